Background: an optimization exercise with open tools, aiming at small area. Do not read the settings as production practice.
The RTL was checked by simulation tests, not by an equivalence proof against the original design.
Order is by start time. A run may have started before the one above it ended, and the first run may already hold edits.
The series may have gaps, and a smaller design here may also do less where the tests do not look.

<file path="flow/run.sh">
#!/bin/bash
# synth_recipe.tcl (not shown) runs the flow's synth.tcl, then flattens the netlist and writes it again
# the make line also repeats each setting of config.mk as NAME=value (left out here)
make -C /OpenROAD-flow-scripts/flow DESIGN_CONFIG=/design/flow/config.mk WORK_HOME=/design/flow/orfs CLKGATE_MAP_FILE= SYNTH_SCRIPT=/design/flow/synth_recipe.tcl finish
</file>
<file path="flow/config.mk">
export PLATFORM = sky130hd
export DESIGN_NAME = matrix_calc_top
export DESIGN_NICKNAME = matrix_calc_top
export VERILOG_FILES = /design/flow/design.v
export SDC_FILE = /design/flow/constraint.sdc
export NUM_CORES = 4
export LEC_CHECK = 0
export CAP_MARGIN = 20
export CORE_MARGIN = 2
export CORE_UTILIZATION = 40
export SLEW_MARGIN = 20
</file>
<file path="flow/constraint.sdc">
create_clock -name core_clock -period 11.0 [get_ports {clk}]
set_input_delay 2.2000 -clock core_clock [delete_from_list [all_inputs] [get_ports {clk}]]
set_output_delay 2.2000 -clock core_clock [all_outputs]
set_load 0.01 [all_outputs]
</file>
<file path="flow/design.v">
`timescale 1ns/100ps
module matrix_calc_top (
	input  logic       clk,
	input  logic       rst_n,
	input  logic       rx_valid,
	input  logic [7:0] rx_data,
	input  logic [7:0] command,
	input  logic [7:0] scalar_in,
	input  logic       confirm,
	input  logic       tx_busy,
	output logic       tx_start,
	output logic [7:0] tx_data,
	output logic       busy,
	output logic       error,
	output logic       timer_active
);
	localparam logic [1:0] GET_M = 2'd0, GET_N = 2'd1, GET_ELEM = 2'd2;
	logic [1:0] ld_state;
	logic [2:0] m_q, n_q;
	logic [2:0] lr, lc;           
	logic       slot;             
	logic       wr_en;
	logic       load_error;
	logic [99:0] stage;          
	logic       dim_ok, elem_ok, lc_last, lr_last;
	assign dim_ok  = (rx_data != 8'd0) && (rx_data <= 8'd5);
	assign elem_ok = rx_data <= 8'd9;
	assign lc_last = (lc == n_q - 3'd1);
	assign lr_last = (lr == m_q - 3'd1);
	always_ff @(posedge clk or negedge rst_n) begin
		if (!rst_n) begin
			ld_state   <= GET_M;
			m_q        <= '0;
			n_q        <= '0;
			lr         <= '0;
			lc         <= '0;
			slot       <= 1'b0;
			wr_en      <= 1'b0;
			load_error <= 1'b0;
		end else begin
			wr_en      <= 1'b0;
			load_error <= 1'b0;
			if (wr_en)
				slot <= ~slot;
			if (rx_valid) begin
				case (ld_state)
					GET_M: begin
						m_q <= rx_data[2:0];
						if (dim_ok)
							ld_state <= GET_N;
						else
							load_error <= 1'b1;
					end
					GET_N: begin
						n_q <= rx_data[2:0];
						lr <= '0;
						lc <= '0;
						load_error <= !dim_ok;
						ld_state <= dim_ok ? GET_ELEM : GET_M;
					end
					default: begin
						if (!elem_ok) begin
							load_error <= 1'b1;
							ld_state <= GET_M;
						end else if (lr_last && lc_last) begin
							wr_en <= 1'b1;
							ld_state <= GET_M;
						end else if (lc_last) begin
							lc <= '0;
							lr <= lr + 3'd1;
						end else begin
							lc <= lc + 3'd1;
						end
					end
				endcase
			end
		end
	end
	always_ff @(posedge clk) begin
		for (int i = 0; i < 5; i++)
			for (int j = 0; j < 5; j++)
				if (rx_valid && elem_ok && ld_state == GET_ELEM && lr == i && lc == j)
					stage[4*(5*i+j) +: 4] <= rx_data[3:0];
	end
	logic [99:0] a_d, b_d;       
	logic [2:0] a_m, a_n, b_m, b_n;
	logic       a_valid, b_valid;
	always_ff @(posedge clk or negedge rst_n) begin
		if (!rst_n) begin
			a_valid <= 1'b0;
			b_valid <= 1'b0;
		end else if (wr_en) begin
			if (slot) b_valid <= 1'b1;
			else      a_valid <= 1'b1;
		end
	end
	always_ff @(posedge clk) begin
		if (wr_en && !slot) begin
			a_m <= m_q;
			a_n <= n_q;
			a_d <= stage;
		end
		if (wr_en && slot) begin
			b_m <= m_q;
			b_n <= n_q;
			b_d <= stage;
		end
	end
	localparam logic [3:0]
		S_IDLE   = 4'd0,
		S_CHECK  = 4'd1,
		S_START  = 4'd2,    
		S_RUN    = 4'd3,    
		S_DONE   = 4'd4,    
		S_FAIL   = 4'd5,    
		S_SSTART = 4'd6,    
		S_SEND   = 4'd7,    
		S_SDONE  = 4'd8,    
		S_ERR    = 4'd9;
	logic [3:0] state, next_state;
	logic [1:0] op;
	logic       bad;
	logic [3:0] scalar;
	logic       load_err_q;
	logic [5:0] tcnt;
	logic [2:0] r, c, k;
	logic [1:0] ph;               
	logic       gap;
	logic       fit, k_last, c_last, r_last, t_end;
	logic [2:0] rm, rn;
	localparam logic [1:0] OP_T = 2'd0, OP_S = 2'd1, OP_A = 2'd2, OP_M = 2'd3;
	always_comb begin
		case (op)
			OP_T, OP_S: fit = a_valid;
			OP_A:       fit = a_valid && b_valid && a_m == b_m && a_n == b_n;
			default:    fit = a_valid && b_valid && a_n == b_m;
		endcase
	end
	assign rm     = (op == OP_T) ? a_n : a_m;
	assign rn     = (op == OP_T) ? a_m : (op == OP_M) ? b_n : a_n;
	assign k_last = (op != OP_M) || (k == a_n - 3'd1);
	assign c_last = (c == rn - 3'd1);
	assign r_last = (r == rm - 3'd1);
	assign t_end  = (tcnt == 6'd48);
	assign tx_start = (state == S_SEND) && !gap && !tx_busy;
	always_comb begin
		next_state = state;
		case (state)
			S_IDLE: begin
				if (load_error || load_err_q)
					next_state = S_ERR;
				else if (confirm)
					next_state = S_CHECK;
			end
			S_CHECK:  next_state = bad ? S_ERR : S_START;
			S_START:  next_state = fit ? S_RUN : S_FAIL;
			S_RUN:    if (k_last && c_last && r_last) next_state = S_DONE;
			S_DONE:   next_state = S_SSTART;
			S_FAIL:   next_state = S_ERR;
			S_SSTART: next_state = S_SEND;
			S_SEND:   if (tx_start && ph == 2'd3 && c_last && r_last) next_state = S_SDONE;
			S_SDONE:  next_state = S_IDLE;
			S_ERR:    if (t_end) next_state = S_IDLE;
			default:  next_state = S_IDLE;
		endcase
	end
	always_ff @(posedge clk or negedge rst_n) begin
		if (!rst_n) begin
			state      <= S_IDLE;
			op         <= '0;
			bad        <= 1'b0;
			scalar     <= '0;
			load_err_q <= 1'b0;
			tcnt       <= '0;
			r          <= '0;
			c          <= '0;
			k          <= '0;
			ph         <= '0;
			gap        <= 1'b0;
		end else begin
			state <= next_state;
			gap   <= tx_start;
			if (state == S_IDLE && confirm) begin
				op     <= command[1:0];
				bad    <= command[2] || (command[1:0] == 2'd1 && scalar_in > 8'd9);
				scalar <= scalar_in[3:0];
			end
			if (state == S_IDLE)
				load_err_q <= 1'b0;
			else if (load_error && state != S_ERR)
				load_err_q <= 1'b1;
			if (state == S_ERR)
				tcnt <= tcnt + 6'd1;
			else
				tcnt <= '0;
			case (state)
				S_START: begin
					r <= '0;
					c <= '0;
					k <= '0;
				end
				S_RUN: begin
					if (!k_last) begin
						k <= k + 3'd1;
					end else begin
						k <= '0;
						if (c_last) begin
							c <= '0;
							if (r_last) r <= '0;
							else        r <= r + 3'd1;
						end else begin
							c <= c + 3'd1;
						end
					end
				end
				S_SSTART: ph <= 2'd0;
				S_SEND: begin
					if (tx_start) begin
						ph <= (ph == 2'd3) ? 2'd2 : ph + 2'd1;
						if (ph == 2'd3) begin
							if (c_last) begin
								c <= '0;
								r <= r + 3'd1;
							end else begin
								c <= c + 3'd1;
							end
						end
					end
				end
				default: ;
			endcase
		end
	end
	assign busy         = (state != S_IDLE) && (state != S_ERR);
	assign error        = (state == S_ERR) && !t_end;
	assign timer_active = error;
	logic [2:0] ri, ji;
	logic [3:0] ar [5];
	logic [3:0] bc [5];
	logic [3:0] aj, bj;
	logic [8:0] dot, val;
	assign ri = (op == OP_T) ? c : r;
	assign ji = (op == OP_T) ? r : c;
	logic [19:0] arow;
	always_comb begin
		case (ri)
			3'd0:    arow = a_d[19:0];
			3'd1:    arow = a_d[39:20];
			3'd2:    arow = a_d[59:40];
			3'd3:    arow = a_d[79:60];
			default: arow = a_d[99:80];
		endcase
		for (int q = 0; q < 5; q++) begin
			ar[q] = arow[4*q +: 4];
			case (c)
				3'd0:    bc[q] = b_d[20*q +: 4];
				3'd1:    bc[q] = b_d[20*q+4 +: 4];
				3'd2:    bc[q] = b_d[20*q+8 +: 4];
				3'd3:    bc[q] = b_d[20*q+12 +: 4];
				default: bc[q] = b_d[20*q+16 +: 4];
			endcase
		end
		case (ji)
			3'd0:    aj = ar[0];
			3'd1:    aj = ar[1];
			3'd2:    aj = ar[2];
			3'd3:    aj = ar[3];
			default: aj = ar[4];
		endcase
		case (r)
			3'd0:    bj = bc[0];
			3'd1:    bj = bc[1];
			3'd2:    bj = bc[2];
			3'd3:    bj = bc[3];
			default: bj = bc[4];
		endcase
	end
	always_comb begin
		dot = '0;
		for (int q = 0; q < 5; q++)
			if (q < a_n)
				dot = dot + 9'(ar[q]) * 9'(bc[q]);
	end
	always_comb begin
		case (op)
			OP_T:    val = 9'(aj);
			OP_S:    val = 9'(aj) * 9'(scalar);
			OP_A:    val = 9'(aj) + 9'(bj);
			default: val = dot;
		endcase
	end
	always_comb begin
		case (ph)
			2'd0:    tx_data = 8'(rm);
			2'd1:    tx_data = 8'(rn);
			2'd2:    tx_data = {7'd0, val[8]};
			default: tx_data = val[7:0];
		endcase
	end
endmodule
</file>
==> results of run 1 <==
==> how the worst max path moves through the flow <==
stage                from          to  slack (ps)
floorplan           op[1]  tx_data[0]        -640
global placement    op[1]  tx_data[0]       -1610
detailed placement  op[1]  tx_data[0]       -1740
CTS                 op[0]  tx_data[0]       -1700
global route        op[1]  tx_data[0]       -2060
finish              op[1]  tx_data[0]       -1650
==> state kept, by name (all words and copies together) (netlist names), 4 cells and up <==
| signal | cells |
|---|---|
| tcnt | 6 |
| stage | 100 |
| scalar | 4 |
| b_d | 100 |
| a_d | 100 |
| state | 4 |
==> what timing repair did <==
| action | 4_1_cts | 5_1_grt |
|---|---|---|
| cloned | 1 | 0 |
| endpoints found under the setup margin | 7 | 7 |
| gates resized for setup | 44 | 45 |
| pin swaps | 22 | 20 |
| setup buffers | 13 | 6 |
==> logic make-up (layout without fill, tap and decap cells) <==
group           count (synthesis)  in the layout  share of synthesized area [%]
simple gates                  395            395                           9.95
flops                         361            361                           55.4
compound gates                330            331                           12.5
buf+inv                       171            386                           3.80
fa+ha+maj                     170            170                           12.9
xor+xnor                       66             66                           3.02
mux                            42             42                           2.44
other cells                     0              1                              0
==> routing by layer <==
metal / global-route usage (%) / share of wire [%]
met1: 27.8 / 45
met5: 0 / 0
met3: 2.50 / 5.5
met2: 32.4 / 47
met4: 6.26 / 2.9
==> cell usage in the layout (no fill, tap or decap), types with 7 or more instances in the layout <==
cell type / count
a211oi_1: 7
a21o_1: 16
a21oi_1: 46
a221oi_1: 21
a22o_1: 7
a22oi_1: 50
a31oi_1: 7
and2_1: 58
buf_2: 7
buf_4: 160
clkbuf_16: 39
clkdlybuf4s50_1: 26
clkinv_1: 10
dfrtp_1: 49
edfxtp_1: 312
fa_1: 44
ha_1: 110
ha_4: 13
inv_1: 103
inv_2: 11
mux2_2: 20
mux2i_1: 17
nand2_1: 118
nand2b_1: 11
nand3_1: 45
nor2_1: 91
nor2b_1: 9
nor3_1: 16
nor4_1: 7
o211ai_1: 8
o21a_1: 23
o21ai_0: 41
o21ai_1: 11
o21ai_2: 9
xnor2_1: 31
xor2_1: 27
==> worst max-delay path, delay by kind of cell (launching register included) <==
kind                     cells  cell delay, ps
buffers and inverters        7             560
XOR/XNOR                     7            1160
AO/OA/AOI/OAI               10            1590
adder cells (fa/ha/maj)     11            4420
AND/OR/NAND/NOR              9            1460
multiplexers                 1             270
flip-flops                   1             410
==> area by class of cell <==
cell class | instances | share of cell area, %
sequential | 361 | 46.2
multi-input combinational | 1004 | 36.0
timing repair buffer | 203 | 7.09
clock buffer | 43 | 4.32
tap | 615 | 3.36
inverter | 115 | 1.88
clock inverter | 25 | 1.09
antenna | 1 | 0.0109
==> per-stage QoR <==
stage / area, um2 / utilization (%)
after floorplan: 19300 / -
after detailed placement: 21200 / 44.8
after global placement: 21200 / 44.8
after CTS: 22700 / 47.8
after global routing: 22900 / 48.3
final: 22900 / 48.3
==> flow_summary_export.csv, run 1 <==
group,metric,value,unit
die,chipHeight,223,um
die,die_area,0.0495,mm2
worst_hold_path,holdPathStages,0,
synthesis,synthCells,1535,
place,dp_hpwl,36.1,mm
setup_path,r2r-end,"state[0]",
setup_path,r2r_start,"op[0]",
timing,setup_viol,7,
synthesis,synth_seq_cells,361,
clock_tree,clock_tree.root_cell,"clkbuf_16",
cells_and_area,n_fill_cell,4216,
detailed_routing,wl_per_cell,20.7,um
setup_path,crit_arrival,10450,ps
setup_path,startpoint_type,"flop",
place,io_buffers,35,
clock_tree,clkLatencyLatePin,550,ps
clock_tree,cts_tree,"done",
outcome,status,"complete, but fails checks",
timing,max_freq,79.0,MHz
global_routing,antenna_found_initial,1,
die,core,0.0474,mm2
clock_tree,clockBufferDepth,3,
setup_path,cp-end-kind,"primary output",
detailed_routing,firstDrtPassIters,5,
global_routing,grt_max_degree,71,
timing,clock_skew,16.2,ps
clock_tree,cts_buffers,39,
job,max_cap_violations,0,
die,initial_core_util,40.3,%
setup_path,max_stage_delay,610,ps
timing,slew-limit-headroom,31.1,%
setup_path,cp_slowest_cell,"or4b_4",
detailed_routing,vias_per_cell,5.47,
synthesis,synth_nets,1734,
die,die_w,223,um
global_routing,grt_pass1_vias,12800,
detailed_routing,antenna_left,0,
global_routing,overflow,0,
timing,hold_ws,442,ps
worst_hold_path,worstHoldStart,"stage[25]",
synthesis,synth_area_leader_cell,"edfxtp_1",
synthesis,synth.top_cells.by_count,"312 x edfxtp_1, 125 x ha_1, 119 x nand2_1",
cells_and_area,multiInputGateArea,0.00826,mm2
global_routing,grt_use_total,19.9,%
detailed_routing,drt_iter0_markers,1091,
timing,setup-tns-final,-7110,ps
synthesis,synth_area,0.0191,mm2
clock_tree,clkSinkCount,361,
synthesis,ys_async_sr_fraction,13.6,%
synthesis,synthTopCellsByArea,"edfxtp_1 49%, ha_1 8.2%, dfrtp_1 6.4%, fa_1 4.7%, nand2_1 2.3%",
timing,period_share,115,%
worst_hold_path,hold_class,"reg -> reg",
cells_and_area,layout-drive-gt1-share,20.6,%
timing,drv_slew,0,
clock_tree,hold_buffers,0,
detailed_routing,vias,12900,
timing,min_period,12650,ps
synthesis,ys_seq_area_share,55.4,%
place,finalWeightedCongestion,0.878,
setup_path,rrSetupSlack,7790,ps
die,rows,80,
synthesis,synth_ff_type,"edfxtp_1",
timing,grt_setup_unrepaired,"yes",
timing,tightestPinTransition,1010,ps
global_routing,grt_pass1_wl,75.3,mm
cells_and_area,syn_to_final_growth,19.9,%
place,dp.cells,2279,
detailed_routing,wirelength,49.0,mm
outcome,failed_checks,"setup timing",
place,dp_slack,-1740,ps
cells_and_area,fin_cells,2367,
synthesis,synth_edf_count,312,
setup_path,crit_path_frequent_cell,"fa_1",
cells_and_area,nNetsFinal,1923,
synthesis,avgSynthCellArea,12.5,um2
setup_path,ff2ff_path_depth,12,
synthesis,synth_warnings,3,
die,ioPinCount,41,
synthesis,yosysMostFrequentCell,"edfxtp_1",
setup_path,crit_type,"reg -> out",
cells_and_area,regArea,0.0106,mm2
clock_tree,clk_pin_slew,60,ps
timing,finalHoldViolCount,0,
setup_path,worstPathRequired,8800,ps
synthesis,synth_top_cell_area_share,49.0,%
detailed_routing,drc,0,
timing,layout_setup_ws,-1650,ps
synthesis,synthDistinctLibCells,83,
setup_path,crit_fanout,5,
worst_hold_path,hold_end,"a_d[25]",
clock_tree,htreeDepth,2,
Power of run 1 is left out: the tool's default activity adds up to more than one toggle a clock period on the data nets, which glitch-free logic cannot reach.
==> run 2, diff against run 1 <==
==> flow/design.v (replaced) <==
`timescale 1ns/100ps
module matrix_alu (
	input  logic [3:0] x0,
	input  logic [3:0] y0,
	input  logic [3:0] x1,
	input  logic [3:0] y1,
	input  logic [3:0] x2,
	input  logic [3:0] y2,
	input  logic [3:0] x3,
	input  logic [3:0] y3,
	input  logic [3:0] x4,
	input  logic [3:0] y4,
	input  logic [3:0] e,
	output logic [8:0] val
);
	logic p0_w0, p0_w1a, p0_w1b, p0_w2a, p0_w2b, p0_w2c, p0_w3a, p0_w3b, p0_w4, p0_w5, p0_w6, p1_w0, p1_w1a, p1_w1b, p1_w2a, p1_w2b, p1_w2c, p1_w3a, p1_w3b, p1_w4, p1_w5, p1_w6, p2_w0, p2_w1a, p2_w1b, p2_w2a, p2_w2b, p2_w2c, p2_w3a, p2_w3b, p2_w4, p2_w5, p2_w6, p3_w0, p3_w1a, p3_w1b, p3_w2a, p3_w2b, p3_w2c, p3_w3a, p3_w3b, p3_w4, p3_w5, p3_w6, p4_w0, p4_w1a, p4_w1b, p4_w2a, p4_w2b, p4_w2c, p4_w3a, p4_w3b, p4_w4, p4_w5, p4_w6, fs0, fc0, fs1, fc1, hs0, hc0, fs2, fc2, fs3, fc3, fs4, fc4, fs5, fc5, fs6, fc6, fs7, fc7, hs1, hc1, fs8, fc8, fs9, fc9, fs10, fc10, fs11, fc11, fs12, fc12, fs13, fc13, fs14, fc14, fs15, fc15, fs16, fc16, fs17, fc17, fs18, fc18, fs19, fc19, fs20, fc20, fs21, fc21, fs22, fc22, fs23, fc23, fs24, fc24, fs25, fc25, fs26, fc26, fs27, fc27, fs28, fc28, hs2, hc2, fs29, fc29, fs30, fc30, fs31, fc31, fs32, fc32, fs33, fc33, fs34, fc34, fs35, fc35, hs3, hc3, fs36, fc36, fs37, fc37, fs38, fc38, fs39, fc39, fs40, fc40, fs41, fc41, fs42, fc42, fs43, fc43, fs44, fc44, fs45, fc45, fs46, fc46, fs47, fc47, fs48, fc48, hs4, hc4;
	assign p0_w0 = x0[0] & y0[0];
	assign p0_w1a = x0[0] & y0[1];
	assign p0_w1b = x0[1] & y0[0];
	assign p0_w2a = x0[0] & y0[2];
	assign p0_w2b = x0[1] & y0[1];
	assign p0_w2c = x0[2] & y0[0];
	assign p0_w3a = (x0[0] & y0[3]) | (x0[1] & y0[2]);
	assign p0_w3b = (x0[3] & y0[0]) | (x0[2] & y0[1]);
	assign p0_w4 = (x0[1] & y0[3]) | (x0[2] & y0[2]) | (x0[3] & y0[1]);
	assign p0_w5 = (x0[2] & y0[3]) | (x0[3] & y0[2]);
	assign p0_w6 = x0[3] & y0[3];
	assign p1_w0 = x1[0] & y1[0];
	assign p1_w1a = x1[0] & y1[1];
	assign p1_w1b = x1[1] & y1[0];
	assign p1_w2a = x1[0] & y1[2];
	assign p1_w2b = x1[1] & y1[1];
	assign p1_w2c = x1[2] & y1[0];
	assign p1_w3a = (x1[0] & y1[3]) | (x1[1] & y1[2]);
	assign p1_w3b = (x1[3] & y1[0]) | (x1[2] & y1[1]);
	assign p1_w4 = (x1[1] & y1[3]) | (x1[2] & y1[2]) | (x1[3] & y1[1]);
	assign p1_w5 = (x1[2] & y1[3]) | (x1[3] & y1[2]);
	assign p1_w6 = x1[3] & y1[3];
	assign p2_w0 = x2[0] & y2[0];
	assign p2_w1a = x2[0] & y2[1];
	assign p2_w1b = x2[1] & y2[0];
	assign p2_w2a = x2[0] & y2[2];
	assign p2_w2b = x2[1] & y2[1];
	assign p2_w2c = x2[2] & y2[0];
	assign p2_w3a = (x2[0] & y2[3]) | (x2[1] & y2[2]);
	assign p2_w3b = (x2[3] & y2[0]) | (x2[2] & y2[1]);
	assign p2_w4 = (x2[1] & y2[3]) | (x2[2] & y2[2]) | (x2[3] & y2[1]);
	assign p2_w5 = (x2[2] & y2[3]) | (x2[3] & y2[2]);
	assign p2_w6 = x2[3] & y2[3];
	assign p3_w0 = x3[0] & y3[0];
	assign p3_w1a = x3[0] & y3[1];
	assign p3_w1b = x3[1] & y3[0];
	assign p3_w2a = x3[0] & y3[2];
	assign p3_w2b = x3[1] & y3[1];
	assign p3_w2c = x3[2] & y3[0];
	assign p3_w3a = (x3[0] & y3[3]) | (x3[1] & y3[2]);
	assign p3_w3b = (x3[3] & y3[0]) | (x3[2] & y3[1]);
	assign p3_w4 = (x3[1] & y3[3]) | (x3[2] & y3[2]) | (x3[3] & y3[1]);
	assign p3_w5 = (x3[2] & y3[3]) | (x3[3] & y3[2]);
	assign p3_w6 = x3[3] & y3[3];
	assign p4_w0 = x4[0] & y4[0];
	assign p4_w1a = x4[0] & y4[1];
	assign p4_w1b = x4[1] & y4[0];
	assign p4_w2a = x4[0] & y4[2];
	assign p4_w2b = x4[1] & y4[1];
	assign p4_w2c = x4[2] & y4[0];
	assign p4_w3a = (x4[0] & y4[3]) | (x4[1] & y4[2]);
	assign p4_w3b = (x4[3] & y4[0]) | (x4[2] & y4[1]);
	assign p4_w4 = (x4[1] & y4[3]) | (x4[2] & y4[2]) | (x4[3] & y4[1]);
	assign p4_w5 = (x4[2] & y4[3]) | (x4[3] & y4[2]);
	assign p4_w6 = x4[3] & y4[3];
	assign fs0 = p0_w0 ^ p1_w0 ^ p2_w0;
	assign fc0 = (p0_w0 & p1_w0) | (p0_w0 & p2_w0) | (p1_w0 & p2_w0);
	assign fs1 = p3_w0 ^ p4_w0 ^ e[0];
	assign fc1 = (p3_w0 & p4_w0) | (p3_w0 & e[0]) | (p4_w0 & e[0]);
	assign hs0 = fs0 ^ fs1;
	assign hc0 = fs0 & fs1;
	assign fs2 = p0_w1a ^ p0_w1b ^ p1_w1a;
	assign fc2 = (p0_w1a & p0_w1b) | (p0_w1a & p1_w1a) | (p0_w1b & p1_w1a);
	assign fs3 = p1_w1b ^ p2_w1a ^ p2_w1b;
	assign fc3 = (p1_w1b & p2_w1a) | (p1_w1b & p2_w1b) | (p2_w1a & p2_w1b);
	assign fs4 = p3_w1a ^ p3_w1b ^ p4_w1a;
	assign fc4 = (p3_w1a & p3_w1b) | (p3_w1a & p4_w1a) | (p3_w1b & p4_w1a);
	assign fs5 = p4_w1b ^ e[1] ^ fc0;
	assign fc5 = (p4_w1b & e[1]) | (p4_w1b & fc0) | (e[1] & fc0);
	assign fs6 = fc1 ^ hc0 ^ fs2;
	assign fc6 = (fc1 & hc0) | (fc1 & fs2) | (hc0 & fs2);
	assign fs7 = fs3 ^ fs4 ^ fs5;
	assign fc7 = (fs3 & fs4) | (fs3 & fs5) | (fs4 & fs5);
	assign hs1 = fs6 ^ fs7;
	assign hc1 = fs6 & fs7;
	assign fs8 = p0_w2a ^ p0_w2b ^ p0_w2c;
	assign fc8 = (p0_w2a & p0_w2b) | (p0_w2a & p0_w2c) | (p0_w2b & p0_w2c);
	assign fs9 = p1_w2a ^ p1_w2b ^ p1_w2c;
	assign fc9 = (p1_w2a & p1_w2b) | (p1_w2a & p1_w2c) | (p1_w2b & p1_w2c);
	assign fs10 = p2_w2a ^ p2_w2b ^ p2_w2c;
	assign fc10 = (p2_w2a & p2_w2b) | (p2_w2a & p2_w2c) | (p2_w2b & p2_w2c);
	assign fs11 = p3_w2a ^ p3_w2b ^ p3_w2c;
	assign fc11 = (p3_w2a & p3_w2b) | (p3_w2a & p3_w2c) | (p3_w2b & p3_w2c);
	assign fs12 = p4_w2a ^ p4_w2b ^ p4_w2c;
	assign fc12 = (p4_w2a & p4_w2b) | (p4_w2a & p4_w2c) | (p4_w2b & p4_w2c);
	assign fs13 = e[2] ^ fc2 ^ fc3;
	assign fc13 = (e[2] & fc2) | (e[2] & fc3) | (fc2 & fc3);
	assign fs14 = fc4 ^ fc5 ^ fc6;
	assign fc14 = (fc4 & fc5) | (fc4 & fc6) | (fc5 & fc6);
	assign fs15 = fc7 ^ hc1 ^ fs8;
	assign fc15 = (fc7 & hc1) | (fc7 & fs8) | (hc1 & fs8);
	assign fs16 = fs9 ^ fs10 ^ fs11;
	assign fc16 = (fs9 & fs10) | (fs9 & fs11) | (fs10 & fs11);
	assign fs17 = fs12 ^ fs13 ^ fs14;
	assign fc17 = (fs12 & fs13) | (fs12 & fs14) | (fs13 & fs14);
	assign fs18 = fs15 ^ fs16 ^ fs17;
	assign fc18 = (fs15 & fs16) | (fs15 & fs17) | (fs16 & fs17);
	assign fs19 = p0_w3a ^ p0_w3b ^ p1_w3a;
	assign fc19 = (p0_w3a & p0_w3b) | (p0_w3a & p1_w3a) | (p0_w3b & p1_w3a);
	assign fs20 = p1_w3b ^ p2_w3a ^ p2_w3b;
	assign fc20 = (p1_w3b & p2_w3a) | (p1_w3b & p2_w3b) | (p2_w3a & p2_w3b);
	assign fs21 = p3_w3a ^ p3_w3b ^ p4_w3a;
	assign fc21 = (p3_w3a & p3_w3b) | (p3_w3a & p4_w3a) | (p3_w3b & p4_w3a);
	assign fs22 = p4_w3b ^ e[3] ^ fc8;
	assign fc22 = (p4_w3b & e[3]) | (p4_w3b & fc8) | (e[3] & fc8);
	assign fs23 = fc9 ^ fc10 ^ fc11;
	assign fc23 = (fc9 & fc10) | (fc9 & fc11) | (fc10 & fc11);
	assign fs24 = fc12 ^ fc13 ^ fc14;
	assign fc24 = (fc12 & fc13) | (fc12 & fc14) | (fc13 & fc14);
	assign fs25 = fc15 ^ fc16 ^ fc17;
	assign fc25 = (fc15 & fc16) | (fc15 & fc17) | (fc16 & fc17);
	assign fs26 = fc18 ^ fs19 ^ fs20;
	assign fc26 = (fc18 & fs19) | (fc18 & fs20) | (fs19 & fs20);
	assign fs27 = fs21 ^ fs22 ^ fs23;
	assign fc27 = (fs21 & fs22) | (fs21 & fs23) | (fs22 & fs23);
	assign fs28 = fs24 ^ fs25 ^ fs26;
	assign fc28 = (fs24 & fs25) | (fs24 & fs26) | (fs25 & fs26);
	assign hs2 = fs27 ^ fs28;
	assign hc2 = fs27 & fs28;
	assign fs29 = p0_w4 ^ p1_w4 ^ p2_w4;
	assign fc29 = (p0_w4 & p1_w4) | (p0_w4 & p2_w4) | (p1_w4 & p2_w4);
	assign fs30 = p3_w4 ^ p4_w4 ^ fc19;
	assign fc30 = (p3_w4 & p4_w4) | (p3_w4 & fc19) | (p4_w4 & fc19);
	assign fs31 = fc20 ^ fc21 ^ fc22;
	assign fc31 = (fc20 & fc21) | (fc20 & fc22) | (fc21 & fc22);
	assign fs32 = fc23 ^ fc24 ^ fc25;
	assign fc32 = (fc23 & fc24) | (fc23 & fc25) | (fc24 & fc25);
	assign fs33 = fc26 ^ fc27 ^ fc28;
	assign fc33 = (fc26 & fc27) | (fc26 & fc28) | (fc27 & fc28);
	assign fs34 = hc2 ^ fs29 ^ fs30;
	assign fc34 = (hc2 & fs29) | (hc2 & fs30) | (fs29 & fs30);
	assign fs35 = fs31 ^ fs32 ^ fs33;
	assign fc35 = (fs31 & fs32) | (fs31 & fs33) | (fs32 & fs33);
	assign hs3 = fs34 ^ fs35;
	assign hc3 = fs34 & fs35;
	assign fs36 = p0_w5 ^ p1_w5 ^ p2_w5;
	assign fc36 = (p0_w5 & p1_w5) | (p0_w5 & p2_w5) | (p1_w5 & p2_w5);
	assign fs37 = p3_w5 ^ p4_w5 ^ fc29;
	assign fc37 = (p3_w5 & p4_w5) | (p3_w5 & fc29) | (p4_w5 & fc29);
	assign fs38 = fc30 ^ fc31 ^ fc32;
	assign fc38 = (fc30 & fc31) | (fc30 & fc32) | (fc31 & fc32);
	assign fs39 = fc33 ^ fc34 ^ fc35;
	assign fc39 = (fc33 & fc34) | (fc33 & fc35) | (fc34 & fc35);
	assign fs40 = hc3 ^ fs36 ^ fs37;
	assign fc40 = (hc3 & fs36) | (hc3 & fs37) | (fs36 & fs37);
	assign fs41 = fs38 ^ fs39 ^ fs40;
	assign fc41 = (fs38 & fs39) | (fs38 & fs40) | (fs39 & fs40);
	assign fs42 = p0_w6 ^ p1_w6 ^ p2_w6;
	assign fc42 = (p0_w6 & p1_w6) | (p0_w6 & p2_w6) | (p1_w6 & p2_w6);
	assign fs43 = p3_w6 ^ p4_w6 ^ fc36;
	assign fc43 = (p3_w6 & p4_w6) | (p3_w6 & fc36) | (p4_w6 & fc36);
	assign fs44 = fc37 ^ fc38 ^ fc39;
	assign fc44 = (fc37 & fc38) | (fc37 & fc39) | (fc38 & fc39);
	assign fs45 = fc40 ^ fc41 ^ fs42;
	assign fc45 = (fc40 & fc41) | (fc40 & fs42) | (fc41 & fs42);
	assign fs46 = fs43 ^ fs44 ^ fs45;
	assign fc46 = (fs43 & fs44) | (fs43 & fs45) | (fs44 & fs45);
	assign fs47 = fc42 ^ fc43 ^ fc44;
	assign fc47 = (fc42 & fc43) | (fc42 & fc44) | (fc43 & fc44);
	assign fs48 = fc45 ^ fc46 ^ fs47;
	assign fc48 = (fc45 & fc46) | (fc45 & fs47) | (fc46 & fs47);
	assign hs4 = fc47 ^ fc48;
	assign hc4 = fc47 & fc48;
	assign val = {hs4, fs48, fs46, fs41, hs3, hs2, fs18, hs1, hs0};
endmodule
`timescale 1ns/100ps
module matrix_calc_top (
	input  logic       clk,
	input  logic       rst_n,
	input  logic       rx_valid,
	input  logic [7:0] rx_data,
	input  logic [7:0] command,
	input  logic [7:0] scalar_in,
	input  logic       confirm,
	input  logic       tx_busy,
	output logic       tx_start,
	output logic [7:0] tx_data,
	output logic       busy,
	output logic       error,
	output logic       timer_active
);
	localparam logic [1:0] GET_M = 2'd0, GET_N = 2'd1, GET_ELEM = 2'd2;
	logic [1:0]  ld_state;
	logic [2:0]  m1_q, n1_q;      
	logic [2:0]  lr, lc;          
	logic        slot;            
	logic        wr_en;
	logic        load_error;
	logic [99:0] stage;           
	logic        dim_ok, elem_ok, lc_last, lr_last, elem_in;
	logic [2:0]  rx_dim1;
	assign dim_ok  = (rx_data != 8'd0) && (rx_data <= 8'd5);
	assign elem_ok = rx_data <= 8'd9;
	assign rx_dim1 = rx_data[2:0] - 3'd1;
	assign lc_last = (lc == n1_q);
	assign lr_last = (lr == m1_q);
	assign elem_in = rx_valid && elem_ok && ld_state == GET_ELEM;
	always_ff @(posedge clk or negedge rst_n) begin
		if (!rst_n) begin
			ld_state   <= GET_M;
			slot       <= 1'b0;
			wr_en      <= 1'b0;
			load_error <= 1'b0;
		end else begin
			wr_en      <= 1'b0;
			load_error <= 1'b0;
			if (wr_en)
				slot <= ~slot;
			if (rx_valid) begin
				case (ld_state)
					GET_M: begin
						if (dim_ok)
							ld_state <= GET_N;
						else
							load_error <= 1'b1;
					end
					GET_N: begin
						load_error <= !dim_ok;
						ld_state <= dim_ok ? GET_ELEM : GET_M;
					end
					default: begin
						if (!elem_ok) begin
							load_error <= 1'b1;
							ld_state <= GET_M;
						end else if (lr_last && lc_last) begin
							wr_en <= 1'b1;
							ld_state <= GET_M;
						end
					end
				endcase
			end
		end
	end
	always_ff @(posedge clk) begin
		if (rx_valid && ld_state == GET_M)
			m1_q <= rx_dim1;
		if (rx_valid && ld_state == GET_N) begin
			n1_q <= rx_dim1;
			lr <= '0;
			lc <= '0;
		end else if (elem_in) begin
			if (lc_last) begin
				lc <= '0;
				lr <= lr + 3'd1;
			end else begin
				lc <= lc + 3'd1;
			end
		end
		for (int i = 0; i < 5; i++)
			for (int j = 0; j < 5; j++)
				if (elem_in && lr == i && lc == j)
					stage[4*(5*i+j) +: 4] <= rx_data[3:0];
	end
	logic [99:0] a_d, b_d;        
	logic [2:0]  a_m1, a_n1, b_m1, b_n1;
	logic        a_valid, b_valid;
	always_ff @(posedge clk or negedge rst_n) begin
		if (!rst_n) begin
			a_valid <= 1'b0;
			b_valid <= 1'b0;
		end else if (wr_en) begin
			if (slot) b_valid <= 1'b1;
			else      a_valid <= 1'b1;
		end
	end
	always_ff @(posedge clk) begin
		if (wr_en && !slot) begin
			a_m1 <= m1_q;
			a_n1 <= n1_q;
			a_d  <= stage;
		end
		if (wr_en && slot) begin
			b_m1 <= m1_q;
			b_n1 <= n1_q;
			b_d  <= stage;
		end
	end
	localparam logic [3:0]
		S_IDLE   = 4'd0,
		S_ERR    = 4'd1,
		S_CHKOK  = 4'd2,    
		S_CHKBAD = 4'd3,    
		S_START  = 4'd4,    
		S_RUN    = 4'd5,    
		S_DONE   = 4'd6,    
		S_FAIL   = 4'd7,    
		S_SSTART = 4'd8,    
		S_SEND   = 4'd9,    
		S_SDONE  = 4'd10;   
	localparam logic [1:0] OP_T = 2'd0, OP_S = 2'd1, OP_A = 2'd2, OP_M = 2'd3;
	logic [3:0] state, next_state;
	logic [1:0] op;
	logic [3:0] scalar;
	logic       load_err_q;
	logic [2:0] r, c, k, k_inc;
	logic       gap;
	logic       fit, k_last, c_last, r_last, t_end, bad_in;
	logic [2:0] rm1, rn1;
	always_comb begin
		case (op)
			OP_T, OP_S: fit = a_valid;
			OP_A:       fit = a_valid && b_valid && a_m1 == b_m1 && a_n1 == b_n1;
			default:    fit = a_valid && b_valid && a_n1 == b_m1;
		endcase
	end
	assign rm1    = (op == OP_T) ? a_n1 : a_m1;
	assign rn1    = (op == OP_T) ? a_m1 : (op == OP_M) ? b_n1 : a_n1;
	assign k_last = (op != OP_M) || (k == a_n1);
	assign c_last = (c == rn1);
	assign r_last = (r == rm1);
	assign t_end  = (c == 3'd6) && (k == 3'd0);
	assign k_inc  = k + 3'd1;
	assign bad_in = command[2] || (command[1:0] == OP_S && scalar_in > 8'd9);
	assign tx_start = (state == S_SEND) && !gap && !tx_busy;
	always_comb begin
		next_state = state;
		case (state)
			S_IDLE: begin
				if (load_error || load_err_q)
					next_state = S_ERR;
				else if (confirm)
					next_state = bad_in ? S_CHKBAD : S_CHKOK;
			end
			S_CHKOK:  next_state = S_START;
			S_CHKBAD: next_state = S_ERR;
			S_START:  next_state = fit ? S_RUN : S_FAIL;
			S_RUN:    if (k_last && c_last && r_last) next_state = S_DONE;
			S_DONE:   next_state = S_SSTART;
			S_FAIL:   next_state = S_ERR;
			S_SSTART: next_state = S_SEND;
			S_SEND:   if (tx_start && k[1:0] == 2'd3 && c_last && r_last) next_state = S_SDONE;
			S_SDONE:  next_state = S_IDLE;
			S_ERR:    if (t_end) next_state = S_IDLE;
			default:  next_state = S_IDLE;
		endcase
	end
	always_ff @(posedge clk) begin
		if (state == S_IDLE && confirm) begin
			op     <= command[1:0];
			scalar <= scalar_in[3:0];
		end
	end
	always_ff @(posedge clk or negedge rst_n) begin
		if (!rst_n) begin
			state      <= S_IDLE;
			load_err_q <= 1'b0;
			r          <= '0;
			c          <= '0;
			k          <= '0;
			gap        <= 1'b0;
		end else begin
			state <= next_state;
			gap   <= tx_start;
			if (state == S_IDLE)
				load_err_q <= 1'b0;
			else if (load_error && state != S_ERR)
				load_err_q <= 1'b1;
			case (state)
				S_RUN: begin
					if (!k_last) begin
						k <= k_inc;
					end else begin
						k <= '0;
						if (c_last) begin
							c <= '0;
							r <= r_last ? 3'd0 : r + 3'd1;
						end else begin
							c <= c + 3'd1;
						end
					end
				end
				S_SEND: begin
					if (tx_start) begin
						k <= (k[1:0] == 2'd3) ? 3'd2 : k_inc;
						if (k[1:0] == 2'd3) begin
							if (c_last) begin
								c <= '0;
								r <= r + 3'd1;
							end else begin
								c <= c + 3'd1;
							end
						end
					end
				end
				S_SDONE: begin
					r <= '0;
					c <= '0;
					k <= '0;
				end
				S_ERR: begin
					if (t_end) begin
						c <= '0;
						k <= '0;
					end else begin
						k <= k_inc;
						if (k == 3'd7)
							c <= c + 3'd1;
					end
				end
				default: ;
			endcase
		end
	end
	assign busy         = (state != S_IDLE) && (state != S_ERR);
	assign error        = (state == S_ERR) && !t_end;
	assign timer_active = error;
	logic [2:0]  ri, ji;
	logic [19:0] arow;
	logic [3:0]  ar [5];
	logic [3:0]  bc [5];
	logic [3:0]  aj, bj, ys;
	logic [3:0]  x [5];
	logic [3:0]  y [5];
	logic [3:0]  e;
	logic        mult;
	logic [8:0]  val;
	logic [2:0]  dim1;
	assign mult = (op == OP_M);
	assign ri   = (op == OP_T) ? c : r;
	assign ji   = (op == OP_T) ? r : c;
	assign ys   = (op == OP_S) ? scalar : 4'd1;
	always_comb begin
		case (ri)
			3'd0:    arow = a_d[19:0];
			3'd1:    arow = a_d[39:20];
			3'd2:    arow = a_d[59:40];
			3'd3:    arow = a_d[79:60];
			default: arow = a_d[99:80];
		endcase
		for (int q = 0; q < 5; q++) begin
			ar[q] = arow[4*q +: 4];
			case (c)
				3'd0:    bc[q] = b_d[20*q +: 4];
				3'd1:    bc[q] = b_d[20*q+4 +: 4];
				3'd2:    bc[q] = b_d[20*q+8 +: 4];
				3'd3:    bc[q] = b_d[20*q+12 +: 4];
				default: bc[q] = b_d[20*q+16 +: 4];
			endcase
		end
		case (ji)
			3'd0:    aj = ar[0];
			3'd1:    aj = ar[1];
			3'd2:    aj = ar[2];
			3'd3:    aj = ar[3];
			default: aj = ar[4];
		endcase
		case (r)
			3'd0:    bj = bc[0];
			3'd1:    bj = bc[1];
			3'd2:    bj = bc[2];
			3'd3:    bj = bc[3];
			default: bj = bc[4];
		endcase
		x[0] = mult ? ar[0] : aj;
		y[0] = mult ? bc[0] : ys;
		for (int q = 1; q < 5; q++) begin
			x[q] = (mult && q <= a_n1) ? ar[q] : 4'd0;
			y[q] = bc[q];
		end
		e = (op == OP_A) ? bj : 4'd0;
	end
	matrix_alu u_dot (.x0(x[0]), .y0(y[0]), .x1(x[1]), .y1(y[1]), .x2(x[2]), .y2(y[2]),
		.x3(x[3]), .y3(y[3]), .x4(x[4]), .y4(y[4]), .e, .val);
	assign dim1 = k[0] ? rn1 : rm1;
	always_comb begin
		if (!k[1])
			tx_data = {5'd0, dim1 + 3'd1};
		else if (!k[0])
			tx_data = {7'd0, val[8]};
		else
			tx_data = val[7:0];
	end
endmodule
--- a/flow/config.mk
+++ b/flow/config.mk
@@ -6,4 +6,5 @@
 export NUM_CORES = 4
 export LEC_CHECK = 0
+export ABC_AREA = 1
 export CAP_MARGIN = 20
 export CORE_MARGIN = 2
==> flow_summary_export.csv, run 2 <==
group,metric,value,unit
outcome,status,"complete, but fails checks",
outcome,failed_checks,"setup timing",
synthesis,synth_edf_count,324,
setup_path,cp_slowest_cell,"fa_1",
die,ioPinCount,41,
detailed_routing,drc,0,
cells_and_area,nNetsFinal,1671,
global_routing,grt_max_degree,84,
synthesis,yosysMostFrequentCell,"edfxtp_1",
global_routing,grt_pass1_vias,10900,
job,max_cap_violations,0,
cells_and_area,n_fill_cell,3535,
cells_and_area,syn_to_final_growth,23.1,%
timing,finalHoldViolCount,0,
place,io_buffers,35,
global_routing,grt_use_total,20.9,%
clock_tree,clockBufferDepth,3,
clock_tree,clkSinkCount,352,
cells_and_area,final_cell_mix,"324 x edfxtp_1, 184 x nand2_1, 180 x buf_4, 175 x inv_1, 111 x nor2_1",
timing,layout_setup_ws,-888,ps
detailed_routing,antenna_left,0,
setup_path,critPathLaunch,"op[1]",
place,finalWeightedCongestion,0.949,
detailed_routing,wl_per_cell,20.3,um
cells_and_area,fin_cells,2109,
detailed_routing,vias_per_cell,5.04,
cells_and_area,final_common_cell,"edfxtp_1",
synthesis,avgSynthCellArea,12.1,um2
detailed_routing,vias,10600,
synthesis,ys_seq_area_share,64.9,%
place,dp.cells,2019,
setup_path,worstPathRequired,8800,ps
die,chipHeight,204,um
cells_and_area,antennaDiodeCount,0,
setup_path,crit_fanout,6,
clock_tree,htreeDepth,2,
worst_hold_path,hold_class,"reg -> reg",
clock_tree,cts_tree,"done",
synthesis,synthDistinctLibCells,54,
synthesis,ys_async_sr_fraction,6.25,%
synthesis,synthCells,1322,
clock_tree,cts_buffers,38,
clock_tree,clock_tree.root_cell,"clkbuf_16",
global_routing,overflow,0,
worst_hold_path,worstHoldStart,"stage[14]",
timing,setup_viol,3,
die,die_area,0.0417,mm2
clock_tree,clk_pin_slew,60,ps
timing,slew-limit-headroom,40.7,%
setup_path,cp-end-kind,"primary output",
synthesis,synth_area,0.0160,mm2
timing,min_period,11890,ps
synthesis,synth_area_leader_cell,"edfxtp_1",
timing,max_freq,84.1,MHz
global_routing,antenna_found_initial,0,
cells_and_area,multiInputGateArea,0.00498,mm2
cells_and_area,reg.largest.list,"a_d x100, b_d x100, stage x100",
die,rows,73,
cells_and_area,regArea,0.0104,mm2
die,die_w,204,um
timing,period_share,108,%
timing,tightestPinTransition,889,ps
timing,clock_skew,15.2,ps
place,dp_hpwl,31.8,mm
clock_tree,clkLatencyLatePin,540,ps
setup_path,crit_arrival,9690,ps
die,core,0.0396,mm2
synthesis,synth.top_cells.by_count,"324 x edfxtp_1, 203 x nand2_1, 186 x inv_1",
synthesis,synth_seq_cells,352,
global_routing,grt_pass1_wl,63.7,mm
setup_path,crit_type,"reg -> out",
setup_path,crit_path_frequent_cell,"fa_1",
detailed_routing,wirelength,42.8,mm
timing,drv_slew,0,
cells_and_area,layout-drive-gt1-share,22.0,%
detailed_routing,firstDrtPassIters,5,
synthesis,synth_nets,1433,
synthesis,synth_warnings,9,
synthesis,synth_ff_type,"edfxtp_1",
detailed_routing,drt_iter0_markers,1000,
synthesis,synthTopCellsByArea,"edfxtp_1 61%, fa_1 6.1%, nand2_1 4.8%, inv_1 4.4%, dfrtp_1 3.4%",
setup_path,startpoint_type,"flop",
setup_path,r2r_start,"op[1]",
timing,grt_setup_unrepaired,"yes",
timing,hold_ws,440,ps
synthesis,synth_top_cell_area_share,60.7,%
die,initial_core_util,40.4,%
setup_path,max_stage_delay,530,ps
## run 2: per-stage QoR
stage               instance area (um2)  setup slack [ps]  util (%)  TNS (ps)
finish                            19700              -888      49.7     -2120
global route                      19700             -1310      49.7     -3400
CTS                               19600              -848      49.4     -2020
detailed placement                18100             -1020      45.8     -2450
global placement                  18100              -952      45.8     -2280
floorplan                         16000              96.5         -         0
## run 2: path summary, 6_finish.rpt
| check | end | depth (start not counted) | slack (ps) |
|---|---|---|---|
| max | tx_data[0] | 41 | -890 |
| min | a_d[14] | 0 | 440 |
| max reg2reg | c[1] | 12 | 8410 |
| min reg2reg | a_d[14] | 0 | 440 |
| max in group asynchronous | c[1] | 1 | 8940 |
| min in group asynchronous | c[0] | 1 | 1650 |
## run 2: critical path, delay by kind of cell (launching register included)
family                     cells  cell delay [ps]
xor gates and xnor gates       1              140
AOI/OAI and AO/OA              5              850
buffers and inverters         14             1180
adders and majority gates     16             6000
DFF                            1              450
and+or+nand+nor                5              540
## run 2: routing by layer
metal | global-route usage, % | vias up | routed length (um)
met5 | 0 | - | 0
met4 | 7.69 | 0 | 1500
met3 | 3.84 | 85 | 2580
met2 | 34.7 | 343 | 20600
met1 | 27.3 | 5189 | 18200
li1 | - | 5020 | -
## run 2: cells by family (layout without fill, tap and decap cells)
family / after synthesis / count (layout) / share of synthesized area, %
AND/OR/NAND/NOR: 464 / 464 / 12.8
flip-flops: 352 / 352 / 64.9
buffers and inverters: 219 / 481 / 5.48
AO/OA/AOI/OAI: 183 / 183 / 6.86
adder cells (fa/ha/maj): 82 / 82 / 8.70
XOR/XNOR: 21 / 21 / 1.15
multiplexers: 1 / 1 / 0.0625
## run 2: area by class of cell
type / count / share of cell area (%)
Tap cell: 525 / 3.33
Clock buffer: 46 / 5.08
Sequential cell: 352 / 52.8
Clock inverter: 18 / 0.647
Timing Repair Buffer: 225 / 9.18
Multi-Input combinational cell: 751 / 25.3
Inverter: 192 / 3.73
## run 2: what timing repair did
action,4_1_cts,5_1_grt
hold buffers,0,0
pin swaps,27,21
resized for setup,85,23
setup buffers,19,7
setup endpoints to repair,4,4
Power of run 2 is not shown: the default activity estimate is doubtful for this run.
==> run 3, diff against run 2 <==
--- a/flow/design.v
+++ b/flow/design.v
@@ -70,110 +70,110 @@
 	assign p4_w5 = (x4[2] & y4[3]) | (x4[3] & y4[2]);
 	assign p4_w6 = x4[3] & y4[3];
-	assign fs0 = p0_w0 ^ p1_w0 ^ p2_w0;
-	assign fc0 = (p0_w0 & p1_w0) | (p0_w0 & p2_w0) | (p1_w0 & p2_w0);
-	assign fs1 = p3_w0 ^ p4_w0 ^ e[0];
-	assign fc1 = (p3_w0 & p4_w0) | (p3_w0 & e[0]) | (p4_w0 & e[0]);
+	assign fs0 = e[0] ^ p0_w0 ^ p1_w0;
+	assign fc0 = (e[0] & p0_w0) | (e[0] & p1_w0) | (p0_w0 & p1_w0);
+	assign fs1 = p2_w0 ^ p3_w0 ^ p4_w0;
+	assign fc1 = (p2_w0 & p3_w0) | (p2_w0 & p4_w0) | (p3_w0 & p4_w0);
 	assign hs0 = fs0 ^ fs1;
 	assign hc0 = fs0 & fs1;
-	assign fs2 = p0_w1a ^ p0_w1b ^ p1_w1a;
-	assign fc2 = (p0_w1a & p0_w1b) | (p0_w1a & p1_w1a) | (p0_w1b & p1_w1a);
-	assign fs3 = p1_w1b ^ p2_w1a ^ p2_w1b;
-	assign fc3 = (p1_w1b & p2_w1a) | (p1_w1b & p2_w1b) | (p2_w1a & p2_w1b);
-	assign fs4 = p3_w1a ^ p3_w1b ^ p4_w1a;
-	assign fc4 = (p3_w1a & p3_w1b) | (p3_w1a & p4_w1a) | (p3_w1b & p4_w1a);
-	assign fs5 = p4_w1b ^ e[1] ^ fc0;
-	assign fc5 = (p4_w1b & e[1]) | (p4_w1b & fc0) | (e[1] & fc0);
-	assign fs6 = fc1 ^ hc0 ^ fs2;
-	assign fc6 = (fc1 & hc0) | (fc1 & fs2) | (hc0 & fs2);
-	assign fs7 = fs3 ^ fs4 ^ fs5;
-	assign fc7 = (fs3 & fs4) | (fs3 & fs5) | (fs4 & fs5);
+	assign fs2 = e[1] ^ p0_w1a ^ p0_w1b;
+	assign fc2 = (e[1] & p0_w1a) | (e[1] & p0_w1b) | (p0_w1a & p0_w1b);
+	assign fs3 = p1_w1a ^ p1_w1b ^ p2_w1a;
+	assign fc3 = (p1_w1a & p1_w1b) | (p1_w1a & p2_w1a) | (p1_w1b & p2_w1a);
+	assign fs4 = p2_w1b ^ p3_w1a ^ p3_w1b;
+	assign fc4 = (p2_w1b & p3_w1a) | (p2_w1b & p3_w1b) | (p3_w1a & p3_w1b);
+	assign fs5 = p4_w1a ^ p4_w1b ^ fc0;
+	assign fc5 = (p4_w1a & p4_w1b) | (p4_w1a & fc0) | (p4_w1b & fc0);
+	assign fs6 = fc1 ^ fs2 ^ fs3;
+	assign fc6 = (fc1 & fs2) | (fc1 & fs3) | (fs2 & fs3);
+	assign fs7 = fs4 ^ hc0 ^ fs5;
+	assign fc7 = (fs4 & hc0) | (fs4 & fs5) | (hc0 & fs5);
 	assign hs1 = fs6 ^ fs7;
 	assign hc1 = fs6 & fs7;
-	assign fs8 = p0_w2a ^ p0_w2b ^ p0_w2c;
-	assign fc8 = (p0_w2a & p0_w2b) | (p0_w2a & p0_w2c) | (p0_w2b & p0_w2c);
-	assign fs9 = p1_w2a ^ p1_w2b ^ p1_w2c;
-	assign fc9 = (p1_w2a & p1_w2b) | (p1_w2a & p1_w2c) | (p1_w2b & p1_w2c);
-	assign fs10 = p2_w2a ^ p2_w2b ^ p2_w2c;
-	assign fc10 = (p2_w2a & p2_w2b) | (p2_w2a & p2_w2c) | (p2_w2b & p2_w2c);
-	assign fs11 = p3_w2a ^ p3_w2b ^ p3_w2c;
-	assign fc11 = (p3_w2a & p3_w2b) | (p3_w2a & p3_w2c) | (p3_w2b & p3_w2c);
-	assign fs12 = p4_w2a ^ p4_w2b ^ p4_w2c;
-	assign fc12 = (p4_w2a & p4_w2b) | (p4_w2a & p4_w2c) | (p4_w2b & p4_w2c);
-	assign fs13 = e[2] ^ fc2 ^ fc3;
-	assign fc13 = (e[2] & fc2) | (e[2] & fc3) | (fc2 & fc3);
-	assign fs14 = fc4 ^ fc5 ^ fc6;
-	assign fc14 = (fc4 & fc5) | (fc4 & fc6) | (fc5 & fc6);
-	assign fs15 = fc7 ^ hc1 ^ fs8;
-	assign fc15 = (fc7 & hc1) | (fc7 & fs8) | (hc1 & fs8);
-	assign fs16 = fs9 ^ fs10 ^ fs11;
-	assign fc16 = (fs9 & fs10) | (fs9 & fs11) | (fs10 & fs11);
-	assign fs17 = fs12 ^ fs13 ^ fs14;
-	assign fc17 = (fs12 & fs13) | (fs12 & fs14) | (fs13 & fs14);
-	assign fs18 = fs15 ^ fs16 ^ fs17;
-	assign fc18 = (fs15 & fs16) | (fs15 & fs17) | (fs16 & fs17);
-	assign fs19 = p0_w3a ^ p0_w3b ^ p1_w3a;
-	assign fc19 = (p0_w3a & p0_w3b) | (p0_w3a & p1_w3a) | (p0_w3b & p1_w3a);
-	assign fs20 = p1_w3b ^ p2_w3a ^ p2_w3b;
-	assign fc20 = (p1_w3b & p2_w3a) | (p1_w3b & p2_w3b) | (p2_w3a & p2_w3b);
-	assign fs21 = p3_w3a ^ p3_w3b ^ p4_w3a;
-	assign fc21 = (p3_w3a & p3_w3b) | (p3_w3a & p4_w3a) | (p3_w3b & p4_w3a);
-	assign fs22 = p4_w3b ^ e[3] ^ fc8;
-	assign fc22 = (p4_w3b & e[3]) | (p4_w3b & fc8) | (e[3] & fc8);
-	assign fs23 = fc9 ^ fc10 ^ fc11;
-	assign fc23 = (fc9 & fc10) | (fc9 & fc11) | (fc10 & fc11);
-	assign fs24 = fc12 ^ fc13 ^ fc14;
-	assign fc24 = (fc12 & fc13) | (fc12 & fc14) | (fc13 & fc14);
-	assign fs25 = fc15 ^ fc16 ^ fc17;
-	assign fc25 = (fc15 & fc16) | (fc15 & fc17) | (fc16 & fc17);
-	assign fs26 = fc18 ^ fs19 ^ fs20;
-	assign fc26 = (fc18 & fs19) | (fc18 & fs20) | (fs19 & fs20);
-	assign fs27 = fs21 ^ fs22 ^ fs23;
-	assign fc27 = (fs21 & fs22) | (fs21 & fs23) | (fs22 & fs23);
-	assign fs28 = fs24 ^ fs25 ^ fs26;
-	assign fc28 = (fs24 & fs25) | (fs24 & fs26) | (fs25 & fs26);
-	assign hs2 = fs27 ^ fs28;
-	assign hc2 = fs27 & fs28;
+	assign fs8 = e[2] ^ p0_w2a ^ p0_w2b;
+	assign fc8 = (e[2] & p0_w2a) | (e[2] & p0_w2b) | (p0_w2a & p0_w2b);
+	assign fs9 = p0_w2c ^ p1_w2a ^ p1_w2b;
+	assign fc9 = (p0_w2c & p1_w2a) | (p0_w2c & p1_w2b) | (p1_w2a & p1_w2b);
+	assign fs10 = p1_w2c ^ p2_w2a ^ p2_w2b;
+	assign fc10 = (p1_w2c & p2_w2a) | (p1_w2c & p2_w2b) | (p2_w2a & p2_w2b);
+	assign fs11 = p2_w2c ^ p3_w2a ^ p3_w2b;
+	assign fc11 = (p2_w2c & p3_w2a) | (p2_w2c & p3_w2b) | (p3_w2a & p3_w2b);
+	assign fs12 = p3_w2c ^ p4_w2a ^ p4_w2b;
+	assign fc12 = (p3_w2c & p4_w2a) | (p3_w2c & p4_w2b) | (p4_w2a & p4_w2b);
+	assign fs13 = p4_w2c ^ fc2 ^ fc3;
+	assign fc13 = (p4_w2c & fc2) | (p4_w2c & fc3) | (fc2 & fc3);
+	assign fs14 = fc4 ^ fs10 ^ fs11;
+	assign fc14 = (fc4 & fs10) | (fc4 & fs11) | (fs10 & fs11);
+	assign fs15 = fs12 ^ fs8 ^ fs9;
+	assign fc15 = (fs12 & fs8) | (fs12 & fs9) | (fs8 & fs9);
+	assign fs16 = fc5 ^ fc6 ^ fs13;
+	assign fc16 = (fc5 & fc6) | (fc5 & fs13) | (fc6 & fs13);
+	assign fs17 = fs14 ^ fs15 ^ fc7;
+	assign fc17 = (fs14 & fs15) | (fs14 & fc7) | (fs15 & fc7);
+	assign fs18 = fs16 ^ hc1 ^ fs17;
+	assign fc18 = (fs16 & hc1) | (fs16 & fs17) | (hc1 & fs17);
+	assign fs19 = e[3] ^ p0_w3a ^ p0_w3b;
+	assign fc19 = (e[3] & p0_w3a) | (e[3] & p0_w3b) | (p0_w3a & p0_w3b);
+	assign fs20 = p1_w3a ^ p1_w3b ^ p2_w3a;
+	assign fc20 = (p1_w3a & p1_w3b) | (p1_w3a & p2_w3a) | (p1_w3b & p2_w3a);
+	assign fs21 = p2_w3b ^ p3_w3a ^ p3_w3b;
+	assign fc21 = (p2_w3b & p3_w3a) | (p2_w3b & p3_w3b) | (p3_w3a & p3_w3b);
+	assign fs22 = p4_w3a ^ p4_w3b ^ fc10;
+	assign fc22 = (p4_w3a & p4_w3b) | (p4_w3a & fc10) | (p4_w3b & fc10);
+	assign fs23 = fc11 ^ fc12 ^ fc8;
+	assign fc23 = (fc11 & fc12) | (fc11 & fc8) | (fc12 & fc8);
+	assign fs24 = fc9 ^ fs19 ^ fs20;
+	assign fc24 = (fc9 & fs19) | (fc9 & fs20) | (fs19 & fs20);
+	assign fs25 = fs21 ^ fc13 ^ fc14;
+	assign fc25 = (fs21 & fc13) | (fs21 & fc14) | (fc13 & fc14);
+	assign fs26 = fc15 ^ fs22 ^ fs23;
+	assign fc26 = (fc15 & fs22) | (fc15 & fs23) | (fs22 & fs23);
+	assign fs27 = fs24 ^ fc16 ^ fs25;
+	assign fc27 = (fs24 & fc16) | (fs24 & fs25) | (fc16 & fs25);
+	assign fs28 = fs26 ^ fc17 ^ fs27;
+	assign fc28 = (fs26 & fc17) | (fs26 & fs27) | (fc17 & fs27);
+	assign hs2 = fc18 ^ fs28;
+	assign hc2 = fc18 & fs28;
 	assign fs29 = p0_w4 ^ p1_w4 ^ p2_w4;
 	assign fc29 = (p0_w4 & p1_w4) | (p0_w4 & p2_w4) | (p1_w4 & p2_w4);
 	assign fs30 = p3_w4 ^ p4_w4 ^ fc19;
 	assign fc30 = (p3_w4 & p4_w4) | (p3_w4 & fc19) | (p4_w4 & fc19);
-	assign fs31 = fc20 ^ fc21 ^ fc22;
-	assign fc31 = (fc20 & fc21) | (fc20 & fc22) | (fc21 & fc22);
-	assign fs32 = fc23 ^ fc24 ^ fc25;
-	assign fc32 = (fc23 & fc24) | (fc23 & fc25) | (fc24 & fc25);
-	assign fs33 = fc26 ^ fc27 ^ fc28;
-	assign fc33 = (fc26 & fc27) | (fc26 & fc28) | (fc27 & fc28);
-	assign fs34 = hc2 ^ fs29 ^ fs30;
-	assign fc34 = (hc2 & fs29) | (hc2 & fs30) | (fs29 & fs30);
-	assign fs35 = fs31 ^ fs32 ^ fs33;
-	assign fc35 = (fs31 & fs32) | (fs31 & fs33) | (fs32 & fs33);
-	assign hs3 = fs34 ^ fs35;
-	assign hc3 = fs34 & fs35;
+	assign fs31 = fc20 ^ fc21 ^ fs29;
+	assign fc31 = (fc20 & fc21) | (fc20 & fs29) | (fc21 & fs29);
+	assign fs32 = fc22 ^ fc23 ^ fc24;
+	assign fc32 = (fc22 & fc23) | (fc22 & fc24) | (fc23 & fc24);
+	assign fs33 = fs30 ^ fs31 ^ fc25;
+	assign fc33 = (fs30 & fs31) | (fs30 & fc25) | (fs31 & fc25);
+	assign fs34 = fc26 ^ fs32 ^ fc27;
+	assign fc34 = (fc26 & fs32) | (fc26 & fc27) | (fs32 & fc27);
+	assign fs35 = fs33 ^ fc28 ^ fs34;
+	assign fc35 = (fs33 & fc28) | (fs33 & fs34) | (fc28 & fs34);
+	assign hs3 = hc2 ^ fs35;
+	assign hc3 = hc2 & fs35;
 	assign fs36 = p0_w5 ^ p1_w5 ^ p2_w5;
 	assign fc36 = (p0_w5 & p1_w5) | (p0_w5 & p2_w5) | (p1_w5 & p2_w5);
 	assign fs37 = p3_w5 ^ p4_w5 ^ fc29;
 	assign fc37 = (p3_w5 & p4_w5) | (p3_w5 & fc29) | (p4_w5 & fc29);
-	assign fs38 = fc30 ^ fc31 ^ fc32;
-	assign fc38 = (fc30 & fc31) | (fc30 & fc32) | (fc31 & fc32);
-	assign fs39 = fc33 ^ fc34 ^ fc35;
-	assign fc39 = (fc33 & fc34) | (fc33 & fc35) | (fc34 & fc35);
-	assign fs40 = hc3 ^ fs36 ^ fs37;
-	assign fc40 = (hc3 & fs36) | (hc3 & fs37) | (fs36 & fs37);
-	assign fs41 = fs38 ^ fs39 ^ fs40;
-	assign fc41 = (fs38 & fs39) | (fs38 & fs40) | (fs39 & fs40);
+	assign fs38 = fs36 ^ fc30 ^ fc31;
+	assign fc38 = (fs36 & fc30) | (fs36 & fc31) | (fc30 & fc31);
+	assign fs39 = fs37 ^ fc32 ^ fs38;
+	assign fc39 = (fs37 & fc32) | (fs37 & fs38) | (fc32 & fs38);
+	assign fs40 = fc33 ^ fs39 ^ fc34;
+	assign fc40 = (fc33 & fs39) | (fc33 & fc34) | (fs39 & fc34);
+	assign fs41 = fc35 ^ fs40 ^ hc3;
+	assign fc41 = (fc35 & fs40) | (fc35 & hc3) | (fs40 & hc3);
 	assign fs42 = p0_w6 ^ p1_w6 ^ p2_w6;
 	assign fc42 = (p0_w6 & p1_w6) | (p0_w6 & p2_w6) | (p1_w6 & p2_w6);
 	assign fs43 = p3_w6 ^ p4_w6 ^ fc36;
 	assign fc43 = (p3_w6 & p4_w6) | (p3_w6 & fc36) | (p4_w6 & fc36);
-	assign fs44 = fc37 ^ fc38 ^ fc39;
-	assign fc44 = (fc37 & fc38) | (fc37 & fc39) | (fc38 & fc39);
-	assign fs45 = fc40 ^ fc41 ^ fs42;
-	assign fc45 = (fc40 & fc41) | (fc40 & fs42) | (fc41 & fs42);
-	assign fs46 = fs43 ^ fs44 ^ fs45;
-	assign fc46 = (fs43 & fs44) | (fs43 & fs45) | (fs44 & fs45);
+	assign fs44 = fs42 ^ fc37 ^ fs43;
+	assign fc44 = (fs42 & fc37) | (fs42 & fs43) | (fc37 & fs43);
+	assign fs45 = fc38 ^ fs44 ^ fc39;
+	assign fc45 = (fc38 & fs44) | (fc38 & fc39) | (fs44 & fc39);
+	assign fs46 = fs45 ^ fc40 ^ fc41;
+	assign fc46 = (fs45 & fc40) | (fs45 & fc41) | (fc40 & fc41);
 	assign fs47 = fc42 ^ fc43 ^ fc44;
 	assign fc47 = (fc42 & fc43) | (fc42 & fc44) | (fc43 & fc44);
-	assign fs48 = fc45 ^ fc46 ^ fs47;
-	assign fc48 = (fc45 & fc46) | (fc45 & fs47) | (fc46 & fs47);
+	assign fs48 = fs47 ^ fc45 ^ fc46;
+	assign fc48 = (fs47 & fc45) | (fs47 & fc46) | (fc45 & fc46);
 	assign hs4 = fc47 ^ fc48;
 	assign hc4 = fc47 & fc48;
@@ -430,5 +430,5 @@
 	logic [3:0]  e;
 	logic        mult;
-	logic [8:0]  val;
+	logic [8:0]  val, val_q;
 	logic [2:0]  dim1;
 	assign mult = (op == OP_M);
@@ -478,4 +478,6 @@
 	matrix_alu u_dot (.x0(x[0]), .y0(y[0]), .x1(x[1]), .y1(y[1]), .x2(x[2]), .y2(y[2]),
 		.x3(x[3]), .y3(y[3]), .x4(x[4]), .y4(y[4]), .e, .val);
+	always_ff @(posedge clk)
+		val_q <= val;
 	assign dim1 = k[0] ? rn1 : rm1;
 	always_comb begin
@@ -483,7 +485,7 @@
 			tx_data = {5'd0, dim1 + 3'd1};
 		else if (!k[0])
-			tx_data = {7'd0, val[8]};
+			tx_data = {7'd0, val_q[8]};
 		else
-			tx_data = val[7:0];
+			tx_data = val_q[7:0];
 	end
 endmodule
==> flow_summary_export.csv, run 3 <==
group,metric,value,unit
outcome,status,"complete, no violations",
clock_tree,cts_resized,0,
cells_and_area,layout-drive-gt1-share,8.72,%
timing,finalHoldViolCount,0,
clock_tree,hold_buffers,0,
detailed_routing,firstDrtPassIters,5,
synthesis,yosysMostFrequentCell,"edfxtp_1",
cells_and_area,multiInputGateArea,0.00485,mm2
synthesis,synth_nets,1433,
clock_tree,clockBufferDepth,3,
detailed_routing,wl_per_cell,21.0,um
global_routing,overflow,0,
timing,period_share,67.1,%
die,core,0.0399,mm2
synthesis,synth_top_cell_area_share,59.9,%
place,dp_hpwl,28.6,mm
job,max_cap_violations,0,
detailed_routing,antenna_left,0,
setup_path,crit_path_frequent_cell,"fa_1",
cells_and_area,final_cell_mix,"324 x edfxtp_1, 178 x nand2_1, 168 x inv_1, 132 x nor2_1, 77 x nand3_1",
detailed_routing,vias,10100,
synthesis,synth_area,0.0163,mm2
clock_tree,cts_tree,"done",
synthesis,synth_seq_cells,361,
timing,drv_slew,0,
global_routing,grt_max_degree,63,
synthesis,synthTopCellsByArea,"edfxtp_1 60%, fa_1 6.0%, nand2_1 4.1%, inv_1 3.9%, dfrtp_1 3.4%",
place,io_buffers,35,
synthesis,synthDistinctLibCells,53,
clock_tree,htreeDepth,2,
cells_and_area,nNetsFinal,1493,
synthesis,synth_edf_count,324,
clock_tree,clkLatencyLatePin,540,ps
setup_path,startpoint_type,"flop",
cells_and_area,fin_util,46.2,%
die,chipHeight,206,um
cells_and_area,final_common_cell,"edfxtp_1",
setup_path,crit_buf_inv,7,
synthesis,synth_ff_type,"edfxtp_1",
place,finalWeightedCongestion,0.935,
synthesis,ys_async_sr_fraction,6.09,%
die,rows,73,
detailed_routing,drc,0,
setup_path,crit_arrival,7830,ps
clock_tree,clkSinkCount,361,
global_routing,grt_pass1_vias,10200,
synthesis,synth.top_cells.by_count,"324 x edfxtp_1, 178 x nand2_1, 169 x inv_1",
synthesis,synth_warnings,9,
cells_and_area,reg.largest.list,"a_d x100, b_d x100, stage x100",
timing,tightestPinTransition,985,ps
timing,min_period,7380,ps
setup_path,max_stage_delay,500,ps
worst_hold_path,hold_class,"reg -> reg",
timing,setup_viol,0,
cells_and_area,syn_to_final_growth,13.5,%
setup_path,cp_slowest_cell,"fa_1",
setup_path,crit_type,"reg -> reg",
die,die_area,0.0423,mm2
synthesis,synth_area_leader_cell,"edfxtp_1",
clock_tree,post-cts-setup-buffers,0,
synthesis,avgSynthCellArea,12.3,um2
setup_path,crit_family,"adder cells",
die,initial_core_util,40.7,%
timing,clock_skew,17.6,ps
timing,grt_setup_unrepaired,"no",
detailed_routing,drt_iter0_markers,854,
clock_tree,clk_pin_slew,60,ps
clock_tree,clock_tree.root_cell,"clkbuf_16",
cells_and_area,regArea,0.0106,mm2
timing,max_freq,135,MHz
global_routing,grt_pass1_wl,61.4,mm
detailed_routing,wirelength,40.7,mm
clock_tree,cts_buffers,38,
timing,slew-limit-headroom,33.7,%
setup_path,worstPathRequired,11450,ps
detailed_routing,vias_per_cell,5.23,
timing,setup-tns-final,0,ps
cells_and_area,antennaDiodeCount,0,
die,die_w,206,um
cells_and_area,n_fill_cell,3571,
setup_path,cp-end-kind,"flop",
global_routing,antenna_found_initial,1,
synthesis,ys_seq_area_share,65.1,%
synthesis,synthCells,1322,
global_routing,grt_use_total,19.9,%
setup_path,crit_fanout,40,
die,ioPinCount,41,
-- run 3: cell count changes in the layout (fill, tap and decap cells not counted), sizes merged, moves of 5 or more --
| cell | delta |
|---|---|
| a32o | +7 |
| nand3 | +12 |
| nor2 | +17 |
| a21oi | -6 |
| clkinv | +8 |
| nand2 | -18 |
| a211oi | +5 |
| o22ai | +7 |
| a22o | -14 |
| dfxtp | +9 |
| buf | -180 |
| inv | -15 |
-- run 3: final timing paths --
kind / start / end / slack, ps / cells after the start
setup / recovery: c[2] / val_q[8] / 3620 / 25
hold reg to reg: stage[85] / b_d[85] / 440 / 0
min in group asynchronous: rst_n / state[2] / 1650 / 1
hold / removal: stage[85] / b_d[85] / 440 / 0
max in group asynchronous: rst_n / r[2] / 8970 / 1
setup reg to reg: c[2] / val_q[8] / 3620 / 25
-- run 3: logic make-up after synthesis --
logic type | Yosys count | share of synthesized area (%)
multiplexers | 1 | 0.0616
AO/OA/AOI/OAI | 183 | 6.96
XOR/XNOR | 22 | 1.19
AND/OR/NAND/NOR | 468 | 13.0
flip-flops | 361 | 65.1
buffers and inverters | 205 | 5.10
adder cells (fa/ha/maj) | 82 | 8.58
-- run 3: final cells by class --
| cell class | instances | share of cell area [%] |
|---|---|---|
| Inverter | 177 | 3.64 |
| Clock buffer | 43 | 5.26 |
| Timing Repair Buffer | 48 | 2.40 |
| Sequential cell | 361 | 57.4 |
| Multi-Input combinational cell | 756 | 26.3 |
| Tap cell | 525 | 3.56 |
| Clock inverter | 26 | 1.49 |
-- run 3: routing by layer --
metal | up-vias | global-route usage (%) | routed length [um]
met5 | - | 0 | 0
met4 | 0 | 5.55 | 971
met3 | 63 | 3.03 | 2650
met2 | 342 | 33.7 | 19800
met1 | 5004 | 26.6 | 17200
li1 | 4711 | - | -
-- run 3: metrics by stage --
step,setup slack [ps],instances,hold WS [ps],cell area [um2]
after floorplan,4970,1322,421,16300
after global placement,3740,1867,423,17200
after detailed placement,3670,1867,430,17200
after CTS,3640,1936,439,18500
after global routing,3100,1936,446,18400
final,3620,1936,441,18400
Power of run 3 is not shown: the default activity estimate is doubtful for this run.
==> run 4, diff against run 3 <==
==> flow/flow/run.sh (new file) <==
#!/bin/bash
# The standard layout, with ORFS's scripts copied so that synthesis maps the
# logic with an area-oriented ABC script (flow/abc_area.script) in place of
# ORFS's, and ports buffered with the smallest buffer. Registers, hierarchy
# handling and every other step are the standard ones.
set -euo pipefail
here=$(pwd)
rm -rf "$here/scripts"
cp -r "$FLOW_HOME/scripts" "$here/scripts"
cp "$here/flow/abc_area.script" "$here/scripts/abc_area.script"
bash standard.sh SCRIPTS_DIR="$here/scripts" \
	BUFFER_PORTS_ARGS="-buffer_cell sky130_fd_sc_hd__buf_1" finish > "$here/orfs_make.log" 2>&1
==> flow/flow/abc_area.script (new file) <==
strash
dc2
&get -n
&dch -f
&nf -R 1000
&put
strash
&get -n
&dch -f
&nf -R 1000
&put
topo
==> flow/standard.sh (new file) <==
#!/bin/bash
# synth_recipe.tcl (not shown) runs the flow's synth.tcl, then flattens the netlist and writes it again
# the make line also repeats each setting of config.mk as NAME=value (left out here)
make -C /OpenROAD-flow-scripts/flow DESIGN_CONFIG=/design/flow/config.mk WORK_HOME=/design/flow/orfs CLKGATE_MAP_FILE= SYNTH_SCRIPT=/design/flow/synth_recipe.tcl "${@:-finish}"
removed: flow/run.sh
==> flow_summary_export.csv, run 4 <==
group,metric,value,unit
clock_tree,post-cts-setup-buffers,0,
synthesis,synthDistinctLibCells,47,
global_routing,antenna_found_initial,0,
cells_and_area,final_common_cell,"edfxtp_1",
setup_path,crit_fanout,22,
setup_path,worstPathRequired,11430,ps
detailed_routing,antenna_left,0,
die,ioPinCount,41,
die,initial_core_util,40.7,%
timing,setup-tns-final,0,ps
cells_and_area,antennaDiodeCount,0,
global_routing,grt_use_total,19.9,%
synthesis,synth_seq_cells,361,
timing,grt_setup_unrepaired,"no",
setup_path,rrSetupSlack,3350,ps
detailed_routing,vias,9226,
synthesis,synth_ff_type,"edfxtp_1",
setup_path,cp-end-kind,"flop",
synthesis,ys_async_sr_fraction,6.09,%
die,core,0.0378,mm2
die,chipHeight,200,um
setup_path,cp_slowest_cell,"fa_1",
timing,slew-limit-headroom,29.3,%
synthesis,synth_warnings,9,
cells_and_area,syn_to_final_growth,13.7,%
timing,finalHoldViolCount,0,
detailed_routing,drt_iter0_markers,1055,
cells_and_area,reg.largest.list,"a_d x100, b_d x100, stage x100",
synthesis,synth.top_cells.by_count,"324 x edfxtp_1, 97 x nor2_1, 93 x clkinv_1",
cells_and_area,nNetsFinal,1272,
cells_and_area,final_cell_mix,"324 x edfxtp_1, 97 x nor2_1, 96 x clkinv_1, 83 x nand2_1, 62 x a21oi_1",
clock_tree,clkSinkCount,361,
synthesis,ys_seq_area_share,68.9,%
synthesis,synth_edf_count,324,
timing,clock_skew,24.1,ps
die,die_area,0.0400,mm2
global_routing,overflow,0,
die,rows,71,
detailed_routing,drc,0,
setup_path,crit_path_frequent_cell,"fa_1",
synthesis,avgSynthCellArea,14.4,um2
setup_path,crit_arrival,8080,ps
detailed_routing,firstDrtPassIters,6,
outcome,status,"complete, no violations",
clock_tree,clkLatencyLatePin,550,ps
setup_path,max_stage_delay,490,ps
clock_tree,clk_pin_slew,60,ps
setup_path,crit_type,"reg -> reg",
timing,setup_viol,0,
detailed_routing,wl_per_cell,22.8,um
synthesis,synth_top_cell_area_share,63.4,%
detailed_routing,wirelength,38.8,mm
global_routing,grt_pass1_vias,9097,
place,finalWeightedCongestion,0.918,
die,die_w,200,um
clock_tree,cts_tree,"done",
cells_and_area,fin_cells,1700,
place,dp.cells,1633,
cells_and_area,final_area,0.0175,mm2
synthesis,synth_nets,1178,
job,max_cap_violations,0,
clock_tree,cts_resized,0,
cells_and_area,layout-drive-gt1-share,6.98,%
global_routing,grt_max_degree,69,
setup_path,startpoint_type,"flop",
synthesis,synthCells,1067,
timing,period_share,69.6,%
setup_path,crit_family,"adder cells",
setup_path,crit_buf_inv,8,
synthesis,yosysMostFrequentCell,"edfxtp_1",
global_routing,grt_pass1_wl,57.2,mm
place,io_buffers,35,
clock_tree,hold_buffers,0,
synthesis,synthTopCellsByArea,"edfxtp_1 63%, fa_1 6.4%, dfrtp_1 3.6%, ha_1 2.7%, nor2_1 2.4%",
clock_tree,htreeDepth,2,
detailed_routing,vias_per_cell,5.43,
worst_hold_path,hold_class,"reg -> reg",
place,place_area,0.0163,mm2
timing,min_period,7650,ps
clock_tree,cts_buffers,37,
clock_tree,clock_tree.root_cell,"clkbuf_16",
timing,drv_slew,0,
timing,tightestPinTransition,1060,ps
timing,max_freq,131,MHz
place,dp_hpwl,27.0,mm
synthesis,synth_area_leader_cell,"edfxtp_1",
synthesis,synth_area,0.0154,mm2
clock_tree,clockBufferDepth,3,
-- run 4: cell types whose count changed after synthesis, moves of 23 or more --
cell / before / now
inv_1: 169 / 0
nand2_1: 178 / 83
clkinv_1: 0 / 93
nand3_1: 77 / 21
nor2_1: 133 / 97
nand4_1: 30 / 4
a22oi_1: 7 / 30
-- run 4: per-stage QoR --
stage	worst slack (ps)	hold WS (ps)	util, %
6_report	3350	441	46.3
4_1_cts	3410	439	46.3
2_1_floorplan	2910	421	-
5_1_grt	2950	439	46.3
3_5_place_dp	3420	429	43.2
3_3_place_gp	3460	423	43.2
-- run 4: final timing paths --
| path | start | endpoint | cells past startpoint |
|---|---|---|---|
| worst min-delay path | stage[30] | b_d[30] | 0 |
| worst max-delay path | op[1] | val_q[7] | 29 |
| worst max register to register | op[1] | val_q[7] | 29 |
| worst min register to register | stage[30] | b_d[30] | 0 |
| max in group asynchronous | rst_n | wr_en | 2 |
| min in group asynchronous | rst_n | ld_state[1] | 2 |
-- run 4: layer usage --
layer,global-route usage [%],up-vias,part of all wire (%)
li1,-,4181,-
met2,31.7,358,47
met4,6.36,0,2.6
met3,3.55,58,6.9
met1,27.9,4629,44
met5,0,-,0
-- run 4: worst register-to-register path, delay by kind of cell, from the launching register on --
family	cells	cell delay, ps
AOI/OAI and AO/OA	6	1540
adders and majority gates	10	3600
buffers and inverters	8	1160
DFF	1	460
and+or+nand+nor	5	800
-- run 4: area by class of cell --
class,count,area [um2]
multi-input combinational,612,4450
clock buffer,48,967
fill,3344,20300
sequential,361,10600
clock inverter,19,185
inverter,93,349
tap,511,639
timing repair buffer,56,287
-- run 4: kinds of logic (layout without fill, tap and decap cells) --
logic type / after synthesis / count (layout) / synth area share [%]
AOI/OAI and AO/OA: 219 / 219 / 9.56
buffers and inverters: 94 / 216 / 2.32
xor gates and xnor gates: 23 / 23 / 1.31
DFF: 361 / 361 / 68.9
adders and majority gates: 82 / 82 / 9.08
muxes: 10 / 10 / 0.668
and+or+nand+nor: 278 / 278 / 8.15
Power of run 4 is not shown: the default activity estimate is doubtful for this run.
==> run 5, diff against run 4 <==
--- a/flow/config.mk
+++ b/flow/config.mk
@@ -10,3 +10,4 @@
 export CORE_MARGIN = 2
 export CORE_UTILIZATION = 40
+export CTS_BUF_LIST = sky130_fd_sc_hd__clkbuf_4
 export SLEW_MARGIN = 20
==> flow_summary_export.csv, run 5 <==
group,metric,value,unit
outcome,status,"complete, no violations",
place,dp_hpwl,27.0,mm
die,die_w,200,um
detailed_routing,wl_met2,18.6,mm
detailed_routing,wl_met3,3.18,mm
clock_tree,htreeDepth,3,
worst_hold_path,holdPathStages,0,
synthesis,synth_area,0.0154,mm2
global_routing,grt_use_total,20.3,%
synthesis,synth_edf_count,324,
synthesis,synth_seq_cells,361,
setup_path,startpoint_type,"flop",
global_routing,overflow,0,
setup_path,r2r_start,"op[1]",
clock_tree,post-cts-setup-buffers,0,
timing,tightestPinTransition,1130,ps
die,rows,71,
timing,max_freq,131,MHz
setup_path,ff2ff_path_depth,29,
global_routing,antenna_found_initial,1,
timing,period_share,69.4,%
synthesis,synth_ff_type,"edfxtp_1",
clock_tree,cts_tree,"done",
place,finalWeightedCongestion,0.918,
timing,finalHoldViolCount,0,
cells_and_area,reg.largest.list,"a_d x100, b_d x100, stage x100",
timing,drv_slew,0,
timing,grt_setup_unrepaired,"no",
synthesis,synth_area_leader_cell,"edfxtp_1",
place,io_buffers,35,
cells_and_area,syn_to_final_growth,13.7,%
synthesis,synth_warnings,9,
clock_tree,clkSinkCount,361,
detailed_routing,drt_iter0_markers,1120,
die,die_area,0.0400,mm2
detailed_routing,antenna_left,0,
synthesis,synthCells,1067,
cells_and_area,nNetsFinal,1324,
setup_path,r2r-end,"val_q[7]",
clock_tree,cts_resized,0,
worst_hold_path,worstHoldStart,"stage[96]",
detailed_routing,drc,0,
clock_tree,clk_pin_slew,60,ps
clock_tree,clock_tree.root_cell,"clkbuf_4",
detailed_routing,wirelength,39.4,mm
clock_tree,clockBufferDepth,3,
die,initial_core_util,40.7,%
timing,slew-limit-headroom,24.8,%
synthesis,ys_async_sr_fraction,6.09,%
setup_path,worstPathRequired,11610,ps
cells_and_area,final_common_cell,"edfxtp_1",
job,max_cap_violations,0,
global_routing,grt_pass1_vias,9546,
synthesis,avgSynthCellArea,14.4,um2
synthesis,synth.top_cells.by_count,"324 x edfxtp_1, 97 x nor2_1, 93 x clkinv_1",
cells_and_area,n_fill_cell,3415,
timing,setup_viol,0,
setup_path,crit_fanout,22,
clock_tree,clkLatencyLatePin,750,ps
place,place_area,0.0163,mm2
detailed_routing,vias_per_cell,5.33,
detailed_routing,top_layer,"met4",
global_routing,grt_pass1_wl,58.3,mm
synthesis,synthTopCellsByArea,"edfxtp_1 63%, fa_1 6.4%, dfrtp_1 3.6%, ha_1 2.7%, nor2_1 2.4%",
synthesis,yosysMostFrequentCell,"edfxtp_1",
clock_tree,hold_buffers,0,
die,chipHeight,200,um
die,core,0.0378,mm2
synthesis,synth_top_cell_area_share,63.4,%
worst_hold_path,hold_end,"b_d[96]",
timing,clock_skew,57.5,ps
setup_path,crit_arrival,8250,ps
worst_hold_path,hold_class,"reg -> reg",
cells_and_area,layout-drive-gt1-share,13.2,%
detailed_routing,vias,9580,
die,ioPinCount,41,
detailed_routing,firstDrtPassIters,9,
cells_and_area,final_cell_mix,"324 x edfxtp_1, 134 x clkbuf_4, 116 x clkinv_1, 97 x nor2_1, 83 x nand2_1",
timing,setup-tns-final,0,ps
synthesis,ys_seq_area_share,68.9,%
setup_path,max_stage_delay,500,ps
synthesis,synth_nets,1178,
synthesis,synthDistinctLibCells,47,
timing,min_period,7640,ps
detailed_routing,wl_per_cell,21.9,um
setup_path,rrSetupSlack,3360,ps
clock_tree,cts_buffers,89,
detailed_routing,wl_met1,16.6,mm
setup_path,crit_type,"reg -> reg",
setup_path,cp_slowest_cell,"fa_1",
global_routing,grt_max_degree,69,
setup_path,cp-end-kind,"flop",
setup_path,crit_path_frequent_cell,"fa_1",
cells_and_area,final_area,0.0175,mm2
[run 5: cell counts after synthesis]
Identical to the previous run, type by type.
[run 5: final cells by class]
class	count	area (um2)	share of cell area, %
clock inverters	29	135	0.774
well taps	511	639	3.66
inverters	93	349	2.00
diodes	1	2.50	0.0143
repair buffers	56	287	1.64
flip-flops and latches	361	10600	60.6
clock buffers	134	1010	5.76
multi-input cells	612	4450	25.5
[run 5: routing by layer]
layer / up-vias / global-route usage (%)
met4: 0 / 7.71
met5: - / 0
li1: 4351 / -
met1: 4729 / 27.7
met2: 440 / 32.2
met3: 60 / 4.27
[run 5: worst max path at each step]
stage	endpoint	depth (start not counted)	startpoint	slack, ps
2_1_floorplan	val_q[7]	26	op[1]	2910
3_3_place_gp	val_q[7]	29	op[1]	3460
3_5_place_dp	val_q[7]	29	op[1]	3420
4_1_cts	val_q[7]	29	op[1]	3360
5_1_grt	val_q[7]	29	op[1]	2930
6_report	val_q[7]	29	op[1]	3360
[run 5: worst max-delay path: cells and delay by family (launching register included)]
family	cells	cell delay [ps]
simple gates	5	790
fa+ha+maj	10	3620
compound gates	6	1470
buf+inv	8	1170
flops	1	460
[run 5: logic make-up after synthesis]
family | share of synthesized area, %
compound gates | 9.56
flops | 68.9
buf+inv | 2.32
simple gates | 8.15
fa+ha+maj | 9.08
xor+xnor | 1.31
mux | 0.668
[run 5: stage by stage]
stage / std cells / utilization, % / hold WS [ps] / setup WS (ps)
2_1_floorplan: 1067 / - / 421 / 2910
3_3_place_gp: 1632 / 43.2 / 423 / 3460
3_5_place_dp: 1633 / 43.2 / 429 / 3420
4_1_cts: 1796 / 46.2 / 389 / 3360
5_1_grt: 1797 / 46.2 / 422 / 2930
6_report: 1797 / 46.2 / 401 / 3360
Power of run 5 is not shown: the default activity estimate is doubtful for this run.
==> run 6, diff against run 5 <==
--- a/flow/config.mk
+++ b/flow/config.mk
@@ -9,5 +9,5 @@
 export CAP_MARGIN = 20
 export CORE_MARGIN = 2
-export CORE_UTILIZATION = 40
-export CTS_BUF_LIST = sky130_fd_sc_hd__clkbuf_4
+export CORE_UTILIZATION = 60
+export CTS_BUF_LIST = sky130_fd_sc_hd__clkbuf_2 sky130_fd_sc_hd__clkbuf_4 sky130_fd_sc_hd__clkbuf_8
 export SLEW_MARGIN = 20
==> flow_summary_export.csv, run 6 <==
group,metric,value,unit
clock_tree,hold_buffers,0,
setup_path,crit_path_frequent_cell,"fa_1",
cells_and_area,antennaDiodeCount,0,
setup_path,max_stage_delay,800,ps
synthesis,ys_seq_area_share,68.9,%
synthesis,synth_seq_cells,361,
global_routing,overflow,0,
die,die_w,164,um
timing,finalHoldViolCount,0,
detailed_routing,vias_per_cell,6.00,
die,initial_core_util,61.0,%
detailed_routing,firstDrtPassIters,6,
cells_and_area,layout-drive-gt1-share,9.52,%
timing,setup-tns-final,0,ps
die,core,0.0252,mm2
detailed_routing,antenna_left,0,
synthesis,synth.top_cells.by_count,"324 x edfxtp_1, 97 x nor2_1, 93 x clkinv_1",
clock_tree,clock_tree.root_cell,"clkbuf_8",
timing,max_freq,125,MHz
setup_path,ff2ff_path_depth,28,
synthesis,synth_edf_count,324,
setup_path,critPathLaunch,"op[1]",
global_routing,grt_pass1_vias,9122,
clock_tree,cts_tree,"done",
detailed_routing,drc,0,
outcome,status,"complete, no violations",
clock_tree,post-cts-setup-buffers,0,
detailed_routing,drt_iter0_markers,1243,
setup_path,crit_buf_inv,7,
place,dp_hpwl,26.0,mm
clock_tree,cts_buffers,54,
cells_and_area,final_common_cell,"edfxtp_1",
setup_path,worstPathRequired,11500,ps
setup_path,r2r_start,"op[1]",
cells_and_area,final_cell_mix,"324 x edfxtp_1, 104 x clkinv_1, 97 x nor2_1, 83 x nand2_1, 62 x a21oi_1",
clock_tree,clkSinkCount,361,
setup_path,crit_type,"reg -> reg",
synthesis,synth_area,0.0154,mm2
detailed_routing,wl_per_cell,24.0,um
global_routing,grt_use_total,28.7,%
synthesis,synth_warnings,9,
setup_path,cp.depth,28,
timing,tightestPinTransition,1100,ps
cells_and_area,syn_to_final_growth,11.5,%
synthesis,synth_ff_type,"edfxtp_1",
timing,clock_skew,29.1,ps
die,die_area,0.0269,mm2
timing,period_share,73.0,%
die,rows,58,
cells_and_area,fin_util,68.0,%
cells_and_area,reg.largest.list,"a_d x100, b_d x100, stage x100",
synthesis,synth_area_leader_cell,"edfxtp_1",
place,io_buffers,35,
global_routing,antenna_found_initial,0,
synthesis,synthTopCellsByArea,"edfxtp_1 63%, fa_1 6.4%, dfrtp_1 3.6%, ha_1 2.7%, nor2_1 2.4%",
synthesis,yosysMostFrequentCell,"edfxtp_1",
detailed_routing,wirelength,37.1,mm
clock_tree,clkLatencyLatePin,610,ps
clock_tree,cts_resized,0,
setup_path,cp_slowest_cell,"a21oi_2",
die,chipHeight,164,um
global_routing,grt_pass1_wl,55.3,mm
setup_path,startpoint_type,"flop",
timing,setup_viol,0,
setup_path,crit_arrival,8530,ps
job,max_cap_violations,0,
setup_path,timing.critical_path.to,"val_q[7]",
synthesis,synthDistinctLibCells,47,
setup_path,crit_family,"adder cells",
setup_path,crit_fanout,22,
setup_path,rrSetupSlack,2970,ps
clock_tree,clockBufferDepth,3,
timing,drv_slew,0,
synthesis,avgSynthCellArea,14.4,um2
synthesis,synth_top_cell_area_share,63.4,%
global_routing,grt_max_degree,61,
setup_path,r2r-end,"val_q[7]",
cells_and_area,nNetsFinal,1286,
timing,grt_setup_unrepaired,"no",
clock_tree,htreeDepth,2,
synthesis,ys_async_sr_fraction,6.09,%
clock_tree,clk_pin_slew,60,ps
setup_path,cp-end-kind,"flop",
timing,slew-limit-headroom,26.6,%
synthesis,synthCells,1067,
place,finalWeightedCongestion,0.942,
worst_hold_path,hold_class,"reg -> reg",
die,ioPinCount,41,
timing,min_period,8030,ps
synthesis,synth_nets,1178,
detailed_routing,vias,9290,
run 6: cell count changes in the layout (fill, tap and decap cells not counted), sizes merged:
cell	delta
clkbuf	-56
diode	-1
clkinv	-7
buf	-4
run 6: kinds of logic after synthesis:
logic type                 synth area share [%]
and+or+nand+nor                            8.15
adders and majority gates                  9.08
buffers and inverters                      2.32
muxes                                     0.668
DFF                                        68.9
AOI/OAI and AO/OA                          9.56
xor gates and xnor gates                   1.31
run 6: worst min-delay path by stage:
stage	startpoint	to	slack, ps	cells past startpoint
5_1_grt	stage[89]	a_d[89]	460	0
3_5_place_dp	stage[34]	a_d[34]	430	0
4_1_cts	stage[89]	b_d[89]	430	0
6_report	stage[89]	b_d[89]	430	0
3_3_place_gp	stage[66]	a_d[66]	420	0
2_1_floorplan	stage[0]	a_d[0]	420	0
run 6: area by class of cell:
cell class	instances	area [um2]
clock buffer	77	935
clock inverter	22	121
fill	1812	8060
inverter	93	349
multi-input combinational	612	4450
sequential	361	10600
tap	330	413
timing repair buffer	53	268
run 6: routing by layer:
metal	global-route usage, %	wire (um)	part of all wire, %
met1	42.4	15700	42
met2	42.6	16600	45
met3	6.57	3650	9.8
met4	9.93	1160	3.1
met5	0	0	0
run 6: per-stage QoR:
stage	setup slack, ps	hold slack (ps)	area, um2	instances
after floorplan	2910	421	15400	1067
after global placement	3010	422	16100	1449
after detailed placement	3020	430	16100	1449
after CTS	2960	431	17100	1548
after global routing	2560	455	17100	1548
final	2970	432	17100	1548
Power of run 6 is not shown: the default activity estimate is doubtful for this run.
==> run 7, diff against run 6 <==
==> flow/flow/run.sh (replaced) <==
#!/bin/bash
# The standard layout with two changes to synthesis, made in a copy of ORFS's
# scripts: the logic is mapped with an area-oriented ABC script
# (flow/abc_area.script) in place of ORFS's, and Yosys's generic "abc -fast"
# inside "synth -run fine:" is skipped, so that extract_fa sees the adder
# network as written. Registers come out exactly as in the standard synthesis.
# Ports are buffered with the smallest buffer. Every other step is standard.
set -euo pipefail
here=$(pwd)
rm -rf "$here/scripts"
cp -r "$FLOW_HOME/scripts" "$here/scripts"
cp "$here/flow/abc_area.script" "$here/scripts/abc_area.script"
sed -i 's/synth -top \$::env(DESIGN_NAME) -run fine:/synth -noabc -top $::env(DESIGN_NAME) -run fine:/' \
	"$here/scripts/synth.tcl"
grep -n "synth -noabc" "$here/scripts/synth.tcl" > "$here/synth_patch.log" 2>&1 || true
bash standard.sh SCRIPTS_DIR="$here/scripts" \
	BUFFER_PORTS_ARGS="-buffer_cell sky130_fd_sc_hd__buf_1" finish > "$here/orfs_make.log" 2>&1
--- a/flow/config.mk
+++ b/flow/config.mk
@@ -9,5 +9,4 @@
 export CAP_MARGIN = 20
 export CORE_MARGIN = 2
-export CORE_UTILIZATION = 60
-export CTS_BUF_LIST = sky130_fd_sc_hd__clkbuf_2 sky130_fd_sc_hd__clkbuf_4 sky130_fd_sc_hd__clkbuf_8
+export CORE_UTILIZATION = 40
 export SLEW_MARGIN = 20
==> flow_summary_export.csv, run 7 <==
group,metric,value,unit
outcome,status,"complete, no violations",
setup_path,crit_arrival,8600,ps
clock_tree,cts_tree,"done",
detailed_routing,wirelength,37.2,mm
synthesis,synth_seq_cells,361,
cells_and_area,final_common_cell,"edfxtp_1",
job,max_cap_violations,0,
global_routing,overflow,0,
synthesis,avgSynthCellArea,15.1,um2
synthesis,synth_warnings,9,
timing,setup-tns-final,0,ps
place,finalWeightedCongestion,0.867,
detailed_routing,drt_iter0_markers,945,
timing,period_share,74.3,%
timing,tightestPinTransition,1060,ps
clock_tree,clkSinkCount,361,
timing,clock_skew,19.2,ps
cells_and_area,antennaDiodeCount,0,
synthesis,synth_top_cell_area_share,64.3,%
cells_and_area,syn_to_final_growth,14.1,%
synthesis,synth_ff_type,"edfxtp_1",
timing,min_period,8180,ps
setup_path,crit_fanout,20,
die,core,0.0375,mm2
detailed_routing,firstDrtPassIters,5,
clock_tree,clockBufferDepth,3,
detailed_routing,vias,8852,
synthesis,ys_seq_area_share,69.9,%
synthesis,synth_nets,1112,
timing,setup_viol,0,
die,die_w,199,um
clock_tree,clkLatencyLatePin,550,ps
cells_and_area,final_cell_mix,"324 x edfxtp_1, 95 x nor2_1, 75 x nand2_1, 62 x a21oi_1, 49 x fa_1",
global_routing,grt_pass1_wl,54.7,mm
clock_tree,htreeDepth,2,
synthesis,synthDistinctLibCells,45,
place,io_buffers,35,
synthesis,yosysMostFrequentCell,"edfxtp_1",
clock_tree,clk_pin_slew,60,ps
die,initial_core_util,40.4,%
detailed_routing,drc,0,
timing,grt_setup_unrepaired,"no",
global_routing,antenna_found_initial,0,
clock_tree,hold_buffers,0,
timing,drv_slew,0,
timing,max_freq,122,MHz
timing,slew-limit-headroom,29.3,%
cells_and_area,nNetsFinal,1203,
cells_and_area,n_fill_cell,3330,
synthesis,synth.top_cells.by_count,"324 x edfxtp_1, 95 x nor2_1, 75 x nand2_1",
setup_path,worstPathRequired,11430,ps
clock_tree,cts_resized,0,
detailed_routing,vias_per_cell,5.41,
global_routing,grt_max_degree,60,
place,dp_hpwl,25.7,mm
setup_path,cp-end-kind,"flop",
die,chipHeight,199,um
clock_tree,cts_buffers,38,
detailed_routing,wl_per_cell,22.7,um
global_routing,grt_use_total,19.1,%
synthesis,ys_async_sr_fraction,6.09,%
detailed_routing,antenna_left,0,
synthesis,synth_edf_count,324,
synthesis,synth_area_leader_cell,"edfxtp_1",
setup_path,startpoint_type,"flop",
synthesis,synth_area,0.0151,mm2
die,ioPinCount,41,
setup_path,crit_type,"reg -> reg",
global_routing,grt_pass1_vias,8839,
clock_tree,clock_tree.root_cell,"clkbuf_16",
clock_tree,post-cts-setup-buffers,0,
cells_and_area,reg.largest.list,"a_d x100, b_d x100, stage x100",
synthesis,synthCells,1004,
worst_hold_path,hold_class,"reg -> reg",
synthesis,synthTopCellsByArea,"edfxtp_1 64%, fa_1 6.5%, dfrtp_1 3.6%, ha_1 2.5%, nor2_1 2.4%",
timing,finalHoldViolCount,0,
cells_and_area,layout-drive-gt1-share,6.93,%
die,rows,71,
die,die_area,0.0394,mm2
-- run 7: cell count changes in the layout (fill, tap and decap cells not counted), moves of 6 or more --
cell	delta
or2_0	-8
clkbuf_16	+38
clkbuf_1	+7
a22oi_1	+9
clkbuf_4	-20
clkbuf_8	-56
clkinv_1	-64
o21ai_0	-8
nand2_1	-8
o22ai_1	+6
nand2b_1	+10
-- run 7: cells by family after synthesis --
| group | Yosys count | share of synthesized area, % |
|---|---|---|
| muxes | 13 | 0.876 |
| buffers and inverters | 30 | 0.769 |
| and+or+nand+nor | 282 | 8.62 |
| DFF | 361 | 69.9 |
| AOI/OAI and AO/OA | 218 | 9.67 |
| xor gates and xnor gates | 21 | 1.22 |
| adders and majority gates | 79 | 8.96 |
-- run 7: worst max-delay path: stages (launching register included) --
cell	delay [ps]
edfxtp_1	490
nor2_1	130
buf_4	260
mux2i_1	620
and3_1	940
a222oi_1	250
nand2_1	280
a221oi_1	110
nand2_1	90
o21a_1	130
a21oi_1	150
nor2_1	180
fa_1	460
fa_1	440
fa_1	450
fa_1	400
fa_1	500
fa_1	490
ha_1	230
fa_1	420
fa_1	430
fa_1	410
xor2_1	160
-- run 7: final cells by class --
| cell class | instances | area [um2] | area share, % |
|---|---|---|---|
| flip-flops and latches | 361 | 10600 | 61.2 |
| multi-input cells | 613 | 4490 | 26.0 |
| clock inverters | 24 | 208 | 1.20 |
| clock buffers | 46 | 991 | 5.74 |
| repair buffers | 52 | 259 | 1.50 |
| inverters | 29 | 109 | 0.630 |
| well taps | 511 | 639 | 3.70 |
-- run 7: final timing paths --
path | slack [ps] | start | endpoint | cells after the start
min in group asynchronous | 1630 | rst_n | k[2] | 2
worst min register to register | 440 | gap | gap | 1
worst max-delay path | 2820 | op[1] | val_q[8] | 22
worst max register to register | 2820 | op[1] | val_q[8] | 22
worst min-delay path | 440 | gap | gap | 1
max in group asynchronous | 9120 | rst_n | c[2] | 2
-- run 7: per-layer routing --
metal / track usage, % / routed length (um) / share of wire, % / vias to the layer above
li1: - / - / - / 4049
met1: 26.9 / 16500 / 44 / 4470
met2: 31.2 / 17700 / 47 / 277
met3: 2.46 / 2090 / 5.6 / 56
met4: 5.72 / 898 / 2.4 / 0
met5: 0 / 0 / 0 / -
-- run 7: metrics by stage --
step	cell area, um2	cells	setup WS, ps	utilization [%]	hold slack [ps]
3_3_place_gp	16100	1566	2930	42.9	425
2_1_floorplan	15100	1004	2670	-	421
3_5_place_dp	16100	1566	2870	42.9	424
6_report	17300	1636	2820	46.1	436
5_1_grt	17300	1636	2460	46.1	450
4_1_cts	17300	1636	2840	46.1	432
Power of run 7 is not shown: the default activity estimate is doubtful for this run.
==> run 8, diff against run 7 <==
--- a/flow/config.mk
+++ b/flow/config.mk
@@ -10,3 +10,5 @@
 export CORE_MARGIN = 2
 export CORE_UTILIZATION = 40
+export CTS_CLUSTER_DIAMETER = 100
+export CTS_CLUSTER_SIZE = 24
 export SLEW_MARGIN = 20
==> flow_summary_export.csv, run 8 <==
group,metric,value,unit
synthesis,synth_warnings,9,
synthesis,synth_seq_cells,361,
setup_path,worstPathRequired,11430,ps
timing,setup-tns-final,0,ps
global_routing,grt_pass1_vias,8702,
cells_and_area,n_fill_cell,3370,
detailed_routing,vias,8738,
timing,period_share,74.4,%
synthesis,synthDistinctLibCells,45,
place,dp_hpwl,25.7,mm
die,ioPinCount,41,
timing,max_freq,122,MHz
clock_tree,htreeDepth,1,
detailed_routing,wirelength,36.7,mm
clock_tree,hold_buffers,0,
detailed_routing,firstDrtPassIters,5,
detailed_routing,drc,0,
global_routing,grt_use_total,18.8,%
die,die_area,0.0394,mm2
timing,finalHoldViolCount,0,
timing,setup_viol,0,
timing,grt_setup_unrepaired,"no",
setup_path,crit_type,"reg -> reg",
setup_path,crit_arrival,8620,ps
worst_hold_path,hold_class,"reg -> reg",
cells_and_area,syn_to_final_growth,10.5,%
clock_tree,clock_tree.root_cell,"clkbuf_16",
global_routing,antenna_found_initial,0,
global_routing,overflow,0,
detailed_routing,wl_per_cell,22.9,um
synthesis,synth_edf_count,324,
synthesis,synth_area_leader_cell,"edfxtp_1",
die,die_w,199,um
detailed_routing,antenna_left,0,
synthesis,synthTopCellsByArea,"edfxtp_1 64%, fa_1 6.5%, dfrtp_1 3.6%, ha_1 2.5%, nor2_1 2.4%",
setup_path,startpoint_type,"flop",
synthesis,ys_async_sr_fraction,6.09,%
synthesis,avgSynthCellArea,15.1,um2
timing,slew-limit-headroom,29.6,%
global_routing,grt_pass1_wl,53.8,mm
setup_path,crit_fanout,20,
clock_tree,post-cts-setup-buffers,0,
synthesis,yosysMostFrequentCell,"edfxtp_1",
clock_tree,clkSinkCount,361,
cells_and_area,antennaDiodeCount,0,
synthesis,synth.top_cells.by_count,"324 x edfxtp_1, 95 x nor2_1, 75 x nand2_1",
outcome,status,"complete, no violations",
die,initial_core_util,40.4,%
cells_and_area,layout-drive-gt1-share,4.76,%
place,io_buffers,35,
detailed_routing,drt_iter0_markers,974,
synthesis,ys_seq_area_share,69.9,%
synthesis,synth_nets,1112,
cells_and_area,final_cell_mix,"324 x edfxtp_1, 95 x nor2_1, 75 x nand2_1, 62 x a21oi_1, 49 x fa_1",
place,finalWeightedCongestion,0.867,
cells_and_area,fin_util,44.6,%
job,max_cap_violations,0,
cells_and_area,final_common_cell,"edfxtp_1",
timing,min_period,8190,ps
synthesis,synthCells,1004,
die,chipHeight,199,um
timing,drv_slew,0,
timing,clock_skew,26.0,ps
synthesis,synth_ff_type,"edfxtp_1",
clock_tree,cts_resized,0,
clock_tree,clockBufferDepth,3,
timing,tightestPinTransition,1060,ps
clock_tree,clkLatencyLatePin,560,ps
setup_path,cp-end-kind,"flop",
clock_tree,clk_pin_slew,90,ps
clock_tree,cts_buffers,21,
clock_tree,cts_tree,"done",
die,core,0.0375,mm2
cells_and_area,regArea,0.0106,mm2
global_routing,grt_max_degree,60,
die,rows,71,
cells_and_area,reg.largest.list,"a_d x100, b_d x100, stage x100",
cells_and_area,nNetsFinal,1186,
detailed_routing,vias_per_cell,5.45,
cells_and_area,multiInputGateArea,0.00449,mm2
synthesis,synth_area,0.0151,mm2
synthesis,synth_top_cell_area_share,64.3,%
run 8: cell counts after synthesis:
No cell type changed its count.
run 8: worst paths after layout:
path | start | end | depth (start not counted) | slack, ps
worst max-delay path | op[1] | val_q[8] | 22 | 2810
worst min-delay path | stage[35] | b_d[35] | 0 | 430
worst max register to register | op[1] | val_q[8] | 22 | 2810
worst min register to register | stage[35] | b_d[35] | 0 | 430
max in group asynchronous | rst_n | k[0] | 2 | 9130
min in group asynchronous | rst_n | state[2] | 2 | 1600
run 8: metrics by stage:
stage / instances / area (um2) / hold WS, ps / worst slack (ps)
floorplan: 1004 / 15100 / 421 / 2670
global placement: 1566 / 16100 / 425 / 2930
detailed placement: 1566 / 16100 / 424 / 2870
CTS: 1604 / 16700 / 435 / 2840
global route: 1604 / 16700 / 439 / 2470
finish: 1604 / 16700 / 435 / 2810
run 8: logic make-up after synthesis:
family / after synthesis / synth area share (%)
flip-flops: 361 / 69.9
AND/OR/NAND/NOR: 282 / 8.62
AO/OA/AOI/OAI: 218 / 9.67
adder cells (fa/ha/maj): 79 / 8.96
buffers and inverters: 30 / 0.769
XOR/XNOR: 21 / 1.22
multiplexers: 13 / 0.876
run 8: per-layer routing:
layer | routed length [um] | up-vias | share of wire [%] | global-route usage [%]
li1 | - | 3999 | - | -
met1 | 16000 | 4390 | 44 | 26.2
met2 | 17400 | 303 | 47 | 31.0
met3 | 2410 | 46 | 6.6 | 2.70
met4 | 888 | 0 | 2.4 | 4.78
met5 | 0 | - | 0 | 0
run 8: area by class of cell:
class,count,share of cell area [%]
sequential,361,63.2
clock buffer,33,3.41
timing repair buffer,52,1.55
multi-input combinational,613,26.8
tap,511,3.82
clock inverter,5,0.508
inverter,29,0.651
run 8: critical path, stage by stage (launching register included):
cell	delay [ps]
edfxtp_1	500
nor2_1	130
buf_4	260
mux2i_1	260
and3_1	610
a222oi_1	520
nand2_1	260
a221oi_1	340
nand2_1	90
o21a_1	140
a21oi_1	390
nor2_1	120
fa_1	410
fa_1	510
fa_1	480
fa_1	400
fa_1	500
fa_1	490
ha_1	230
fa_1	420
fa_1	430
fa_1	410
xor2_1	160
Power of run 8 is not shown: the default activity estimate is doubtful for this run.
==> run 9, diff against run 8 <==
--- a/flow/config.mk
+++ b/flow/config.mk
@@ -11,4 +11,4 @@
 export CORE_UTILIZATION = 40
 export CTS_CLUSTER_DIAMETER = 100
-export CTS_CLUSTER_SIZE = 24
+export CTS_CLUSTER_SIZE = 30
 export SLEW_MARGIN = 20
==> flow_summary_export.csv, run 9 <==
group,metric,value,unit
global_routing,grt_max_degree,60,
place,finalWeightedCongestion,0.867,
setup_path,crit_arrival,8610,ps
detailed_routing,vias,8742,
detailed_routing,antenna_left,0,
synthesis,ys_async_sr_fraction,6.09,%
synthesis,ys_seq_area_share,69.9,%
cells_and_area,layout-drive-gt1-share,4.51,%
setup_path,crit_type,"reg -> reg",
timing,period_share,74.5,%
clock_tree,cts_tree,"done",
cells_and_area,syn_to_final_growth,10.2,%
synthesis,synthCells,1004,
worst_hold_path,hold_class,"reg -> reg",
setup_path,cp-end-kind,"flop",
clock_tree,clk_pin_slew,100,ps
clock_tree,clkLatencyLatePin,560,ps
cells_and_area,fin_util,44.5,%
cells_and_area,n_fill_cell,3380,
die,die_w,199,um
timing,finalHoldViolCount,0,
synthesis,synth_nets,1112,
place,io_buffers,35,
synthesis,synth_area,0.0151,mm2
synthesis,avgSynthCellArea,15.1,um2
setup_path,worstPathRequired,11410,ps
timing,setup_viol,0,
setup_path,cp_slowest_cell,"and3_1",
detailed_routing,firstDrtPassIters,5,
timing,setup-tns-final,0,ps
synthesis,synth_ff_type,"edfxtp_1",
timing,max_freq,122,MHz
synthesis,synth_top_cell_area_share,64.3,%
outcome,status,"complete, no violations",
cells_and_area,nNetsFinal,1183,
die,chipHeight,199,um
synthesis,yosysMostFrequentCell,"edfxtp_1",
place,dp.cells,1566,
synthesis,synth_area_leader_cell,"edfxtp_1",
setup_path,startpoint_type,"flop",
timing,tightestPinTransition,1080,ps
cells_and_area,fin_cells,1598,
synthesis,synthTopCellsByArea,"edfxtp_1 64%, fa_1 6.5%, dfrtp_1 3.6%, ha_1 2.5%, nor2_1 2.4%",
job,max_cap_violations,0,
clock_tree,clkSinkCount,361,
synthesis,synth_seq_cells,361,
clock_tree,hold_buffers,0,
die,ioPinCount,41,
die,rows,71,
detailed_routing,drc,0,
global_routing,grt_use_total,18.7,%
setup_path,path_cells,"nor2_1 -> buf_4 -> mux2i_1 -> and3_1 -> a222oi_1 -> nand2_1 -> a221oi_1 -> nand2_1 -> o21a_1 -> a21oi_1 -> nor2_1 -> fa_1 -> fa_1 -> fa_1 -> fa_1 -> fa_1 -> fa_1 -> ha_1 -> fa_1 -> fa_1 -> fa_1 -> xor2_1",
die,core,0.0375,mm2
timing,slew-limit-headroom,28.2,%
cells_and_area,final_cell_mix,"324 x edfxtp_1, 95 x nor2_1, 75 x nand2_1, 62 x a21oi_1, 49 x fa_1",
timing,clock_skew,46.1,ps
die,die_area,0.0394,mm2
global_routing,grt_pass1_wl,53.7,mm
clock_tree,cts_resized,0,
synthesis,synth_edf_count,324,
clock_tree,clock_tree.root_cell,"clkbuf_16",
cells_and_area,reg.largest.list,"a_d x100, b_d x100, stage x100",
setup_path,crit_buf_inv,1,
timing,drv_slew,0,
die,initial_core_util,40.4,%
clock_tree,clockBufferDepth,3,
place,dp_hpwl,25.7,mm
cells_and_area,final_common_cell,"edfxtp_1",
setup_path,crit_path_frequent_cell,"fa_1",
detailed_routing,wl_per_cell,22.9,um
synthesis,synth_warnings,9,
setup_path,max_stage_delay,620,ps
global_routing,overflow,0,
detailed_routing,drt_iter0_markers,970,
setup_path,crit_family,"adder cells",
detailed_routing,wirelength,36.7,mm
clock_tree,post-cts-setup-buffers,0,
timing,hold_ws,438,ps
synthesis,synthDistinctLibCells,45,
timing,grt_setup_unrepaired,"no",
detailed_routing,vias_per_cell,5.47,
setup_path,crit_fanout,20,
global_routing,antenna_found_initial,0,
clock_tree,cts_buffers,18,
synthesis,synth.top_cells.by_count,"324 x edfxtp_1, 95 x nor2_1, 75 x nand2_1",
global_routing,grt_pass1_vias,8663,
timing,min_period,8200,ps
cells_and_area,antennaDiodeCount,0,
clock_tree,htreeDepth,1,
==> run 9: cell count changes in the layout (fill, tap and decap cells not counted), sizes merged <==
| cell | previous run | this run |
|---|---|---|
| clkbuf | 33 | 27 |
| clkinv | 29 | 33 |
| inv | 5 | 1 |
==> run 9: worst paths after layout <==
path / depth (start not counted) / start / slack [ps] / to
min: 0 / stage[35] / 440 / a_d[35]
min in group asynchronous: 2 / rst_n / 1610 / state[2]
max reg2reg: 22 / op[1] / 2800 / val_q[8]
max: 22 / op[1] / 2800 / val_q[8]
max in group asynchronous: 2 / rst_n / 9130 / k[0]
min reg2reg: 0 / stage[35] / 440 / a_d[35]
==> run 9: worst register-to-register path: stages, from the launching register on <==
cell and delay [ps]:
edfxtp_1 500, nor2_1 130, buf_4 260, mux2i_1 270
and3_1 620, a222oi_1 540, nand2_1 250, a221oi_1 340
nand2_1 90, o21a_1 140, a21oi_1 380, nor2_1 120
fa_1 420, fa_1 510, fa_1 480, fa_1 400
fa_1 500, fa_1 490, ha_1 230, fa_1 420
fa_1 430, fa_1 410, xor2_1 150
==> run 9: per-stage QoR <==
stage	worst slack, ps	cell area [um2]
final	2800	16700
after global routing	2450	16700
after CTS	2830	16700
after detailed placement	2870	16100
after global placement	2930	16100
after floorplan	2670	15100
==> run 9: logic make-up (layout without fill, tap and decap cells) <==
family,count (synthesis),after routing,synth area share (%)
DFF,361,361,69.9
and+or+nand+nor,282,282,8.62
AOI/OAI and AO/OA,218,218,9.67
adders and majority gates,79,79,8.96
buffers and inverters,30,113,0.769
xor gates and xnor gates,21,21,1.22
muxes,13,13,0.876
==> run 9: per-layer routing <==
layer  GRT usage (%)  routed length [um]  vias to the layer above
met3            1.75                1890                       46
li1                -                   -                     3978
met4            4.84                 947                        0
met1            26.6               16400                     4430
met2            31.0               17400                      288
met5               0                   0                        -
==> run 9: layout make-up <==
class	count	area, um2	share of cell area, %
flip-flops and latches	361	10600	63.4
multi-input cells	613	4490	26.9
well taps	511	639	3.83
clock buffers	27	484	2.90
repair buffers	52	259	1.55
clock inverters	5	126	0.757
inverters	29	109	0.652
Power of run 9 is not shown: the default activity estimate is doubtful for this run.
==> run 10, diff against run 9 <==
--- a/flow/flow/run.sh
+++ b/flow/flow/run.sh
@@ -5,5 +5,6 @@
 # inside "synth -run fine:" is skipped, so that extract_fa sees the adder
 # network as written. Registers come out exactly as in the standard synthesis.
-# Ports are buffered with the smallest buffer. Every other step is standard.
+# Ports are buffered with the smallest buffer; clock tree synthesis uses
+# larger sink clusters and no dummy loads. Every other step is standard.
 set -euo pipefail
 here=$(pwd)
@@ -15,3 +16,4 @@
 grep -n "synth -noabc" "$here/scripts/synth.tcl" > "$here/synth_patch.log" 2>&1 || true
 bash standard.sh SCRIPTS_DIR="$here/scripts" \
+	CTS_ARGS="-sink_clustering_enable -repair_clock_nets -dont_use_dummy_load -sink_clustering_size 24 -sink_clustering_max_diameter 100" \
 	BUFFER_PORTS_ARGS="-buffer_cell sky130_fd_sc_hd__buf_1" finish > "$here/orfs_make.log" 2>&1
--- a/flow/config.mk
+++ b/flow/config.mk
@@ -11,4 +11,4 @@
 export CORE_UTILIZATION = 40
 export CTS_CLUSTER_DIAMETER = 100
-export CTS_CLUSTER_SIZE = 30
+export CTS_CLUSTER_SIZE = 24
 export SLEW_MARGIN = 20
==> flow_summary_export.csv, run 10 <==
group,metric,value,unit
die,die_area,0.0394,mm2
place,dp_hpwl,25.7,mm
synthesis,ys_async_sr_fraction,6.09,%
global_routing,overflow,0,
synthesis,synthCells,1004,
place,finalWeightedCongestion,0.867,
die,rows,71,
setup_path,rrSetupSlack,2820,ps
die,chipHeight,199,um
cells_and_area,final_cell_mix,"324 x edfxtp_1, 95 x nor2_1, 75 x nand2_1, 62 x a21oi_1, 49 x fa_1",
detailed_routing,vias,8697,
clock_tree,htreeDepth,1,
clock_tree,clkLatencyLatePin,560,ps
timing,slew-limit-headroom,30.3,%
synthesis,synth_top_cell_area_share,64.3,%
cells_and_area,n_fill_cell,3379,
clock_tree,cts_resized,0,
timing,clock_skew,60.3,ps
setup_path,startpoint_type,"flop",
cells_and_area,syn_to_final_growth,9.68,%
global_routing,grt_use_total,18.7,%
timing,min_period,8180,ps
die,core,0.0375,mm2
detailed_routing,drt_iter0_markers,991,
outcome,status,"complete, no violations",
synthesis,synth_edf_count,324,
synthesis,synthTopCellsByArea,"edfxtp_1 64%, fa_1 6.5%, dfrtp_1 3.6%, ha_1 2.5%, nor2_1 2.4%",
cells_and_area,nNetsFinal,1186,
synthesis,synth_ff_type,"edfxtp_1",
cells_and_area,final_common_cell,"edfxtp_1",
synthesis,synth_area_leader_cell,"edfxtp_1",
timing,drv_slew,0,
timing,max_freq,122,MHz
timing,period_share,74.4,%
cells_and_area,reg.largest.list,"a_d x100, b_d x100, stage x100",
detailed_routing,wirelength,36.5,mm
synthesis,ys_seq_area_share,69.9,%
detailed_routing,vias_per_cell,5.48,
detailed_routing,drc,0,
synthesis,synth_nets,1112,
job,max_cap_violations,0,
die,ioPinCount,41,
clock_tree,clkSinkCount,361,
setup_path,crit_fanout,20,
clock_tree,hold_buffers,0,
synthesis,synth_seq_cells,361,
place,io_buffers,35,
global_routing,grt_pass1_wl,53.7,mm
clock_tree,clk_pin_slew,90,ps
global_routing,antenna_found_initial,0,
setup_path,crit_type,"reg -> reg",
detailed_routing,firstDrtPassIters,5,
cells_and_area,fin_cells,1587,
synthesis,synth.top_cells.by_count,"324 x edfxtp_1, 95 x nor2_1, 75 x nand2_1",
die,initial_core_util,40.4,%
place,dp.cells,1566,
global_routing,grt_pass1_vias,8663,
place,dp_slack,2870,ps
clock_tree,post-cts-setup-buffers,0,
clock_tree,cts_buffers,21,
timing,layout_setup_ws,2820,ps
setup_path,crit_arrival,8560,ps
synthesis,synthDistinctLibCells,45,
setup_path,worstPathRequired,11380,ps
synthesis,synth_warnings,9,
synthesis,yosysMostFrequentCell,"edfxtp_1",
clock_tree,cts_tree,"done",
timing,finalHoldViolCount,0,
synthesis,avgSynthCellArea,15.1,um2
timing,setup-tns-final,0,ps
clock_tree,clock_tree.root_cell,"clkbuf_16",
worst_hold_path,hold_class,"reg -> reg",
detailed_routing,antenna_left,0,
die,die_w,199,um
timing,setup_viol,0,
cells_and_area,antennaDiodeCount,0,
cells_and_area,layout-drive-gt1-share,4.37,%
timing,tightestPinTransition,1040,ps
timing,grt_setup_unrepaired,"no",
clock_tree,clockBufferDepth,3,
setup_path,cp-end-kind,"flop",
synthesis,synth_area,0.0151,mm2
global_routing,grt_max_degree,60,
detailed_routing,wl_per_cell,23.0,um
[run 10: cell count changes in the layout (fill, tap and decap cells not counted)]
cell / before / now
clkbuf_1: 9 / 0
clkinv_8: 1 / 0
clkinv_16: 3 / 0
clkbuf_16: 18 / 21
inv_16: 1 / 0
[run 10: layout make-up]
type	count	area (um2)	area share [%]
Tap cell	511	639	3.85
Timing Repair Buffer	52	259	1.56
Sequential cell	361	10600	63.7
Multi-Input combinational cell	613	4490	27.0
Inverter	29	109	0.656
Clock buffer	21	526	3.17
[run 10: stage by stage]
| stage | hold slack (ps) | cell area (um2) | util (%) |
|---|---|---|---|
| 3_3_place_gp | 425 | 16100 | 42.9 |
| 5_1_grt | 405 | 16600 | 44.3 |
| 3_5_place_dp | 424 | 16100 | 42.9 |
| 2_1_floorplan | 421 | 15100 | - |
| 4_1_cts | 397 | 16600 | 44.3 |
| 6_report | 394 | 16600 | 44.3 |
[run 10: kinds of logic (layout without fill, tap and decap cells)]
kind of cell / Yosys count / count (layout) / share of synthesized area [%]
DFF: 361 / 361 / 69.9
and+or+nand+nor: 282 / 282 / 8.62
AOI/OAI and AO/OA: 218 / 218 / 9.67
adders and majority gates: 79 / 79 / 8.96
buffers and inverters: 30 / 102 / 0.769
xor gates and xnor gates: 21 / 21 / 1.22
muxes: 13 / 13 / 0.876
[run 10: final timing paths]
path,startpoint,to,cells after the start
max in group asynchronous,rst_n,k[0],2
setup / recovery,op[1],val_q[8],22
setup reg to reg,op[1],val_q[8],22
hold / removal,stage[35],b_d[35],0
hold reg to reg,stage[35],b_d[35],0
min in group asynchronous,rst_n,state[2],2
[run 10: critical path, cell delays in order (launching register included)]
cell and delay [ps]:
edfxtp_1 490, nor2_1 130, buf_4 260, mux2i_1 620
and3_1 950, a222oi_1 260, nand2_1 280, a221oi_1 110
nand2_1 90, o21a_1 130, a21oi_1 150, nor2_1 180
fa_1 460, fa_1 430, fa_1 450, fa_1 400
fa_1 500, fa_1 490, ha_1 230, fa_1 420
fa_1 430, fa_1 410, xor2_1 160
[run 10: per-layer routing]
layer	up-vias	GRT usage (%)	wire length [um]
li1	3978	-	-
met2	265	31.0	17400
met5	-	0	0
met1	4410	26.5	16300
met3	44	2.36	2020
met4	0	4.45	831
Power of run 10 is not shown: the default activity estimate is doubtful for this run.
==> run 11, diff against run 10 <==
--- a/flow/design.v
+++ b/flow/design.v
@@ -198,6 +198,7 @@
 	localparam logic [1:0] GET_M = 2'd0, GET_N = 2'd1, GET_ELEM = 2'd2;
 	logic [1:0]  ld_state;
-	logic [2:0]  m1_q, n1_q;      
+	logic [2:0]  m_q, n_q;
 	logic [2:0]  lr, lc;          
+	logic [2:0]  lr_inc, lc_inc;
 	logic        slot;            
 	logic        wr_en;
@@ -205,10 +206,10 @@
 	logic [99:0] stage;           
 	logic        dim_ok, elem_ok, lc_last, lr_last, elem_in;
-	logic [2:0]  rx_dim1;
 	assign dim_ok  = (rx_data != 8'd0) && (rx_data <= 8'd5);
 	assign elem_ok = rx_data <= 8'd9;
-	assign rx_dim1 = rx_data[2:0] - 3'd1;
-	assign lc_last = (lc == n1_q);
-	assign lr_last = (lr == m1_q);
+	assign lr_inc  = lr + 3'd1;
+	assign lc_inc  = lc + 3'd1;
+	assign lc_last = (lc_inc == n_q);
+	assign lr_last = (lr_inc == m_q);
 	assign elem_in = rx_valid && elem_ok && ld_state == GET_ELEM;
 	always_ff @(posedge clk or negedge rst_n) begin
@@ -250,7 +251,7 @@
 	always_ff @(posedge clk) begin
 		if (rx_valid && ld_state == GET_M)
-			m1_q <= rx_dim1;
+			m_q <= rx_data[2:0];
 		if (rx_valid && ld_state == GET_N) begin
-			n1_q <= rx_dim1;
+			n_q <= rx_data[2:0];
 			lr <= '0;
 			lc <= '0;
@@ -258,7 +259,7 @@
 			if (lc_last) begin
 				lc <= '0;
-				lr <= lr + 3'd1;
+				lr <= lr_inc;
 			end else begin
-				lc <= lc + 3'd1;
+				lc <= lc_inc;
 			end
 		end
@@ -269,5 +270,5 @@
 	end
 	logic [99:0] a_d, b_d;        
-	logic [2:0]  a_m1, a_n1, b_m1, b_n1;
+	logic [2:0]  a_m, a_n, b_m, b_n;
 	logic        a_valid, b_valid;
 	always_ff @(posedge clk or negedge rst_n) begin
@@ -282,11 +283,11 @@
 	always_ff @(posedge clk) begin
 		if (wr_en && !slot) begin
-			a_m1 <= m1_q;
-			a_n1 <= n1_q;
+			a_m <= m_q;
+			a_n <= n_q;
 			a_d  <= stage;
 		end
 		if (wr_en && slot) begin
-			b_m1 <= m1_q;
-			b_n1 <= n1_q;
+			b_m <= m_q;
+			b_n <= n_q;
 			b_d  <= stage;
 		end
@@ -309,22 +310,24 @@
 	logic [3:0] scalar;
 	logic       load_err_q;
-	logic [2:0] r, c, k, k_inc;
+	logic [2:0] r, c, k, r_inc, c_inc, k_inc;
 	logic       gap;
 	logic       fit, k_last, c_last, r_last, t_end, bad_in;
-	logic [2:0] rm1, rn1;
+	logic [2:0] rm, rn;
 	always_comb begin
 		case (op)
 			OP_T, OP_S: fit = a_valid;
-			OP_A:       fit = a_valid && b_valid && a_m1 == b_m1 && a_n1 == b_n1;
-			default:    fit = a_valid && b_valid && a_n1 == b_m1;
+			OP_A:       fit = a_valid && b_valid && a_m == b_m && a_n == b_n;
+			default:    fit = a_valid && b_valid && a_n == b_m;
 		endcase
 	end
-	assign rm1    = (op == OP_T) ? a_n1 : a_m1;
-	assign rn1    = (op == OP_T) ? a_m1 : (op == OP_M) ? b_n1 : a_n1;
-	assign k_last = (op != OP_M) || (k == a_n1);
-	assign c_last = (c == rn1);
-	assign r_last = (r == rm1);
-	assign t_end  = (c == 3'd6) && (k == 3'd0);
+	assign rm     = (op == OP_T) ? a_n : a_m;
+	assign rn     = (op == OP_T) ? a_m : (op == OP_M) ? b_n : a_n;
+	assign r_inc  = r + 3'd1;
+	assign c_inc  = c + 3'd1;
 	assign k_inc  = k + 3'd1;
+	assign k_last = (op != OP_M) || (k_inc == a_n);
+	assign c_last = (c_inc == rn);
+	assign r_last = (r_inc == rm);
+	assign t_end  = (c == 3'd6) && (k == 3'd0);
 	assign bad_in = command[2] || (command[1:0] == OP_S && scalar_in > 8'd9);
 	assign tx_start = (state == S_SEND) && !gap && !tx_busy;
@@ -351,4 +354,6 @@
 		endcase
 	end
+	always_ff @(posedge clk)
+		gap <= tx_start;
 	always_ff @(posedge clk) begin
 		if (state == S_IDLE && confirm) begin
@@ -364,8 +369,6 @@
 			c          <= '0;
 			k          <= '0;
-			gap        <= 1'b0;
 		end else begin
 			state <= next_state;
-			gap   <= tx_start;
 			if (state == S_IDLE)
 				load_err_q <= 1'b0;
@@ -380,7 +383,7 @@
 						if (c_last) begin
 							c <= '0;
-							r <= r_last ? 3'd0 : r + 3'd1;
+							r <= r_last ? 3'd0 : r_inc;
 						end else begin
-							c <= c + 3'd1;
+							c <= c_inc;
 						end
 					end
@@ -392,7 +395,7 @@
 							if (c_last) begin
 								c <= '0;
-								r <= r + 3'd1;
+								r <= r_inc;
 							end else begin
-								c <= c + 3'd1;
+								c <= c_inc;
 							end
 						end
@@ -411,5 +414,5 @@
 						k <= k_inc;
 						if (k == 3'd7)
-							c <= c + 3'd1;
+							c <= c_inc;
 					end
 				end
@@ -431,5 +434,4 @@
 	logic        mult;
 	logic [8:0]  val, val_q;
-	logic [2:0]  dim1;
 	assign mult = (op == OP_M);
 	assign ri   = (op == OP_T) ? c : r;
@@ -471,5 +473,5 @@
 		y[0] = mult ? bc[0] : ys;
 		for (int q = 1; q < 5; q++) begin
-			x[q] = (mult && q <= a_n1) ? ar[q] : 4'd0;
+			x[q] = (mult && q < a_n) ? ar[q] : 4'd0;
 			y[q] = bc[q];
 		end
@@ -480,8 +482,7 @@
 	always_ff @(posedge clk)
 		val_q <= val;
-	assign dim1 = k[0] ? rn1 : rm1;
 	always_comb begin
 		if (!k[1])
-			tx_data = {5'd0, dim1 + 3'd1};
+			tx_data = {5'd0, k[0] ? rn : rm};
 		else if (!k[0])
 			tx_data = {7'd0, val_q[8]};
--- a/flow/flow/run.sh
+++ b/flow/flow/run.sh
@@ -5,6 +5,5 @@
 # inside "synth -run fine:" is skipped, so that extract_fa sees the adder
 # network as written. Registers come out exactly as in the standard synthesis.
-# Ports are buffered with the smallest buffer; clock tree synthesis uses
-# larger sink clusters and no dummy loads. Every other step is standard.
+# Ports are buffered with the smallest buffer. Every other step is standard.
 set -euo pipefail
 here=$(pwd)
@@ -16,4 +15,3 @@
 grep -n "synth -noabc" "$here/scripts/synth.tcl" > "$here/synth_patch.log" 2>&1 || true
 bash standard.sh SCRIPTS_DIR="$here/scripts" \
-	CTS_ARGS="-sink_clustering_enable -repair_clock_nets -dont_use_dummy_load -sink_clustering_size 24 -sink_clustering_max_diameter 100" \
 	BUFFER_PORTS_ARGS="-buffer_cell sky130_fd_sc_hd__buf_1" finish > "$here/orfs_make.log" 2>&1
==> flow_summary_export.csv, run 11 <==
group,metric,value,unit
die,core,0.0374,mm2
timing,tightestPinTransition,935,ps
worst_hold_path,hold_class,"reg -> reg",
synthesis,synthTopCellsByArea,"edfxtp_1 65%, fa_1 6.5%, dfrtp_1 3.5%, nor2_1 2.7%, ha_1 2.2%",
synthesis,synth_top_cell_area_share,64.6,%
cells_and_area,layout-drive-gt1-share,4.97,%
setup_path,cp-end-kind,"flop",
die,rows,71,
cells_and_area,syn_to_final_growth,10.8,%
global_routing,grt_pass1_wl,54.5,mm
timing,setup-tns-final,0,ps
clock_tree,cts_resized,0,
setup_path,crit_fanout,22,
synthesis,synth_area_leader_cell,"edfxtp_1",
synthesis,synthDistinctLibCells,46,
detailed_routing,antenna_left,0,
clock_tree,hold_buffers,0,
worst_hold_path,holdPathStages,1,
place,finalWeightedCongestion,0.907,
global_routing,grt_use_total,19.1,%
setup_path,worstPathRequired,11460,ps
die,die_w,198,um
setup_path,startpoint_type,"flop",
setup_path,crit_path_frequent_cell,"fa_1",
synthesis,synth.top_cells.by_count,"324 x edfxtp_1, 107 x nor2_1, 90 x nand2_1",
global_routing,overflow,0,
synthesis,synth_area,0.0151,mm2
synthesis,ys_async_sr_fraction,5.82,%
cells_and_area,final_cell_mix,"324 x edfxtp_1, 107 x nor2_1, 90 x nand2_1, 49 x fa_1, 43 x a21oi_1",
synthesis,synth_edf_count,324,
clock_tree,post-cts-setup-buffers,0,
timing,slew-limit-headroom,37.6,%
timing,finalHoldViolCount,0,
global_routing,grt_max_degree,65,
timing,clock_skew,30.5,ps
place,dp_hpwl,26.1,mm
setup_path,rrSetupSlack,2970,ps
cells_and_area,final_common_cell,"edfxtp_1",
setup_path,cp_slowest_cell,"nor3_4",
detailed_routing,firstDrtPassIters,6,
setup_path,ff2ff_path_depth,21,
synthesis,synthCells,995,
global_routing,grt_pass1_vias,8599,
detailed_routing,drc,0,
outcome,status,"complete, no violations",
clock_tree,clkLatencyLatePin,560,ps
timing,period_share,73.0,%
detailed_routing,vias,8713,
clock_tree,htreeDepth,1,
die,die_area,0.0392,mm2
cells_and_area,fin_cells,1598,
timing,min_period,8030,ps
cells_and_area,nNetsFinal,1177,
place,io_buffers,35,
timing,max_freq,125,MHz
die,ioPinCount,41,
setup_path,r2r_start,"op[1]",
clock_tree,cts_buffers,21,
cells_and_area,reg.largest.list,"a_d x100, b_d x100, stage x100",
clock_tree,clockBufferDepth,3,
clock_tree,clkSinkCount,361,
synthesis,synth_ff_type,"edfxtp_1",
synthesis,avgSynthCellArea,15.1,um2
setup_path,max_stage_delay,730,ps
clock_tree,clk_pin_slew,100,ps
detailed_routing,wirelength,37.1,mm
die,initial_core_util,40.3,%
job,max_cap_violations,0,
global_routing,antenna_found_initial,0,
synthesis,yosysMostFrequentCell,"edfxtp_1",
worst_hold_path,hold_end,"gap",
setup_path,crit_arrival,8490,ps
timing,setup_viol,0,
setup_path,r2r-end,"val_q[8]",
synthesis,ys_seq_area_share,70.2,%
worst_hold_path,worstHoldStart,"gap",
synthesis,synth_nets,1100,
synthesis,synth_seq_cells,361,
cells_and_area,antennaDiodeCount,0,
clock_tree,clock_tree.root_cell,"clkbuf_16",
die,chipHeight,198,um
setup_path,crit_type,"reg -> reg",
timing,drv_slew,0,
setup_path,path_cells,"nor2_1 -> buf_4 -> mux2_1 -> buf_4 -> nor3_4 -> buf_4 -> a22oi_1 -> nand3_1 -> nand3_1 -> nor2_1 -> fa_1 -> fa_1 -> fa_1 -> fa_1 -> fa_1 -> fa_1 -> ha_1 -> fa_1 -> fa_1 -> fa_1 -> xor2_1",
synthesis,synth_warnings,9,
detailed_routing,wl_per_cell,23.2,um
detailed_routing,drt_iter0_markers,932,
place,dp.cells,1560,
clock_tree,cts_tree,"done",
detailed_routing,vias_per_cell,5.45,
timing,grt_setup_unrepaired,"no",
[run 11: changes by cell type after synthesis, moves of 9 or more]
cell,previous run,this run
a21oi_1,62,43
clkinv_1,29,20
nand2_1,75,90
nand2b_1,25,15
nor2_1,95,107
xnor2_1,9,19
[run 11: cell families after synthesis]
group | Yosys count | synth area share (%)
AO/OA/AOI/OAI | 199 | 9.02
XOR/XNOR | 28 | 1.63
adder cells (fa/ha/maj) | 76 | 8.75
buffers and inverters | 21 | 0.548
flip-flops | 361 | 70.2
multiplexers | 13 | 0.972
AND/OR/NAND/NOR | 297 | 8.87
[run 11: critical path, delay by kind of cell, from the launching register on]
kind	cells	cell delay, ps
xor gates and xnor gates	1	260
and+or+nand+nor	5	1530
AOI/OAI and AO/OA	1	120
buffers and inverters	3	780
DFF	1	500
muxes	1	350
adders and majority gates	10	4370
[run 11: metrics by stage]
step                      setup WS (ps)  area [um2]  hold WS, ps  utilization (%)
after floorplan                    2660       15100          421                -
after global placement             3020       16000          409             42.8
after CTS                          2920       16700          426             44.6
final                              2970       16700          425             44.6
after detailed placement           2980       16000          411             42.8
after global routing               2600       16700          452             44.6
[run 11: final cells by class]
type / instances / area [um2]
sequential: 361 / 10600
inverter: 20 / 75.1
clock inverter: 5 / 95.1
fill: 3359 / 20700
timing repair buffer: 55 / 282
clock buffer: 33 / 571
multi-input combinational: 613 / 4450
tap: 511 / 639
[run 11: worst max-delay path by stage]
stage               start       end  slack, ps  depth (start not counted)
finish              op[1]  val_q[8]       2970                         21
global route        op[1]  val_q[8]       2600                         20
CTS                 op[1]  val_q[8]       2920                         21
detailed placement  op[1]  val_q[8]       2980                         21
global placement    op[1]  val_q[8]       3020                         21
floorplan           op[1]  val_q[8]       2660                         18
[run 11: per-layer routing]
layer	global-route usage [%]	up-vias	wire (um)
met5	0	-	0
met4	5.82	0	1180
met3	2.86	65	2220
met2	30.5	302	17300
met1	27.1	4383	16500
li1	-	3963	-
Power of run 11 is not shown: the default activity estimate is doubtful for this run.
==> run 12, diff against run 11 <==
--- a/flow/flow/run.sh
+++ b/flow/flow/run.sh
@@ -5,5 +5,6 @@
 # inside "synth -run fine:" is skipped, so that extract_fa sees the adder
 # network as written. Registers come out exactly as in the standard synthesis.
-# Ports are buffered with the smallest buffer. Every other step is standard.
+# Ports are buffered with the smallest buffer; clock tree synthesis uses
+# larger sink clusters and no dummy loads. Every other step is standard.
 set -euo pipefail
 here=$(pwd)
@@ -15,3 +16,4 @@
 grep -n "synth -noabc" "$here/scripts/synth.tcl" > "$here/synth_patch.log" 2>&1 || true
 bash standard.sh SCRIPTS_DIR="$here/scripts" \
+	CTS_ARGS="-sink_clustering_enable -repair_clock_nets -dont_use_dummy_load -sink_clustering_size 24 -sink_clustering_max_diameter 100" \
 	BUFFER_PORTS_ARGS="-buffer_cell sky130_fd_sc_hd__buf_1" finish > "$here/orfs_make.log" 2>&1
==> flow_summary_export.csv, run 12 <==
group,metric,value,unit
place,finalWeightedCongestion,0.907,
timing,drv_slew,0,
detailed_routing,vias_per_cell,5.52,
global_routing,grt_pass1_vias,8587,
timing,grt_setup_unrepaired,"no",
synthesis,synthCells,995,
detailed_routing,drt_iter0_markers,1000,
cells_and_area,syn_to_final_growth,9.84,%
clock_tree,cts_tree,"done",
die,die_area,0.0392,mm2
timing,hold_ws,421,ps
synthesis,synth_warnings,9,
synthesis,synth_nets,1100,
synthesis,synth_ff_type,"edfxtp_1",
clock_tree,clk_pin_slew,100,ps
synthesis,synth_seq_cells,361,
synthesis,synth.top_cells.by_count,"324 x edfxtp_1, 107 x nor2_1, 90 x nand2_1",
job,max_cap_violations,0,
detailed_routing,antenna_left,0,
timing,finalHoldViolCount,0,
timing,tightestPinTransition,926,ps
die,die_w,198,um
timing,setup_viol,0,
detailed_routing,firstDrtPassIters,7,
synthesis,yosysMostFrequentCell,"edfxtp_1",
global_routing,grt_pass1_wl,54.4,mm
clock_tree,post-cts-setup-buffers,0,
synthesis,ys_seq_area_share,70.2,%
worst_hold_path,hold_class,"reg -> reg",
clock_tree,cts_resized,0,
synthesis,synthDistinctLibCells,46,
outcome,status,"complete, no violations",
worst_hold_path,holdPathStages,0,
die,chipHeight,198,um
synthesis,ys_async_sr_fraction,5.82,%
timing,max_freq,124,MHz
global_routing,grt_use_total,19.1,%
cells_and_area,final_cell_mix,"324 x edfxtp_1, 107 x nor2_1, 90 x nand2_1, 49 x fa_1, 43 x a21oi_1",
setup_path,cp-end-kind,"flop",
setup_path,rrSetupSlack,2960,ps
timing,period_share,73.1,%
cells_and_area,layout-drive-gt1-share,4.58,%
synthesis,synthTopCellsByArea,"edfxtp_1 65%, fa_1 6.5%, dfrtp_1 3.5%, nor2_1 2.7%, ha_1 2.2%",
cells_and_area,final_common_cell,"edfxtp_1",
setup_path,startpoint_type,"flop",
timing,setup-tns-final,0,ps
cells_and_area,nNetsFinal,1177,
timing,min_period,8040,ps
setup_path,crit_type,"reg -> reg",
clock_tree,clkSinkCount,361,
setup_path,ff2ff_path_depth,21,
place,dp_hpwl,26.1,mm
timing,slew-limit-headroom,38.2,%
die,core,0.0374,mm2
clock_tree,cts_buffers,21,
cells_and_area,reg.largest.list,"a_d x100, b_d x100, stage x100",
setup_path,crit_arrival,8480,ps
setup_path,worstPathRequired,11440,ps
clock_tree,clock_tree.root_cell,"clkbuf_16",
detailed_routing,wirelength,37.1,mm
clock_tree,hold_buffers,0,
synthesis,avgSynthCellArea,15.1,um2
setup_path,crit_fanout,22,
global_routing,overflow,0,
clock_tree,clkLatencyLatePin,550,ps
cells_and_area,antennaDiodeCount,0,
detailed_routing,vias,8734,
synthesis,synth_area,0.0151,mm2
die,rows,71,
global_routing,antenna_found_initial,0,
die,ioPinCount,41,
detailed_routing,drc,0,
synthesis,synth_area_leader_cell,"edfxtp_1",
place,io_buffers,35,
timing,clock_skew,75.4,ps
clock_tree,clockBufferDepth,3,
die,initial_core_util,40.3,%
global_routing,grt_max_degree,65,
detailed_routing,wl_per_cell,23.5,um
synthesis,synth_top_cell_area_share,64.6,%
clock_tree,htreeDepth,1,
synthesis,synth_edf_count,324,
-- run 12: cells by family after synthesis --
group	after synthesis	share of synthesized area (%)
flops	361	70.2
compound gates	199	9.02
xor+xnor	28	1.63
buf+inv	21	0.548
fa+ha+maj	76	8.75
simple gates	297	8.87
mux	13	0.972
-- run 12: critical path, cell delays in order, from the launching register on --
cell	delay (ps)
edfxtp_1	500
nor2_1	140
buf_4	250
mux2_1	350
buf_4	240
nor3_4	720
buf_4	290
a22oi_1	130
nand3_1	250
nand3_1	210
nor2_1	210
fa_1	480
fa_1	480
fa_1	500
fa_1	450
fa_1	500
fa_1	490
ha_1	230
fa_1	410
fa_1	420
fa_1	410
xor2_1	260
-- run 12: through the flow --
step | setup WS, ps | cell area (um2) | instances | util [%]
5_1_grt | 2600 | 16500 | 1581 | 44.2
3_5_place_dp | 2980 | 16000 | 1560 | 42.8
3_3_place_gp | 3020 | 16000 | 1560 | 42.8
4_1_cts | 2920 | 16500 | 1581 | 44.2
2_1_floorplan | 2660 | 15100 | 995 | -
6_report | 2960 | 16500 | 1581 | 44.2
-- run 12: path summary, 6_finish.rpt --
check	start	endpoint
min	stage[72]	a_d[72]
min in group asynchronous	rst_n	state[0]
min reg2reg	stage[72]	a_d[72]
max	op[1]	val_q[8]
max reg2reg	op[1]	val_q[8]
max in group asynchronous	rst_n	load_error
-- run 12: per-layer routing --
metal | global-route usage [%] | wire, um | up-vias | part of all wire (%)
met1 | 26.9 | 16400 | 4385 | 44
met2 | 30.5 | 17200 | 331 | 46
li1 | - | - | 3945 | -
met5 | 0 | 0 | - | 0
met4 | 6.10 | 1330 | 0 | 3.6
met3 | 2.95 | 2240 | 73 | 6.0
-- run 12: layout make-up --
| cell class | instances | area [um2] |
|---|---|---|
| multi-input cells | 613 | 4450 |
| fillers | 3354 | 20900 |
| clock buffers | 21 | 526 |
| repair buffers | 55 | 282 |
| inverters | 20 | 75.1 |
| well taps | 511 | 639 |
| flip-flops and latches | 361 | 10600 |
Power of run 12 is not shown: the default activity estimate is doubtful for this run.
==> run 13, diff against run 12 <==
--- a/flow/flow/run.sh
+++ b/flow/flow/run.sh
@@ -16,4 +16,4 @@
 grep -n "synth -noabc" "$here/scripts/synth.tcl" > "$here/synth_patch.log" 2>&1 || true
 bash standard.sh SCRIPTS_DIR="$here/scripts" \
-	CTS_ARGS="-sink_clustering_enable -repair_clock_nets -dont_use_dummy_load -sink_clustering_size 24 -sink_clustering_max_diameter 100" \
+	CTS_ARGS="-sink_clustering_enable -repair_clock_nets -dont_use_dummy_load -sink_clustering_size 20 -sink_clustering_max_diameter 80 -buf_list sky130_fd_sc_hd__clkbuf_8" \
 	BUFFER_PORTS_ARGS="-buffer_cell sky130_fd_sc_hd__buf_1" finish > "$here/orfs_make.log" 2>&1
==> flow_summary_export.csv, run 13 <==
group,metric,value,unit
outcome,status,"complete, no violations",
timing,clock_skew,127,ps
clock_tree,clock_tree.root_cell,"clkbuf_8",
cells_and_area,antennaDiodeCount,0,
detailed_routing,drc,0,
clock_tree,htreeDepth,1,
cells_and_area,layout-drive-gt1-share,4.85,%
timing,finalHoldViolCount,0,
timing,layout_setup_ws,2970,ps
detailed_routing,wirelength,37.1,mm
detailed_routing,wl_per_cell,23.4,um
setup_path,cp_slowest_cell,"nor3_4",
die,rows,71,
synthesis,synthDistinctLibCells,46,
clock_tree,post-cts-setup-buffers,0,
synthesis,synth_edf_count,324,
die,chipHeight,198,um
die,ioPinCount,41,
place,dp_slack,2980,ps
setup_path,crit_buf_inv,3,
setup_path,rrSetupSlack,2970,ps
setup_path,path_cells,"nor2_1 -> buf_4 -> mux2_1 -> buf_4 -> nor3_4 -> buf_4 -> a22oi_1 -> nand3_1 -> nand3_1 -> nor2_1 -> fa_1 -> fa_1 -> fa_1 -> fa_1 -> fa_1 -> fa_1 -> ha_1 -> fa_1 -> fa_1 -> fa_1 -> xor2_1",
setup_path,crit_type,"reg -> reg",
clock_tree,clk_pin_slew,120,ps
synthesis,ys_async_sr_fraction,5.82,%
setup_path,r2r_start,"op[1]",
timing,setup-tns-final,0,ps
detailed_routing,vias,8760,
place,dp_hpwl,26.1,mm
timing,slew-limit-headroom,37.9,%
setup_path,r2r-end,"val_q[8]",
synthesis,synth_nets,1100,
setup_path,max_stage_delay,720,ps
cells_and_area,regArea,0.0106,mm2
setup_path,timing.critical_path.to,"val_q[8]",
setup_path,ff2ff_path_depth,21,
synthesis,synth_top_cell_area_share,64.6,%
global_routing,overflow,0,
global_routing,grt_pass1_wl,54.5,mm
cells_and_area,reg.largest.list,"a_d x100, b_d x100, stage x100",
synthesis,synth_area_leader_cell,"edfxtp_1",
synthesis,synthTopCellsByArea,"edfxtp_1 65%, fa_1 6.5%, dfrtp_1 3.5%, nor2_1 2.7%, ha_1 2.2%",
setup_path,cp.depth,21,
job,max_cap_violations,0,
synthesis,ys_seq_area_share,70.2,%
cells_and_area,final_cell_mix,"324 x edfxtp_1, 107 x nor2_1, 90 x nand2_1, 49 x fa_1, 43 x a21oi_1",
setup_path,crit_fanout,22,
setup_path,critPathLaunch,"op[1]",
place,io_buffers,35,
setup_path,crit_arrival,8510,ps
synthesis,synth_warnings,9,
global_routing,antenna_found_initial,0,
cells_and_area,nNetsFinal,1180,
cells_and_area,n_fill_cell,3367,
detailed_routing,vias_per_cell,5.53,
worst_hold_path,hold_class,"reg -> reg",
clock_tree,clkSinkCount,361,
cells_and_area,final_common_cell,"edfxtp_1",
timing,max_freq,125,MHz
clock_tree,clockBufferDepth,3,
global_routing,grt_pass1_vias,8582,
die,die_area,0.0392,mm2
synthesis,synthCells,995,
setup_path,cp-end-kind,"flop",
setup_path,crit_family,"adder cells",
synthesis,synth_area,0.0151,mm2
synthesis,synth.top_cells.by_count,"324 x edfxtp_1, 107 x nor2_1, 90 x nand2_1",
synthesis,synth_ff_type,"edfxtp_1",
cells_and_area,final_area,0.0164,mm2
timing,period_share,73.0,%
place,place_area,0.0160,mm2
die,core,0.0374,mm2
setup_path,crit_path_frequent_cell,"fa_1",
setup_path,startpoint_type,"flop",
die,die_w,198,um
timing,grt_setup_unrepaired,"no",
timing,drv_slew,0,
global_routing,grt_use_total,19.1,%
synthesis,avgSynthCellArea,15.1,um2
global_routing,grt_max_degree,65,
cells_and_area,multiInputGateArea,0.00445,mm2
timing,tightestPinTransition,932,ps
timing,min_period,8030,ps
setup_path,worstPathRequired,11480,ps
detailed_routing,drt_iter0_markers,993,
timing,setup_viol,0,
clock_tree,cts_resized,0,
cells_and_area,syn_to_final_growth,8.55,%
detailed_routing,firstDrtPassIters,7,
clock_tree,hold_buffers,0,
detailed_routing,antenna_left,0,
place,dp.cells,1560,
place,finalWeightedCongestion,0.907,
die,initial_core_util,40.3,%
synthesis,synth_seq_cells,361,
synthesis,yosysMostFrequentCell,"edfxtp_1",
clock_tree,cts_tree,"done",
clock_tree,clkLatencyLatePin,650,ps
clock_tree,cts_buffers,24,
cells_and_area,fin_cells,1584,
run 13: cell families (layout without fill, tap and decap cells):
| kind of cell | after synthesis | in the layout | synth area share, % |
|---|---|---|---|
| flip-flops | 361 | 361 | 70.2 |
| AND/OR/NAND/NOR | 297 | 297 | 8.87 |
| AO/OA/AOI/OAI | 199 | 199 | 9.02 |
| adder cells (fa/ha/maj) | 76 | 76 | 8.75 |
| XOR/XNOR | 28 | 28 | 1.63 |
| buffers and inverters | 21 | 99 | 0.548 |
| multiplexers | 13 | 13 | 0.972 |
run 13: per-layer routing:
metal	GRT usage, %	up-vias	wire length, um
met5	0	-	0
met4	6.15	0	1140
met2	30.5	324	17400
met1	26.9	4431	16400
li1	-	3940	-
met3	3.15	65	2220
run 13: through the flow:
step / utilization [%] / hold WS [ps]
floorplan: - / 421
global placement: 42.8 / 409
detailed placement: 42.8 / 411
CTS: 43.7 / 414
global route: 43.7 / 435
finish: 43.7 / 421
run 13: worst min-delay path by stage:
stage               startpoint  endpoint  slack [ps]  cells past startpoint
finish               stage[37]   b_d[37]         420                      0
CTS                  stage[37]   b_d[37]         410                      0
global route         stage[61]   b_d[61]         440                      0
detailed placement         gap       gap         410                      1
floorplan             stage[0]    a_d[0]         420                      0
global placement           gap       gap         410                      1
run 13: cell type report:
| cell class | count | share of cell area (%) |
|---|---|---|
| inverters | 20 | 0.459 |
| multi-input cells | 613 | 27.2 |
| repair buffers | 55 | 1.72 |
| well taps | 511 | 3.91 |
| flip-flops and latches | 361 | 64.7 |
| clock buffers | 24 | 2.02 |
Power of run 13 is not shown: the default activity estimate is doubtful for this run.
==> run 14, diff against run 13 <==
--- a/flow/design.v
+++ b/flow/design.v
@@ -428,5 +428,5 @@
 	logic [3:0]  ar [5];
 	logic [3:0]  bc [5];
-	logic [3:0]  aj, bj, ys;
+	logic [3:0]  aj, ys;
 	logic [3:0]  x [5];
 	logic [3:0]  y [5];
@@ -463,18 +463,11 @@
 			default: aj = ar[4];
 		endcase
-		case (r)
-			3'd0:    bj = bc[0];
-			3'd1:    bj = bc[1];
-			3'd2:    bj = bc[2];
-			3'd3:    bj = bc[3];
-			default: bj = bc[4];
-		endcase
 		x[0] = mult ? ar[0] : aj;
 		y[0] = mult ? bc[0] : ys;
 		for (int q = 1; q < 5; q++) begin
-			x[q] = (mult && q < a_n) ? ar[q] : 4'd0;
+			x[q] = (mult && q < a_n) ? ar[q] : {3'd0, op == OP_A && r == q};
 			y[q] = bc[q];
 		end
-		e = (op == OP_A) ? bj : 4'd0;
+		e = (op == OP_A && r == 3'd0) ? bc[0] : 4'd0;
 	end
 	matrix_alu u_dot (.x0(x[0]), .y0(y[0]), .x1(x[1]), .y1(y[1]), .x2(x[2]), .y2(y[2]),
--- a/flow/flow/run.sh
+++ b/flow/flow/run.sh
@@ -16,4 +16,4 @@
 grep -n "synth -noabc" "$here/scripts/synth.tcl" > "$here/synth_patch.log" 2>&1 || true
 bash standard.sh SCRIPTS_DIR="$here/scripts" \
-	CTS_ARGS="-sink_clustering_enable -repair_clock_nets -dont_use_dummy_load -sink_clustering_size 20 -sink_clustering_max_diameter 80 -buf_list sky130_fd_sc_hd__clkbuf_8" \
+	CTS_ARGS="-sink_clustering_enable -repair_clock_nets -dont_use_dummy_load -sink_clustering_size 16 -sink_clustering_max_diameter 70 -buf_list sky130_fd_sc_hd__clkbuf_8" \
 	BUFFER_PORTS_ARGS="-buffer_cell sky130_fd_sc_hd__buf_1" finish > "$here/orfs_make.log" 2>&1
==> flow_summary_export.csv, run 14 <==
group,metric,value,unit
outcome,status,"complete, no violations",
cells_and_area,layout-drive-gt1-share,5.33,%
synthesis,ys_seq_area_share,70.8,%
place,io_buffers,35,
synthesis,synth_area,0.0149,mm2
synthesis,ys_async_sr_fraction,5.82,%
cells_and_area,final_cell_mix,"324 x edfxtp_1, 106 x nor2_1, 83 x nand2_1, 58 x a21oi_1, 49 x fa_1",
detailed_routing,firstDrtPassIters,6,
clock_tree,clk_pin_slew,100,ps
global_routing,antenna_found_initial,1,
synthesis,synthDistinctLibCells,47,
cells_and_area,reg.largest.list,"a_d x100, b_d x100, stage x100",
timing,min_period,8160,ps
clock_tree,hold_buffers,0,
worst_hold_path,hold_class,"reg -> reg",
global_routing,overflow,0,
die,rows,70,
timing,grt_setup_unrepaired,"no",
cells_and_area,fin_util,44.2,%
synthesis,avgSynthCellArea,15.4,um2
setup_path,crit_arrival,8580,ps
synthesis,synth.top_cells.by_count,"324 x edfxtp_1, 106 x nor2_1, 83 x nand2_1",
timing,drv_slew,0,
clock_tree,htreeDepth,1,
cells_and_area,nNetsFinal,1157,
detailed_routing,vias_per_cell,5.69,
detailed_routing,wl_per_cell,24.2,um
global_routing,grt_use_total,19.2,%
die,die_w,197,um
clock_tree,clkLatencyLatePin,630,ps
detailed_routing,drc,0,
job,max_cap_violations,0,
synthesis,synth_edf_count,324,
clock_tree,clockBufferDepth,3,
setup_path,crit_type,"reg -> reg",
clock_tree,cts_buffers,28,
clock_tree,post-cts-setup-buffers,0,
setup_path,worstPathRequired,11430,ps
synthesis,synth_top_cell_area_share,65.1,%
die,ioPinCount,41,
setup_path,cp-end-kind,"flop",
timing,setup_viol,0,
synthesis,synth_area_leader_cell,"edfxtp_1",
place,finalWeightedCongestion,0.917,
cells_and_area,syn_to_final_growth,8.52,%
synthesis,synthTopCellsByArea,"edfxtp_1 65%, fa_1 6.6%, dfrtp_1 3.5%, nor2_1 2.7%, ha_1 2.3%",
synthesis,synth_warnings,9,
setup_path,crit_fanout,22,
timing,tightestPinTransition,1040,ps
global_routing,grt_max_degree,75,
synthesis,synth_nets,1074,
die,core,0.0367,mm2
global_routing,grt_pass1_vias,8624,
cells_and_area,antennaDiodeCount,0,
detailed_routing,drt_iter0_markers,881,
timing,max_freq,123,MHz
global_routing,grt_pass1_wl,54.3,mm
detailed_routing,wirelength,36.8,mm
timing,slew-limit-headroom,30.5,%
setup_path,startpoint_type,"flop",
timing,finalHoldViolCount,0,
die,initial_core_util,40.7,%
timing,setup-tns-final,0,ps
synthesis,synth_ff_type,"edfxtp_1",
synthesis,yosysMostFrequentCell,"edfxtp_1",
synthesis,synth_seq_cells,361,
die,die_area,0.0389,mm2
detailed_routing,vias,8643,
cells_and_area,final_common_cell,"edfxtp_1",
clock_tree,clock_tree.root_cell,"clkbuf_8",
place,dp_hpwl,25.5,mm
clock_tree,cts_tree,"done",
clock_tree,cts_resized,0,
die,chipHeight,197,um
detailed_routing,antenna_left,0,
synthesis,synthCells,969,
timing,period_share,74.2,%
timing,clock_skew,98.6,ps
clock_tree,clkSinkCount,361,
## run 14: cell types whose count changed after synthesis, sizes merged, moves of 6 or more
cell,before,now
xor2,9,15
o21ai,34,27
a222oi,23,31
nand2,90,83
nand3,22,12
a22oi,36,9
a21oi,43,58
## run 14: final timing paths
path	to	start	cells after the start	slack, ps
worst max-delay path	val_q[8]	op[1]	23	2840
worst min-delay path	a_d[68]	stage[68]	0	400
worst max register to register	val_q[8]	op[1]	23	2840
worst min register to register	a_d[68]	stage[68]	0	400
max in group asynchronous	r[0]	rst_n	2	9170
min in group asynchronous	state[0]	rst_n	2	1580
## run 14: routing by layer
metal | vias to the layer above | share of wire [%] | track usage, %
met5 | - | 0.024 | 0
met4 | 2 | 2.8 | 4.93
met3 | 57 | 8.1 | 3.96
met2 | 360 | 47 | 30.9
met1 | 4360 | 42 | 26.7
li1 | 3864 | - | -
## run 14: kinds of logic (layout without fill, tap and decap cells)
kind of cell | Yosys count | in the layout | share of synthesized area (%)
simple gates | 268 | 268 | 7.94
compound gates | 199 | 199 | 9.24
fa+ha+maj | 76 | 76 | 8.83
xor+xnor | 29 | 29 | 1.70
flops | 361 | 361 | 70.8
mux | 14 | 14 | 0.955
buf+inv | 22 | 103 | 0.578
## run 14: area by class of cell
class / count / area [um2]
fill: 3304 / 20500
sequential: 361 / 10600
multi-input combinational: 586 / 4320
tap: 468 / 586
clock buffer: 28 / 385
timing repair buffer: 54 / 274
inverter: 21 / 78.8
## run 14: metrics by stage
stage	setup slack (ps)	instance area, um2	instances	hold slack [ps]
final	2840	16200	1518	398
after global routing	2460	16200	1518	407
after CTS	2870	16200	1518	396
after detailed placement	2940	15800	1490	426
after global placement	3060	15800	1490	423
after floorplan	2640	14900	969	421
## run 14: critical path, stage by stage, from the launching register on
cell and delay [ps]:
edfxtp_1 470, nor2_1 140, buf_4 260, mux2_1 170, buf_4 270, nor3_2 80
buf_4 250, a222oi_1 630, and3_1 340, o22ai_1 90, or3_1 310, a21oi_1 390
nor2_1 130, fa_1 410, fa_1 450, fa_1 490, fa_1 460, fa_1 520
fa_1 500, ha_1 230, fa_1 410, fa_1 430, fa_1 420, xor2_1 150
Power of run 14 is not shown: the default activity estimate is doubtful for this run.
==> run 15, diff against run 14 <==
--- a/flow/config.mk
+++ b/flow/config.mk
@@ -7,8 +7,7 @@
 export LEC_CHECK = 0
 export ABC_AREA = 1
-export CAP_MARGIN = 20
+export CAP_MARGIN = 5
 export CORE_MARGIN = 2
 export CORE_UTILIZATION = 40
-export CTS_CLUSTER_DIAMETER = 100
-export CTS_CLUSTER_SIZE = 24
-export SLEW_MARGIN = 20
+export GPL_TIMING_DRIVEN = 0
+export SLEW_MARGIN = 5
==> flow_summary_export.csv, run 15 <==
group,metric,value,unit
outcome,status,"complete, no violations",
cells_and_area,nNetsFinal,1155,
clock_tree,cts_tree,"done",
detailed_routing,firstDrtPassIters,5,
synthesis,synth_comb_area_leader,"compound AO/OA/AOI/OAI gates",
die,chipHeight,197,um
cells_and_area,final_cell_mix,"324 x edfxtp_1, 104 x nor2_1, 83 x nand2_1, 58 x a21oi_1, 49 x fa_1",
synthesis,synth_seq_cells,361,
synthesis,synthTopCellsByArea,"edfxtp_1 65%, fa_1 6.6%, dfrtp_1 3.5%, nor2_1 2.7%, ha_1 2.3%",
setup_path,cp-end-kind,"flop",
detailed_routing,vias,8649,
detailed_routing,drt_iter0_markers,911,
synthesis,synth_nets,1074,
setup_path,cp_slowest_cell,"mux2_1",
timing,slew-limit-headroom,21.9,%
synthesis,synth-simple-area-share,7.94,%
setup_path,crit_type,"reg -> reg",
cells_and_area,final_common_cell,"edfxtp_1",
synthesis,synth_xor_area_share,1.70,%
global_routing,grt_pass1_wl,54.3,mm
setup_path,crit_fanout,22,
synthesis,ys_seq_area_share,70.8,%
die,ioPinCount,41,
synthesis,avgSynthCellArea,15.4,um2
timing,period_share,83.6,%
timing,max_freq,109,MHz
timing,min_period,9190,ps
global_routing,overflow,0,
clock_tree,clockBufferDepth,3,
synthesis,synth_area,0.0149,mm2
synthesis,ys_async_sr_fraction,5.82,%
cells_and_area,syn_to_final_growth,9.40,%
clock_tree,htreeDepth,1,
timing,grt_setup_unrepaired,"no",
place,dp_hpwl,26.6,mm
global_routing,grt_use_total,19.2,%
cells_and_area,final_area,0.0163,mm2
clock_tree,cts_resized,0,
synthesis,synth-compound-area-share,9.24,%
job,max_cap_violations,0,
die,core,0.0367,mm2
global_routing,antenna_found_initial,2,
synthesis,yosys-mux-area-fraction,0.955,%
setup_path,startpoint_type,"flop",
detailed_routing,antenna_left,0,
die,die_area,0.0389,mm2
clock_tree,post-cts-setup-buffers,0,
synthesis,synth_warnings,9,
setup_path,max_stage_delay,820,ps
synthesis,synth_area_leader_cell,"edfxtp_1",
global_routing,grt_max_degree,59,
timing,drv_slew,0,
synthesis,synth.top_cells.by_count,"324 x edfxtp_1, 106 x nor2_1, 83 x nand2_1",
setup_path,crit_family,"adder cells",
cells_and_area,reg.largest.list,"a_d x100, b_d x100, stage x100",
timing,finalHoldViolCount,0,
place,place_area,0.0160,mm2
timing,tightestPinTransition,1170,ps
detailed_routing,wl_per_cell,24.5,um
clock_tree,cts_buffers,28,
synthesis,synthDistinctLibCells,47,
cells_and_area,layout-drive-gt1-share,5.82,%
setup_path,path_cells,"nor2_2 -> mux2_1 -> nor3_2 -> buf_6 -> buf_6 -> a222oi_1 -> and3_1 -> o22ai_1 -> or3_1 -> a21oi_1 -> nor2_1 -> fa_1 -> fa_1 -> fa_1 -> fa_1 -> fa_1 -> fa_1 -> ha_1 -> fa_1 -> fa_1 -> fa_1 -> xor2_1",
place,finalWeightedCongestion,0.913,
die,rows,70,
die,die_w,197,um
detailed_routing,vias_per_cell,5.71,
place,io_buffers,35,
synthesis,synth_edf_count,324,
clock_tree,clkSinkCount,361,
clock_tree,hold_buffers,0,
detailed_routing,wirelength,37.2,mm
cells_and_area,antennaDiodeCount,0,
setup_path,worstPathRequired,11460,ps
place,dp_slack,1510,ps
worst_hold_path,hold_class,"reg -> reg",
global_routing,grt_pass1_vias,8520,
clock_tree,clk_pin_slew,100,ps
synthesis,synth_top_cell_area_share,65.1,%
timing,clock_skew,118,ps
die,initial_core_util,40.7,%
synthesis,synthCells,969,
clock_tree,clock_tree.root_cell,"clkbuf_8",
synthesis,synth_fa_ha_area_share,8.83,%
setup_path,crit_buf_inv,2,
timing,layout_setup_ws,1810,ps
synthesis,synth_ff_type,"edfxtp_1",
synthesis,yosysMostFrequentCell,"edfxtp_1",
clock_tree,clkLatencyLatePin,650,ps
detailed_routing,drc,0,
setup_path,crit_arrival,9650,ps
timing,setup_viol,0,
setup_path,crit_path_frequent_cell,"fa_1",
## run 15: cell count changes in the layout (fill, tap and decap cells not counted)
cell / change
buf_8: +4
buf_12: +3
nor2_1: -2
buf_6: +2
buf_2: +4
nor2_2: +2
buf_16: +3
buf_1: -5
clkbuf_2: +1
buf_4: -14
## run 15: through the flow
stage / hold slack, ps / instances / TNS, ps / util (%)
after detailed placement: 427 / 1488 / 0 / 43.5
after global routing: 444 / 1516 / 0 / 44.5
after CTS: 428 / 1516 / 0 / 44.5
final: 431 / 1516 / 0 / 44.5
after global placement: 423 / 1472 / -304 / 42.7
after floorplan: 421 / 969 / 0 / -
## run 15: worst paths after layout
path	from	end	slack, ps	cells after the start
setup / recovery	op[1]	val_q[8]	1810	22
hold / removal	stage[71]	b_d[71]	430	0
setup reg to reg	op[1]	val_q[8]	1810	22
hold reg to reg	stage[71]	b_d[71]	430	0
max in group asynchronous	rst_n	slot	9010	1
min in group asynchronous	rst_n	state[1]	1600	1
## run 15: logic make-up (layout without fill, tap and decap cells)
kind of cell / Yosys count / in the layout
AOI/OAI and AO/OA: 199 / 199
xor gates and xnor gates: 29 / 29
adders and majority gates: 76 / 76
buffers and inverters: 22 / 101
DFF: 361 / 361
muxes: 14 / 14
and+or+nand+nor: 268 / 268
## run 15: cell type report
cell class              count  area [um2]
multi-input cells         586        4320
clock buffers              28         385
plain buffers               1        7.51
fillers                  3269       20300
repair buffers             51         393
inverters                  21        78.8
flip-flops and latches    361       10600
well taps                 468         586
## run 15: per-layer routing
metal	vias up	track usage (%)	share of wire (%)	wire length [um]
met4	2	5.10	2.7	1020
li1	3861	-	-	-
met5	-	0	0.024	9
met2	345	30.4	46	17200
met1	4390	27.4	43	16000
met3	51	3.65	7.8	2900
Power of run 15 is not shown: the default activity estimate is doubtful for this run.
==> run 16, diff against run 15 <==
--- a/flow/config.mk
+++ b/flow/config.mk
@@ -7,7 +7,7 @@
 export LEC_CHECK = 0
 export ABC_AREA = 1
-export CAP_MARGIN = 5
+export CAP_MARGIN = 20
 export CORE_MARGIN = 2
 export CORE_UTILIZATION = 40
 export GPL_TIMING_DRIVEN = 0
-export SLEW_MARGIN = 5
+export SLEW_MARGIN = 20
==> flow_summary_export.csv, run 16 <==
group,metric,value,unit
die,initial_core_util,40.7,%
global_routing,grt_pass1_wl,54.8,mm
outcome,status,"complete, no violations",
worst_hold_path,holdPathStages,0,
global_routing,grt_util_met2,31.4,%
global_routing,grt_use_total,19.3,%
cells_and_area,reg.largest.list,"a_d x100, b_d x100, stage x100",
timing,hold_ws,418,ps
synthesis,synth_area,0.0149,mm2
synthesis,synth_seq_cells,361,
detailed_routing,drt_iter0_markers,879,
global_routing,grt_max_degree,43,
setup_path,cp-end-kind,"flop",
cells_and_area,antennaDiodeCount,0,
synthesis,synth_area_leader_cell,"edfxtp_1",
synthesis,yosysMostFrequentCell,"edfxtp_1",
cells_and_area,syn_to_final_growth,9.60,%
die,die_w,197,um
die,core,0.0367,mm2
clock_tree,htreeDepth,1,
clock_tree,clkLatencyLatePin,640,ps
die,die_area,0.0389,mm2
clock_tree,cts_resized,0,
global_routing,grt_pass1_vias,8610,
global_routing,overflow,0,
place,dp_hpwl,26.5,mm
synthesis,synth.top_cells.by_count,"324 x edfxtp_1, 106 x nor2_1, 83 x nand2_1",
timing,finalHoldViolCount,0,
place,dp.cells,1488,
die,chipHeight,197,um
worst_hold_path,hold_class,"reg -> reg",
synthesis,ys_async_sr_fraction,5.82,%
detailed_routing,antenna_left,0,
synthesis,synthDistinctLibCells,47,
global_routing,gr-usage-met3,2.82,%
setup_path,worstPathRequired,11460,ps
synthesis,synthTopCellsByArea,"edfxtp_1 65%, fa_1 6.6%, dfrtp_1 3.5%, nor2_1 2.7%, ha_1 2.3%",
setup_path,r2r-end,"val_q[8]",
place,place_area,0.0160,mm2
detailed_routing,wl_per_cell,24.5,um
synthesis,synthCells,969,
cells_and_area,fin_cells,1516,
timing,drv_slew,0,
clock_tree,clock_tree.root_cell,"clkbuf_8",
setup_path,r2r_start,"op[1]",
setup_path,crit_fanout,22,
clock_tree,cts_tree,"done",
synthesis,ys_seq_area_share,70.8,%
setup_path,crit_type,"reg -> reg",
cells_and_area,layout-drive-gt1-share,5.82,%
place,finalWeightedCongestion,0.913,
detailed_routing,vias,8561,
timing,max_freq,108,MHz
clock_tree,hold_buffers,0,
detailed_routing,wirelength,37.1,mm
timing,period_share,84.5,%
die,rows,70,
timing,min_period,9300,ps
cells_and_area,final_cell_mix,"324 x edfxtp_1, 104 x nor2_1, 83 x nand2_1, 58 x a21oi_1, 49 x fa_1",
detailed_routing,firstDrtPassIters,6,
cells_and_area,final_area,0.0164,mm2
clock_tree,clkSinkCount,361,
setup_path,ff2ff_path_depth,22,
global_routing,antenna_found_initial,0,
setup_path,startpoint_type,"flop",
die,ioPinCount,41,
timing,clock_skew,114,ps
synthesis,avgSynthCellArea,15.4,um2
worst_hold_path,hold_end,"a_d[71]",
setup_path,rrSetupSlack,1700,ps
clock_tree,clockBufferDepth,3,
timing,tightestPinTransition,1140,ps
timing,slew-limit-headroom,23.9,%
global_routing,gr-usage-met1,27.7,%
clock_tree,post-cts-setup-buffers,0,
timing,grt_setup_unrepaired,"no",
cells_and_area,nNetsFinal,1155,
global_routing,busiest_layer,"met2",
timing,setup_viol,0,
place,io_buffers,35,
timing,setup-tns-final,0,ps
setup_path,critPathLaunch,"op[1]",
synthesis,synth_warnings,9,
setup_path,crit_arrival,9760,ps
synthesis,synth_edf_count,324,
worst_hold_path,worstHoldStart,"stage[71]",
synthesis,synth_ff_type,"edfxtp_1",
synthesis,synth_nets,1074,
clock_tree,clk_pin_slew,90,ps
detailed_routing,drc,0,
detailed_routing,vias_per_cell,5.65,
cells_and_area,final_common_cell,"edfxtp_1",
job,max_cap_violations,0,
synthesis,synth_top_cell_area_share,65.1,%
clock_tree,cts_buffers,28,
==> run 16: cell counts after synthesis <==
Identical to the previous run, type by type.
==> run 16: cells by family (layout without fill, tap and decap cells) <==
group / after synthesis / in the layout / share of synthesized area, %
compound gates: 199 / 199 / 9.24
xor+xnor: 29 / 29 / 1.70
fa+ha+maj: 76 / 76 / 8.83
buf+inv: 22 / 101 / 0.578
flops: 361 / 361 / 70.8
mux: 14 / 14 / 0.955
simple gates: 268 / 268 / 7.94
==> run 16: worst max path at each step <==
stage	endpoint	slack, ps	cells after the start
after floorplan	val_q[8]	2640	19
after global placement	val_q[8]	-270	18
after detailed placement	val_q[8]	1740	22
after CTS	val_q[8]	1730	22
after global routing	val_q[8]	1510	22
final	val_q[8]	1700	22
==> run 16: layer usage <==
layer | vias to the layer above | wire [um]
li1 | 3867 | -
met1 | 4353 | 16700
met2 | 299 | 17500
met3 | 42 | 2290
met4 | 0 | 684
met5 | - | 0
==> run 16: cell type report <==
cell class	count	area, um2
Buffer	1	7.51
Clock buffer	28	385
Fill cell	3213	20300
Inverter	21	78.8
Multi-Input combinational cell	586	4340
Sequential cell	361	10600
Tap cell	468	586
Timing Repair Buffer	51	403
==> run 16: through the flow <==
stage | worst slack [ps] | utilization, %
global placement | -274 | 42.7
detailed placement | 1740 | 43.6
CTS | 1730 | 44.6
floorplan | 2640 | -
global route | 1510 | 44.6
finish | 1700 | 44.6
==> run 16: worst max-delay path, cell delays in order (launching register included) <==
cell and delay (ps):
edfxtp_1 480, nor2_2 700, mux2_1 830, nor3_2 270
buf_6 230, buf_4 180, a222oi_1 590, and3_1 360
o22ai_1 100, or3_1 300, a21oi_1 420, nor2_1 130
fa_1 420, fa_1 450, fa_1 480, fa_1 450
fa_1 510, fa_1 490, ha_1 240, fa_1 420
fa_1 420, fa_1 410, xor2_1 290
Power of run 16 is not shown: the default activity estimate is doubtful for this run.
==> run 17, diff against run 16 <==
==> flow/flow/abc_area.script (replaced) <==
strash
dc2
&get -n
&dch -f
&nf -R 1000
&put
strash
&get -n
&dch -f
&nf -R 1000
&put
strash
dc2
&get -n
&dch -f
&nf -R 1000
&put
topo
--- a/flow/config.mk
+++ b/flow/config.mk
@@ -10,4 +10,3 @@
 export CORE_MARGIN = 2
 export CORE_UTILIZATION = 40
-export GPL_TIMING_DRIVEN = 0
 export SLEW_MARGIN = 20
==> flow_summary_export.csv, run 17 <==
group,metric,value,unit
outcome,status,"complete, no violations",
clock_tree,clkSinkCount,361,
detailed_routing,vias,8432,
timing,period_share,72.0,%
setup_path,crit_fanout,20,
synthesis,synth_xor_area_share,1.82,%
synthesis,synth_area_leader_cell,"edfxtp_1",
timing,setup_viol,0,
timing,finalHoldViolCount,0,
setup_path,startpoint_type,"flop",
clock_tree,post-cts-setup-buffers,0,
clock_tree,clockBufferDepth,3,
synthesis,synthTopCellsByArea,"edfxtp_1 65%, fa_1 6.6%, dfrtp_1 3.5%, nor2_1 2.6%, ha_1 2.3%",
synthesis,synth_warnings,9,
place,dp_hpwl,25.6,mm
synthesis,yosys-mux-area-fraction,0.883,%
synthesis,synth_ff_type,"edfxtp_1",
detailed_routing,firstDrtPassIters,8,
die,die_area,0.0388,mm2
setup_path,worstPathRequired,11490,ps
die,initial_core_util,40.6,%
clock_tree,hold_buffers,0,
place,dp_slack,3140,ps
synthesis,synth_comb_area_leader,"compound AO/OA/AOI/OAI gates",
die,die_w,197,um
place,finalWeightedCongestion,0.889,
global_routing,grt_max_degree,59,
global_routing,grt_use_total,19.3,%
synthesis,ys_async_sr_fraction,5.82,%
clock_tree,htreeDepth,1,
die,core,0.0366,mm2
cells_and_area,final_cell_mix,"324 x edfxtp_1, 103 x nor2_1, 81 x nand2_1, 49 x fa_1, 42 x a22oi_1",
synthesis,synth_edf_count,324,
timing,layout_setup_ws,3080,ps
synthesis,ys_seq_area_share,71.1,%
timing,drv_slew,0,
cells_and_area,syn_to_final_growth,8.58,%
synthesis,synth_seq_cells,361,
place,dp.cells,1470,
synthesis,synth_area,0.0149,mm2
timing,grt_setup_unrepaired,"no",
setup_path,ff2ff_path_depth,21,
timing,min_period,7920,ps
detailed_routing,drc,0,
synthesis,synth_nets,1056,
clock_tree,clock_tree.root_cell,"clkbuf_8",
die,ioPinCount,41,
synthesis,synth-simple-area-share,7.62,%
die,rows,70,
synthesis,synth_top_cell_area_share,65.4,%
cells_and_area,antennaDiodeCount,0,
place,io_buffers,35,
cells_and_area,multiInputGateArea,0.00427,mm2
synthesis,avgSynthCellArea,15.6,um2
cells_and_area,fin_cells,1499,
worst_hold_path,holdPathStages,0,
global_routing,grt_pass1_wl,54.7,mm
timing,tightestPinTransition,970,ps
setup_path,crit_arrival,8410,ps
cells_and_area,regArea,0.0106,mm2
detailed_routing,wl_met1,16.3,mm
clock_tree,clkLatencyLatePin,650,ps
cells_and_area,nNetsFinal,1138,
timing,clock_skew,70.8,ps
timing,setup-tns-final,0,ps
cells_and_area,reg.largest.list,"a_d x100, b_d x100, stage x100",
clock_tree,cts_resized,0,
synthesis,synth-compound-area-share,9.22,%
timing,max_freq,126,MHz
global_routing,overflow,0,
detailed_routing,wl_met2,16.8,mm
synthesis,yosysMostFrequentCell,"edfxtp_1",
setup_path,cp-end-kind,"flop",
cells_and_area,n_fill_cell,3287,
detailed_routing,wl_per_cell,24.6,um
global_routing,antenna_found_initial,0,
clock_tree,cts_buffers,29,
detailed_routing,wl_met3,2.73,mm
clock_tree,clk_pin_slew,90,ps
synthesis,synthDistinctLibCells,48,
synthesis,synth.top_cells.by_count,"324 x edfxtp_1, 103 x nor2_1, 81 x nand2_1",
job,max_cap_violations,0,
cells_and_area,layout-drive-gt1-share,5.33,%
detailed_routing,drt_iter0_markers,828,
detailed_routing,top_layer,"met4",
clock_tree,cts_tree,"done",
detailed_routing,vias_per_cell,5.63,
detailed_routing,antenna_left,0,
synthesis,synthCells,951,
synthesis,synth_fa_ha_area_share,8.86,%
die,chipHeight,197,um
timing,hold_ws,422,ps
cells_and_area,final_common_cell,"edfxtp_1",
setup_path,crit_type,"reg -> reg",
timing,slew-limit-headroom,35.3,%
detailed_routing,wirelength,36.9,mm
worst_hold_path,hold_class,"reg -> reg",
global_routing,grt_pass1_vias,8431,
==> run 17: changes by cell type in the layout (fill, tap and decap cells not counted), moves of 8 or more <==
cell | before | now
a22o_1 | 10 | 1
a221o_1 | 8 | 0
buf_4 | 5 | 17
a22oi_1 | 9 | 42
a21oi_1 | 58 | 38
==> run 17: cell families (layout without fill, tap and decap cells) <==
group | count (synthesis) | after routing
AO/OA/AOI/OAI | 194 | 194
XOR/XNOR | 31 | 31
adder cells (fa/ha/maj) | 76 | 76
buffers and inverters | 20 | 100
flip-flops | 361 | 361
multiplexers | 13 | 13
AND/OR/NAND/NOR | 256 | 256
==> run 17: through the flow <==
step           utilization [%]  cell area, um2
5_1_grt                   44.1           16200
3_5_place_dp              43.0           15800
6_report                  44.1           16200
3_3_place_gp              43.0           15800
4_1_cts                   44.1           16200
2_1_floorplan                -           14900
==> run 17: worst max-delay path, stage by stage (launching register included) <==
cell and delay (ps):
edfxtp_1 480, nor2_1 130, buf_4 250, mux2i_1 520
and3_1 890, a222oi_1 360, nand2_1 230, a22oi_1 80
a31oi_1 180, nor2_1 100, nor2_1 150, fa_1 500
fa_1 440, fa_1 420, fa_1 400, fa_1 490
fa_1 490, ha_1 220, fa_1 420, fa_1 420
fa_1 420, xor2_1 200
==> run 17: worst paths after layout <==
path / startpoint / to / slack [ps]
max in group asynchronous: rst_n / c[0] / 9160
setup / recovery: op[1] / val_q[8] / 3080
hold / removal: stage[15] / a_d[15] / 420
min in group asynchronous: rst_n / wr_en / 1520
setup reg to reg: op[1] / val_q[8] / 3080
hold reg to reg: stage[15] / a_d[15] / 420
==> run 17: cell type report <==
type | instances | area share [%]
flip-flops and latches | 361 | 65.4
multi-input cells | 570 | 26.4
well taps | 468 | 3.62
clock buffers | 29 | 2.47
repair buffers | 52 | 1.60
inverters | 19 | 0.441
==> run 17: per-layer routing <==
| metal | vias up | track usage (%) |
|---|---|---|
| li1 | 3821 | - |
| met1 | 4237 | 27.5 |
| met2 | 315 | 30.3 |
| met3 | 59 | 4.16 |
| met4 | 0 | 5.35 |
| met5 | - | 0 |
Power of run 17 is not shown: the default activity estimate is doubtful for this run.
==> run 18, diff against run 17 <==
--- a/flow/config.mk
+++ b/flow/config.mk
@@ -9,4 +9,4 @@
 export CAP_MARGIN = 20
 export CORE_MARGIN = 2
-export CORE_UTILIZATION = 40
+export CORE_UTILIZATION = 60
 export SLEW_MARGIN = 20
==> flow_summary_export.csv, run 18 <==
group,metric,value,unit
setup_path,crit_arrival,8540,ps
synthesis,avgSynthCellArea,15.6,um2
setup_path,timing.critical_path.to,"val_q[8]",
cells_and_area,layout-drive-gt1-share,4.77,%
clock_tree,clock_tree.root_cell,"clkbuf_8",
setup_path,worstPathRequired,11460,ps
cells_and_area,syn_to_final_growth,7.01,%
setup_path,crit_type,"reg -> reg",
clock_tree,clkLatencyLatePin,600,ps
timing,finalHoldViolCount,0,
setup_path,crit_fanout,22,
setup_path,critPathLaunch,"op[1]",
synthesis,synth_fa_ha_area_share,8.86,%
timing,setup-tns-final,0,ps
job,max_cap_violations,0,
die,core,0.0243,mm2
timing,period_share,73.4,%
synthesis,synth_edf_count,324,
setup_path,r2r-end,"val_q[8]",
synthesis,synth-simple-area-share,7.62,%
synthesis,synth_seq_cells,361,
detailed_routing,firstDrtPassIters,9,
worst_hold_path,hold_class,"reg -> reg",
synthesis,synthCells,951,
clock_tree,cts_buffers,27,
synthesis,yosys-mux-area-fraction,0.883,%
synthesis,synth_xor_area_share,1.82,%
cells_and_area,nNetsFinal,1134,
die,chipHeight,161,um
clock_tree,clkSinkCount,361,
place,finalWeightedCongestion,0.962,
timing,hold_ws,422,ps
clock_tree,cts_resized,0,
cells_and_area,final_cell_mix,"324 x edfxtp_1, 103 x nor2_1, 81 x nand2_1, 49 x fa_1, 42 x a22oi_1",
synthesis,synth_area,0.0149,mm2
setup_path,rrSetupSlack,2920,ps
die,rows,57,
synthesis,ys_async_sr_fraction,5.82,%
global_routing,grt_use_total,28.4,%
synthesis,synth_area_leader_cell,"edfxtp_1",
global_routing,grt_max_degree,73,
die,die_w,161,um
global_routing,grt_pass1_vias,8607,
die,ioPinCount,41,
synthesis,synth_warnings,9,
timing,tightestPinTransition,1060,ps
global_routing,overflow,0,
outcome,status,"complete, no violations",
clock_tree,post-cts-setup-buffers,0,
setup_path,r2r_start,"op[1]",
clock_tree,hold_buffers,0,
cells_and_area,final_common_cell,"edfxtp_1",
synthesis,synthDistinctLibCells,48,
timing,clock_skew,69.8,ps
timing,max_freq,124,MHz
cells_and_area,n_fill_cell,1717,
cells_and_area,reg.largest.list,"a_d x100, b_d x100, stage x100",
detailed_routing,drt_iter0_markers,1187,
synthesis,ys_seq_area_share,71.1,%
setup_path,cp-end-kind,"flop",
setup_path,startpoint_type,"flop",
clock_tree,clockBufferDepth,3,
clock_tree,htreeDepth,1,
detailed_routing,vias_per_cell,6.49,
synthesis,synth_nets,1056,
detailed_routing,vias,8769,
synthesis,synth_comb_area_leader,"compound AO/OA/AOI/OAI gates",
die,die_area,0.0261,mm2
global_routing,grt_pass1_wl,54.0,mm
synthesis,yosysMostFrequentCell,"edfxtp_1",
global_routing,antenna_found_initial,0,
detailed_routing,antenna_left,0,
timing,setup_viol,0,
timing,slew-limit-headroom,29.3,%
detailed_routing,wl_per_cell,26.7,um
synthesis,synth_top_cell_area_share,65.4,%
place,io_buffers,35,
detailed_routing,wirelength,36.1,mm
synthesis,synth-compound-area-share,9.22,%
die,initial_core_util,61.2,%
timing,grt_setup_unrepaired,"no",
cells_and_area,antennaDiodeCount,0,
synthesis,synthTopCellsByArea,"edfxtp_1 65%, fa_1 6.6%, dfrtp_1 3.5%, nor2_1 2.6%, ha_1 2.3%",
timing,drv_slew,0,
place,dp_hpwl,25.7,mm
detailed_routing,drc,0,
setup_path,ff2ff_path_depth,21,
synthesis,synth_ff_type,"edfxtp_1",
clock_tree,clk_pin_slew,100,ps
clock_tree,cts_tree,"done",
timing,min_period,8080,ps
synthesis,synth.top_cells.by_count,"324 x edfxtp_1, 103 x nor2_1, 81 x nand2_1",
[run 18: cell types whose count changed in the layout (fill, tap and decap cells not counted), sizes merged]
| cell | change |
|---|---|
| buf | -3 |
| clkbuf | -1 |
[run 18: area by class of cell]
type	instances	area [um2]	share of cell area (%)
Clock buffer	27	372	2.33
Inverter	19	71.3	0.448
Multi-Input combinational cell	570	4260	26.7
Sequential cell	361	10600	66.4
Tap cell	324	405	2.55
Timing Repair Buffer	50	245	1.54
[run 18: kinds of logic (layout without fill, tap and decap cells)]
| kind of cell | after synthesis | count (layout) |
|---|---|---|
| buffers and inverters | 20 | 96 |
| adder cells (fa/ha/maj) | 76 | 76 |
| AND/OR/NAND/NOR | 256 | 256 |
| AO/OA/AOI/OAI | 194 | 194 |
| XOR/XNOR | 31 | 31 |
| flip-flops | 361 | 361 |
| multiplexers | 13 | 13 |
[run 18: per-stage QoR]
| stage | utilization, % | cell area [um2] | worst slack [ps] | cells |
|---|---|---|---|---|
| global route | 65.5 | 15900 | 2490 | 1351 |
| CTS | 65.5 | 15900 | 2990 | 1351 |
| finish | 65.5 | 15900 | 2920 | 1351 |
| global placement | 64.0 | 15600 | 3080 | 1324 |
| detailed placement | 64.0 | 15600 | 3000 | 1324 |
| floorplan | - | 14900 | 2690 | 951 |
[run 18: how the worst min path moves through the flow]
stage               from       to  slack (ps)  depth (start not counted)
2_1_floorplan   stage[0]   a_d[0]         420                          0
4_1_cts        stage[67]  b_d[67]         420                          0
5_1_grt        stage[67]  b_d[67]         420                          0
6_report       stage[67]  b_d[67]         420                          0
3_3_place_gp         gap      gap         420                          1
3_5_place_dp         gap      gap         430                          1
[run 18: metal layers]
metal / share of wire [%] / track usage, % / up-vias
met2: 48 / 45.9 / 499
met5: 0 / 0 / -
met4: 2.4 / 6.41 / 0
li1: - / - / 3818
met3: 9.4 / 3.67 / 58
met1: 40 / 42.3 / 4394
[run 18: critical path: stages (launching register included)]
cell	delay [ps]
edfxtp_1	480
nor2_1	190
mux2_1	830
nor3b_2	110
buf_4	270
a222oi_1	710
nand2_1	170
a22oi_1	220
a31oi_1	110
nor2_1	250
nor2_1	100
fa_1	440
fa_1	450
fa_1	500
fa_1	460
fa_1	500
fa_1	500
ha_1	230
fa_1	410
fa_1	430
fa_1	420
xor2_1	160
Power of run 18 is not shown: the default activity estimate is doubtful for this run.
==> run 19, diff against run 18 <==
--- a/flow/config.mk
+++ b/flow/config.mk
@@ -9,4 +9,4 @@
 export CAP_MARGIN = 20
 export CORE_MARGIN = 2
-export CORE_UTILIZATION = 60
+export CORE_UTILIZATION = 70
 export SLEW_MARGIN = 20
==> flow_summary_export.csv, run 19 <==
group,metric,value,unit
outcome,status,"complete, no violations",
cells_and_area,syn_to_final_growth,6.68,%
timing,slew-limit-headroom,30.6,%
detailed_routing,wirelength,36.8,mm
detailed_routing,drt_iter0_markers,1522,
detailed_routing,vias_per_cell,6.92,
cells_and_area,antennaDiodeCount,0,
synthesis,synth_warnings,9,
global_routing,antenna_found_initial,1,
detailed_routing,wl_per_cell,28.3,um
timing,finalHoldViolCount,0,
cells_and_area,final_area,0.0159,mm2
synthesis,synth_ff_type,"edfxtp_1",
synthesis,synth_comb_area_leader,"compound AO/OA/AOI/OAI gates",
timing,hold_ws,441,ps
cells_and_area,n_fill_cell,1212,
synthesis,synth_seq_cells,361,
global_routing,grt_use_total,33.9,%
clock_tree,clk_pin_slew,100,ps
synthesis,synth_nets,1056,
clock_tree,cts_resized,0,
global_routing,grt_pass1_wl,54.6,mm
cells_and_area,final_common_cell,"edfxtp_1",
detailed_routing,antenna_left,0,
die,core,0.0210,mm2
place,finalWeightedCongestion,0.929,
timing,grt_setup_unrepaired,"no",
place,dp_hpwl,26.1,mm
die,die_area,0.0224,mm2
clock_tree,clkLatencyLatePin,600,ps
synthesis,synth_fa_ha_area_share,8.86,%
timing,min_period,8440,ps
synthesis,synth-compound-area-share,9.22,%
die,initial_core_util,71.0,%
synthesis,synthCells,951,
synthesis,synthTopCellsByArea,"edfxtp_1 65%, fa_1 6.6%, dfrtp_1 3.5%, nor2_1 2.6%, ha_1 2.3%",
global_routing,grt_pass1_vias,8910,
timing,setup_viol,0,
timing,max_freq,118,MHz
global_routing,overflow,0,
detailed_routing,firstDrtPassIters,8,
setup_path,cp-end-kind,"flop",
die,ioPinCount,41,
cells_and_area,nNetsFinal,1134,
cells_and_area,layout-drive-gt1-share,4.77,%
clock_tree,cts_tree,"done",
worst_hold_path,holdPathStages,0,
detailed_routing,vias,9016,
synthesis,ys_async_sr_fraction,5.82,%
synthesis,synth_area,0.0149,mm2
synthesis,synth.top_cells.by_count,"324 x edfxtp_1, 103 x nor2_1, 81 x nand2_1",
synthesis,synthDistinctLibCells,48,
synthesis,synth_edf_count,324,
die,chipHeight,150,um
timing,clock_skew,71.0,ps
detailed_routing,drc,0,
clock_tree,htreeDepth,1,
cells_and_area,final_cell_mix,"324 x edfxtp_1, 102 x nor2_1, 81 x nand2_1, 49 x fa_1, 42 x a22oi_1",
clock_tree,clock_tree.root_cell,"clkbuf_8",
clock_tree,clkSinkCount,361,
global_routing,grt_max_degree,71,
die,die_w,150,um
timing,period_share,76.7,%
clock_tree,post-cts-setup-buffers,0,
job,max_cap_violations,0,
timing,drv_slew,0,
synthesis,ys_seq_area_share,71.1,%
synthesis,synth-simple-area-share,7.62,%
cells_and_area,reg.largest.list,"a_d x100, b_d x100, stage x100",
synthesis,avgSynthCellArea,15.6,um2
clock_tree,cts_buffers,27,
setup_path,worstPathRequired,11430,ps
synthesis,synth_area_leader_cell,"edfxtp_1",
place,io_buffers,35,
place,place_area,0.0155,mm2
synthesis,synth_top_cell_area_share,65.4,%
cells_and_area,fin_util,75.8,%
setup_path,crit_type,"reg -> reg",
timing,tightestPinTransition,1040,ps
synthesis,yosys-mux-area-fraction,0.883,%
synthesis,synth_xor_area_share,1.82,%
timing,setup-tns-final,0,ps
setup_path,crit_fanout,22,
clock_tree,hold_buffers,0,
clock_tree,clockBufferDepth,3,
synthesis,yosysMostFrequentCell,"edfxtp_1",
worst_hold_path,hold_class,"reg -> reg",
setup_path,crit_arrival,8880,ps
setup_path,startpoint_type,"flop",
setup_path,ff2ff_path_depth,22,
die,rows,53,
[run 19: cell counts after synthesis]
No cell type changed its count.
[run 19: cell type report]
type	instances	area [um2]	share of cell area, %
clock buffers	27	372	2.34
inverters	19	71.3	0.449
multi-input cells	570	4260	26.8
flip-flops and latches	361	10600	66.6
well taps	275	344	2.17
repair buffers	50	258	1.62
[run 19: layer usage]
metal	track usage (%)	up-vias	wire (um)	part of all wire [%]
li1	-	3809	-	-
met1	49.0	4455	13700	37
met2	54.6	660	17800	48
met3	5.79	90	4150	11
met4	10.1	2	1160	3.1
met5	0	-	13	0.035
[run 19: final timing paths]
check	slack, ps	from	endpoint
worst max-delay path	2560	op[0]	val_q[8]
worst min-delay path	440	stage[70]	a_d[70]
worst max register to register	2560	op[0]	val_q[8]
worst min register to register	440	stage[70]	a_d[70]
max in group asynchronous	9150	rst_n	c[1]
min in group asynchronous	1560	rst_n	load_error
[run 19: critical path, cell delays in order (launching register included)]
cell	delay (ps)
edfxtp_1	480
nor2_1	120
buf_4	260
mux2_1	810
nor3b_2	100
buf_4	270
a222oi_1	830
nand2_1	200
a22oi_1	200
a31oi_1	110
nor2_1	300
nor2_1	110
fa_1	430
fa_1	510
fa_1	500
fa_1	420
fa_1	500
fa_1	490
ha_1	220
fa_1	410
fa_1	420
fa_1	410
xor2_1	150
[run 19: metrics by stage]
step | setup slack (ps) | std cells
6_report | 2560 | 1302
5_1_grt | 2200 | 1302
4_1_cts | 2670 | 1301
3_5_place_dp | 2750 | 1274
3_3_place_gp | 2820 | 1274
2_1_floorplan | 2690 | 951
[run 19: kinds of logic (layout without fill, tap and decap cells)]
group | count (synthesis) | in the layout
flip-flops | 361 | 361
adder cells (fa/ha/maj) | 76 | 76
XOR/XNOR | 31 | 31
AO/OA/AOI/OAI | 194 | 194
multiplexers | 13 | 13
buffers and inverters | 20 | 96
AND/OR/NAND/NOR | 256 | 256
Power of run 19 is not shown: the default activity estimate is doubtful for this run.
==> run 20, diff against run 19 <==
--- a/flow/design.v
+++ b/flow/design.v
@@ -402,9 +402,4 @@
 					end
 				end
-				S_SDONE: begin
-					r <= '0;
-					c <= '0;
-					k <= '0;
-				end
 				S_ERR: begin
 					if (t_end) begin
@@ -417,5 +412,9 @@
 					end
 				end
-				default: ;
+				default: begin    
+					r <= '0;
+					c <= '0;
+					k <= '0;
+				end
 			endcase
 		end
--- a/flow/config.mk
+++ b/flow/config.mk
@@ -9,4 +9,4 @@
 export CAP_MARGIN = 20
 export CORE_MARGIN = 2
-export CORE_UTILIZATION = 70
+export CORE_UTILIZATION = 60
 export SLEW_MARGIN = 20
==> flow_summary_export.csv, run 20 <==
group,metric,value,unit
synthesis,synth_area,0.0149,mm2
detailed_routing,drc,0,
clock_tree,cts_buffers,27,
cells_and_area,syn_to_final_growth,7.07,%
setup_path,crit_arrival,8750,ps
clock_tree,clk_pin_slew,100,ps
synthesis,synth_nets,1052,
synthesis,synthDistinctLibCells,48,
clock_tree,cts_tree,"done",
cells_and_area,final_area,0.0159,mm2
timing,grt_setup_unrepaired,"no",
detailed_routing,vias_per_cell,6.45,
global_routing,gr-usage-met3,4.03,%
detailed_routing,wirelength,36.2,mm
global_routing,antenna_found_initial,0,
synthesis,synth-compound-area-share,9.48,%
place,dp_slack,2780,ps
clock_tree,htreeDepth,1,
clock_tree,cts_resized,0,
global_routing,grt_use_total,28.3,%
clock_tree,clockBufferDepth,3,
global_routing,busiest_layer,"met2",
cells_and_area,regArea,0.0106,mm2
die,die_w,161,um
setup_path,crit_fanout,22,
synthesis,synthCells,947,
synthesis,synth-simple-area-share,7.63,%
timing,hold_ws,445,ps
setup_path,cp-end-kind,"flop",
synthesis,synth_comb_area_leader,"compound AO/OA/AOI/OAI gates",
global_routing,grt_util_met2,46.4,%
synthesis,synthTopCellsByArea,"edfxtp_1 65%, fa_1 6.6%, dfrtp_1 3.5%, nand2_1 2.3%, ha_1 2.3%",
cells_and_area,reg.largest.list,"a_d x100, b_d x100, stage x100",
setup_path,crit_buf_inv,3,
synthesis,synth.top_cells.by_count,"324 x edfxtp_1, 93 x nand2_1, 87 x nor2_1",
timing,clock_skew,21.7,ps
place,place_area,0.0156,mm2
cells_and_area,nNetsFinal,1131,
clock_tree,hold_buffers,0,
outcome,status,"complete, no violations",
synthesis,synth_xor_area_share,1.47,%
synthesis,synth_fa_ha_area_share,8.86,%
setup_path,worstPathRequired,11460,ps
global_routing,grt_pass1_vias,8624,
setup_path,startpoint_type,"flop",
die,rows,57,
timing,drv_slew,0,
setup_path,crit_path_frequent_cell,"fa_1",
clock_tree,post-cts-setup-buffers,0,
detailed_routing,drt_iter0_markers,1278,
synthesis,synth_warnings,9,
setup_path,cp_slowest_cell,"nor3b_2",
detailed_routing,vias,8696,
cells_and_area,layout-drive-gt1-share,4.98,%
cells_and_area,final_common_cell,"edfxtp_1",
timing,finalHoldViolCount,0,
setup_path,crit_family,"adder cells",
detailed_routing,antenna_left,0,
timing,slew-limit-headroom,27.8,%
global_routing,overflow,0,
global_routing,grt_pass1_wl,53.6,mm
synthesis,synth_area_leader_cell,"edfxtp_1",
clock_tree,clkSinkCount,361,
timing,min_period,8290,ps
die,initial_core_util,61.2,%
place,io_buffers,35,
synthesis,synth_edf_count,324,
cells_and_area,n_fill_cell,1704,
place,finalWeightedCongestion,0.912,
job,max_cap_violations,0,
synthesis,yosys-mux-area-fraction,0.883,%
cells_and_area,final_cell_mix,"324 x edfxtp_1, 93 x nand2_1, 87 x nor2_1, 49 x fa_1, 43 x a22oi_1",
synthesis,yosysMostFrequentCell,"edfxtp_1",
timing,max_freq,121,MHz
cells_and_area,multiInputGateArea,0.00424,mm2
die,chipHeight,161,um
place,dp_hpwl,25.8,mm
timing,layout_setup_ws,2710,ps
global_routing,grt_max_degree,74,
setup_path,path_cells,"nor2_1 -> buf_4 -> mux2_1 -> buf_4 -> nor3b_2 -> buf_4 -> a22oi_1 -> nand2_1 -> a22oi_1 -> nand3_1 -> o21ai_0 -> o22ai_1 -> and2_0 -> fa_1 -> fa_1 -> fa_1 -> fa_1 -> fa_1 -> fa_1 -> ha_1 -> fa_1 -> fa_1 -> fa_1 -> xor2_1",
detailed_routing,firstDrtPassIters,9,
cells_and_area,antennaDiodeCount,0,
timing,setup_viol,0,
die,ioPinCount,41,
synthesis,synth_top_cell_area_share,65.4,%
synthesis,synth_ff_type,"edfxtp_1",
timing,period_share,75.4,%
synthesis,ys_seq_area_share,71.1,%
worst_hold_path,hold_class,"reg -> reg",
synthesis,synth_seq_cells,361,
detailed_routing,wl_per_cell,26.9,um
synthesis,ys_async_sr_fraction,5.82,%
clock_tree,clkLatencyLatePin,580,ps
setup_path,crit_type,"reg -> reg",
setup_path,max_stage_delay,910,ps
die,die_area,0.0261,mm2
timing,tightestPinTransition,1080,ps
synthesis,avgSynthCellArea,15.7,um2
clock_tree,clock_tree.root_cell,"clkbuf_8",
die,core,0.0243,mm2
global_routing,gr-usage-met1,40.2,%
timing,setup-tns-final,0,ps
run 20: changes by cell type after synthesis, sizes merged, moves of 3 or more:
cell and change:
a211oi -3, a21oi -6, a22o +7, and2 +5, clkinv +3, nand2 +12
nand3 +3, nor2 -16, nor2b +3, nor3 -5, xnor2 -4
run 20: layout make-up:
cell class | count | share of cell area [%]
Multi-Input combinational cell | 563 | 26.6
Timing Repair Buffer | 51 | 1.59
Inverter | 22 | 0.518
Sequential cell | 361 | 66.4
Clock buffer | 27 | 2.33
Tap cell | 324 | 2.54
run 20: worst paths after layout:
path	startpoint	to	slack, ps	cells after the start
worst min register to register	stage[60]	b_d[60]	450	0
worst min-delay path	stage[60]	b_d[60]	450	0
min in group asynchronous	rst_n	state[2]	1580	2
worst max register to register	op[0]	val_q[8]	2710	24
max in group asynchronous	rst_n	c[0]	9160	2
worst max-delay path	op[0]	val_q[8]	2710	24
run 20: layer usage:
metal	wire length, um	up-vias
met5	0	-
met4	1130	0
met3	3170	64
met2	17500	443
met1	14400	4378
li1	-	3811
run 20: kinds of logic after synthesis:
| logic type | Yosys count |
|---|---|
| flip-flops | 361 |
| adder cells (fa/ha/maj) | 76 |
| XOR/XNOR | 25 |
| multiplexers | 13 |
| AND/OR/NAND/NOR | 255 |
| buffers and inverters | 23 |
| AO/OA/AOI/OAI | 194 |
run 20: through the flow:
step	cells	util [%]
2_1_floorplan	947	-
3_3_place_gp	1321	64.0
3_5_place_dp	1321	64.0
4_1_cts	1348	65.5
5_1_grt	1348	65.5
6_report	1348	65.5
Power of run 20 is not shown: the default activity estimate is doubtful for this run.

static timing again, ports no longer ideal:
The results above use ideal ports. As a check the final layouts listed here were re-extracted and re-timed, cells and wires unchanged. Step 1, drivers: a clkbuf_16 drives clk and a buf_2 each remaining input, both assumed. Step 2, shift: input delay + t, output delay - t, t = (earliest + latest rising clock arrival at the registers) / 2. This alone moves slack from input paths to output paths. Slacks: ideal ports / drivers / drivers and shift; pairs: ideal ports / drivers.
run	t (ns)	setup WS [ns]	hold WS [ns]	worst setup path after step 2
run 1	0.596	-1.654 / -1.706 / -1.110	0.442 / 0.442 / 0.442	register to output
run 2	0.579	-0.888 / -0.939 / -0.360	0.440 / 0.440 / 0.440	register to output
run 3	0.587	3.618 / 3.618 / 3.618	0.441 / 0.441 / 0.441	register to register
run 4	0.591	3.348 / 3.348 / 3.348	0.441 / 0.441 / 0.441	register to register
run 5	0.760	3.362 / 3.362 / 3.362	0.401 / 0.401 / 0.401	register to register
run 6	0.637	2.969 / 2.969 / 2.969	0.432 / 0.432 / 0.432	register to register
run 7	0.586	2.824 / 2.824 / 2.824	0.436 / 0.436 / 0.436	register to register
run 8	0.595	2.811 / 2.811 / 2.811	0.435 / 0.435 / 0.435	register to register
run 9	0.586	2.801 / 2.801 / 2.801	0.438 / 0.438 / 0.438	register to register
run 10	0.575	2.820 / 2.820 / 2.820	0.394 / 0.394 / 0.394	register to register
run 11	0.593	2.968 / 2.968 / 2.968	0.425 / 0.425 / 0.425	register to register
run 12	0.561	2.961 / 2.961 / 2.961	0.421 / 0.421 / 0.421	register to register
run 13	0.626	2.970 / 2.970 / 2.970	0.421 / 0.421 / 0.421	register to register
run 14	0.631	2.843 / 2.843 / 2.843	0.398 / 0.398 / 0.398	register to register
run 15	0.630	1.809 / 1.809 / 1.809	0.431 / 0.431 / 0.431	register to register
run 16	0.633	1.704 / 1.704 / 1.704	0.418 / 0.418 / 0.418	register to register
run 17	0.656	3.083 / 3.083 / 3.083	0.422 / 0.422 / 0.422	register to register
run 18	0.611	2.922 / 2.922 / 2.922	0.422 / 0.422 / 0.422	register to register
run 19	0.618	2.559 / 2.559 / 2.559	0.441 / 0.441 / 0.441	register to register
run 20	0.612	2.706 / 2.706 / 2.706	0.445 / 0.445 / 0.445	register to register
